From an optimization exercise on the open Yosys and OpenROAD flow, aimed at small area and a short achievable clock period; shortcuts taken in it are not production practice.
Where RTL was checked, it was by simulation tests only, not by an equivalence proof against the original.
Runs are listed by start time; runs that overlapped did not see each other's results, and the first one shown may already differ from the original design.
Some runs may be left out. An edit can pass the tests and still lose a function that they never use.
For runs 1 to 6 and 8 to 15, only the layout was checked, not whether the RTL still works.
Power is estimated from default activity; no workload was simulated.

[design/flow/constraint.sdc]
create_clock -name core_clock -period 5.0 [get_ports {clk}]
set_input_delay 1.0000 -clock core_clock [delete_from_list [all_inputs] [get_ports {clk}]]
set_output_delay 1.0000 -clock core_clock [all_outputs]
set_load 0.01 [all_outputs]
[design/flow/run.sh]
#!/bin/bash
# synth_recipe.tcl (not shown) runs the flow's synth.tcl, then flattens the netlist and writes it again
# the make line also repeats each setting of config.mk as NAME=value (left out here)
make -C /OpenROAD-flow-scripts/flow DESIGN_CONFIG=/design/flow/config.mk WORK_HOME=/design/flow/orfs CLKGATE_MAP_FILE= SYNTH_SCRIPT=/design/flow/synth_recipe.tcl finish
[design/flow/config.mk]
export PLATFORM = sky130hd
export DESIGN_NAME = gcd_vector_sequencer
export DESIGN_NICKNAME = gcd_vector_sequencer
export VERILOG_FILES = /design/flow/design.v
export SDC_FILE = /design/flow/constraint.sdc
export NUM_CORES = 4
export LEC_CHECK = 0
export CAP_MARGIN = 20
export CORE_MARGIN = 2
export CORE_UTILIZATION = 40
export SLEW_MARGIN = 20
[design/flow/design.v]
module gcd_vector_sequencer #(
  parameter int WIDTH         = 32,
  parameter int IDX_W         = 4,
  parameter int ADDR_W        = 4,
  parameter int FIN_ADDR      = 9,
  parameter int RST_CYCLES    = 1,
  parameter int SETTLE_CYCLES = 10,
  parameter int TIMEOUT       = 4096
) (
  input  logic              clk,
  input  logic              rst,
  input  logic              start,
  input  logic [IDX_W:0]    n_tests,
  input  logic              vec_we,
  input  logic [IDX_W-1:0]  vec_idx,
  input  logic [WIDTH-1:0]  vec_a,
  input  logic [WIDTH-1:0]  vec_b,
  input  logic [WIDTH-1:0]  vec_g,
  output logic              dut_rst,
  output logic              dut_en,
  output logic              dut_ld,
  output logic [WIDTH-1:0]  dut_a,
  output logic [WIDTH-1:0]  dut_b,
  input  logic [ADDR_W-1:0] dut_addr,
  input  logic [WIDTH-1:0]  dut_res,
  output logic              busy,
  output logic              done,
  output logic [IDX_W:0]    pass_cnt,
  output logic [IDX_W:0]    fail_cnt,
  output logic [IDX_W:0]    timeout_cnt,
  output logic              first_fail_vld,
  output logic [IDX_W-1:0]  first_fail_idx
);
  localparam int DEPTH = 2 ** IDX_W;
  localparam int CNT_W = IDX_W + 1;
  localparam int TM_W  = $clog2(TIMEOUT);
  logic [WIDTH-1:0] ram_a [DEPTH];
  logic [WIDTH-1:0] ram_b [DEPTH];
  logic [WIDTH-1:0] ram_g [DEPTH];
  logic [WIDTH-1:0] g_q;       
  logic [IDX_W-1:0] ridx;      
  logic [CNT_W-1:0] rem;       
  logic [TM_W-1:0]  cnt;       
  logic             st_drst, st_run, st_settle, st_chk, tmo;
  function automatic logic [CNT_W-1:0] sat_inc(input logic [CNT_W-1:0] v);
    sat_inc = (&v) ? v : v + 1'b1;
  endfunction
  always_ff @(posedge clk) begin
    if (vec_we && !busy) begin
      ram_a[vec_idx] <= vec_a;
      ram_b[vec_idx] <= vec_b;
      ram_g[vec_idx] <= vec_g;
    end
  end
  always_ff @(posedge clk) begin
    dut_a <= ram_a[ridx];
    dut_b <= ram_b[ridx];
    g_q   <= ram_g[ridx];
  end
  wire fin  = (dut_addr == ADDR_W'(FIN_ADDR));
  wire last = (rem == CNT_W'(1));
  wire fail = tmo || (dut_res != g_q);
  always_ff @(posedge clk) begin
    if (dut_ld || (st_run && fin)) cnt <= '0;
    else                           cnt <= cnt + 1'b1;
  end
  always_ff @(posedge clk) begin
    if (st_chk && !first_fail_vld) first_fail_idx <= ridx;
  end
  always_ff @(posedge clk) begin
    if (rst) begin
      dut_rst        <= 1'b1;
      dut_en         <= 1'b0;
      dut_ld         <= 1'b0;
      busy           <= 1'b0;
      done           <= 1'b0;
      pass_cnt       <= '0;
      fail_cnt       <= '0;
      timeout_cnt    <= '0;
      first_fail_vld <= 1'b0;
      st_drst        <= 1'b0;
      st_run         <= 1'b0;
      st_settle      <= 1'b0;
      st_chk         <= 1'b0;
      tmo            <= 1'b0;
      rem            <= '0;
      ridx           <= '0;
    end else begin
      if (!busy) begin
        if (start) begin
          pass_cnt       <= '0;
          fail_cnt       <= '0;
          timeout_cnt    <= '0;
          first_fail_vld <= 1'b0;
          rem            <= n_tests;
          ridx           <= '0;
          if (n_tests == '0) begin
            done <= 1'b1;
          end else begin
            busy    <= 1'b1;
            done    <= 1'b0;
            st_drst <= 1'b1;
          end
        end
      end
      if (st_drst) begin
        st_drst <= 1'b0;
        dut_rst <= 1'b0;
        dut_ld  <= 1'b1;
      end
      if (dut_ld) begin
        dut_ld <= 1'b0;
        dut_en <= 1'b1;
        st_run <= 1'b1;
        tmo    <= 1'b0;
      end
      if (st_run) begin
        if (fin) begin
          st_run    <= 1'b0;
          st_settle <= 1'b1;
        end else if (&cnt) begin
          st_run <= 1'b0;
          st_chk <= 1'b1;
          tmo    <= 1'b1;
          dut_en <= 1'b0;
        end
      end
      if (st_settle && cnt == TM_W'(SETTLE_CYCLES - 1)) begin
        st_settle <= 1'b0;
        st_chk    <= 1'b1;
        dut_en    <= 1'b0;
      end
      if (st_chk) begin
        st_chk <= 1'b0;
        if (fail) begin
          fail_cnt       <= sat_inc(fail_cnt);
          first_fail_vld <= 1'b1;
        end else begin
          pass_cnt <= sat_inc(pass_cnt);
        end
        if (tmo) timeout_cnt <= sat_inc(timeout_cnt);
        ridx    <= ridx + 1'b1;
        rem     <= rem - 1'b1;
        dut_rst <= 1'b1;
        if (last) begin
          busy <= 1'b0;
          done <= 1'b1;
        end else begin
          st_drst <= 1'b1;
        end
      end
    end
  end
endmodule
==> impl_results.html, run 1 <==
<table>
<tr><th>Metric</th><th>Value</th></tr>
<tr><th colspan="2">Outcome</th></tr>
<tr><td>Run status</td><td>finished clean</td></tr>
<tr><th colspan="2">Finish</th></tr>
<tr><td>Final layout net count</td><td>3064</td></tr>
<tr><td>Final cell count without fillers</td><td>5102</td></tr>
<tr><td>Final standard cell area without fillers</td><td>0.07296 mm²</td></tr>
<tr><td>Commonest non-fill, non-tap cells in the layout</td><td>edfxtp_1, mux4_2, clkdlybuf4s50_1, clkbuf_16, dfxtp_1</td></tr>
<tr><td>Most common cell after layout, fill and taps aside</td><td>edfxtp_1</td></tr>
<tr><td>Area growth from synthesis to layout</td><td>17.44%</td></tr>
<tr><td>Fraction of final layout cells with drive strength greater than 1</td><td>26.20%</td></tr>
<tr><th colspan="2">Hold path</th></tr>
<tr><td>Hold endpoint</td><td>dut_rst</td></tr>
<tr><td>Worst Min Path Start</td><td>dut_rst</td></tr>
<tr><td>Type of the most critical hold path</td><td>flop to flop</td></tr>
<tr><td>Instance count along the most critical hold path</td><td>2</td></tr>
<tr><th colspan="2">Power</th></tr>
<tr><td>Total power divided by cell area</td><td>388.9 mW/mm²</td></tr>
<tr><td>Static leakage</td><td>22.10 nW</td></tr>
<tr><td>VDD IR-drop max</td><td>0.3721 mV</td></tr>
<tr><th colspan="2">Global routing</th></tr>
<tr><td>M3 GR Usage</td><td>4.066%</td></tr>
<tr><td>GRT met2 Usage</td><td>28.79%</td></tr>
<tr><td>Layer carrying the most global-route usage</td><td>met2</td></tr>
<tr><td>Via count of the first global-routing pass</td><td>29620</td></tr>
<tr><td>Antenna violations before repair</td><td>26</td></tr>
<tr><td>Routing usage on met1</td><td>24.49%</td></tr>
<tr><td>Largest net degree at the start of global routing</td><td>97</td></tr>
<tr><td>All-layer global routing usage</td><td>17.76%</td></tr>
<tr><td>First-pass GRT wire length</td><td>203700 µm</td></tr>
<tr><td>Final global-route overflow total</td><td>0</td></tr>
<tr><th colspan="2">Logic synthesis</th></tr>
<tr><td>Number of flops mapped to enable cells by yosys</td><td>1540</td></tr>
<tr><td>Flop and latch count out of synthesis</td><td>1683</td></tr>
<tr><td>Sequential area share after synthesis</td><td>79.05%</td></tr>
<tr><td>Cell variety after synth</td><td>51</td></tr>
<tr><td>Ys flop type</td><td>edfxtp_1</td></tr>
<tr><td>Gate Count Post-Synth</td><td>2560</td></tr>
<tr><td>Post-Syn Area per Cell</td><td>24.27 µm²</td></tr>
<tr><td>Warnings, synthesis</td><td>1</td></tr>
<tr><td>Synth async-reset ratio</td><td>0%</td></tr>
<tr><td>Cell area after technology mapping</td><td>0.06212 mm²</td></tr>
<tr><td>Net count after synthesis</td><td>2716</td></tr>
<tr><th colspan="2">Run</th></tr>
<tr><td>Total of max-cap violations</td><td>0</td></tr>
<tr><th colspan="2">Place</th></tr>
<tr><td>Global placer's final weighted congestion</td><td>0.7820</td></tr>
<tr><td>Post-placement cell area</td><td>0.06756 mm²</td></tr>
<tr><td>Total half-perimeter wirelength after legalization and detailed placement</td><td>70960 µm</td></tr>
<tr><td>Placed cells</td><td>4778</td></tr>
<tr><td>Port Buffer Count</td><td>233</td></tr>
<tr><th colspan="2">Timing</th></tr>
<tr><td>RSZ-0062 raised after global routing</td><td>false</td></tr>
<tr><td>Max_slew headroom</td><td>32.43%</td></tr>
<tr><td>F_max</td><td>0.3480 GHz</td></tr>
<tr><td>Endpoints failing hold</td><td>0</td></tr>
<tr><td>Final clock period utilization by the worst path</td><td>57.47%</td></tr>
<tr><td>Time the worst path needs with I/O delays and setup</td><td>2874 ps</td></tr>
<tr><td>Final worst clock skew</td><td>22.68 ps</td></tr>
<tr><td>Worst Tran Pin Value</td><td>1014 ps</td></tr>
<tr><td>Endpoints failing setup</td><td>0</td></tr>
<tr><td>Final Max Slew Viols</td><td>0</td></tr>
<tr><th colspan="2">Detailed routing</th></tr>
<tr><td>Drt drc</td><td>0</td></tr>
<tr><td>Average detailed-routed wire length per instance</td><td>27.40 µm</td></tr>
<tr><td>Total detailed-routing wirelength</td><td>139800 µm</td></tr>
<tr><td>Number of DRC markers in iteration 0</td><td>2416</td></tr>
<tr><td>Vias per inst</td><td>5.452</td></tr>
<tr><td>First-pass iteration count of the detailed router</td><td>5</td></tr>
<tr><td>Number of routed nets with antenna violations</td><td>0</td></tr>
<tr><td>Total vias in the final route</td><td>27820</td></tr>
<tr><th colspan="2">Critical path</th></tr>
<tr><td>Critical-path top delay cell</td><td>dfxtp_1</td></tr>
<tr><td>Worst R2R End</td><td>fail_cnt[3]</td></tr>
<tr><td>Worst EP required</td><td>5690 ps</td></tr>
<tr><td>Worst path cell trace</td><td>clkinv_1 -&gt; nor2_1 -&gt; o31ai_2 -&gt; or4_1 -&gt; o31ai_1</td></tr>
<tr><td>Crit path arrival time</td><td>3570 ps</td></tr>
<tr><td>Startpoint kind of the worst setup timing path</td><td>flop</td></tr>
<tr><td>Worst-path maximum fanout</td><td>25</td></tr>
<tr><td>Crit Path Category</td><td>flop to flop</td></tr>
<tr><td>Reg2Reg Setup Slack</td><td>2130 ps</td></tr>
<tr><td>Biggest cell delay along the critical path</td><td>930 ps</td></tr>
<tr><td>Type of element capturing the critical path</td><td>flop</td></tr>
<tr><td>Count of cells along the worst register-to-register path</td><td>5</td></tr>
<tr><td>Launching point of the worst reg2reg path</td><td>st_chk</td></tr>
<tr><th colspan="2">CTS</th></tr>
<tr><td>Maximum clock insertion buffer count</td><td>3</td></tr>
<tr><td>Hold-fix buffers, CTS</td><td>0</td></tr>
<tr><td>Clock root buffer master</td><td>clkbuf_16</td></tr>
<tr><td>Depth of the CTS H-tree</td><td>4</td></tr>
<tr><td>TritonCTS clock tree</td><td>built</td></tr>
<tr><td>Post-CTS Setup Bufs</td><td>0</td></tr>
<tr><td>Number of gates resized after cts</td><td>0</td></tr>
<tr><td>Clock tree sinks</td><td>1683</td></tr>
<tr><td>Latest clock arrival within the worst-skew pair</td><td>790 ps</td></tr>
<tr><td>Number of clock buffers inserted by TritonCTS</td><td>172</td></tr>
<tr><td>Clock edge transition at the registers on the reported setup and hold paths</td><td>60 ps</td></tr>
<tr><th colspan="2">Floorplanning</th></tr>
<tr><td>Vertical die dimension</td><td>398.1 µm</td></tr>
<tr><td>Starting density of the core</td><td>40.28%</td></tr>
<tr><td>Placeable core region</td><td>0.1542 mm²</td></tr>
<tr><td>Die outline area</td><td>0.1585 mm²</td></tr>
<tr><td>Ports</td><td>234</td></tr>
<tr><td>Die Width</td><td>398.1 µm</td></tr>
<tr><td>Number of rows in the core area</td><td>144</td></tr>
</table>
[metrics by stage]
step / hold WS, ps / utilization (%) / total power [mW] / setup WS, ps / TNS [ps]
after floorplan: 406.4 / - / 16.05 / -1006 / -353220
after global placement: 449.7 / 43.81 / 16.40 / 1256 / 0
after detailed placement: 460.7 / 43.81 / 16.45 / 1263 / 0
after CTS: 471.1 / 47.30 / 28.70 / 2043 / 0
after global routing: 501.3 / 47.30 / 29.30 / 2012 / 0
final: 470.2 / 47.31 / 28.37 / 2126 / 0
[synth_stat cells (all sizes together) (2+ instances only)]
cell type | n | area [µm²]
edfxtp | 1540 | 46240
mux4 | 480 | 10810
dfxtp | 143 | 2863
clkbuf | 66 | 247.7
nor2 | 52 | 195.2
buf | 50 | 207.7
xor2 | 36 | 315.3
a21oi | 22 | 110.1
nand2 | 21 | 78.83
nand3 | 17 | 85.08
inv | 12 | 45.04
ha | 11 | 137.6
nor3 | 11 | 55.05
and3 | 10 | 62.56
nor4 | 9 | 71.32
o21ai | 7 | 35.03
nand2b | 6 | 37.54
nand4 | 6 | 37.54
nor2b | 6 | 37.54
a211oi | 5 | 37.54
xnor2 | 5 | 43.79
a311oi | 4 | 35.03
a31oi | 4 | 25.02
a21o | 3 | 22.52
and2 | 3 | 18.77
mux2 | 3 | 33.78
nor3b | 3 | 22.52
or4 | 3 | 26.27
a21boi | 2 | 15.01
a22oi | 2 | 15.01
clkinv | 2 | 7.510
nor4b | 2 | 17.52
o31ai | 2 | 20.02
[metal layers]
layer	part of all wire (%)	vias to the layer above
met1	43	15130
li1	-	11680
met3	6.2	191
met4	1.8	30
met5	0.13	-
met2	49	786
[worst max-delay path by stage]
stage | endpoint | from | cells after the start
floorplan | ram_a[1][0] | vec_we | 3
global placement | fail_cnt[3] | dut_res[4] | 7
detailed placement | fail_cnt[3] | dut_res[4] | 7
CTS | dut_b[28] | dut_b[28] | 1
global route | fail_cnt[3] | st_chk | 5
finish | fail_cnt[3] | st_chk | 5
[flip-flops by register name, indices dropped and copies added (netlist names), 4 cells and up]
signal	count
first_fail_idx	4
pass_cnt	5
timeout_cnt	5
ram_g	512
ram_b	512
rem	5
fail_cnt	5
ram_a	512
g_q	32
cnt	12
dut_b	32
ridx	4
dut_a	32
[where the power goes]
group	internal (mW)	total (mW)	switching, mW
Sequential	15.5	15.6	0.0620
Combinational	0.207	0.569	0.362
Clock	7.09	12.2	5.13
Total	22.8	28.4	5.56
[cell families after synthesis]
logic type | after synthesis | synth area share [%]
AO/OA/AOI/OAI | 57 | 0.5982
AND/OR/NAND/NOR | 154 | 1.267
adder cells (fa/ha/maj) | 11 | 0.2215
XOR/XNOR | 41 | 0.5780
multiplexers | 484 | 17.47
flip-flops | 1683 | 79.05
buffers and inverters | 130 | 0.8177
[critical path: cells and delay by family (launching register included)]
kind	cells	cell delay, ps
flip-flops	1	930
AND/OR/NAND/NOR	2	920
buffers and inverters	1	660
AO/OA/AOI/OAI	2	260
[cell type report]
cell class                      instances  area (µm²)
Antenna cell                            4       10.01
Multi-Input combinational cell        747       12640
Sequential cell                      1683       49120
Fill cell                           12440       81270
Timing Repair Buffer                  290        3181
Clock buffer                          245        4805
Clock inverter                         75       589.3
Inverter                               14       52.55
Tap cell                             2044        2557
==> run 2, diff against run 1 <==
--- a/design/flow/config.mk
+++ b/design/flow/config.mk
@@ -8,4 +8,5 @@
 export CAP_MARGIN = 20
 export CORE_MARGIN = 2
 export CORE_UTILIZATION = 40
+export SETUP_SLACK_MARGIN = 2.6
 export SLEW_MARGIN = 20
==> impl_results.html, run 2 <==
<table>
<tr><th>Metric</th><th>Value</th></tr>
<tr><th colspan="2">Finish</th></tr>
<tr><td>Most common cell after layout, fill and taps aside</td><td>edfxtp_1</td></tr>
<tr><td>Fraction of final layout cells with drive strength greater than 1</td><td>31.75%</td></tr>
<tr><td>Number of fill cells in the layout</td><td>12360</td></tr>
<tr><td>Final standard cell area without fillers</td><td>0.07383 mm²</td></tr>
<tr><td>Reg area</td><td>0.04921 mm²</td></tr>
<tr><td>Post-layout utilization of the core</td><td>47.87%</td></tr>
<tr><td>Final layout net count</td><td>3110</td></tr>
<tr><td>Area growth from synthesis to layout</td><td>18.84%</td></tr>
<tr><td>Multi-input combinational cell area</td><td>0.01276 mm²</td></tr>
<tr><td>Commonest non-fill, non-tap cells in the layout</td><td>edfxtp_1, mux4_2, clkbuf_16, clkdlybuf4s50_1, dfxtp_1</td></tr>
<tr><td>Leading registers by flop count</td><td>ram_a (512), ram_b (512), ram_g (512)</td></tr>
<tr><th colspan="2">Place</th></tr>
<tr><td>Global placer's final weighted congestion</td><td>0.7956</td></tr>
<tr><td>Total half-perimeter wirelength after legalization and detailed placement</td><td>72670 µm</td></tr>
<tr><td>Port Buffer Count</td><td>233</td></tr>
<tr><td>Post-placement cell area</td><td>0.06764 mm²</td></tr>
<tr><th colspan="2">Hold path</th></tr>
<tr><td>Type of the most critical hold path</td><td>flop to flop</td></tr>
<tr><th colspan="2">Logic synthesis</th></tr>
<tr><td>Ys flop type</td><td>edfxtp_1</td></tr>
<tr><td>Top cell type by total area after synthesis</td><td>edfxtp_1</td></tr>
<tr><td>Warnings, synthesis</td><td>1</td></tr>
<tr><td>Post-Syn Area per Cell</td><td>24.27 µm²</td></tr>
<tr><td>Synth async-reset ratio</td><td>0%</td></tr>
<tr><td>Sequential area share after synthesis</td><td>79.05%</td></tr>
<tr><td>Net count after synthesis</td><td>2716</td></tr>
<tr><td>Gate Count Post-Synth</td><td>2560</td></tr>
<tr><td>Cell area after technology mapping</td><td>0.06212 mm²</td></tr>
<tr><td>Flop and latch count out of synthesis</td><td>1683</td></tr>
<tr><td>Share of Yosys cell area claimed by the top area cell type</td><td>74.44%</td></tr>
<tr><td>Cell variety after synth</td><td>51</td></tr>
<tr><td>Number of flops mapped to enable cells by yosys</td><td>1540</td></tr>
<tr><td>Cells taking the most area after synthesis</td><td>edfxtp_1, mux4_2, dfxtp_1, xor2_1, clkbuf_1</td></tr>
<tr><td>Library cell with the highest instance count after synthesis</td><td>edfxtp_1</td></tr>
<tr><td>Top cell types by occurrence after synthesis</td><td>edfxtp_1, mux4_2, dfxtp_1</td></tr>
<tr><th colspan="2">Detailed routing</th></tr>
<tr><td>First-pass iteration count of the detailed router</td><td>5</td></tr>
<tr><td>Number of DRC markers in iteration 0</td><td>2598</td></tr>
<tr><td>Total vias in the final route</td><td>28290</td></tr>
<tr><td>Total detailed-routing wirelength</td><td>145600 µm</td></tr>
<tr><td>Number of routed nets with antenna violations</td><td>0</td></tr>
<tr><td>Sum of met2 wire segment lengths after detailed routing</td><td>72510 µm</td></tr>
<tr><td>Drt drc</td><td>0</td></tr>
<tr><td>Average detailed-routed wire length per instance</td><td>28.22 µm</td></tr>
<tr><td>Vias per inst</td><td>5.485</td></tr>
<tr><td>Topmost layer with routed signal wires</td><td>met5</td></tr>
<tr><td>Metal1 wirelength</td><td>61160 µm</td></tr>
<tr><td>Met3 wirelength from detailed routing</td><td>8705 µm</td></tr>
<tr><th colspan="2">Power</th></tr>
<tr><td>Static leakage</td><td>22.72 nW</td></tr>
<tr><td>VDD IR-drop max</td><td>0.3305 mV</td></tr>
<tr><td>Total power divided by cell area</td><td>386.0 mW/mm²</td></tr>
<tr><th colspan="2">CTS</th></tr>
<tr><td>Depth of the CTS H-tree</td><td>4</td></tr>
<tr><td>Maximum clock insertion buffer count</td><td>3</td></tr>
<tr><td>Clock edge transition at the registers on the reported setup and hold paths</td><td>50 ps</td></tr>
<tr><td>Number of clock buffers inserted by TritonCTS</td><td>173</td></tr>
<tr><td>Latest clock arrival within the worst-skew pair</td><td>800 ps</td></tr>
<tr><td>Clock root buffer master</td><td>clkbuf_16</td></tr>
<tr><td>TritonCTS clock tree</td><td>built</td></tr>
<tr><td>Clock tree sinks</td><td>1683</td></tr>
<tr><th colspan="2">Timing</th></tr>
<tr><td>Max_slew headroom</td><td>34.36%</td></tr>
<tr><td>Worst Tran Pin Value</td><td>984.6 ps</td></tr>
<tr><td>Final clock period utilization by the worst path</td><td>48.49%</td></tr>
<tr><td>Setup_tns</td><td>0 ps</td></tr>
<tr><td>Endpoints failing hold</td><td>0</td></tr>
<tr><td>Time the worst path needs with I/O delays and setup</td><td>2425 ps</td></tr>
<tr><td>RSZ-0062 raised after global routing</td><td>true</td></tr>
<tr><td>F_max</td><td>0.4125 GHz</td></tr>
<tr><td>Endpoints failing setup</td><td>0</td></tr>
<tr><td>Final Max Slew Viols</td><td>0</td></tr>
<tr><td>Final worst clock skew</td><td>24.53 ps</td></tr>
<tr><th colspan="2">Critical path</th></tr>
<tr><td>Worst-path maximum fanout</td><td>80</td></tr>
<tr><td>Critical-path top delay cell</td><td>clkdlybuf4s50_1</td></tr>
<tr><td>Dominant delay contributor by cell family on the critical path</td><td>buffers and inverters</td></tr>
<tr><td>Crit Path Category</td><td>input pin to flop</td></tr>
<tr><td>Worst path buffer plus inverter count</td><td>2</td></tr>
<tr><td>Type of element capturing the critical path</td><td>flop</td></tr>
<tr><td>Biggest cell delay along the critical path</td><td>600 ps</td></tr>
<tr><td>Startpoint kind of the worst setup timing path</td><td>input pin</td></tr>
<tr><td>Worst path cell trace</td><td>clkdlybuf4s50_1 -&gt; nand2b_4 -&gt; or3_4 -&gt; nor2_4 -&gt; clkbuf_16</td></tr>
<tr><td>Crit path arrival time</td><td>2840 ps</td></tr>
<tr><td>Worst EP required</td><td>5410 ps</td></tr>
<tr><th colspan="2">Floorplanning</th></tr>
<tr><td>Starting density of the core</td><td>40.28%</td></tr>
<tr><td>Vertical die dimension</td><td>398.1 µm</td></tr>
<tr><td>Die Width</td><td>398.1 µm</td></tr>
<tr><td>Ports</td><td>234</td></tr>
<tr><td>Number of rows in the core area</td><td>144</td></tr>
<tr><td>Die outline area</td><td>0.1585 mm²</td></tr>
<tr><td>Placeable core region</td><td>0.1542 mm²</td></tr>
<tr><th colspan="2">Global routing</th></tr>
<tr><td>First-pass GRT wire length</td><td>208600 µm</td></tr>
<tr><td>Largest net degree at the start of global routing</td><td>97</td></tr>
<tr><td>Final global-route overflow total</td><td>0</td></tr>
<tr><td>Via count of the first global-routing pass</td><td>29590</td></tr>
<tr><td>All-layer global routing usage</td><td>18.27%</td></tr>
<tr><td>Antenna violations before repair</td><td>26</td></tr>
<tr><th colspan="2">Run</th></tr>
<tr><td>Total of max-cap violations</td><td>0</td></tr>
<tr><th colspan="2">Outcome</th></tr>
<tr><td>Run status</td><td>finished clean</td></tr>
</table>
==> run 2: cell types whose count changed in the layout (fill, tap and decap cells not counted), moves of 7 or more <==
cell	before	now
buf_16	0	15
buf_2	1	56
buf_4	23	39
clkdlybuf4s15_1	0	13
clkdlybuf4s15_2	0	18
clkdlybuf4s50_1	232	134
clkinv_2	27	36
dfxtp_1	139	105
dfxtp_2	0	16
dfxtp_4	4	22
nor4_1	8	1
nor4_2	0	7
==> run 2: what timing repair did <==
action	4_1_cts	5_1_grt
cloned	6	3
pin swaps	14	12
setup endpoints to repair	1625	449
setup buffers	33	4
hold buffers	0	0
resized for setup	373	36
==> run 2: power by group <==
group	switching [mW]	internal, mW	total, mW
Combinational	0.379	0.219	0.598
Sequential	0.0595	15.5	15.6
Clock	5.27	7.06	12.3
==> run 2: area by class of cell <==
cell class                 count  area share [%]
clock buffer                 237           6.340
sequential                  1683           66.66
multi-input combinational    747           17.28
clock inverter                90           1.049
tap                         2044           3.464
inverter                      14         0.07627
antenna                        7         0.02373
timing repair buffer         335           5.108
==> run 2: metal layers <==
metal  global-route usage [%]  vias to the layer above
met5                        0                        -
met4                    4.549                       26
met3                    4.120                      213
met2                    29.89                      873
met1                    24.95                    15390
li1                         -                    11780
==> run 2: metrics by stage <==
step,setup slack (ps),power (mW),std cells,hold slack (ps)
floorplan,786.6,16.04,2560,406.4
global placement,1276,16.41,4776,461.8
detailed placement,1207,16.46,4777,474.3
CTS,2556,28.78,5143,457.4
global route,2540,29.37,5151,492.1
finish,2575,28.49,5157,457.7
==> run 2: cell families (layout without fill, tap and decap cells) <==
group	Yosys count	after routing	synth area share (%)
AO/OA/AOI/OAI	57	57	0.5982
XOR/XNOR	41	41	0.5780
adder cells (fa/ha/maj)	11	11	0.2215
buffers and inverters	130	676	0.8177
flip-flops	1683	1683	79.05
multiplexers	484	484	17.47
other	0	7	0
AND/OR/NAND/NOR	154	154	1.267
==> run 2: worst paths after layout <==
check             cells past startpoint  slack (ps)  startpoint           end
setup / recovery                      5        2580      vec_we  ram_b[3][11]
hold / removal                        1         460      dut_ld        dut_ld
setup reg to reg                      6        2630     g_q[10]   pass_cnt[0]
hold reg to reg                       1         460      dut_ld        dut_ld
==> run 3, diff against run 2 <==
--- a/design/flow/design.v
+++ b/design/flow/design.v
@@ -52,10 +52,25 @@
       ram_g[vec_idx] <= vec_g;
     end
   end
+  logic [DEPTH-1:0] rsel, rsel_n, rsel_g;
+  logic [WIDTH-1:0] rd_a, rd_b, rd_g;
+  always_comb begin
+    rd_a = '0;
+    rd_b = '0;
+    rd_g = '0;
+    for (int k = 0; k < DEPTH; k++) begin
+      rd_a = rd_a | (ram_a[k] & {WIDTH{rsel[k]}});
+      rd_b = rd_b | (ram_b[k] & {WIDTH{!rsel_n[k]}});
+      rd_g = rd_g | (ram_g[k] & {WIDTH{rsel_g[k]}});
+    end
+  end
   always_ff @(posedge clk) begin
-    dut_a <= ram_a[ridx];
-    dut_b <= ram_b[ridx];
-    g_q   <= ram_g[ridx];
+    if (dut_ld) rsel_g <= rsel;
+  end
+  always_ff @(posedge clk) begin
+    dut_a <= rd_a;
+    dut_b <= rd_b;
+    g_q   <= rd_g;
   end
   wire fin  = (dut_addr == ADDR_W'(FIN_ADDR));
   wire last = (rem == CNT_W'(1));
@@ -85,6 +100,8 @@
       tmo            <= 1'b0;
       rem            <= '0;
       ridx           <= '0;
+      rsel           <= DEPTH'(1);
+      rsel_n         <= ~DEPTH'(1);
     end else begin
       if (!busy) begin
         if (start) begin
@@ -94,6 +111,8 @@
           first_fail_vld <= 1'b0;
           rem            <= n_tests;
           ridx           <= '0;
+          rsel           <= DEPTH'(1);
+          rsel_n         <= ~DEPTH'(1);
           if (n_tests == '0) begin
             done <= 1'b1;
           end else begin
@@ -140,6 +159,8 @@
         end
         if (tmo) timeout_cnt <= sat_inc(timeout_cnt);
         ridx    <= ridx + 1'b1;
+        rsel    <= {rsel[DEPTH-2:0], rsel[DEPTH-1]};
+        rsel_n  <= {rsel_n[DEPTH-2:0], rsel_n[DEPTH-1]};
         rem     <= rem - 1'b1;
         dut_rst <= 1'b1;
         if (last) begin
==> design/flow/flow/run.sh (new file) <==
#!/bin/bash
# The standard layout (standard.sh), with these changes:
#  - port buffers are plain buf_2 cells (buffer_ports -buffer_cell) instead of the delay cells it picks;
#  - clock tree synthesis without dummy loads.
set -euo pipefail
bash standard.sh \
  BUFFER_PORTS_ARGS="-buffer_cell sky130_fd_sc_hd__buf_2" \
  CTS_ARGS="-sink_clustering_enable -repair_clock_nets -dont_use_dummy_load" \
  finish > standard.log 2>&1
==> design/flow/standard.sh (new file) <==
#!/bin/bash
# synth_recipe.tcl (not shown) runs the flow's synth.tcl, then flattens the netlist and writes it again
# the make line also repeats each setting of config.mk as NAME=value (left out here)
make -C /OpenROAD-flow-scripts/flow DESIGN_CONFIG=/design/flow/config.mk WORK_HOME=/design/flow/orfs CLKGATE_MAP_FILE= SYNTH_SCRIPT=/design/flow/synth_recipe.tcl "${@:-finish}"
--- a/design/flow/config.mk
+++ b/design/flow/config.mk
@@ -8,5 +8,5 @@
 export CAP_MARGIN = 20
 export CORE_MARGIN = 2
 export CORE_UTILIZATION = 40
-export SETUP_SLACK_MARGIN = 2.6
+export SETUP_SLACK_MARGIN = 3.0
 export SLEW_MARGIN = 20
removed: design/flow/run.sh
==> impl_results.html, run 3 <==
<table>
<tr><th>Metric</th><th>Value</th></tr>
<tr><th colspan="2">Finish</th></tr>
<tr><td>Area growth from synthesis to layout</td><td>21.85%</td></tr>
<tr><td>Post-layout utilization of the core</td><td>49.15%</td></tr>
<tr><td>Fraction of final layout cells with drive strength greater than 1</td><td>22.57%</td></tr>
<tr><td>Final cell count without fillers</td><td>5699</td></tr>
<tr><td>Leading registers by flop count</td><td>ram_a (512), ram_b (512), ram_g (512)</td></tr>
<tr><td>Final standard cell area without fillers</td><td>0.07370 mm²</td></tr>
<tr><td>Commonest non-fill, non-tap cells in the layout</td><td>edfxtp_1, a22o_1, a221oi_1, clkbuf_16, buf_2</td></tr>
<tr><td>Number of fill cells in the layout</td><td>12130</td></tr>
<tr><td>Multi-input combinational cell area</td><td>0.009839 mm²</td></tr>
<tr><td>Reg area</td><td>0.05035 mm²</td></tr>
<tr><td>Most common cell after layout, fill and taps aside</td><td>edfxtp_1</td></tr>
<tr><td>Final layout net count</td><td>3826</td></tr>
<tr><th colspan="2">Timing</th></tr>
<tr><td>Endpoints failing hold</td><td>0</td></tr>
<tr><td>Final worst clock skew</td><td>55.32 ps</td></tr>
<tr><td>Worst Tran Pin Value</td><td>1130 ps</td></tr>
<tr><td>Time the worst path needs with I/O delays and setup</td><td>2374 ps</td></tr>
<tr><td>Endpoints failing setup</td><td>0</td></tr>
<tr><td>RSZ-0062 raised after global routing</td><td>true</td></tr>
<tr><td>F_max</td><td>0.4212 GHz</td></tr>
<tr><td>Final clock period utilization by the worst path</td><td>47.49%</td></tr>
<tr><td>Final Max Slew Viols</td><td>0</td></tr>
<tr><td>Setup_tns</td><td>0 ps</td></tr>
<tr><td>Max_slew headroom</td><td>24.65%</td></tr>
<tr><th colspan="2">Logic synthesis</th></tr>
<tr><td>Top cell type by total area after synthesis</td><td>edfxtp_1</td></tr>
<tr><td>Flop and latch count out of synthesis</td><td>1731</td></tr>
<tr><td>Gate Count Post-Synth</td><td>3165</td></tr>
<tr><td>Share of Yosys cell area claimed by the top area cell type</td><td>77.25%</td></tr>
<tr><td>Library cell with the highest instance count after synthesis</td><td>edfxtp_1</td></tr>
<tr><td>Cell area after technology mapping</td><td>0.06049 mm²</td></tr>
<tr><td>Synth async-reset ratio</td><td>0%</td></tr>
<tr><td>Cell variety after synth</td><td>48</td></tr>
<tr><td>Number of flops mapped to enable cells by yosys</td><td>1556</td></tr>
<tr><td>Post-Syn Area per Cell</td><td>19.11 µm²</td></tr>
<tr><td>Top cell types by occurrence after synthesis</td><td>edfxtp_1, a221oi_1, a22o_1</td></tr>
<tr><td>Cells taking the most area after synthesis</td><td>edfxtp_1, dfxtp_1, a221oi_1, a22o_1, nand4_1</td></tr>
<tr><td>Net count after synthesis</td><td>3321</td></tr>
<tr><td>Warnings, synthesis</td><td>1</td></tr>
<tr><td>Ys flop type</td><td>edfxtp_1</td></tr>
<tr><td>Sequential area share after synthesis</td><td>83.04%</td></tr>
<tr><th colspan="2">Power</th></tr>
<tr><td>VDD IR-drop max</td><td>0.3686 mV</td></tr>
<tr><td>Sw Share</td><td>19.84%</td></tr>
<tr><td>Internal power</td><td>22.04 mW</td></tr>
<tr><td>Clock network power share</td><td>39.3%</td></tr>
<tr><td>Tot Pwr</td><td>27.49 mW</td></tr>
<tr><td>Combinational group share of total power</td><td>2.6%</td></tr>
<tr><td>Power share of the sequential group</td><td>58.1%</td></tr>
<tr><td>Net switching power figure</td><td>5.454 mW</td></tr>
<tr><td>Static leakage</td><td>23.86 nW</td></tr>
<tr><td>Total power divided by cell area</td><td>373.0 mW/mm²</td></tr>
<tr><th colspan="2">Critical path</th></tr>
<tr><td>Worst path cell trace</td><td>buf_6</td></tr>
<tr><td>Dominant delay contributor by cell family on the critical path</td><td>flip-flops</td></tr>
<tr><td>Critical-path top delay cell</td><td>dfxtp_4</td></tr>
<tr><td>Biggest cell delay along the critical path</td><td>430 ps</td></tr>
<tr><td>Type of element capturing the critical path</td><td>primary output</td></tr>
<tr><td>Crit Path Category</td><td>flop to primary output</td></tr>
<tr><td>Startpoint kind of the worst setup timing path</td><td>flop</td></tr>
<tr><td>Worst EP required</td><td>4000 ps</td></tr>
<tr><td>Crit path arrival time</td><td>1370 ps</td></tr>
<tr><td>Worst path buffer plus inverter count</td><td>1</td></tr>
<tr><td>Worst-path maximum fanout</td><td>4</td></tr>
<tr><th colspan="2">Global routing</th></tr>
<tr><td>Via count of the first global-routing pass</td><td>33210</td></tr>
<tr><td>Largest net degree at the start of global routing</td><td>97</td></tr>
<tr><td>All-layer global routing usage</td><td>23.63%</td></tr>
<tr><td>First-pass GRT wire length</td><td>256100 µm</td></tr>
<tr><td>Antenna violations before repair</td><td>43</td></tr>
<tr><td>Final global-route overflow total</td><td>0</td></tr>
<tr><th colspan="2">Floorplanning</th></tr>
<tr><td>Starting density of the core</td><td>40.34%</td></tr>
<tr><td>Vertical die dimension</td><td>392.9 µm</td></tr>
<tr><td>Die Width</td><td>392.9 µm</td></tr>
<tr><td>Ports</td><td>234</td></tr>
<tr><td>Placeable core region</td><td>0.1500 mm²</td></tr>
<tr><td>Die outline area</td><td>0.1543 mm²</td></tr>
<tr><td>Number of rows in the core area</td><td>142</td></tr>
<tr><th colspan="2">CTS</th></tr>
<tr><td>Clock tree sinks</td><td>1731</td></tr>
<tr><td>Number of clock buffers inserted by TritonCTS</td><td>169</td></tr>
<tr><td>TritonCTS clock tree</td><td>built</td></tr>
<tr><td>Latest clock arrival within the worst-skew pair</td><td>800 ps</td></tr>
<tr><td>Maximum clock insertion buffer count</td><td>3</td></tr>
<tr><td>Clock edge transition at the registers on the reported setup and hold paths</td><td>60 ps</td></tr>
<tr><td>Clock root buffer master</td><td>clkbuf_16</td></tr>
<tr><td>Depth of the CTS H-tree</td><td>4</td></tr>
<tr><th colspan="2">Place</th></tr>
<tr><td>Port Buffer Count</td><td>233</td></tr>
<tr><td>Post-placement cell area</td><td>0.06454 mm²</td></tr>
<tr><td>Placed cells</td><td>5308</td></tr>
<tr><td>Total half-perimeter wirelength after legalization and detailed placement</td><td>83490 µm</td></tr>
<tr><td>Global placer's final weighted congestion</td><td>0.7511</td></tr>
<tr><th colspan="2">Detailed routing</th></tr>
<tr><td>Number of routed nets with antenna violations</td><td>0</td></tr>
<tr><td>Topmost layer with routed signal wires</td><td>met5</td></tr>
<tr><td>First-pass iteration count of the detailed router</td><td>6</td></tr>
<tr><td>Met3 wirelength from detailed routing</td><td>22190 µm</td></tr>
<tr><td>Drt drc</td><td>0</td></tr>
<tr><td>Total vias in the final route</td><td>35560</td></tr>
<tr><td>Vias per inst</td><td>6.240</td></tr>
<tr><td>Metal1 wirelength</td><td>74110 µm</td></tr>
<tr><td>Sum of met2 wire segment lengths after detailed routing</td><td>92790 µm</td></tr>
<tr><td>Average detailed-routed wire length per instance</td><td>34.34 µm</td></tr>
<tr><td>Number of DRC markers in iteration 0</td><td>4895</td></tr>
<tr><td>Total detailed-routing wirelength</td><td>195700 µm</td></tr>
<tr><th colspan="2">Run</th></tr>
<tr><td>Total of max-cap violations</td><td>0</td></tr>
<tr><th colspan="2">Outcome</th></tr>
<tr><td>Run status</td><td>finished clean</td></tr>
<tr><th colspan="2">Hold path</th></tr>
<tr><td>Type of the most critical hold path</td><td>flop to flop</td></tr>
</table>
## run 3: worst paths after layout
path,start,to,slack [ps],depth (start not counted)
worst max-delay path,busy,busy,2630,1
worst min-delay path,ram_g[15][21],g_q[21],460,2
worst max register to register,busy,ram_g[2][17],2700,8
worst min register to register,ram_g[15][21],g_q[21],460,2
## run 3: power by group through the flow
stage	clock network (mW)	logic, mW	registers [mW]
floorplan	0	0.191	16.3
global placement	0	0.542	16.3
detailed placement	0	0.560	16.3
CTS	10.9	0.651	16.0
global route	11.4	0.757	16.0
finish	10.8	0.714	16.0
## run 3: layout make-up
cell class	count	share of cell area, %
Antenna cell	15	0.05093
Clock buffer	169	5.738
Inverter	28	0.1647
Multi-Input combinational cell	1223	13.35
Sequential cell	1731	68.31
Tap cell	2016	3.422
Timing Repair Buffer	517	8.967
## run 3: kinds of logic after synthesis
family	synth area share, %
AOI/OAI and AO/OA	11.99
and+or+nand+nor	2.778
xor gates and xnor gates	0.6082
buffers and inverters	1.318
DFF	83.04
adders and majority gates	0.2275
muxes	0.03310
## run 3: repair_timing
action | in CTS | in global routing
gates resized for setup | 258 | 110
cloned | 48 | 45
endpoints found under the setup margin | 1631 | 1007
hold buffers | 0 | 0
setup buffers | 79 | 35
pin swaps | 27 | 24
## run 3: per-stage QoR
step / worst slack (ps) / hold slack [ps]
finish: 2626 / 456.7
detailed placement: 1702 / 454.9
CTS: 2589 / 396.1
floorplan: 744.2 / 406.4
global placement: 1668 / 442.8
global route: 2607 / 444.2
## run 3: metal layers
metal  track usage [%]  up-vias
li1                  -    14380
met1             31.65    18620
met2             38.03     2155
met3             5.790      364
met4             7.454       36
met5                 0        -
==> run 4, diff against run 3 <==
==> design/flow/flow/run.sh (replaced) <==
#!/bin/bash
# The standard layout (standard.sh), with these changes:
#  - port buffers are plain buf_2 cells (buffer_ports -buffer_cell) instead of the delay cells it picks;
#  - clock tree synthesis without dummy loads and with larger sink clusters (fewer leaf buffers).
set -euo pipefail
bash standard.sh \
  BUFFER_PORTS_ARGS="-buffer_cell sky130_fd_sc_hd__buf_2" \
  CTS_ARGS="-sink_clustering_enable -repair_clock_nets -dont_use_dummy_load -sink_clustering_size 25 -sink_clustering_max_diameter 100" \
  finish > standard.log 2>&1
--- a/design/flow/config.mk
+++ b/design/flow/config.mk
@@ -7,6 +7,6 @@
 export LEC_CHECK = 0
 export CAP_MARGIN = 20
 export CORE_MARGIN = 2
-export CORE_UTILIZATION = 40
+export CORE_UTILIZATION = 60
 export SETUP_SLACK_MARGIN = 3.0
 export SLEW_MARGIN = 20
==> impl_results.html, run 4 <==
<table>
<tr><th>Metric</th><th>Value</th></tr>
<tr><th colspan="2">Power</th></tr>
<tr><td>Tot Pwr</td><td>23.57 mW</td></tr>
<tr><td>Total power divided by cell area</td><td>342.5 mW/mm²</td></tr>
<tr><td>Clock network power share</td><td>29.6%</td></tr>
<tr><td>VDD IR-drop max</td><td>0.2923 mV</td></tr>
<tr><td>Power share of the sequential group</td><td>67.7%</td></tr>
<tr><td>Net switching power figure</td><td>4.656 mW</td></tr>
<tr><td>Internal power</td><td>18.91 mW</td></tr>
<tr><td>Combinational group share of total power</td><td>2.7%</td></tr>
<tr><td>Sw Share</td><td>19.75%</td></tr>
<tr><td>Static leakage</td><td>22.08 nW</td></tr>
<tr><th colspan="2">Detailed routing</th></tr>
<tr><td>Drt drc</td><td>0</td></tr>
<tr><td>Total vias in the final route</td><td>34390</td></tr>
<tr><td>First-pass iteration count of the detailed router</td><td>6</td></tr>
<tr><td>Average detailed-routed wire length per instance</td><td>35.96 µm</td></tr>
<tr><td>Number of routed nets with antenna violations</td><td>0</td></tr>
<tr><td>Total detailed-routing wirelength</td><td>173700 µm</td></tr>
<tr><td>Vias per inst</td><td>7.118</td></tr>
<tr><td>Number of DRC markers in iteration 0</td><td>4989</td></tr>
<tr><th colspan="2">Place</th></tr>
<tr><td>Post-placement cell area</td><td>0.06384 mm²</td></tr>
<tr><td>Placed cells</td><td>4605</td></tr>
<tr><td>Total half-perimeter wirelength after legalization and detailed placement</td><td>82150 µm</td></tr>
<tr><td>Global placer's final weighted congestion</td><td>0.8099</td></tr>
<tr><td>Port Buffer Count</td><td>233</td></tr>
<tr><td>Worst setup timing slack at the placement stage</td><td>1044 ps</td></tr>
<tr><th colspan="2">Timing</th></tr>
<tr><td>Max_slew headroom</td><td>20.03%</td></tr>
<tr><td>Post-route worst setup slack</td><td>2445 ps</td></tr>
<tr><td>Endpoints failing hold</td><td>0</td></tr>
<tr><td>Endpoints failing setup</td><td>0</td></tr>
<tr><td>Setup_tns</td><td>0 ps</td></tr>
<tr><td>Final Max Slew Viols</td><td>0</td></tr>
<tr><td>Time the worst path needs with I/O delays and setup</td><td>2555 ps</td></tr>
<tr><td>Final worst clock skew</td><td>50.00 ps</td></tr>
<tr><td>Worst Tran Pin Value</td><td>1200 ps</td></tr>
<tr><td>RSZ-0062 raised after global routing</td><td>true</td></tr>
<tr><td>Final clock period utilization by the worst path</td><td>51.09%</td></tr>
<tr><td>F_max</td><td>0.3914 GHz</td></tr>
<tr><td>Hold_ws</td><td>470.6 ps</td></tr>
<tr><th colspan="2">Finish</th></tr>
<tr><td>Most common cell after layout, fill and taps aside</td><td>edfxtp_1</td></tr>
<tr><td>Number of fill cells in the layout</td><td>6379</td></tr>
<tr><td>Multi-input combinational cell area</td><td>0.009791 mm²</td></tr>
<tr><td>Post-layout utilization of the core</td><td>68.81%</td></tr>
<tr><td>Final layout net count</td><td>3683</td></tr>
<tr><td>Commonest non-fill, non-tap cells in the layout</td><td>edfxtp_1, a22o_1, a221oi_1, buf_2, buf_4</td></tr>
<tr><td>Fraction of final layout cells with drive strength greater than 1</td><td>19.15%</td></tr>
<tr><td>Area growth from synthesis to layout</td><td>13.76%</td></tr>
<tr><td>Final cell count without fillers</td><td>4831</td></tr>
<tr><td>Final standard cell area without fillers</td><td>0.06881 mm²</td></tr>
<tr><td>Leading registers by flop count</td><td>ram_a (512), ram_b (512), ram_g (512)</td></tr>
<tr><td>Reg area</td><td>0.05036 mm²</td></tr>
<tr><th colspan="2">Critical path</th></tr>
<tr><td>Count of cells along the worst register-to-register path</td><td>7</td></tr>
<tr><td>Biggest cell delay along the critical path</td><td>470 ps</td></tr>
<tr><td>Worst-path maximum fanout</td><td>5</td></tr>
<tr><td>Crit path arrival time</td><td>3110 ps</td></tr>
<tr><td>Worst path cell trace</td><td>buf_8 -&gt; xor2_4 -&gt; nor4_4 -&gt; nand4_1 -&gt; buf_4 -&gt; or4_4 -&gt; and3_4 -&gt; a311o_1</td></tr>
<tr><td>Startpoint kind of the worst setup timing path</td><td>input pin</td></tr>
<tr><td>Critical-path top delay cell</td><td>or4_4</td></tr>
<tr><td>Worst EP required</td><td>5560 ps</td></tr>
<tr><td>Type of element capturing the critical path</td><td>flop</td></tr>
<tr><td>Path length in cells of the critical path</td><td>8</td></tr>
<tr><td>Dominant delay contributor by cell family on the critical path</td><td>simple AND/OR/NAND/NOR gates</td></tr>
<tr><td>Worst path buffer plus inverter count</td><td>2</td></tr>
<tr><td>Crit Path Category</td><td>input pin to flop</td></tr>
<tr><th colspan="2">CTS</th></tr>
<tr><td>Clock tree sinks</td><td>1731</td></tr>
<tr><td>Clock root buffer master</td><td>clkbuf_16</td></tr>
<tr><td>Latest clock arrival within the worst-skew pair</td><td>690 ps</td></tr>
<tr><td>Number of clock buffers inserted by TritonCTS</td><td>79</td></tr>
<tr><td>Depth of the CTS H-tree</td><td>3</td></tr>
<tr><td>Hold-fix buffers, CTS</td><td>0</td></tr>
<tr><td>Clock edge transition at the registers on the reported setup and hold paths</td><td>100 ps</td></tr>
<tr><td>Maximum clock insertion buffer count</td><td>3</td></tr>
<tr><td>TritonCTS clock tree</td><td>built</td></tr>
<tr><th colspan="2">Floorplanning</th></tr>
<tr><td>Starting density of the core</td><td>60.48%</td></tr>
<tr><td>Number of rows in the core area</td><td>116</td></tr>
<tr><td>Ports</td><td>234</td></tr>
<tr><td>Die outline area</td><td>0.1034 mm²</td></tr>
<tr><td>Vertical die dimension</td><td>321.5 µm</td></tr>
<tr><td>Placeable core region</td><td>0.1000 mm²</td></tr>
<tr><td>Die Width</td><td>321.5 µm</td></tr>
<tr><th colspan="2">Hold path</th></tr>
<tr><td>Instance count along the most critical hold path</td><td>0</td></tr>
<tr><td>Type of the most critical hold path</td><td>flop to flop</td></tr>
<tr><th colspan="2">Logic synthesis</th></tr>
<tr><td>Flop and latch count out of synthesis</td><td>1731</td></tr>
<tr><td>Share of Yosys cell area claimed by the top area cell type</td><td>77.25%</td></tr>
<tr><td>Sequential area share after synthesis</td><td>83.04%</td></tr>
<tr><td>Library cell with the highest instance count after synthesis</td><td>edfxtp_1</td></tr>
<tr><td>Net count after synthesis</td><td>3321</td></tr>
<tr><td>Ys flop type</td><td>edfxtp_1</td></tr>
<tr><td>Cells taking the most area after synthesis</td><td>edfxtp_1, dfxtp_1, a221oi_1, a22o_1, nand4_1</td></tr>
<tr><td>Cell area after technology mapping</td><td>0.06049 mm²</td></tr>
<tr><td>Warnings, synthesis</td><td>1</td></tr>
<tr><td>Cell variety after synth</td><td>48</td></tr>
<tr><td>Synth async-reset ratio</td><td>0%</td></tr>
<tr><td>Number of flops mapped to enable cells by yosys</td><td>1556</td></tr>
<tr><td>Post-Syn Area per Cell</td><td>19.11 µm²</td></tr>
<tr><td>Top cell type by total area after synthesis</td><td>edfxtp_1</td></tr>
<tr><td>Gate Count Post-Synth</td><td>3165</td></tr>
<tr><td>Top cell types by occurrence after synthesis</td><td>edfxtp_1, a221oi_1, a22o_1</td></tr>
<tr><th colspan="2">Global routing</th></tr>
<tr><td>First-pass GRT wire length</td><td>238200 µm</td></tr>
<tr><td>Antenna violations before repair</td><td>20</td></tr>
<tr><td>Via count of the first global-routing pass</td><td>33210</td></tr>
<tr><td>All-layer global routing usage</td><td>32.45%</td></tr>
<tr><td>Largest net degree at the start of global routing</td><td>70</td></tr>
<tr><td>Final global-route overflow total</td><td>0</td></tr>
<tr><th colspan="2">Outcome</th></tr>
<tr><td>Run status</td><td>finished clean</td></tr>
<tr><th colspan="2">Run</th></tr>
<tr><td>Total of max-cap violations</td><td>0</td></tr>
</table>
## run 4: cell counts after synthesis
Identical to the previous run, type by type.
## run 4: logic make-up (layout without fill, tap and decap cells)
| group | count (synthesis) | count (layout) | synth area share [%] |
|---|---|---|---|
| flops | 1731 | 1731 | 83.04 |
| compound gates | 856 | 856 | 11.99 |
| simple gates | 311 | 311 | 2.778 |
| mux | 2 | 2 | 0.03310 |
| other cells | 0 | 8 | 0 |
| xor+xnor | 42 | 42 | 0.6082 |
| fa+ha+maj | 11 | 11 | 0.2275 |
| buf+inv | 212 | 572 | 1.318 |
## run 4: power by group through the flow
stage	Sequential (mW)	Clock [mW]	Combinational, mW
final	15.9	6.98	0.641
after global routing	16.0	7.48	0.684
after CTS	15.9	7.02	0.604
after detailed placement	16.3	0	0.553
after global placement	16.3	0	0.524
after floorplan	16.3	0	0.191
## run 4: final cells by class
| class | count | share of cell area [%] |
|---|---|---|
| multi-input combinational | 1222 | 14.23 |
| antenna | 8 | 0.02909 |
| timing repair buffer | 465 | 7.144 |
| sequential | 1731 | 73.19 |
| clock buffer | 79 | 2.873 |
| inverter | 28 | 0.1746 |
| tap | 1298 | 2.360 |
## run 4: routing by layer
layer / routed length [µm] / global-route usage, % / vias to the layer above / share of wire [%]
li1: - / - / 14040 / -
met1: 67750 / 46.70 / 17970 / 39
met2: 83620 / 52.65 / 2097 / 48
met3: 18000 / 5.055 / 256 / 10
met4: 4219 / 8.525 / 22 / 2.4
met5: 142 / 0 / - / 0.082
## run 4: final timing paths
kind | startpoint | endpoint | slack (ps)
max reg2reg | g_q[22] | pass_cnt[3] | 2500
max | dut_res[22] | pass_cnt[3] | 2450
min reg2reg | ridx[3] | first_fail_idx[3] | 470
min | ridx[3] | first_fail_idx[3] | 470
## run 4: repair_timing
action	4_1_cts	5_1_grt
endpoints found under the setup margin	1391	792
cloned	18	26
resized for setup	168	69
setup buffers	72	23
pin swaps	21	17
## run 4: worst reg2reg max path, delay by kind of cell (launching register included)
| family | cells | cell delay (ps) |
|---|---|---|
| XOR/XNOR | 1 | 190 |
| AND/OR/NAND/NOR | 4 | 1350 |
| buffers and inverters | 1 | 200 |
| AO/OA/AOI/OAI | 1 | 320 |
| flip-flops | 1 | 350 |
==> run 5, diff against run 4 <==
--- a/design/flow/design.v
+++ b/design/flow/design.v
@@ -74,7 +74,9 @@
   end
   wire fin  = (dut_addr == ADDR_W'(FIN_ADDR));
   wire last = (rem == CNT_W'(1));
-  wire fail = tmo || (dut_res != g_q);
+  wire res_ok  = (dut_res == g_q);
+  wire pass_en = st_chk && !tmo && res_ok;
+  wire fail_en = st_chk && !(!tmo && res_ok);
   always_ff @(posedge clk) begin
     if (dut_ld || (st_run && fin)) cnt <= '0;
     else                           cnt <= cnt + 1'b1;
@@ -151,12 +153,6 @@
       end
       if (st_chk) begin
         st_chk <= 1'b0;
-        if (fail) begin
-          fail_cnt       <= sat_inc(fail_cnt);
-          first_fail_vld <= 1'b1;
-        end else begin
-          pass_cnt <= sat_inc(pass_cnt);
-        end
         if (tmo) timeout_cnt <= sat_inc(timeout_cnt);
         ridx    <= ridx + 1'b1;
         rsel    <= {rsel[DEPTH-2:0], rsel[DEPTH-1]};
@@ -170,6 +166,11 @@
           st_drst <= 1'b1;
         end
       end
+      if (pass_en) pass_cnt <= sat_inc(pass_cnt);
+      if (fail_en) begin
+        fail_cnt       <= sat_inc(fail_cnt);
+        first_fail_vld <= 1'b1;
+      end
     end
   end
 endmodule
==> impl_results.html, run 5 <==
<table>
<tr><th>Metric</th><th>Value</th></tr>
<tr><th colspan="2">Critical path</th></tr>
<tr><td>Crit path arrival time</td><td>1320 ps</td></tr>
<tr><td>Startpoint kind of the worst setup timing path</td><td>flop</td></tr>
<tr><td>Type of element capturing the critical path</td><td>primary output</td></tr>
<tr><td>Worst-path maximum fanout</td><td>2</td></tr>
<tr><td>Worst EP required</td><td>4000 ps</td></tr>
<tr><td>Crit Path Category</td><td>flop to primary output</td></tr>
<tr><th colspan="2">Finish</th></tr>
<tr><td>Reg area</td><td>0.05039 mm²</td></tr>
<tr><td>Commonest non-fill, non-tap cells in the layout</td><td>edfxtp_1, a22o_1, a221oi_1, buf_2, buf_4</td></tr>
<tr><td>Final standard cell area without fillers</td><td>0.07015 mm²</td></tr>
<tr><td>Most common cell after layout, fill and taps aside</td><td>edfxtp_1</td></tr>
<tr><td>Area growth from synthesis to layout</td><td>15.96%</td></tr>
<tr><td>Final cell count without fillers</td><td>4883</td></tr>
<tr><td>Fraction of final layout cells with drive strength greater than 1</td><td>20.90%</td></tr>
<tr><td>Final layout net count</td><td>3733</td></tr>
<tr><td>Leading registers by flop count</td><td>ram_a (512), ram_b (512), ram_g (512)</td></tr>
<tr><td>Multi-input combinational cell area</td><td>0.009894 mm²</td></tr>
<tr><td>Number of fill cells in the layout</td><td>6200</td></tr>
<tr><th colspan="2">CTS</th></tr>
<tr><td>Hold-fix buffers, CTS</td><td>0</td></tr>
<tr><td>TritonCTS clock tree</td><td>built</td></tr>
<tr><td>Clock tree sinks</td><td>1731</td></tr>
<tr><td>Maximum clock insertion buffer count</td><td>3</td></tr>
<tr><td>Number of clock buffers inserted by TritonCTS</td><td>79</td></tr>
<tr><td>Latest clock arrival within the worst-skew pair</td><td>700 ps</td></tr>
<tr><td>Depth of the CTS H-tree</td><td>3</td></tr>
<tr><td>Clock root buffer master</td><td>clkbuf_16</td></tr>
<tr><td>Clock edge transition at the registers on the reported setup and hold paths</td><td>100 ps</td></tr>
<tr><th colspan="2">Detailed routing</th></tr>
<tr><td>Vias per inst</td><td>7.210</td></tr>
<tr><td>Number of routed nets with antenna violations</td><td>0</td></tr>
<tr><td>Drt drc</td><td>0</td></tr>
<tr><td>First-pass iteration count of the detailed router</td><td>5</td></tr>
<tr><td>Total detailed-routing wirelength</td><td>182400 µm</td></tr>
<tr><td>Average detailed-routed wire length per instance</td><td>37.36 µm</td></tr>
<tr><td>Number of DRC markers in iteration 0</td><td>5914</td></tr>
<tr><td>Total vias in the final route</td><td>35210</td></tr>
<tr><th colspan="2">Logic synthesis</th></tr>
<tr><td>Cells taking the most area after synthesis</td><td>edfxtp_1, dfxtp_1, a221oi_1, a22o_1, nand4_1</td></tr>
<tr><td>Share of Yosys cell area claimed by the top area cell type</td><td>77.23%</td></tr>
<tr><td>Sequential area share after synthesis</td><td>83.02%</td></tr>
<tr><td>Number of flops mapped to enable cells by yosys</td><td>1556</td></tr>
<tr><td>Cell variety after synth</td><td>51</td></tr>
<tr><td>Warnings, synthesis</td><td>1</td></tr>
<tr><td>Top cell type by total area after synthesis</td><td>edfxtp_1</td></tr>
<tr><td>Ys flop type</td><td>edfxtp_1</td></tr>
<tr><td>Flop and latch count out of synthesis</td><td>1731</td></tr>
<tr><td>Top cell types by occurrence after synthesis</td><td>edfxtp_1, a221oi_1, a22o_1</td></tr>
<tr><td>Library cell with the highest instance count after synthesis</td><td>edfxtp_1</td></tr>
<tr><td>Gate Count Post-Synth</td><td>3164</td></tr>
<tr><td>Cell area after technology mapping</td><td>0.06050 mm²</td></tr>
<tr><td>Net count after synthesis</td><td>3320</td></tr>
<tr><td>Synth async-reset ratio</td><td>0%</td></tr>
<tr><td>Post-Syn Area per Cell</td><td>19.12 µm²</td></tr>
<tr><th colspan="2">Timing</th></tr>
<tr><td>Time the worst path needs with I/O delays and setup</td><td>2317 ps</td></tr>
<tr><td>Max_slew headroom</td><td>18.70%</td></tr>
<tr><td>Post-route worst setup slack</td><td>2683 ps</td></tr>
<tr><td>F_max</td><td>0.4317 GHz</td></tr>
<tr><td>Worst Tran Pin Value</td><td>1220 ps</td></tr>
<tr><td>Endpoints failing setup</td><td>0</td></tr>
<tr><td>Endpoints failing hold</td><td>0</td></tr>
<tr><td>RSZ-0062 raised after global routing</td><td>true</td></tr>
<tr><td>Final Max Slew Viols</td><td>0</td></tr>
<tr><td>Final worst clock skew</td><td>60.98 ps</td></tr>
<tr><td>Setup_tns</td><td>0 ps</td></tr>
<tr><td>Final clock period utilization by the worst path</td><td>46.33%</td></tr>
<tr><th colspan="2">Floorplanning</th></tr>
<tr><td>Number of rows in the core area</td><td>116</td></tr>
<tr><td>Placeable core region</td><td>0.1000 mm²</td></tr>
<tr><td>Die outline area</td><td>0.1034 mm²</td></tr>
<tr><td>Vertical die dimension</td><td>321.5 µm</td></tr>
<tr><td>Starting density of the core</td><td>60.50%</td></tr>
<tr><td>Die Width</td><td>321.5 µm</td></tr>
<tr><td>Ports</td><td>234</td></tr>
<tr><th colspan="2">Global routing</th></tr>
<tr><td>Antenna violations before repair</td><td>17</td></tr>
<tr><td>Largest net degree at the start of global routing</td><td>58</td></tr>
<tr><td>All-layer global routing usage</td><td>34.37%</td></tr>
<tr><td>First-pass GRT wire length</td><td>249100 µm</td></tr>
<tr><td>Final global-route overflow total</td><td>0</td></tr>
<tr><td>Via count of the first global-routing pass</td><td>34040</td></tr>
<tr><th colspan="2">Place</th></tr>
<tr><td>Global placer's final weighted congestion</td><td>0.7844</td></tr>
<tr><td>Port Buffer Count</td><td>233</td></tr>
<tr><td>Placed cells</td><td>4604</td></tr>
<tr><td>Worst setup timing slack at the placement stage</td><td>1545 ps</td></tr>
<tr><td>Post-placement cell area</td><td>0.06375 mm²</td></tr>
<tr><td>Total half-perimeter wirelength after legalization and detailed placement</td><td>83560 µm</td></tr>
<tr><th colspan="2">Power</th></tr>
<tr><td>VDD IR-drop max</td><td>0.2702 mV</td></tr>
<tr><td>Internal power</td><td>18.94 mW</td></tr>
<tr><td>Sw Share</td><td>19.79%</td></tr>
<tr><td>Net switching power figure</td><td>4.673 mW</td></tr>
<tr><td>Combinational group share of total power</td><td>2.9%</td></tr>
<tr><td>Tot Pwr</td><td>23.61 mW</td></tr>
<tr><td>Power share of the sequential group</td><td>67.5%</td></tr>
<tr><td>Static leakage</td><td>22.63 nW</td></tr>
<tr><td>Total power divided by cell area</td><td>336.6 mW/mm²</td></tr>
<tr><td>Clock network power share</td><td>29.5%</td></tr>
<tr><th colspan="2">Hold path</th></tr>
<tr><td>Type of the most critical hold path</td><td>flop to flop</td></tr>
<tr><th colspan="2">Outcome</th></tr>
<tr><td>Run status</td><td>finished clean</td></tr>
<tr><th colspan="2">Run</th></tr>
<tr><td>Total of max-cap violations</td><td>0</td></tr>
</table>
-- run 5: path summary, 6_finish.rpt --
kind              startpoint           to  slack, ps  depth (start not counted)
setup / recovery      dut_ld       dut_ld       2680                          2
hold / removal      rsel[13]   rsel_g[13]        450                          0
setup reg to reg     g_q[12]  pass_cnt[1]       2780                          9
hold reg to reg     rsel[13]   rsel_g[13]        450                          0
-- run 5: timing repair --
item,in CTS,in global routing
pin swaps,24,23
gates cloned,45,25
setup endpoints to repair,1623,828
hold endpoints to repair,0,0
setup buffers,99,21
resized for setup,269,111
-- run 5: critical path, cell delays in order (launching register included) --
cell and delay (ps):
dfxtp_4 370, buf_12 140, buf_6 120
-- run 5: logic make-up (layout without fill, tap and decap cells) --
group / Yosys count / count (layout) / synth area share [%]
compound gates: 860 / 860 / 12.05
fa+ha+maj: 11 / 11 / 0.2275
mux: 2 / 2 / 0.03309
flops: 1731 / 1731 / 83.02
other cells: 0 / 10 / 0
simple gates: 304 / 304 / 2.722
xor+xnor: 42 / 42 / 0.6080
buf+inv: 214 / 625 / 1.334
-- run 5: per-stage QoR --
stage | hold slack, ps | utilization, %
CTS | 449.4 | 68.90
floorplan | 406.4 | -
detailed placement | 419.5 | 63.75
finish | 450.6 | 70.15
global route | 460.3 | 70.13
global placement | 408.1 | 63.71
-- run 5: layout make-up --
type	instances	area share (%)
Sequential cell	1731	71.83
Multi-Input combinational cell	1219	14.10
Timing Repair Buffer	516	8.700
Clock buffer	79	2.818
Tap cell	1298	2.315
Inverter	29	0.1873
Antenna cell	10	0.03567
Timing Repair inverter	1	0.01070
-- run 5: layer usage --
layer	vias to the layer above	track usage, %	wire [µm]	part of all wire (%)
met5	-	0	53	0.029
li1	14160	-	-	-
met4	8	11.16	6449	3.5
met1	18370	49.48	70140	38
met3	313	6.338	20500	11
met2	2350	54.00	85260	47
-- run 5: power by group through the flow --
| stage | registers, mW | clock network [mW] | logic [mW] |
|---|---|---|---|
| after floorplan | 16.3 | 0 | 0.188 |
| after global placement | 16.3 | 0 | 0.526 |
| after detailed placement | 16.3 | 0 | 0.554 |
| after CTS | 15.9 | 7.02 | 0.646 |
| after global routing | 16.0 | 7.51 | 0.728 |
| final | 15.9 | 6.98 | 0.689 |
==> run 6, diff against run 5 <==
--- a/design/flow/design.v
+++ b/design/flow/design.v
@@ -74,12 +74,32 @@
   end
   wire fin  = (dut_addr == ADDR_W'(FIN_ADDR));
   wire last = (rem == CNT_W'(1));
-  wire res_ok  = (dut_res == g_q);
+  logic res_ok;
+  gcd_vector_sequencer_eq #(.WIDTH(WIDTH)) u_eq (.a(dut_res), .b(g_q), .eq(res_ok));
   wire pass_en = st_chk && !tmo && res_ok;
   wire fail_en = st_chk && !(!tmo && res_ok);
   always_ff @(posedge clk) begin
     if (dut_ld || (st_run && fin)) cnt <= '0;
     else                           cnt <= cnt + 1'b1;
+  end
+  wire clr = rst || (!busy && start);
+  logic [CNT_W-1:0] pass_d;
+  logic [CNT_W:0]   fail_d;
+  gcd_vector_sequencer_mux #(.W(CNT_W)) u_pass_mux (
+    .sel(pass_en),
+    .a  (rst ? '0 : sat_inc(pass_cnt)),
+    .b  (clr ? '0 : pass_cnt),
+    .y  (pass_d)
+  );
+  gcd_vector_sequencer_mux #(.W(CNT_W + 1)) u_fail_mux (
+    .sel(fail_en),
+    .a  (rst ? '0 : {1'b1, sat_inc(fail_cnt)}),
+    .b  (clr ? '0 : {first_fail_vld, fail_cnt}),
+    .y  (fail_d)
+  );
+  always_ff @(posedge clk) begin
+    pass_cnt                   <= pass_d;
+    {first_fail_vld, fail_cnt} <= fail_d;
   end
   always_ff @(posedge clk) begin
     if (st_chk && !first_fail_vld) first_fail_idx <= ridx;
@@ -91,10 +111,7 @@
       dut_ld         <= 1'b0;
       busy           <= 1'b0;
       done           <= 1'b0;
-      pass_cnt       <= '0;
-      fail_cnt       <= '0;
       timeout_cnt    <= '0;
-      first_fail_vld <= 1'b0;
       st_drst        <= 1'b0;
       st_run         <= 1'b0;
       st_settle      <= 1'b0;
@@ -107,10 +124,7 @@
     end else begin
       if (!busy) begin
         if (start) begin
-          pass_cnt       <= '0;
-          fail_cnt       <= '0;
           timeout_cnt    <= '0;
-          first_fail_vld <= 1'b0;
           rem            <= n_tests;
           ridx           <= '0;
           rsel           <= DEPTH'(1);
@@ -166,11 +180,25 @@
           st_drst <= 1'b1;
         end
       end
-      if (pass_en) pass_cnt <= sat_inc(pass_cnt);
-      if (fail_en) begin
-        fail_cnt       <= sat_inc(fail_cnt);
-        first_fail_vld <= 1'b1;
-      end
     end
   end
 endmodule
+module gcd_vector_sequencer_eq #(
+  parameter int WIDTH = 32
+) (
+  input  logic [WIDTH-1:0] a,
+  input  logic [WIDTH-1:0] b,
+  output logic             eq
+);
+  assign eq = (a == b);
+endmodule
+module gcd_vector_sequencer_mux #(
+  parameter int W = 1
+) (
+  input  logic         sel,
+  input  logic [W-1:0] a,
+  input  logic [W-1:0] b,
+  output logic [W-1:0] y
+);
+  assign y = sel ? a : b;
+endmodule
--- a/design/flow/config.mk
+++ b/design/flow/config.mk
@@ -8,5 +8,6 @@
 export CAP_MARGIN = 20
 export CORE_MARGIN = 2
 export CORE_UTILIZATION = 60
-export SETUP_SLACK_MARGIN = 3.0
+export SETUP_SLACK_MARGIN = 2.8
 export SLEW_MARGIN = 20
+export SYNTH_HIERARCHICAL = 1
==> impl_results.html, run 6 <==
<table>
<tr><th>Metric</th><th>Value</th></tr>
<tr><th colspan="2">Global routing</th></tr>
<tr><td>Final global-route overflow total</td><td>0</td></tr>
<tr><td>Antenna violations before repair</td><td>24</td></tr>
<tr><td>Largest net degree at the start of global routing</td><td>75</td></tr>
<tr><td>All-layer global routing usage</td><td>31.34%</td></tr>
<tr><td>Via count of the first global-routing pass</td><td>32380</td></tr>
<tr><td>First-pass GRT wire length</td><td>230500 µm</td></tr>
<tr><th colspan="2">Critical path</th></tr>
<tr><td>Worst path cell trace</td><td>buf_12 -&gt; buf_8</td></tr>
<tr><td>Critical-path top delay cell</td><td>dfxtp_4</td></tr>
<tr><td>Biggest cell delay along the critical path</td><td>360 ps</td></tr>
<tr><td>Type of element capturing the critical path</td><td>primary output</td></tr>
<tr><td>Startpoint kind of the worst setup timing path</td><td>flop</td></tr>
<tr><td>Crit Path Category</td><td>flop to primary output</td></tr>
<tr><td>Worst R2R End</td><td>ram_b[12][30]</td></tr>
<tr><td>Worst EP required</td><td>4000 ps</td></tr>
<tr><td>Crit path arrival time</td><td>1310 ps</td></tr>
<tr><td>Critical Path Source</td><td>dut_ld</td></tr>
<tr><td>Worst-path maximum fanout</td><td>2</td></tr>
<tr><td>Launching point of the worst reg2reg path</td><td>busy</td></tr>
<tr><td>Reg2Reg Setup Slack</td><td>2740 ps</td></tr>
<tr><td>Count of cells along the worst register-to-register path</td><td>5</td></tr>
<tr><th colspan="2">Finish</th></tr>
<tr><td>Area growth from synthesis to layout</td><td>9.647%</td></tr>
<tr><td>Number of fill cells in the layout</td><td>6660</td></tr>
<tr><td>Fraction of final layout cells with drive strength greater than 1</td><td>15.81%</td></tr>
<tr><td>Final layout net count</td><td>3577</td></tr>
<tr><td>Most common cell after layout, fill and taps aside</td><td>edfxtp_1</td></tr>
<tr><td>Final cell count without fillers</td><td>4732</td></tr>
<tr><td>Leading registers by flop count</td><td>ram_a (512), ram_b (512), ram_g (512)</td></tr>
<tr><td>Commonest non-fill, non-tap cells in the layout</td><td>edfxtp_1, a221oi_1, a22o_1, buf_2, dfxtp_1</td></tr>
<tr><td>Final standard cell area without fillers</td><td>0.06656 mm²</td></tr>
<tr><th colspan="2">Timing</th></tr>
<tr><td>Final clock period utilization by the worst path</td><td>46.14%</td></tr>
<tr><td>Setup_tns</td><td>0 ps</td></tr>
<tr><td>Endpoints failing hold</td><td>0</td></tr>
<tr><td>Final worst clock skew</td><td>43.33 ps</td></tr>
<tr><td>F_max</td><td>0.4335 GHz</td></tr>
<tr><td>Max_slew headroom</td><td>21.13%</td></tr>
<tr><td>Endpoints failing setup</td><td>0</td></tr>
<tr><td>RSZ-0062 raised after global routing</td><td>true</td></tr>
<tr><td>Final Max Slew Viols</td><td>0</td></tr>
<tr><td>Worst Tran Pin Value</td><td>1183 ps</td></tr>
<tr><td>Time the worst path needs with I/O delays and setup</td><td>2307 ps</td></tr>
<tr><th colspan="2">Detailed routing</th></tr>
<tr><td>Vias per inst</td><td>7.029</td></tr>
<tr><td>Number of DRC markers in iteration 0</td><td>4386</td></tr>
<tr><td>Met3 wirelength from detailed routing</td><td>15780 µm</td></tr>
<tr><td>Metal1 wirelength</td><td>65060 µm</td></tr>
<tr><td>Number of routed nets with antenna violations</td><td>0</td></tr>
<tr><td>Total vias in the final route</td><td>33260</td></tr>
<tr><td>Sum of met2 wire segment lengths after detailed routing</td><td>78610 µm</td></tr>
<tr><td>Total detailed-routing wirelength</td><td>163200 µm</td></tr>
<tr><td>First-pass iteration count of the detailed router</td><td>5</td></tr>
<tr><td>Drt drc</td><td>0</td></tr>
<tr><td>Average detailed-routed wire length per instance</td><td>34.48 µm</td></tr>
<tr><td>Topmost layer with routed signal wires</td><td>met5</td></tr>
<tr><th colspan="2">Floorplanning</th></tr>
<tr><td>Placeable core region</td><td>0.1001 mm²</td></tr>
<tr><td>Starting density of the core</td><td>60.61%</td></tr>
<tr><td>Vertical die dimension</td><td>322.1 µm</td></tr>
<tr><td>Ports</td><td>234</td></tr>
<tr><td>Die outline area</td><td>0.1037 mm²</td></tr>
<tr><td>Number of rows in the core area</td><td>116</td></tr>
<tr><td>Die Width</td><td>322.1 µm</td></tr>
<tr><th colspan="2">CTS</th></tr>
<tr><td>Clock edge transition at the registers on the reported setup and hold paths</td><td>100 ps</td></tr>
<tr><td>TritonCTS clock tree</td><td>built</td></tr>
<tr><td>Clock root buffer master</td><td>clkbuf_16</td></tr>
<tr><td>Hold-fix buffers, CTS</td><td>0</td></tr>
<tr><td>Maximum clock insertion buffer count</td><td>3</td></tr>
<tr><td>Latest clock arrival within the worst-skew pair</td><td>670 ps</td></tr>
<tr><td>Clock tree sinks</td><td>1731</td></tr>
<tr><td>Number of clock buffers inserted by TritonCTS</td><td>79</td></tr>
<tr><td>Depth of the CTS H-tree</td><td>3</td></tr>
<tr><th colspan="2">Run</th></tr>
<tr><td>Total of max-cap violations</td><td>0</td></tr>
<tr><th colspan="2">Logic synthesis</th></tr>
<tr><td>Ys flop type</td><td>edfxtp_1</td></tr>
<tr><td>Warnings, synthesis</td><td>7</td></tr>
<tr><td>Share of Yosys cell area claimed by the top area cell type</td><td>76.97%</td></tr>
<tr><td>Net count after synthesis</td><td>3316</td></tr>
<tr><td>Flop and latch count out of synthesis</td><td>1731</td></tr>
<tr><td>Post-Syn Area per Cell</td><td>19.20 µm²</td></tr>
<tr><td>Top cell types by occurrence after synthesis</td><td>edfxtp_1, a221oi_1, a22o_1</td></tr>
<tr><td>Library cell with the highest instance count after synthesis</td><td>edfxtp_1</td></tr>
<tr><td>Synth async-reset ratio</td><td>0%</td></tr>
<tr><td>Top cell type by total area after synthesis</td><td>edfxtp_1</td></tr>
<tr><td>Cell area after technology mapping</td><td>0.06070 mm²</td></tr>
<tr><td>Cell variety after synth</td><td>52</td></tr>
<tr><td>Gate Count Post-Synth</td><td>3162</td></tr>
<tr><td>Sequential area share after synthesis</td><td>82.75%</td></tr>
<tr><td>Cells taking the most area after synthesis</td><td>edfxtp_1, dfxtp_1, a221oi_1, a22o_1, nand4_1</td></tr>
<tr><td>Number of flops mapped to enable cells by yosys</td><td>1556</td></tr>
<tr><th colspan="2">Place</th></tr>
<tr><td>Global placer's final weighted congestion</td><td>0.8022</td></tr>
<tr><td>Post-placement cell area</td><td>0.06384 mm²</td></tr>
<tr><td>Port Buffer Count</td><td>233</td></tr>
<tr><td>Total half-perimeter wirelength after legalization and detailed placement</td><td>81870 µm</td></tr>
<tr><td>Placed cells</td><td>4591</td></tr>
<tr><th colspan="2">Outcome</th></tr>
<tr><td>Run status</td><td>finished clean</td></tr>
<tr><th colspan="2">Hold path</th></tr>
<tr><td>Hold endpoint</td><td>rsel_n[10]</td></tr>
<tr><td>Instance count along the most critical hold path</td><td>2</td></tr>
<tr><td>Type of the most critical hold path</td><td>flop to flop</td></tr>
<tr><td>Worst Min Path Start</td><td>rsel_n[9]</td></tr>
<tr><th colspan="2">Power</th></tr>
<tr><td>Sw Share</td><td>19.63%</td></tr>
<tr><td>VDD IR-drop max</td><td>0.2913 mV</td></tr>
<tr><td>Static leakage</td><td>21.05 nW</td></tr>
<tr><td>Power share of the sequential group</td><td>68.0%</td></tr>
<tr><td>Combinational group share of total power</td><td>2.5%</td></tr>
<tr><td>Clock network power share</td><td>29.5%</td></tr>
<tr><td>Internal power</td><td>18.87 mW</td></tr>
<tr><td>Total power divided by cell area</td><td>352.7 mW/mm²</td></tr>
<tr><td>Net switching power figure</td><td>4.607 mW</td></tr>
</table>
[run 6: worst max path at each step]
stage | slack (ps) | to
4_1_cts | 2650 | dut_ld
3_3_place_gp | 1540 | fail_cnt[2]
3_5_place_dp | 1490 | fail_cnt[2]
5_1_grt | 2660 | ram_b[12][21]
2_1_floorplan | 740 | ram_a[4][0]
6_report | 2690 | dut_ld
[run 6: what timing repair did]
item | in CTS | in global routing
setup buffers | 45 | 2
pin swaps | 9 | 4
endpoints found under the setup margin | 903 | 33
gates resized for setup | 94 | 9
hold endpoints to repair | 0 | 0
cloned | 1 | 1
[run 6: power by group through the flow]
stage                     Combinational [mW]  Sequential, mW  Clock [mW]
after floorplan                        0.204            16.3           0
after detailed placement               0.576            16.3           0
after CTS                              0.590            16.0        7.02
after global routing                   0.638            16.0        7.49
after global placement                 0.548            16.3           0
final                                  0.592            16.0        6.93
[run 6: cells by family (layout without fill, tap and decap cells)]
group           count (synthesis)  after routing  synth area share [%]
compound gates                846            846                 11.81
flops                        1731           1731                 82.75
buf+inv                       213            471                 1.447
other cells                     0             13                     0
simple gates                  298            299                 2.776
mux                            17             17                0.3422
fa+ha+maj                       9              9                0.1855
xor+xnor                       48             48                0.6926
[run 6: cell type report]
cell class	instances	area [µm²]	share of cell area [%]
Antenna cell	13	32.53	0.04888
Clock buffer	79	1977	2.970
Inverter	27	101.3	0.1523
Multi-Input combinational cell	1219	9798	14.72
Sequential cell	1731	50340	75.64
Tap cell	1298	1624	2.440
Timing Repair Buffer	365	2681	4.029
[run 6: critical path: cells and delay by family (launching register included)]
family,cells,cell delay (ps)
flops,1,360
buf+inv,2,260
[run 6: metal layers]
metal,vias up,track usage (%)
li1,13800,-
met1,17380,44.76
met2,1821,50.57
met3,247,5.760
met4,18,7.902
met5,-,0.4728
[run 6: stage by stage]
stage / worst slack, ps / util (%) / hold slack, ps / power [mW]
after CTS: 2651 / 66.37 / 462.1 / 23.56
after floorplan: 744.2 / - / 402.9 / 16.49
after global routing: 2657 / 66.44 / 486.2 / 24.10
after global placement: 1544 / 63.74 / 439.4 / 16.83
after detailed placement: 1488 / 63.75 / 448.2 / 16.87
final: 2693 / 66.46 / 452.3 / 23.48
==> run 7, diff against run 6 <==
--- a/design/flow/design.v
+++ b/design/flow/design.v
@@ -52,7 +52,7 @@
       ram_g[vec_idx] <= vec_g;
     end
   end
-  logic [DEPTH-1:0] rsel, rsel_n, rsel_g;
+  logic [DEPTH-1:0] rsel;      
   logic [WIDTH-1:0] rd_a, rd_b, rd_g;
   always_comb begin
     rd_a = '0;
@@ -60,12 +60,9 @@
     rd_g = '0;
     for (int k = 0; k < DEPTH; k++) begin
       rd_a = rd_a | (ram_a[k] & {WIDTH{rsel[k]}});
-      rd_b = rd_b | (ram_b[k] & {WIDTH{!rsel_n[k]}});
-      rd_g = rd_g | (ram_g[k] & {WIDTH{rsel_g[k]}});
+      rd_b = rd_b | (ram_b[k] & {WIDTH{rsel[k]}});
+      rd_g = rd_g | (ram_g[k] & {WIDTH{rsel[k]}});
     end
-  end
-  always_ff @(posedge clk) begin
-    if (dut_ld) rsel_g <= rsel;
   end
   always_ff @(posedge clk) begin
     dut_a <= rd_a;
@@ -74,32 +71,10 @@
   end
   wire fin  = (dut_addr == ADDR_W'(FIN_ADDR));
   wire last = (rem == CNT_W'(1));
-  logic res_ok;
-  gcd_vector_sequencer_eq #(.WIDTH(WIDTH)) u_eq (.a(dut_res), .b(g_q), .eq(res_ok));
-  wire pass_en = st_chk && !tmo && res_ok;
-  wire fail_en = st_chk && !(!tmo && res_ok);
+  wire fail = tmo || (dut_res != g_q);
   always_ff @(posedge clk) begin
     if (dut_ld || (st_run && fin)) cnt <= '0;
     else                           cnt <= cnt + 1'b1;
-  end
-  wire clr = rst || (!busy && start);
-  logic [CNT_W-1:0] pass_d;
-  logic [CNT_W:0]   fail_d;
-  gcd_vector_sequencer_mux #(.W(CNT_W)) u_pass_mux (
-    .sel(pass_en),
-    .a  (rst ? '0 : sat_inc(pass_cnt)),
-    .b  (clr ? '0 : pass_cnt),
-    .y  (pass_d)
-  );
-  gcd_vector_sequencer_mux #(.W(CNT_W + 1)) u_fail_mux (
-    .sel(fail_en),
-    .a  (rst ? '0 : {1'b1, sat_inc(fail_cnt)}),
-    .b  (clr ? '0 : {first_fail_vld, fail_cnt}),
-    .y  (fail_d)
-  );
-  always_ff @(posedge clk) begin
-    pass_cnt                   <= pass_d;
-    {first_fail_vld, fail_cnt} <= fail_d;
   end
   always_ff @(posedge clk) begin
     if (st_chk && !first_fail_vld) first_fail_idx <= ridx;
@@ -111,7 +86,10 @@
       dut_ld         <= 1'b0;
       busy           <= 1'b0;
       done           <= 1'b0;
+      pass_cnt       <= '0;
+      fail_cnt       <= '0;
       timeout_cnt    <= '0;
+      first_fail_vld <= 1'b0;
       st_drst        <= 1'b0;
       st_run         <= 1'b0;
       st_settle      <= 1'b0;
@@ -120,15 +98,16 @@
       rem            <= '0;
       ridx           <= '0;
       rsel           <= DEPTH'(1);
-      rsel_n         <= ~DEPTH'(1);
     end else begin
       if (!busy) begin
         if (start) begin
+          pass_cnt       <= '0;
+          fail_cnt       <= '0;
           timeout_cnt    <= '0;
+          first_fail_vld <= 1'b0;
           rem            <= n_tests;
           ridx           <= '0;
           rsel           <= DEPTH'(1);
-          rsel_n         <= ~DEPTH'(1);
           if (n_tests == '0) begin
             done <= 1'b1;
           end else begin
@@ -167,10 +146,15 @@
       end
       if (st_chk) begin
         st_chk <= 1'b0;
+        if (fail) begin
+          fail_cnt       <= sat_inc(fail_cnt);
+          first_fail_vld <= 1'b1;
+        end else begin
+          pass_cnt <= sat_inc(pass_cnt);
+        end
         if (tmo) timeout_cnt <= sat_inc(timeout_cnt);
         ridx    <= ridx + 1'b1;
         rsel    <= {rsel[DEPTH-2:0], rsel[DEPTH-1]};
-        rsel_n  <= {rsel_n[DEPTH-2:0], rsel_n[DEPTH-1]};
         rem     <= rem - 1'b1;
         dut_rst <= 1'b1;
         if (last) begin
@@ -183,22 +167,3 @@
     end
   end
 endmodule
-module gcd_vector_sequencer_eq #(
-  parameter int WIDTH = 32
-) (
-  input  logic [WIDTH-1:0] a,
-  input  logic [WIDTH-1:0] b,
-  output logic             eq
-);
-  assign eq = (a == b);
-endmodule
-module gcd_vector_sequencer_mux #(
-  parameter int W = 1
-) (
-  input  logic         sel,
-  input  logic [W-1:0] a,
-  input  logic [W-1:0] b,
-  output logic [W-1:0] y
-);
-  assign y = sel ? a : b;
-endmodule
==> design/flow/flow/run.sh (replaced) <==
#!/bin/bash
# The standard layout (standard.sh), with these changes:
#  - port buffers are plain buf_2 cells (buffer_ports -buffer_cell) instead of the delay cells it picks;
#  - clock tree synthesis without dummy loads.
set -euo pipefail
bash standard.sh \
  BUFFER_PORTS_ARGS="-buffer_cell sky130_fd_sc_hd__buf_2" \
  CTS_ARGS="-sink_clustering_enable -repair_clock_nets -dont_use_dummy_load" \
  finish > standard.log 2>&1
--- a/design/flow/config.mk
+++ b/design/flow/config.mk
@@ -7,7 +7,6 @@
 export LEC_CHECK = 0
 export CAP_MARGIN = 20
 export CORE_MARGIN = 2
-export CORE_UTILIZATION = 60
-export SETUP_SLACK_MARGIN = 2.8
+export CORE_UTILIZATION = 40
+export SETUP_SLACK_MARGIN = 3.0
 export SLEW_MARGIN = 20
-export SYNTH_HIERARCHICAL = 1
==> impl_results.html, run 7 <==
<table>
<tr><th>Metric</th><th>Value</th></tr>
<tr><th colspan="2">Power</th></tr>
<tr><td>Net switching power figure</td><td>5.330 mW</td></tr>
<tr><td>Total power divided by cell area</td><td>381.1 mW/mm²</td></tr>
<tr><td>Sw Share</td><td>19.63%</td></tr>
<tr><td>Power share of the sequential group</td><td>57.8%</td></tr>
<tr><td>Combinational group share of total power</td><td>2.1%</td></tr>
<tr><td>VDD IR-drop max</td><td>0.3307 mV</td></tr>
<tr><td>Clock network power share</td><td>40.1%</td></tr>
<tr><td>Internal power</td><td>21.82 mW</td></tr>
<tr><td>Static leakage</td><td>22.95 nW</td></tr>
<tr><th colspan="2">Floorplanning</th></tr>
<tr><td>Ports</td><td>234</td></tr>
<tr><td>Placeable core region</td><td>0.1477 mm²</td></tr>
<tr><td>Number of rows in the core area</td><td>141</td></tr>
<tr><td>Vertical die dimension</td><td>389.6 µm</td></tr>
<tr><td>Die outline area</td><td>0.1518 mm²</td></tr>
<tr><td>Starting density of the core</td><td>40.28%</td></tr>
<tr><td>Die Width</td><td>389.6 µm</td></tr>
<tr><th colspan="2">Hold path</th></tr>
<tr><td>Type of the most critical hold path</td><td>flop to flop</td></tr>
<tr><td>Instance count along the most critical hold path</td><td>2</td></tr>
<tr><td>Worst Min Path Start</td><td>ram_g[14][15]</td></tr>
<tr><td>Hold endpoint</td><td>g_q[15]</td></tr>
<tr><th colspan="2">Critical path</th></tr>
<tr><td>Critical-path top delay cell</td><td>dfxtp_4</td></tr>
<tr><td>Worst R2R End</td><td>ram_g[0][6]</td></tr>
<tr><td>Launching point of the worst reg2reg path</td><td>busy</td></tr>
<tr><td>Reg2Reg Setup Slack</td><td>2900 ps</td></tr>
<tr><td>Crit path arrival time</td><td>1280 ps</td></tr>
<tr><td>Dominant delay contributor by cell family on the critical path</td><td>flip-flops</td></tr>
<tr><td>Count of cells along the worst register-to-register path</td><td>7</td></tr>
<tr><td>Startpoint kind of the worst setup timing path</td><td>flop</td></tr>
<tr><td>Worst-path maximum fanout</td><td>1</td></tr>
<tr><td>Crit Path Category</td><td>flop to primary output</td></tr>
<tr><td>Worst path cell trace</td><td>buf_6</td></tr>
<tr><td>Worst path buffer plus inverter count</td><td>1</td></tr>
<tr><td>Type of element capturing the critical path</td><td>primary output</td></tr>
<tr><td>Worst EP required</td><td>4000 ps</td></tr>
<tr><td>Biggest cell delay along the critical path</td><td>400 ps</td></tr>
<tr><th colspan="2">Place</th></tr>
<tr><td>Worst setup timing slack at the placement stage</td><td>1502 ps</td></tr>
<tr><td>Total half-perimeter wirelength after legalization and detailed placement</td><td>78820 µm</td></tr>
<tr><td>Port Buffer Count</td><td>233</td></tr>
<tr><td>Post-placement cell area</td><td>0.06336 mm²</td></tr>
<tr><td>Global placer's final weighted congestion</td><td>0.7389</td></tr>
<tr><th colspan="2">CTS</th></tr>
<tr><td>Latest clock arrival within the worst-skew pair</td><td>810 ps</td></tr>
<tr><td>TritonCTS clock tree</td><td>built</td></tr>
<tr><td>Clock edge transition at the registers on the reported setup and hold paths</td><td>60 ps</td></tr>
<tr><td>Maximum clock insertion buffer count</td><td>3</td></tr>
<tr><td>Clock tree sinks</td><td>1699</td></tr>
<tr><td>Depth of the CTS H-tree</td><td>4</td></tr>
<tr><td>Hold-fix buffers, CTS</td><td>0</td></tr>
<tr><td>Number of clock buffers inserted by TritonCTS</td><td>173</td></tr>
<tr><td>Clock root buffer master</td><td>clkbuf_16</td></tr>
<tr><th colspan="2">Timing</th></tr>
<tr><td>Max_slew headroom</td><td>31.55%</td></tr>
<tr><td>F_max</td><td>0.4388 GHz</td></tr>
<tr><td>Worst Tran Pin Value</td><td>1027 ps</td></tr>
<tr><td>Setup_tns</td><td>0 ps</td></tr>
<tr><td>Time the worst path needs with I/O delays and setup</td><td>2279 ps</td></tr>
<tr><td>Final Max Slew Viols</td><td>0</td></tr>
<tr><td>RSZ-0062 raised after global routing</td><td>true</td></tr>
<tr><td>Final worst clock skew</td><td>76.65 ps</td></tr>
<tr><td>Endpoints failing hold</td><td>0</td></tr>
<tr><td>Final clock period utilization by the worst path</td><td>45.58%</td></tr>
<tr><td>Post-route worst setup slack</td><td>2721 ps</td></tr>
<tr><td>Hold_ws</td><td>462.7 ps</td></tr>
<tr><td>Endpoints failing setup</td><td>0</td></tr>
<tr><th colspan="2">Finish</th></tr>
<tr><td>Leading registers by flop count</td><td>ram_a (512), ram_b (512), ram_g (512)</td></tr>
<tr><td>Final standard cell area without fillers</td><td>0.07125 mm²</td></tr>
<tr><td>Post-layout utilization of the core</td><td>48.25%</td></tr>
<tr><td>Multi-input combinational cell area</td><td>0.009588 mm²</td></tr>
<tr><td>Commonest non-fill, non-tap cells in the layout</td><td>edfxtp_1, a22o_1, a221oi_1, clkbuf_16, buf_2</td></tr>
<tr><td>Fraction of final layout cells with drive strength greater than 1</td><td>21.81%</td></tr>
<tr><td>Area growth from synthesis to layout</td><td>19.78%</td></tr>
<tr><td>Most common cell after layout, fill and taps aside</td><td>edfxtp_1</td></tr>
<tr><td>Final layout net count</td><td>3679</td></tr>
<tr><td>Number of fill cells in the layout</td><td>11940</td></tr>
<tr><td>Reg area</td><td>0.04960 mm²</td></tr>
<tr><th colspan="2">Logic synthesis</th></tr>
<tr><td>Largest family of logic cells by synthesized area</td><td>compound AO/OA/AOI/OAI gates</td></tr>
<tr><td>Share of the synthesized netlist area taken by xor and xnor gates</td><td>0.5890%</td></tr>
<tr><td>Simple-gate share of the synthesized area</td><td>2.612%</td></tr>
<tr><td>Ys flop type</td><td>edfxtp_1</td></tr>
<tr><td>Flop and latch count out of synthesis</td><td>1699</td></tr>
<tr><td>Cell variety after synth</td><td>55</td></tr>
<tr><td>Post-Syn Area per Cell</td><td>19.29 µm²</td></tr>
<tr><td>Top cell types by occurrence after synthesis</td><td>edfxtp_1, a221oi_1, a22o_1</td></tr>
<tr><td>Synth async-reset ratio</td><td>0%</td></tr>
<tr><td>Warnings, synthesis</td><td>1</td></tr>
<tr><td>Share of synthesized cell area in full adder, half adder and majority cells</td><td>0.2314%</td></tr>
<tr><td>Top cell type by total area after synthesis</td><td>edfxtp_1</td></tr>
<tr><td>Number of flops mapped to enable cells by yosys</td><td>1540</td></tr>
<tr><td>Net count after synthesis</td><td>3239</td></tr>
<tr><td>Share of Yosys cell area claimed by the top area cell type</td><td>77.74%</td></tr>
<tr><td>Share of synthesized area spent on multiplexers</td><td>0.07783%</td></tr>
<tr><td>Cell area after technology mapping</td><td>0.05948 mm²</td></tr>
<tr><td>Cells taking the most area after synthesis</td><td>edfxtp_1, a221oi_1, a22o_1, dfxtp_1, nand4_1</td></tr>
<tr><td>Gate Count Post-Synth</td><td>3083</td></tr>
<tr><td>Sequential area share after synthesis</td><td>83.09%</td></tr>
<tr><td>Library cell with the highest instance count after synthesis</td><td>edfxtp_1</td></tr>
<tr><td>Compound-gate portion of the synthesized area</td><td>12.10%</td></tr>
<tr><th colspan="2">Detailed routing</th></tr>
<tr><td>Number of routed nets with antenna violations</td><td>0</td></tr>
<tr><td>First-pass iteration count of the detailed router</td><td>6</td></tr>
<tr><td>Number of DRC markers in iteration 0</td><td>4934</td></tr>
<tr><td>Average detailed-routed wire length per instance</td><td>35.06 µm</td></tr>
<tr><td>Total vias in the final route</td><td>34640</td></tr>
<tr><td>Total detailed-routing wirelength</td><td>191400 µm</td></tr>
<tr><td>Vias per inst</td><td>6.345</td></tr>
<tr><td>Drt drc</td><td>0</td></tr>
<tr><th colspan="2">Global routing</th></tr>
<tr><td>All-layer global routing usage</td><td>23.41%</td></tr>
<tr><td>Via count of the first global-routing pass</td><td>32440</td></tr>
<tr><td>Final global-route overflow total</td><td>0</td></tr>
<tr><td>First-pass GRT wire length</td><td>249900 µm</td></tr>
<tr><td>Antenna violations before repair</td><td>40</td></tr>
<tr><td>Largest net degree at the start of global routing</td><td>99</td></tr>
<tr><th colspan="2">Run</th></tr>
<tr><td>Total of max-cap violations</td><td>0</td></tr>
<tr><th colspan="2">Outcome</th></tr>
<tr><td>Run status</td><td>finished clean</td></tr>
</table>
-- run 7: cell count changes after synthesis, sizes merged, moves of 18 or more --
cell | previous run | this run
clkbuf | 101 | 169
nand2 | 42 | 24
buf | 85 | 24
xor2 | 38 | 19
-- run 7: power by group through the flow --
stage	clock, mW	sequential (mW)	combinational (mW)
floorplan	0	16.0	0.155
global placement	0	16.0	0.482
detailed placement	0	16.0	0.498
CTS	11.0	15.7	0.533
global route	11.5	15.7	0.604
finish	10.9	15.7	0.560
-- run 7: how the worst max path moves through the flow --
| stage | from | endpoint | cells past startpoint |
|---|---|---|---|
| 6_report | dut_b[24] | dut_b[24] | 1 |
| 3_3_place_gp | dut_res[31] | fail_cnt[1] | 7 |
| 3_5_place_dp | dut_res[31] | fail_cnt[1] | 7 |
| 5_1_grt | dut_b[24] | dut_b[24] | 1 |
| 4_1_cts | dut_a[26] | dut_a[26] | 1 |
| 2_1_floorplan | vec_idx[0] | ram_a[0][0] | 2 |
-- run 7: cell type report --
class                           instances  area share (%)
Tap cell                             1930           3.389
Sequential cell                      1699           69.61
Timing Repair inverter                  1         0.01054
Inverter                               12         0.06849
Timing Repair Buffer                  457           7.360
Antenna cell                            9         0.03161
Clock buffer                          173           6.076
Multi-Input combinational cell       1179           13.46
-- run 7: repair_timing --
action	CTS	global route
pin swaps	25	27
resized for setup	183	95
setup buffers	73	45
gates cloned	17	27
setup endpoints to repair	1516	850
hold endpoints to repair	0	0
-- run 7: stage by stage --
stage | power, mW | instances
3_3_place_gp | 16.47 | 5115
3_5_place_dp | 16.49 | 5116
4_1_cts | 27.25 | 5379
6_report | 27.15 | 5460
2_1_floorplan | 16.16 | 3083
5_1_grt | 27.84 | 5455
-- run 7: logic make-up after synthesis --
group / count (synthesis)
AO/OA/AOI/OAI: 843
XOR/XNOR: 40
adder cells (fa/ha/maj): 11
buffers and inverters: 205
flip-flops: 1699
multiplexers: 4
AND/OR/NAND/NOR: 281
-- run 7: per-layer routing --
metal | vias up | routed length [µm] | track usage [%]
li1 | 13930 | - | -
met1 | 18190 | 75130 | 32.19
met2 | 2181 | 89260 | 36.39
met3 | 309 | 21730 | 6.455
met4 | 38 | 4926 | 6.949
met5 | - | 379 | 0.4466
==> run 8, diff against run 7 <==
==> design/flow/design.v (replaced) <==
module gcd_vector_sequencer #(
  parameter int WIDTH         = 32,
  parameter int IDX_W         = 4,
  parameter int ADDR_W        = 4,
  parameter int FIN_ADDR      = 9,
  parameter int RST_CYCLES    = 1,
  parameter int SETTLE_CYCLES = 10,
  parameter int TIMEOUT       = 4096
) (
  input  logic              clk,
  input  logic              rst,
  input  logic              start,
  input  logic [IDX_W:0]    n_tests,
  input  logic              vec_we,
  input  logic [IDX_W-1:0]  vec_idx,
  input  logic [WIDTH-1:0]  vec_a,
  input  logic [WIDTH-1:0]  vec_b,
  input  logic [WIDTH-1:0]  vec_g,
  output logic              dut_rst,
  output logic              dut_en,
  output logic              dut_ld,
  output logic [WIDTH-1:0]  dut_a,
  output logic [WIDTH-1:0]  dut_b,
  input  logic [ADDR_W-1:0] dut_addr,
  input  logic [WIDTH-1:0]  dut_res,
  output logic              busy,
  output logic              done,
  output logic [IDX_W:0]    pass_cnt,
  output logic [IDX_W:0]    fail_cnt,
  output logic [IDX_W:0]    timeout_cnt,
  output logic              first_fail_vld,
  output logic [IDX_W-1:0]  first_fail_idx
);
  localparam int DEPTH = 2 ** IDX_W;
  localparam int CNT_W = IDX_W + 1;
  localparam int TM_W  = $clog2(TIMEOUT);
  function automatic logic [CNT_W-1:0] sat_inc(input logic [CNT_W-1:0] v);
    sat_inc = (&v) ? v : v + 1'b1;
  endfunction
  logic             s_rest, s_drst, s_ld_n, s_run, s_settle, s_chk, tmo;
  logic [IDX_W-1:0] ridx;      
  logic [CNT_W-1:0] rem;       
  logic [TM_W-1:0]  cnt;       
  logic [CNT_W-1:0] pass_n, fail_n, tout_n;    
  logic             ffv_n;                     
  wire s_ld      = !s_ld_n;
  wire [CNT_W-1:0] pass_i = ~pass_n;
  wire [CNT_W-1:0] fail_i = ~fail_n;
  wire [CNT_W-1:0] tout_i = ~tout_n;
  wire             ffv_i  = !ffv_n;
  wire go       = s_rest && start;                  
  wire fin      = (dut_addr == ADDR_W'(FIN_ADDR));
  wire tm_end   = &cnt;
  wire set_end  = (cnt == TM_W'(SETTLE_CYCLES - 1));
  wire last     = (rem == CNT_W'(1));
  wire run_fin  = s_run && fin;
  wire run_tmo  = s_run && !fin && tm_end;
  wire set_done = s_settle && set_end;
  wire n_rest   = (s_rest && !(start && n_tests != '0)) || (s_chk && last);
  wire n_drst   = (go && n_tests != '0) || (s_chk && !last);
  wire n_ld     = s_drst;
  wire n_run    = s_ld || (s_run && !fin && !tm_end);
  wire n_settle = run_fin || (s_settle && !set_end);
  wire n_chk    = run_tmo || set_done;
  always_ff @(posedge clk) begin
    if (rst) begin
      s_rest   <= 1'b1;
      s_drst   <= 1'b0;
      s_ld_n   <= 1'b1;
      s_run    <= 1'b0;
      s_settle <= 1'b0;
      s_chk    <= 1'b0;
    end else begin
      s_rest   <= n_rest;
      s_drst   <= n_drst;
      s_ld_n   <= !n_ld;
      s_run    <= n_run;
      s_settle <= n_settle;
      s_chk    <= n_chk;
    end
  end
  always_ff @(posedge clk) begin
    if (rst) begin
      dut_rst <= 1'b1;
      dut_en  <= 1'b0;
      dut_ld  <= 1'b0;
      busy    <= 1'b0;
      done    <= 1'b0;
    end else begin
      dut_rst <= n_rest || n_drst;
      dut_en  <= n_run || n_settle;
      dut_ld  <= n_ld;
      busy    <= !n_rest;
      if (go)                done <= (n_tests == '0);
      else if (s_chk && last) done <= 1'b1;
    end
  end
  always_ff @(posedge clk) begin
    if (rst) begin
      tmo  <= 1'b0;
      rem  <= '0;
      ridx <= '0;
    end else begin
      if (s_ld)    tmo <= 1'b0;
      if (run_tmo) tmo <= 1'b1;
      if (go) begin
        rem  <= n_tests;
        ridx <= '0;
      end else if (s_chk) begin
        rem  <= rem - 1'b1;
        ridx <= ridx + 1'b1;
      end
    end
  end
  always_ff @(posedge clk) begin
    if (s_ld || run_fin) cnt <= '0;
    else                 cnt <= cnt + 1'b1;
  end
  logic [WIDTH-1:0] ram_a [DEPTH];
  logic [WIDTH-1:0] ram_b [DEPTH];
  logic [WIDTH-1:0] ram_g [DEPTH];
  always_ff @(posedge clk) begin
    if (vec_we && s_rest) begin
      ram_a[vec_idx] <= vec_a;
      ram_b[vec_idx] <= vec_b;
      ram_g[vec_idx] <= vec_g;
    end
  end
  logic [DEPTH-1:0] rsel, rsel_n, rsel_g;
  always_ff @(posedge clk) begin
    if (rst || go) begin
      rsel   <= DEPTH'(1);
      rsel_n <= ~DEPTH'(1);
    end else if (s_chk) begin
      rsel   <= {rsel[DEPTH-2:0], rsel[DEPTH-1]};
      rsel_n <= {rsel_n[DEPTH-2:0], rsel_n[DEPTH-1]};
    end
  end
  always_ff @(posedge clk) begin
    if (s_ld) rsel_g <= rsel;
  end
  logic [WIDTH-1:0] rd_a, rd_b, rd_g;
  always_comb begin
    rd_a = '0;
    rd_b = '0;
    rd_g = '0;
    for (int k = 0; k < DEPTH; k++) begin
      rd_a = rd_a | (ram_a[k] & {WIDTH{rsel[k]}});
      rd_b = rd_b | (ram_b[k] & {WIDTH{!rsel_n[k]}});
      rd_g = rd_g | (ram_g[k] & {WIDTH{rsel_g[k]}});
    end
  end
  logic [WIDTH-1:0] g_q;
  always_ff @(posedge clk) begin
    dut_a <= rd_a;
    dut_b <= rd_b;
    g_q   <= rd_g;
  end
  logic res_ok;
  gcd_vector_sequencer_eq #(.WIDTH(WIDTH)) u_eq (.a(dut_res), .b(g_q), .eq(res_ok));
  wire pass_en = s_chk && !tmo && res_ok;
  wire fail_en = s_chk && !(!tmo && res_ok);
  wire clr = rst || go;
  wire [CNT_W-1:0] pass_inc = rst ? '0 : sat_inc(pass_i);
  wire [CNT_W-1:0] pass_hld = clr ? '0 : pass_i;
  wire [CNT_W:0]   fail_inc = rst ? '0 : {1'b1, sat_inc(fail_i)};
  wire [CNT_W:0]   fail_hld = clr ? '0 : {ffv_i, fail_i};
  logic [CNT_W-1:0] pass_d, pass_dn;
  logic [CNT_W:0]   fail_d, fail_dn;
  gcd_vector_sequencer_mux #(.W(CNT_W)) u_pass_mux (
    .sel(pass_en), .a(pass_inc), .b(pass_hld), .y(pass_d));
  gcd_vector_sequencer_mux #(.W(CNT_W)) u_pass_mux_n (
    .sel(pass_en), .a(~pass_inc), .b(~pass_hld), .y(pass_dn));
  gcd_vector_sequencer_mux #(.W(CNT_W + 1)) u_fail_mux (
    .sel(fail_en), .a(fail_inc), .b(fail_hld), .y(fail_d));
  gcd_vector_sequencer_mux #(.W(CNT_W + 1)) u_fail_mux_n (
    .sel(fail_en), .a(~fail_inc), .b(~fail_hld), .y(fail_dn));
  always_ff @(posedge clk) begin
    pass_cnt                   <= pass_d;
    pass_n                     <= pass_dn;
    {first_fail_vld, fail_cnt} <= fail_d;
    {ffv_n, fail_n}            <= fail_dn;
  end
  wire [CNT_W-1:0] tout_d = clr ? '0 : (s_chk && tmo) ? sat_inc(tout_i) : tout_i;
  always_ff @(posedge clk) begin
    timeout_cnt <= tout_d;
    tout_n      <= ~tout_d;
  end
  always_ff @(posedge clk) begin
    if (s_chk && ffv_n) first_fail_idx <= ridx;
  end
endmodule
module gcd_vector_sequencer_eq #(
  parameter int WIDTH = 32
) (
  input  logic [WIDTH-1:0] a,
  input  logic [WIDTH-1:0] b,
  output logic             eq
);
  assign eq = (a == b);
endmodule
module gcd_vector_sequencer_mux #(
  parameter int W = 1
) (
  input  logic         sel,
  input  logic [W-1:0] a,
  input  logic [W-1:0] b,
  output logic [W-1:0] y
);
  assign y = sel ? a : b;
endmodule
==> design/flow/flow/run.sh (replaced) <==
#!/bin/bash
# The standard layout (standard.sh), with these changes:
#  - port buffers are plain buf_2 cells (buffer_ports -buffer_cell) instead of the delay cells it picks;
#  - clock tree synthesis without dummy loads and with larger sink clusters (fewer leaf buffers).
set -euo pipefail
bash standard.sh \
  BUFFER_PORTS_ARGS="-buffer_cell sky130_fd_sc_hd__buf_2" \
  CTS_ARGS="-sink_clustering_enable -repair_clock_nets -dont_use_dummy_load -sink_clustering_size 25 -sink_clustering_max_diameter 100" \
  finish > standard.log 2>&1
--- a/design/flow/config.mk
+++ b/design/flow/config.mk
@@ -7,6 +7,7 @@
 export LEC_CHECK = 0
 export CAP_MARGIN = 20
 export CORE_MARGIN = 2
-export CORE_UTILIZATION = 40
-export SETUP_SLACK_MARGIN = 3.0
+export CORE_UTILIZATION = 60
+export SETUP_SLACK_MARGIN = 2.8
 export SLEW_MARGIN = 20
+export SYNTH_HIERARCHICAL = 1
==> impl_results.html, run 8 <==
<table>
<tr><th>Metric</th><th>Value</th></tr>
<tr><th colspan="2">Timing</th></tr>
<tr><td>Endpoints failing setup</td><td>0</td></tr>
<tr><td>Final worst clock skew</td><td>31.85 ps</td></tr>
<tr><td>RSZ-0062 raised after global routing</td><td>true</td></tr>
<tr><td>F_max</td><td>0.4326 GHz</td></tr>
<tr><td>Time the worst path needs with I/O delays and setup</td><td>2312 ps</td></tr>
<tr><td>Endpoints failing hold</td><td>0</td></tr>
<tr><td>Hold_ws</td><td>418.9 ps</td></tr>
<tr><td>Worst Tran Pin Value</td><td>1213 ps</td></tr>
<tr><td>Final clock period utilization by the worst path</td><td>46.24%</td></tr>
<tr><td>Setup_tns</td><td>0 ps</td></tr>
<tr><td>Final Max Slew Viols</td><td>0</td></tr>
<tr><td>Max_slew headroom</td><td>19.14%</td></tr>
<tr><th colspan="2">Critical path</th></tr>
<tr><td>Biggest cell delay along the critical path</td><td>330 ps</td></tr>
<tr><td>Type of element capturing the critical path</td><td>flop</td></tr>
<tr><td>Crit path arrival time</td><td>2860 ps</td></tr>
<tr><td>Worst-path maximum fanout</td><td>5</td></tr>
<tr><td>Dominant delay contributor by cell family on the critical path</td><td>simple AND/OR/NAND/NOR gates</td></tr>
<tr><td>Worst path buffer plus inverter count</td><td>2</td></tr>
<tr><td>Startpoint kind of the worst setup timing path</td><td>input pin</td></tr>
<tr><td>Critical-path top delay cell</td><td>nor2_4</td></tr>
<tr><td>Worst EP required</td><td>5550 ps</td></tr>
<tr><td>Worst path cell trace</td><td>buf_2 -&gt; xor2_1 -&gt; nor4_1 -&gt; nand4_1 -&gt; nor2_4 -&gt; buf_6 -&gt; and3_4 -&gt; mux2_4</td></tr>
<tr><td>Crit Path Category</td><td>input pin to flop</td></tr>
<tr><th colspan="2">Logic synthesis</th></tr>
<tr><td>Cells taking the most area after synthesis</td><td>edfxtp_1, dfxtp_1, a221oi_1, a22o_1, nand4_1</td></tr>
<tr><td>Gate Count Post-Synth</td><td>3174</td></tr>
<tr><td>Library cell with the highest instance count after synthesis</td><td>edfxtp_1</td></tr>
<tr><td>Sequential area share after synthesis</td><td>82.76%</td></tr>
<tr><td>Net count after synthesis</td><td>3327</td></tr>
<tr><td>Number of flops mapped to enable cells by yosys</td><td>1556</td></tr>
<tr><td>Top cell types by occurrence after synthesis</td><td>edfxtp_1, a221oi_1, a22o_1</td></tr>
<tr><td>Synth async-reset ratio</td><td>0%</td></tr>
<tr><td>Cell variety after synth</td><td>51</td></tr>
<tr><td>Warnings, synthesis</td><td>7</td></tr>
<tr><td>Cell area after technology mapping</td><td>0.06113 mm²</td></tr>
<tr><td>Ys flop type</td><td>edfxtp_1</td></tr>
<tr><td>Flop and latch count out of synthesis</td><td>1749</td></tr>
<tr><td>Share of Yosys cell area claimed by the top area cell type</td><td>76.44%</td></tr>
<tr><td>Post-Syn Area per Cell</td><td>19.26 µm²</td></tr>
<tr><td>Top cell type by total area after synthesis</td><td>edfxtp_1</td></tr>
<tr><th colspan="2">Floorplanning</th></tr>
<tr><td>Ports</td><td>234</td></tr>
<tr><td>Number of rows in the core area</td><td>117</td></tr>
<tr><td>Starting density of the core</td><td>60.26%</td></tr>
<tr><td>Placeable core region</td><td>0.1014 mm²</td></tr>
<tr><td>Die outline area</td><td>0.1045 mm²</td></tr>
<tr><td>Vertical die dimension</td><td>323.2 µm</td></tr>
<tr><td>Die Width</td><td>323.2 µm</td></tr>
<tr><th colspan="2">CTS</th></tr>
<tr><td>Maximum clock insertion buffer count</td><td>3</td></tr>
<tr><td>Clock edge transition at the registers on the reported setup and hold paths</td><td>100 ps</td></tr>
<tr><td>Clock root buffer master</td><td>clkbuf_16</td></tr>
<tr><td>TritonCTS clock tree</td><td>built</td></tr>
<tr><td>Hold-fix buffers, CTS</td><td>0</td></tr>
<tr><td>Depth of the CTS H-tree</td><td>3</td></tr>
<tr><td>Latest clock arrival within the worst-skew pair</td><td>690 ps</td></tr>
<tr><td>Number of clock buffers inserted by TritonCTS</td><td>79</td></tr>
<tr><td>Clock tree sinks</td><td>1749</td></tr>
<tr><th colspan="2">Hold path</th></tr>
<tr><td>Type of the most critical hold path</td><td>flop to flop</td></tr>
<tr><th colspan="2">Power</th></tr>
<tr><td>Total power divided by cell area</td><td>351.7 mW/mm²</td></tr>
<tr><td>VDD IR-drop max</td><td>0.2787 mV</td></tr>
<tr><td>Static leakage</td><td>21.33 nW</td></tr>
<tr><th colspan="2">Global routing</th></tr>
<tr><td>All-layer global routing usage</td><td>30.30%</td></tr>
<tr><td>Via count of the first global-routing pass</td><td>32030</td></tr>
<tr><td>Largest net degree at the start of global routing</td><td>97</td></tr>
<tr><td>Final global-route overflow total</td><td>0</td></tr>
<tr><td>First-pass GRT wire length</td><td>223700 µm</td></tr>
<tr><td>Antenna violations before repair</td><td>17</td></tr>
<tr><th colspan="2">Finish</th></tr>
<tr><td>Most common cell after layout, fill and taps aside</td><td>edfxtp_1</td></tr>
<tr><td>Leading registers by flop count</td><td>ram_a (512), ram_b (512), ram_g (512)</td></tr>
<tr><td>Post-layout utilization of the core</td><td>66.18%</td></tr>
<tr><td>Area growth from synthesis to layout</td><td>9.839%</td></tr>
<tr><td>Commonest non-fill, non-tap cells in the layout</td><td>edfxtp_1, a221oi_1, a22o_1, buf_2, dfxtp_1</td></tr>
<tr><td>Final layout net count</td><td>3569</td></tr>
<tr><td>Fraction of final layout cells with drive strength greater than 1</td><td>15.20%</td></tr>
<tr><td>Number of fill cells in the layout</td><td>6773</td></tr>
<tr><th colspan="2">Detailed routing</th></tr>
<tr><td>Drt drc</td><td>0</td></tr>
<tr><td>First-pass iteration count of the detailed router</td><td>6</td></tr>
<tr><td>Vias per inst</td><td>6.878</td></tr>
<tr><td>Average detailed-routed wire length per instance</td><td>33.26 µm</td></tr>
<tr><td>Total vias in the final route</td><td>32960</td></tr>
<tr><td>Total detailed-routing wirelength</td><td>159400 µm</td></tr>
<tr><td>Number of routed nets with antenna violations</td><td>0</td></tr>
<tr><td>Number of DRC markers in iteration 0</td><td>4265</td></tr>
<tr><th colspan="2">Place</th></tr>
<tr><td>Global placer's final weighted congestion</td><td>0.7541</td></tr>
<tr><td>Port Buffer Count</td><td>233</td></tr>
<tr><td>Total half-perimeter wirelength after legalization and detailed placement</td><td>73830 µm</td></tr>
<tr><th colspan="2">Run</th></tr>
<tr><td>Total of max-cap violations</td><td>0</td></tr>
<tr><th colspan="2">Outcome</th></tr>
<tr><td>Run status</td><td>finished clean</td></tr>
</table>
run 8: changes by cell type after synthesis, sizes merged, moves of 21 or more:
cell and change:
a21oi -22, clkbuf -23, mux2i +31, inv +40, mux2 +21, xor2 +22, dfxtp +34
run 8: cell families (layout without fill, tap and decap cells):
logic type      after synthesis  count (layout)  synth area share [%]
flops                      1749            1749                 82.76
buf+inv                     232             471                 1.494
mux                          56              56                 1.038
compound gates              797             797                 11.31
xor+xnor                     56              56                0.8024
other cells                   0              10                     0
fa+ha+maj                     8               8                0.1638
simple gates                276             277                 2.430
run 8: stage by stage:
| step | power [mW] | setup WS, ps | area (µm²) | std cells |
|---|---|---|---|---|
| 6_report | 23.62 | 2688 | 67140 | 4792 |
| 5_1_grt | 24.24 | 2671 | 67120 | 4784 |
| 4_1_cts | 23.71 | 2646 | 66980 | 4779 |
| 3_5_place_dp | 16.97 | 1266 | 64330 | 4673 |
| 3_3_place_gp | 16.94 | 1258 | 64330 | 4673 |
| 2_1_floorplan | 16.62 | 736.5 | 61250 | 3174 |
run 8: repair_timing:
item	in CTS	in global routing
setup endpoints to repair	1280	125
pin swaps	13	5
resized for setup	78	14
setup buffers	23	2
cloned	4	1
run 8: worst paths after layout:
path | depth (start not counted) | start | end | slack [ps]
setup reg to reg | 7 | g_q[13] | pass_n[3] | 2740
setup / recovery | 8 | dut_res[27] | pass_n[3] | 2690
hold reg to reg | 1 | s_drst | s_ld_n | 420
hold / removal | 1 | s_drst | s_ld_n | 420
run 8: cell type report:
| class | instances | area (µm²) | area share, % |
|---|---|---|---|
| clock buffers | 79 | 1977 | 2.944 |
| flip-flops and latches | 1749 | 50660 | 75.45 |
| inverters | 53 | 198.9 | 0.2963 |
| repair buffers | 339 | 2634 | 3.923 |
| diodes | 10 | 25.02 | 0.03727 |
| well taps | 1368 | 1712 | 2.549 |
| multi-input cells | 1194 | 9935 | 14.80 |
run 8: routing by layer:
metal	vias up	routed length (µm)	GRT usage, %
met4	16	3365	7.411
met2	1646	77550	49.86
met1	17380	64120	43.10
li1	13710	-	-
met3	211	14230	4.815
met5	-	98	0
run 8: power by group:
part	internal, mW	switching (mW)	total (mW)
clock network	2.84	4.12	6.96
registers	16.0	0.0636	16.1
logic	0.154	0.417	0.572
total	19.0	4.60	23.6
==> run 9, diff against run 8 <==
--- a/design/flow/design.v
+++ b/design/flow/design.v
@@ -119,11 +119,15 @@
   logic [WIDTH-1:0] ram_a [DEPTH];
   logic [WIDTH-1:0] ram_b [DEPTH];
   logic [WIDTH-1:0] ram_g [DEPTH];
-  always_ff @(posedge clk) begin
-    if (vec_we && s_rest) begin
-      ram_a[vec_idx] <= vec_a;
-      ram_b[vec_idx] <= vec_b;
-      ram_g[vec_idx] <= vec_g;
+  logic [DEPTH-1:0] we_a, we_b, we_g;
+  gcd_vector_sequencer_dec #(.IDX_W(IDX_W)) u_dec_a (.we(vec_we), .idle(s_rest), .idx(vec_idx), .sel(we_a));
+  gcd_vector_sequencer_dec #(.IDX_W(IDX_W)) u_dec_b (.we(vec_we), .idle(s_rest), .idx(vec_idx), .sel(we_b));
+  gcd_vector_sequencer_dec #(.IDX_W(IDX_W)) u_dec_g (.we(vec_we), .idle(s_rest), .idx(vec_idx), .sel(we_g));
+  always_ff @(posedge clk) begin
+    for (int k = 0; k < DEPTH; k++) begin
+      if (we_a[k]) ram_a[k] <= vec_a;
+      if (we_b[k]) ram_b[k] <= vec_b;
+      if (we_g[k]) ram_g[k] <= vec_g;
     end
   end
   logic [DEPTH-1:0] rsel, rsel_n, rsel_g;
@@ -137,7 +141,7 @@
     end
   end
   always_ff @(posedge clk) begin
-    if (s_ld) rsel_g <= rsel;
+    rsel_g <= rsel;
   end
   logic [WIDTH-1:0] rd_a, rd_b, rd_g;
   always_comb begin
@@ -209,3 +213,15 @@
 );
   assign y = sel ? a : b;
 endmodule
+module gcd_vector_sequencer_dec #(
+  parameter int IDX_W = 4
+) (
+  input  logic                 we,
+  input  logic                 idle,
+  input  logic [IDX_W-1:0]     idx,
+  output logic [2**IDX_W-1:0]  sel
+);
+  always_comb begin
+    for (int k = 0; k < 2 ** IDX_W; k++) sel[k] = we && idle && (idx == IDX_W'(k));
+  end
+endmodule
==> impl_results.html, run 9 <==
<table>
<tr><th>Metric</th><th>Value</th></tr>
<tr><th colspan="2">Floorplanning</th></tr>
<tr><td>Die Width</td><td>323.4 µm</td></tr>
<tr><td>Ports</td><td>234</td></tr>
<tr><td>Starting density of the core</td><td>60.33%</td></tr>
<tr><td>Placeable core region</td><td>0.1014 mm²</td></tr>
<tr><td>Number of rows in the core area</td><td>117</td></tr>
<tr><td>Vertical die dimension</td><td>323.4 µm</td></tr>
<tr><td>Die outline area</td><td>0.1046 mm²</td></tr>
<tr><th colspan="2">Logic synthesis</th></tr>
<tr><td>Library cell with the highest instance count after synthesis</td><td>edfxtp_1</td></tr>
<tr><td>Sequential area share after synthesis</td><td>82.39%</td></tr>
<tr><td>Cell area after technology mapping</td><td>0.06121 mm²</td></tr>
<tr><td>Number of flops mapped to enable cells by yosys</td><td>1540</td></tr>
<tr><td>Synth async-reset ratio</td><td>0%</td></tr>
<tr><td>Flop and latch count out of synthesis</td><td>1749</td></tr>
<tr><td>Net count after synthesis</td><td>3372</td></tr>
<tr><td>Warnings, synthesis</td><td>11</td></tr>
<tr><td>Top cell types by occurrence after synthesis</td><td>edfxtp_1, a221oi_1, a22o_1</td></tr>
<tr><td>Ys flop type</td><td>edfxtp_1</td></tr>
<tr><td>Cell variety after synth</td><td>53</td></tr>
<tr><td>Post-Syn Area per Cell</td><td>19.01 µm²</td></tr>
<tr><td>Gate Count Post-Synth</td><td>3219</td></tr>
<tr><td>Top cell type by total area after synthesis</td><td>edfxtp_1</td></tr>
<tr><td>Cells taking the most area after synthesis</td><td>edfxtp_1, dfxtp_1, a221oi_1, a22o_1, nand4_1</td></tr>
<tr><td>Share of Yosys cell area claimed by the top area cell type</td><td>75.56%</td></tr>
<tr><th colspan="2">Finish</th></tr>
<tr><td>Fraction of final layout cells with drive strength greater than 1</td><td>18.36%</td></tr>
<tr><td>Area growth from synthesis to layout</td><td>11.31%</td></tr>
<tr><td>Final layout net count</td><td>3711</td></tr>
<tr><td>Leading registers by flop count</td><td>ram_a (512), ram_b (512), ram_g (512)</td></tr>
<tr><td>Post-layout utilization of the core</td><td>67.15%</td></tr>
<tr><td>Most common cell after layout, fill and taps aside</td><td>edfxtp_1</td></tr>
<tr><td>Final standard cell area without fillers</td><td>0.06813 mm²</td></tr>
<tr><td>Commonest non-fill, non-tap cells in the layout</td><td>edfxtp_1, a22o_1, a221oi_1, buf_2, dfxtp_1</td></tr>
<tr><th colspan="2">Power</th></tr>
<tr><td>Sw Share</td><td>19.57%</td></tr>
<tr><td>Total power divided by cell area</td><td>346.7 mW/mm²</td></tr>
<tr><td>Internal power</td><td>19.00 mW</td></tr>
<tr><td>Power share of the sequential group</td><td>68.0%</td></tr>
<tr><td>Tot Pwr</td><td>23.62 mW</td></tr>
<tr><td>Net switching power figure</td><td>4.624 mW</td></tr>
<tr><td>Static leakage</td><td>21.84 nW</td></tr>
<tr><td>VDD IR-drop max</td><td>0.2605 mV</td></tr>
<tr><td>Combinational group share of total power</td><td>2.5%</td></tr>
<tr><td>Clock network power share</td><td>29.4%</td></tr>
<tr><th colspan="2">CTS</th></tr>
<tr><td>Depth of the CTS H-tree</td><td>3</td></tr>
<tr><td>Latest clock arrival within the worst-skew pair</td><td>690 ps</td></tr>
<tr><td>Clock root buffer master</td><td>clkbuf_16</td></tr>
<tr><td>TritonCTS clock tree</td><td>built</td></tr>
<tr><td>Clock tree sinks</td><td>1749</td></tr>
<tr><td>Clock edge transition at the registers on the reported setup and hold paths</td><td>100 ps</td></tr>
<tr><td>Maximum clock insertion buffer count</td><td>3</td></tr>
<tr><td>Hold-fix buffers, CTS</td><td>0</td></tr>
<tr><td>Number of clock buffers inserted by TritonCTS</td><td>79</td></tr>
<tr><th colspan="2">Timing</th></tr>
<tr><td>Setup_tns</td><td>0 ps</td></tr>
<tr><td>Final clock period utilization by the worst path</td><td>47.24%</td></tr>
<tr><td>Endpoints failing hold</td><td>0</td></tr>
<tr><td>Max_slew headroom</td><td>24.35%</td></tr>
<tr><td>Final Max Slew Viols</td><td>0</td></tr>
<tr><td>Hold_ws</td><td>460.3 ps</td></tr>
<tr><td>F_max</td><td>0.4234 GHz</td></tr>
<tr><td>RSZ-0062 raised after global routing</td><td>true</td></tr>
<tr><td>Endpoints failing setup</td><td>0</td></tr>
<tr><td>Final worst clock skew</td><td>49.67 ps</td></tr>
<tr><td>Time the worst path needs with I/O delays and setup</td><td>2362 ps</td></tr>
<tr><td>Worst Tran Pin Value</td><td>1135 ps</td></tr>
<tr><th colspan="2">Global routing</th></tr>
<tr><td>Via count of the first global-routing pass</td><td>33480</td></tr>
<tr><td>All-layer global routing usage</td><td>31.19%</td></tr>
<tr><td>First-pass GRT wire length</td><td>233600 µm</td></tr>
<tr><td>Final global-route overflow total</td><td>0</td></tr>
<tr><td>Largest net degree at the start of global routing</td><td>52</td></tr>
<tr><td>Antenna violations before repair</td><td>8</td></tr>
<tr><th colspan="2">Place</th></tr>
<tr><td>Total half-perimeter wirelength after legalization and detailed placement</td><td>91780 µm</td></tr>
<tr><td>Global placer's final weighted congestion</td><td>0.8423</td></tr>
<tr><td>Port Buffer Count</td><td>233</td></tr>
<tr><td>Post-placement cell area</td><td>0.06494 mm²</td></tr>
<tr><th colspan="2">Detailed routing</th></tr>
<tr><td>Drt drc</td><td>0</td></tr>
<tr><td>Total vias in the final route</td><td>33790</td></tr>
<tr><td>Number of DRC markers in iteration 0</td><td>4622</td></tr>
<tr><td>Average detailed-routed wire length per instance</td><td>33.06 µm</td></tr>
<tr><td>Total detailed-routing wirelength</td><td>163000 µm</td></tr>
<tr><td>Vias per inst</td><td>6.855</td></tr>
<tr><td>Number of routed nets with antenna violations</td><td>0</td></tr>
<tr><td>First-pass iteration count of the detailed router</td><td>5</td></tr>
<tr><th colspan="2">Critical path</th></tr>
<tr><td>Biggest cell delay along the critical path</td><td>380 ps</td></tr>
<tr><td>Worst-path maximum fanout</td><td>5</td></tr>
<tr><td>Worst EP required</td><td>5550 ps</td></tr>
<tr><td>Type of element capturing the critical path</td><td>flop</td></tr>
<tr><td>Crit path arrival time</td><td>2910 ps</td></tr>
<tr><td>Startpoint kind of the worst setup timing path</td><td>input pin</td></tr>
<tr><td>Critical-path top delay cell</td><td>nand4_1</td></tr>
<tr><td>Worst path cell trace</td><td>buf_8 -&gt; xor2_4 -&gt; nor4_4 -&gt; nand4_1 -&gt; nor2_4 -&gt; and3_4 -&gt; mux2_4</td></tr>
<tr><td>Crit Path Category</td><td>input pin to flop</td></tr>
<tr><th colspan="2">Hold path</th></tr>
<tr><td>Type of the most critical hold path</td><td>flop to flop</td></tr>
<tr><th colspan="2">Outcome</th></tr>
<tr><td>Run status</td><td>finished clean</td></tr>
<tr><th colspan="2">Run</th></tr>
<tr><td>Total of max-cap violations</td><td>0</td></tr>
</table>
## run 9: changes by cell type in the layout (fill, tap and decap cells not counted), moves of 8 or more
cell,change
dfxtp_4,-8
buf_6,-19
nor3_4,+8
dfxtp_1,+15
buf_2,+17
edfxtp_1,-16
dfxtp_2,+9
buf_4,+96
nor2_4,+27
## run 9: what timing repair did
item,4_1_cts,5_1_grt
gates cloned,5,1
setup buffers,95,0
endpoints found under the setup margin,1554,208
gates resized for setup,34,22
pin swaps,38,5
## run 9: metal layers
metal,wire (µm),vias up,GRT usage [%]
met2,78090,1893,50.08
met5,52,-,0
met1,66110,17620,44.99
met4,3665,8,7.669
li1,-,14050,-
met3,15030,219,5.572
## run 9: worst paths after layout
kind,endpoint,slack [ps],startpoint,cells after the start
worst min-delay path,s_ld_n,460,s_drst,1
worst max register to register,pass_cnt[1],2700,g_q[2],6
worst min register to register,s_ld_n,460,s_drst,1
worst max-delay path,pass_cnt[1],2640,dut_res[2],7
## run 9: area by class of cell
type,instances,area [µm²]
clock buffer,79,1977
multi-input combinational,1247,10570
antenna,5,12.51
sequential,1749,50480
fill,6731,33320
tap,1368,1712
timing repair buffer,431,3188
inverter,50,187.7
## run 9: per-stage QoR
stage / instances / worst slack (ps)
3_5_place_dp: 4744 / 1307
2_1_floorplan: 3219 / 2358
4_1_cts: 4923 / 2578
6_report: 4929 / 2638
3_3_place_gp: 4731 / 1346
5_1_grt: 4926 / 2628
## run 9: worst max-delay path: cells and delay by family
kind | cells | cell delay (ps)
and+or+nand+nor | 4 | 1350
muxes | 1 | 310
xor gates and xnor gates | 1 | 150
buffers and inverters | 1 | 100
## run 9: cell families (layout without fill, tap and decap cells)
logic type | count (synthesis) | count (layout) | synth area share [%]
simple gates | 321 | 326 | 2.825
compound gates | 802 | 803 | 11.35
mux | 56 | 56 | 1.036
fa+ha+maj | 8 | 8 | 0.1635
other cells | 0 | 5 | 0
flops | 1749 | 1749 | 82.39
xor+xnor | 54 | 54 | 0.7727
buf+inv | 229 | 560 | 1.462
## run 9: power by group through the flow
| stage | Combinational, mW | Sequential, mW | Clock, mW |
|---|---|---|---|
| finish | 0.596 | 16.1 | 6.96 |
| global placement | 0.524 | 16.4 | 0 |
| global route | 0.641 | 16.1 | 7.53 |
| CTS | 0.588 | 16.1 | 7.06 |
| detailed placement | 0.554 | 16.4 | 0 |
| floorplan | 0.173 | 16.4 | 0 |
==> run 10, diff against run 9 <==
--- a/design/flow/design.v
+++ b/design/flow/design.v
@@ -41,13 +41,10 @@
   logic [IDX_W-1:0] ridx;      
   logic [CNT_W-1:0] rem;       
   logic [TM_W-1:0]  cnt;       
-  logic [CNT_W-1:0] pass_n, fail_n, tout_n;    
-  logic             ffv_n;                     
+  logic [CNT_W-1:0] pass_i, fail_i;            
+  logic [CNT_W-1:0] tout_n;                    
   wire s_ld      = !s_ld_n;
-  wire [CNT_W-1:0] pass_i = ~pass_n;
-  wire [CNT_W-1:0] fail_i = ~fail_n;
   wire [CNT_W-1:0] tout_i = ~tout_n;
-  wire             ffv_i  = !ffv_n;
   wire go       = s_rest && start;                  
   wire fin      = (dut_addr == ADDR_W'(FIN_ADDR));
   wire tm_end   = &cnt;
@@ -160,30 +157,25 @@
     dut_b <= rd_b;
     g_q   <= rd_g;
   end
-  logic res_ok;
-  gcd_vector_sequencer_eq #(.WIDTH(WIDTH)) u_eq (.a(dut_res), .b(g_q), .eq(res_ok));
-  wire pass_en = s_chk && !tmo && res_ok;
-  wire fail_en = s_chk && !(!tmo && res_ok);
+  logic pass_en, fail_en;
+  gcd_vector_sequencer_chk #(.WIDTH(WIDTH)) u_chk (
+    .res(dut_res), .exp(g_q), .chk(s_chk), .tmo(tmo), .pass_en(pass_en), .fail_en(fail_en));
   wire clr = rst || go;
   wire [CNT_W-1:0] pass_inc = rst ? '0 : sat_inc(pass_i);
-  wire [CNT_W-1:0] pass_hld = clr ? '0 : pass_i;
+  wire [CNT_W-1:0] pass_hld = clr ? '0 : pass_cnt;
   wire [CNT_W:0]   fail_inc = rst ? '0 : {1'b1, sat_inc(fail_i)};
-  wire [CNT_W:0]   fail_hld = clr ? '0 : {ffv_i, fail_i};
-  logic [CNT_W-1:0] pass_d, pass_dn;
-  logic [CNT_W:0]   fail_d, fail_dn;
+  wire [CNT_W:0]   fail_hld = clr ? '0 : {first_fail_vld, fail_cnt};
+  logic [CNT_W-1:0] pass_d;
+  logic [CNT_W:0]   fail_d;
   gcd_vector_sequencer_mux #(.W(CNT_W)) u_pass_mux (
     .sel(pass_en), .a(pass_inc), .b(pass_hld), .y(pass_d));
-  gcd_vector_sequencer_mux #(.W(CNT_W)) u_pass_mux_n (
-    .sel(pass_en), .a(~pass_inc), .b(~pass_hld), .y(pass_dn));
   gcd_vector_sequencer_mux #(.W(CNT_W + 1)) u_fail_mux (
     .sel(fail_en), .a(fail_inc), .b(fail_hld), .y(fail_d));
-  gcd_vector_sequencer_mux #(.W(CNT_W + 1)) u_fail_mux_n (
-    .sel(fail_en), .a(~fail_inc), .b(~fail_hld), .y(fail_dn));
   always_ff @(posedge clk) begin
     pass_cnt                   <= pass_d;
-    pass_n                     <= pass_dn;
     {first_fail_vld, fail_cnt} <= fail_d;
-    {ffv_n, fail_n}            <= fail_dn;
+    pass_i                     <= pass_cnt;
+    fail_i                     <= fail_cnt;
   end
   wire [CNT_W-1:0] tout_d = clr ? '0 : (s_chk && tmo) ? sat_inc(tout_i) : tout_i;
   always_ff @(posedge clk) begin
@@ -191,17 +183,22 @@
     tout_n      <= ~tout_d;
   end
   always_ff @(posedge clk) begin
-    if (s_chk && ffv_n) first_fail_idx <= ridx;
-  end
-endmodule
-module gcd_vector_sequencer_eq #(
+    if (s_chk && !first_fail_vld) first_fail_idx <= ridx;
+  end
+endmodule
+module gcd_vector_sequencer_chk #(
   parameter int WIDTH = 32
 ) (
-  input  logic [WIDTH-1:0] a,
-  input  logic [WIDTH-1:0] b,
-  output logic             eq
-);
-  assign eq = (a == b);
+  input  logic [WIDTH-1:0] res,
+  input  logic [WIDTH-1:0] exp,
+  input  logic             chk,
+  input  logic             tmo,
+  output logic             pass_en,
+  output logic             fail_en
+);
+  wire ok = !tmo && (res == exp);
+  assign pass_en = chk && ok;
+  assign fail_en = chk && !ok;
 endmodule
 module gcd_vector_sequencer_mux #(
   parameter int W = 1
==> impl_results.html, run 10 <==
<table>
<tr><th>Metric</th><th>Value</th></tr>
<tr><th colspan="2">CTS</th></tr>
<tr><td>Depth of the CTS H-tree</td><td>3</td></tr>
<tr><td>Clock tree sinks</td><td>1748</td></tr>
<tr><td>Latest clock arrival within the worst-skew pair</td><td>690 ps</td></tr>
<tr><td>Clock edge transition at the registers on the reported setup and hold paths</td><td>100 ps</td></tr>
<tr><td>Number of clock buffers inserted by TritonCTS</td><td>79</td></tr>
<tr><td>TritonCTS clock tree</td><td>built</td></tr>
<tr><td>Maximum clock insertion buffer count</td><td>3</td></tr>
<tr><td>Clock root buffer master</td><td>clkbuf_16</td></tr>
<tr><th colspan="2">Critical path</th></tr>
<tr><td>Crit Path Category</td><td>input pin to flop</td></tr>
<tr><td>Worst path cell trace</td><td>buf_6 -&gt; xor2_2 -&gt; nor4_4 -&gt; nand4_1 -&gt; buf_6 -&gt; nor4_4 -&gt; buf_4 -&gt; mux2_4</td></tr>
<tr><td>Startpoint kind of the worst setup timing path</td><td>input pin</td></tr>
<tr><td>Biggest cell delay along the critical path</td><td>430 ps</td></tr>
<tr><td>Critical-path top delay cell</td><td>nor4_4</td></tr>
<tr><td>Launching point of the worst reg2reg path</td><td>g_q[3]</td></tr>
<tr><td>Crit path arrival time</td><td>2810 ps</td></tr>
<tr><td>Type of element capturing the critical path</td><td>flop</td></tr>
<tr><td>Worst EP required</td><td>5550 ps</td></tr>
<tr><td>Worst-path maximum fanout</td><td>3</td></tr>
<tr><td>Reg2Reg Setup Slack</td><td>2810 ps</td></tr>
<tr><td>Count of cells along the worst register-to-register path</td><td>7</td></tr>
<tr><td>Worst R2R End</td><td>pass_cnt[3]</td></tr>
<tr><th colspan="2">Hold path</th></tr>
<tr><td>Instance count along the most critical hold path</td><td>0</td></tr>
<tr><td>Worst Min Path Start</td><td>pass_cnt[4]</td></tr>
<tr><td>Type of the most critical hold path</td><td>flop to flop</td></tr>
<tr><td>Hold endpoint</td><td>pass_i[4]</td></tr>
<tr><th colspan="2">Timing</th></tr>
<tr><td>Setup_tns</td><td>0 ps</td></tr>
<tr><td>Hold_ws</td><td>387.7 ps</td></tr>
<tr><td>Endpoints failing hold</td><td>0</td></tr>
<tr><td>Endpoints failing setup</td><td>0</td></tr>
<tr><td>Time the worst path needs with I/O delays and setup</td><td>2253 ps</td></tr>
<tr><td>Max_slew headroom</td><td>20.50%</td></tr>
<tr><td>Worst Tran Pin Value</td><td>1193 ps</td></tr>
<tr><td>Final Max Slew Viols</td><td>0</td></tr>
<tr><td>F_max</td><td>0.4438 GHz</td></tr>
<tr><td>Final clock period utilization by the worst path</td><td>45.06%</td></tr>
<tr><td>RSZ-0062 raised after global routing</td><td>true</td></tr>
<tr><td>Final worst clock skew</td><td>35.64 ps</td></tr>
<tr><th colspan="2">Finish</th></tr>
<tr><td>Final layout net count</td><td>3655</td></tr>
<tr><td>Final cell count without fillers</td><td>4862</td></tr>
<tr><td>Fraction of final layout cells with drive strength greater than 1</td><td>18.20%</td></tr>
<tr><td>Leading registers by flop count</td><td>ram_a (512), ram_b (512), ram_g (512)</td></tr>
<tr><td>Area growth from synthesis to layout</td><td>10.97%</td></tr>
<tr><td>Commonest non-fill, non-tap cells in the layout</td><td>edfxtp_1, a22o_1, a221oi_1, buf_2, buf_4</td></tr>
<tr><td>Most common cell after layout, fill and taps aside</td><td>edfxtp_1</td></tr>
<tr><th colspan="2">Floorplanning</th></tr>
<tr><td>Placeable core region</td><td>0.1003 mm²</td></tr>
<tr><td>Number of rows in the core area</td><td>116</td></tr>
<tr><td>Starting density of the core</td><td>60.72%</td></tr>
<tr><td>Vertical die dimension</td><td>322.6 µm</td></tr>
<tr><td>Ports</td><td>234</td></tr>
<tr><td>Die Width</td><td>322.6 µm</td></tr>
<tr><td>Die outline area</td><td>0.1041 mm²</td></tr>
<tr><th colspan="2">Global routing</th></tr>
<tr><td>All-layer global routing usage</td><td>30.55%</td></tr>
<tr><td>Antenna violations before repair</td><td>12</td></tr>
<tr><td>Via count of the first global-routing pass</td><td>32670</td></tr>
<tr><td>Largest net degree at the start of global routing</td><td>50</td></tr>
<tr><td>Final global-route overflow total</td><td>0</td></tr>
<tr><td>First-pass GRT wire length</td><td>228300 µm</td></tr>
<tr><th colspan="2">Logic synthesis</th></tr>
<tr><td>Library cell with the highest instance count after synthesis</td><td>edfxtp_1</td></tr>
<tr><td>Top cell types by occurrence after synthesis</td><td>edfxtp_1, a221oi_1, a22o_1</td></tr>
<tr><td>Sequential area share after synthesis</td><td>82.78%</td></tr>
<tr><td>Share of Yosys cell area claimed by the top area cell type</td><td>75.94%</td></tr>
<tr><td>Cell area after technology mapping</td><td>0.06089 mm²</td></tr>
<tr><td>Top cell type by total area after synthesis</td><td>edfxtp_1</td></tr>
<tr><td>Cell variety after synth</td><td>47</td></tr>
<tr><td>Post-Syn Area per Cell</td><td>19.20 µm²</td></tr>
<tr><td>Gate Count Post-Synth</td><td>3171</td></tr>
<tr><td>Net count after synthesis</td><td>3324</td></tr>
<tr><td>Ys flop type</td><td>edfxtp_1</td></tr>
<tr><td>Warnings, synthesis</td><td>11</td></tr>
<tr><td>Number of flops mapped to enable cells by yosys</td><td>1540</td></tr>
<tr><td>Synth async-reset ratio</td><td>0%</td></tr>
<tr><td>Flop and latch count out of synthesis</td><td>1748</td></tr>
<tr><td>Cells taking the most area after synthesis</td><td>edfxtp_1, dfxtp_1, a221oi_1, a22o_1, nand4_1</td></tr>
<tr><th colspan="2">Power</th></tr>
<tr><td>VDD IR-drop max</td><td>0.2869 mV</td></tr>
<tr><td>Total power divided by cell area</td><td>349.4 mW/mm²</td></tr>
<tr><td>Static leakage</td><td>21.50 nW</td></tr>
<tr><td>Tot Pwr</td><td>23.61 mW</td></tr>
<tr><th colspan="2">Place</th></tr>
<tr><td>Total half-perimeter wirelength after legalization and detailed placement</td><td>88580 µm</td></tr>
<tr><td>Global placer's final weighted congestion</td><td>0.8296</td></tr>
<tr><td>Port Buffer Count</td><td>233</td></tr>
<tr><td>Placed cells</td><td>4673</td></tr>
<tr><th colspan="2">Detailed routing</th></tr>
<tr><td>Vias per inst</td><td>6.869</td></tr>
<tr><td>Topmost layer with routed signal wires</td><td>met5</td></tr>
<tr><td>Total vias in the final route</td><td>33400</td></tr>
<tr><td>Average detailed-routed wire length per instance</td><td>32.76 µm</td></tr>
<tr><td>Drt drc</td><td>0</td></tr>
<tr><td>Total detailed-routing wirelength</td><td>159300 µm</td></tr>
<tr><td>First-pass iteration count of the detailed router</td><td>6</td></tr>
<tr><td>Met3 wirelength from detailed routing</td><td>13420 µm</td></tr>
<tr><td>Metal1 wirelength</td><td>64440 µm</td></tr>
<tr><td>Number of DRC markers in iteration 0</td><td>3995</td></tr>
<tr><td>Sum of met2 wire segment lengths after detailed routing</td><td>77170 µm</td></tr>
<tr><td>Number of routed nets with antenna violations</td><td>0</td></tr>
<tr><th colspan="2">Run</th></tr>
<tr><td>Total of max-cap violations</td><td>0</td></tr>
<tr><th colspan="2">Outcome</th></tr>
<tr><td>Run status</td><td>finished clean</td></tr>
</table>
==> run 10: cell count changes in the layout (fill, tap and decap cells not counted), moves of 10 or more <==
cell / change
inv_1: -20
dfxtp_1: -16
dfxtp_2: +16
nand2_1: -16
buf_6: +12
mux2_4: -11
xnor2_1: +10
==> run 10: worst max-delay path: cells and delay by family <==
family        cells  cell delay, ps
xor+xnor          1             140
buf+inv           3             470
mux               1             300
simple gates      3             880
==> run 10: per-stage QoR <==
step / util [%] / setup slack, ps / area, µm²
detailed placement: 64.26 / 1275 / 64450
global placement: 64.01 / 1281 / 64200
CTS: 67.16 / 2764 / 67350
global route: 67.37 / 2729 / 67570
finish: 67.38 / 2747 / 67570
floorplan: - / 2358 / 61260
==> run 10: routing by layer <==
metal / vias up / global-route usage (%)
met1: 17590 / 43.82
met5: - / 0
met3: 231 / 4.740
met4: 14 / 7.809
li1: 13920 / -
met2: 1642 / 49.78
==> run 10: cells by family after synthesis <==
| kind of cell | synth area share (%) |
|---|---|
| buf+inv | 1.299 |
| fa+ha+maj | 0.1644 |
| mux | 0.8342 |
| flops | 82.78 |
| xor+xnor | 0.8055 |
| compound gates | 11.38 |
| simple gates | 2.733 |
==> run 10: where the power goes <==
group	leakage, nW	internal [mW]	switching (mW)
clock	0.974	2.84	4.13
combinational	4.92	0.148	0.428
sequential	15.6	16.0	0.0638
==> run 10: worst max path at each step <==
stage                            startpoint           endpoint  slack, ps
after floorplan                  vec_idx[2]       ram_a[10][0]       2360
after global placement          dut_res[13]     first_fail_vld       1280
after detailed placement        dut_res[13]        fail_cnt[0]       1280
after CTS                 first_fail_idx[2]  first_fail_idx[2]       2760
after global routing             dut_res[3]        pass_cnt[3]       2730
final                            dut_res[3]        pass_cnt[3]       2750
==> run 10: layout make-up <==
type / count / area, µm²
Clock buffer: 79 / 1977
Antenna cell: 5 / 12.51
Timing Repair Buffer: 421 / 3010
Multi-Input combinational cell: 1223 / 10290
Sequential cell: 1748 / 50480
Inverter: 29 / 108.9
Fill cell: 6615 / 32720
Tap cell: 1357 / 1698
==> run 10: what timing repair did <==
item	4_1_cts	5_1_grt
hold buffers	0	0
cloned	5	0
setup buffers	86	14
pin swaps	34	6
gates resized for setup	46	24
setup endpoints to repair	1547	255
==> run 11, diff against run 10 <==
--- a/design/flow/config.mk
+++ b/design/flow/config.mk
@@ -8,6 +8,6 @@
 export CAP_MARGIN = 20
 export CORE_MARGIN = 2
 export CORE_UTILIZATION = 60
-export SETUP_SLACK_MARGIN = 2.8
+export SETUP_SLACK_MARGIN = 2.9
 export SLEW_MARGIN = 20
 export SYNTH_HIERARCHICAL = 1
==> impl_results.html, run 11 <==
<table>
<tr><th>Metric</th><th>Value</th></tr>
<tr><th colspan="2">Logic synthesis</th></tr>
<tr><td>Share of Yosys cell area claimed by the top area cell type</td><td>75.94%</td></tr>
<tr><td>Flop and latch count out of synthesis</td><td>1748</td></tr>
<tr><td>Top cell type by total area after synthesis</td><td>edfxtp_1</td></tr>
<tr><td>Synth async-reset ratio</td><td>0%</td></tr>
<tr><td>Cell variety after synth</td><td>47</td></tr>
<tr><td>Cells taking the most area after synthesis</td><td>edfxtp_1, dfxtp_1, a221oi_1, a22o_1, nand4_1</td></tr>
<tr><td>Library cell with the highest instance count after synthesis</td><td>edfxtp_1</td></tr>
<tr><td>Top cell types by occurrence after synthesis</td><td>edfxtp_1, a221oi_1, a22o_1</td></tr>
<tr><td>Net count after synthesis</td><td>3324</td></tr>
<tr><td>Gate Count Post-Synth</td><td>3171</td></tr>
<tr><td>Number of flops mapped to enable cells by yosys</td><td>1540</td></tr>
<tr><td>Sequential area share after synthesis</td><td>82.78%</td></tr>
<tr><td>Warnings, synthesis</td><td>11</td></tr>
<tr><td>Post-Syn Area per Cell</td><td>19.20 µm²</td></tr>
<tr><td>Cell area after technology mapping</td><td>0.06089 mm²</td></tr>
<tr><td>Ys flop type</td><td>edfxtp_1</td></tr>
<tr><th colspan="2">Critical path</th></tr>
<tr><td>Critical Path Source</td><td>dut_res[28]</td></tr>
<tr><td>Crit path arrival time</td><td>2750 ps</td></tr>
<tr><td>Crit Path Category</td><td>input pin to flop</td></tr>
<tr><td>Startpoint kind of the worst setup timing path</td><td>input pin</td></tr>
<tr><td>Worst path cell trace</td><td>buf_2 -&gt; xor2_1 -&gt; nor4_2 -&gt; nand4_1 -&gt; buf_6 -&gt; nor4_4 -&gt; buf_4 -&gt; mux2_4</td></tr>
<tr><td>Launching point of the worst reg2reg path</td><td>rsel[0]</td></tr>
<tr><td>Type of element capturing the critical path</td><td>flop</td></tr>
<tr><td>Critical-path top delay cell</td><td>nor4_2</td></tr>
<tr><td>Worst EP required</td><td>5560 ps</td></tr>
<tr><td>Biggest cell delay along the critical path</td><td>430 ps</td></tr>
<tr><td>Worst-path maximum fanout</td><td>3</td></tr>
<tr><th colspan="2">Place</th></tr>
<tr><td>Global placer's final weighted congestion</td><td>0.8296</td></tr>
<tr><td>Port Buffer Count</td><td>233</td></tr>
<tr><td>Placed cells</td><td>4673</td></tr>
<tr><td>Total half-perimeter wirelength after legalization and detailed placement</td><td>88580 µm</td></tr>
<tr><th colspan="2">Timing</th></tr>
<tr><td>Setup_tns</td><td>0 ps</td></tr>
<tr><td>RSZ-0062 raised after global routing</td><td>true</td></tr>
<tr><td>F_max</td><td>0.4557 GHz</td></tr>
<tr><td>Time the worst path needs with I/O delays and setup</td><td>2194 ps</td></tr>
<tr><td>Endpoints failing hold</td><td>0</td></tr>
<tr><td>Worst Tran Pin Value</td><td>1204 ps</td></tr>
<tr><td>Final worst clock skew</td><td>34.56 ps</td></tr>
<tr><td>Max_slew headroom</td><td>19.71%</td></tr>
<tr><td>Final clock period utilization by the worst path</td><td>43.88%</td></tr>
<tr><td>Final Max Slew Viols</td><td>0</td></tr>
<tr><td>Endpoints failing setup</td><td>0</td></tr>
<tr><th colspan="2">Finish</th></tr>
<tr><td>Final layout net count</td><td>3656</td></tr>
<tr><td>Post-layout utilization of the core</td><td>67.82%</td></tr>
<tr><td>Leading registers by flop count</td><td>ram_a (512), ram_b (512), ram_g (512)</td></tr>
<tr><td>Fraction of final layout cells with drive strength greater than 1</td><td>19.39%</td></tr>
<tr><td>Area growth from synthesis to layout</td><td>11.71%</td></tr>
<tr><td>Reg area</td><td>0.05052 mm²</td></tr>
<tr><td>Number of fill cells in the layout</td><td>6566</td></tr>
<tr><td>Multi-input combinational cell area</td><td>0.01034 mm²</td></tr>
<tr><td>Final cell count without fillers</td><td>4863</td></tr>
<tr><td>Most common cell after layout, fill and taps aside</td><td>edfxtp_1</td></tr>
<tr><td>Commonest non-fill, non-tap cells in the layout</td><td>edfxtp_1, a22o_1, a221oi_1, buf_2, buf_4</td></tr>
<tr><th colspan="2">Detailed routing</th></tr>
<tr><td>Vias per inst</td><td>6.887</td></tr>
<tr><td>Drt drc</td><td>0</td></tr>
<tr><td>First-pass iteration count of the detailed router</td><td>6</td></tr>
<tr><td>Number of DRC markers in iteration 0</td><td>4035</td></tr>
<tr><td>Total vias in the final route</td><td>33490</td></tr>
<tr><td>Number of routed nets with antenna violations</td><td>0</td></tr>
<tr><td>Total detailed-routing wirelength</td><td>160100 µm</td></tr>
<tr><td>Average detailed-routed wire length per instance</td><td>32.92 µm</td></tr>
<tr><th colspan="2">CTS</th></tr>
<tr><td>Clock edge transition at the registers on the reported setup and hold paths</td><td>90 ps</td></tr>
<tr><td>Clock root buffer master</td><td>clkbuf_16</td></tr>
<tr><td>TritonCTS clock tree</td><td>built</td></tr>
<tr><td>Clock tree sinks</td><td>1748</td></tr>
<tr><td>Latest clock arrival within the worst-skew pair</td><td>690 ps</td></tr>
<tr><td>Depth of the CTS H-tree</td><td>3</td></tr>
<tr><td>Number of clock buffers inserted by TritonCTS</td><td>79</td></tr>
<tr><td>Maximum clock insertion buffer count</td><td>3</td></tr>
<tr><th colspan="2">Power</th></tr>
<tr><td>VDD IR-drop max</td><td>0.2877 mV</td></tr>
<tr><td>Total power divided by cell area</td><td>347.3 mW/mm²</td></tr>
<tr><td>Tot Pwr</td><td>23.62 mW</td></tr>
<tr><td>Static leakage</td><td>21.63 nW</td></tr>
<tr><th colspan="2">Outcome</th></tr>
<tr><td>Run status</td><td>finished clean</td></tr>
<tr><th colspan="2">Global routing</th></tr>
<tr><td>Final global-route overflow total</td><td>0</td></tr>
<tr><td>All-layer global routing usage</td><td>30.68%</td></tr>
<tr><td>M3 GR Usage</td><td>4.445%</td></tr>
<tr><td>GRT met2 Usage</td><td>50.11%</td></tr>
<tr><td>First-pass GRT wire length</td><td>229300 µm</td></tr>
<tr><td>Layer carrying the most global-route usage</td><td>met2</td></tr>
<tr><td>Via count of the first global-routing pass</td><td>32740</td></tr>
<tr><td>Antenna violations before repair</td><td>12</td></tr>
<tr><td>Routing usage on met1</td><td>44.23%</td></tr>
<tr><td>Largest net degree at the start of global routing</td><td>50</td></tr>
<tr><th colspan="2">Hold path</th></tr>
<tr><td>Worst Min Path Start</td><td>rsel[14]</td></tr>
<tr><td>Type of the most critical hold path</td><td>flop to flop</td></tr>
<tr><th colspan="2">Floorplanning</th></tr>
<tr><td>Placeable core region</td><td>0.1003 mm²</td></tr>
<tr><td>Number of rows in the core area</td><td>116</td></tr>
<tr><td>Die Width</td><td>322.6 µm</td></tr>
<tr><td>Starting density of the core</td><td>60.72%</td></tr>
<tr><td>Ports</td><td>234</td></tr>
<tr><td>Die outline area</td><td>0.1041 mm²</td></tr>
<tr><td>Vertical die dimension</td><td>322.6 µm</td></tr>
<tr><th colspan="2">Run</th></tr>
<tr><td>Total of max-cap violations</td><td>0</td></tr>
</table>
run 11: cell types whose count changed in the layout (fill, tap and decap cells not counted), sizes merged:
cell	change
clkbuf	+1
run 11: cell families (layout without fill, tap and decap cells):
logic type / Yosys count / after routing / share of synthesized area (%)
other: 0 / 5 / 0
buffers and inverters: 205 / 530 / 1.299
adder cells (fa/ha/maj): 8 / 8 / 0.1644
multiplexers: 47 / 47 / 0.8342
flip-flops: 1748 / 1748 / 82.78
XOR/XNOR: 56 / 56 / 0.8055
AO/OA/AOI/OAI: 798 / 798 / 11.38
AND/OR/NAND/NOR: 309 / 314 / 2.733
run 11: power breakdown:
part	internal [mW]	leakage (nW)	total (mW)	switching (mW)
registers	16.0	15.6	16.1	0.0645
clock network	2.84	0.974	6.97	4.13
logic	0.154	5.05	0.586	0.432
run 11: cell type report:
cell class              count  area share [%]
diodes                      5         0.01839
multi-input cells        1223           15.21
repair buffers            422           4.939
inverters                  29          0.1600
flip-flops and latches   1748           74.27
well taps                1357           2.496
clock buffers              79           2.906
run 11: what timing repair did:
| action | CTS | global route |
|---|---|---|
| pin swaps | 42 | 5 |
| gates resized for setup | 116 | 55 |
| setup buffers | 99 | 2 |
| hold buffers | 0 | 0 |
| endpoints found under the setup margin | 1618 | 308 |
| cloned | 5 | 0 |
| endpoints found under the hold margin | 0 | 0 |
run 11: final timing paths:
path / end / slack (ps) / cells past startpoint
worst max-delay path: pass_cnt[3] / 2810 / 8
worst min-delay path: rsel_g[14] / 400 / 0
worst max register to register: dut_a[24] / 2860 / 3
worst min register to register: rsel_g[14] / 400 / 0
run 11: critical path, delay by kind of cell:
family / cells / cell delay, ps
mux: 1 / 300
simple gates: 3 / 820
buf+inv: 3 / 470
xor+xnor: 1 / 150
run 11: metrics by stage:
stage / hold slack [ps] / setup slack [ps] / instance area, µm²
after global routing: 397.4 / 2759 / 68020
final: 396.9 / 2806 / 68020
after detailed placement: 364.9 / 1275 / 64450
after floorplan: 329.0 / 2358 / 61260
after CTS: 395.9 / 2764 / 67750
after global placement: 365.7 / 1281 / 64200
run 11: metal layers:
layer  routed length, µm  vias up
met2               77980     1708
met4                3904       12
met3               13410      221
met1               64710    17640
met5                  67        -
li1                    -    13910
==> run 12, diff against run 11 <==
--- a/design/flow/config.mk
+++ b/design/flow/config.mk
@@ -8,6 +8,6 @@
 export CAP_MARGIN = 20
 export CORE_MARGIN = 2
 export CORE_UTILIZATION = 60
-export SETUP_SLACK_MARGIN = 2.9
+export SETUP_SLACK_MARGIN = 3.1
 export SLEW_MARGIN = 20
 export SYNTH_HIERARCHICAL = 1
==> impl_results.html, run 12 <==
<table>
<tr><th>Metric</th><th>Value</th></tr>
<tr><th colspan="2">Logic synthesis</th></tr>
<tr><td>Ys flop type</td><td>edfxtp_1</td></tr>
<tr><td>Gate Count Post-Synth</td><td>3171</td></tr>
<tr><td>Library cell with the highest instance count after synthesis</td><td>edfxtp_1</td></tr>
<tr><td>Sequential area share after synthesis</td><td>82.78%</td></tr>
<tr><td>Flop and latch count out of synthesis</td><td>1748</td></tr>
<tr><td>Number of flops mapped to enable cells by yosys</td><td>1540</td></tr>
<tr><td>Synth async-reset ratio</td><td>0%</td></tr>
<tr><td>Share of Yosys cell area claimed by the top area cell type</td><td>75.94%</td></tr>
<tr><td>Cell variety after synth</td><td>47</td></tr>
<tr><td>Cell area after technology mapping</td><td>0.06089 mm²</td></tr>
<tr><td>Cells taking the most area after synthesis</td><td>edfxtp_1, dfxtp_1, a221oi_1, a22o_1, nand4_1</td></tr>
<tr><td>Top cell type by total area after synthesis</td><td>edfxtp_1</td></tr>
<tr><td>Top cell types by occurrence after synthesis</td><td>edfxtp_1, a221oi_1, a22o_1</td></tr>
<tr><td>Post-Syn Area per Cell</td><td>19.20 µm²</td></tr>
<tr><td>Warnings, synthesis</td><td>11</td></tr>
<tr><td>Net count after synthesis</td><td>3324</td></tr>
<tr><th colspan="2">Power</th></tr>
<tr><td>Clock network power share</td><td>29.4%</td></tr>
<tr><td>Power share of the sequential group</td><td>68.1%</td></tr>
<tr><td>Total power divided by cell area</td><td>345.0 mW/mm²</td></tr>
<tr><td>Internal power</td><td>18.99 mW</td></tr>
<tr><td>VDD IR-drop max</td><td>0.2715 mV</td></tr>
<tr><td>Net switching power figure</td><td>4.585 mW</td></tr>
<tr><td>Combinational group share of total power</td><td>2.5%</td></tr>
<tr><td>Static leakage</td><td>21.69 nW</td></tr>
<tr><td>Sw Share</td><td>19.45%</td></tr>
<tr><td>Tot Pwr</td><td>23.58 mW</td></tr>
<tr><th colspan="2">Finish</th></tr>
<tr><td>Commonest non-fill, non-tap cells in the layout</td><td>edfxtp_1, a22o_1, a221oi_1, buf_2, dfxtp_1</td></tr>
<tr><td>Final cell count without fillers</td><td>4851</td></tr>
<tr><td>Fraction of final layout cells with drive strength greater than 1</td><td>19.54%</td></tr>
<tr><td>Final layout net count</td><td>3640</td></tr>
<tr><td>Most common cell after layout, fill and taps aside</td><td>edfxtp_1</td></tr>
<tr><td>Final standard cell area without fillers</td><td>0.06833 mm²</td></tr>
<tr><td>Post-layout utilization of the core</td><td>68.14%</td></tr>
<tr><td>Area growth from synthesis to layout</td><td>12.22%</td></tr>
<tr><td>Multi-input combinational cell area</td><td>0.01043 mm²</td></tr>
<tr><td>Reg area</td><td>0.05054 mm²</td></tr>
<tr><td>Leading registers by flop count</td><td>ram_a (512), ram_b (512), ram_g (512)</td></tr>
<tr><td>Number of fill cells in the layout</td><td>6476</td></tr>
<tr><th colspan="2">Critical path</th></tr>
<tr><td>Startpoint kind of the worst setup timing path</td><td>flop</td></tr>
<tr><td>Dominant delay contributor by cell family on the critical path</td><td>flip-flops</td></tr>
<tr><td>Crit Path Category</td><td>flop to primary output</td></tr>
<tr><td>Critical-path top delay cell</td><td>edfxtp_1</td></tr>
<tr><td>Type of element capturing the critical path</td><td>primary output</td></tr>
<tr><td>Worst path cell trace</td><td>buf_2</td></tr>
<tr><td>Reg2Reg Setup Slack</td><td>2950 ps</td></tr>
<tr><td>Biggest cell delay along the critical path</td><td>380 ps</td></tr>
<tr><td>Worst EP required</td><td>4000 ps</td></tr>
<tr><td>Crit path arrival time</td><td>1180 ps</td></tr>
<tr><td>Worst path buffer plus inverter count</td><td>1</td></tr>
<tr><td>Worst-path maximum fanout</td><td>1</td></tr>
<tr><th colspan="2">Place</th></tr>
<tr><td>Total half-perimeter wirelength after legalization and detailed placement</td><td>88570 µm</td></tr>
<tr><td>Post-placement cell area</td><td>0.06463 mm²</td></tr>
<tr><td>Placed cells</td><td>4675</td></tr>
<tr><td>Worst setup timing slack at the placement stage</td><td>1369 ps</td></tr>
<tr><td>Port Buffer Count</td><td>233</td></tr>
<tr><td>Global placer's final weighted congestion</td><td>0.8267</td></tr>
<tr><th colspan="2">CTS</th></tr>
<tr><td>Hold-fix buffers, CTS</td><td>0</td></tr>
<tr><td>Depth of the CTS H-tree</td><td>3</td></tr>
<tr><td>TritonCTS clock tree</td><td>built</td></tr>
<tr><td>Latest clock arrival within the worst-skew pair</td><td>690 ps</td></tr>
<tr><td>Clock tree sinks</td><td>1748</td></tr>
<tr><td>Clock root buffer master</td><td>clkbuf_16</td></tr>
<tr><td>Number of clock buffers inserted by TritonCTS</td><td>79</td></tr>
<tr><td>Clock edge transition at the registers on the reported setup and hold paths</td><td>100 ps</td></tr>
<tr><td>Maximum clock insertion buffer count</td><td>3</td></tr>
<tr><th colspan="2">Global routing</th></tr>
<tr><td>All-layer global routing usage</td><td>30.44%</td></tr>
<tr><td>Antenna violations before repair</td><td>13</td></tr>
<tr><td>First-pass GRT wire length</td><td>227800 µm</td></tr>
<tr><td>Final global-route overflow total</td><td>0</td></tr>
<tr><td>Largest net degree at the start of global routing</td><td>36</td></tr>
<tr><td>Via count of the first global-routing pass</td><td>33020</td></tr>
<tr><th colspan="2">Floorplanning</th></tr>
<tr><td>Number of rows in the core area</td><td>116</td></tr>
<tr><td>Starting density of the core</td><td>60.72%</td></tr>
<tr><td>Placeable core region</td><td>0.1003 mm²</td></tr>
<tr><td>Die Width</td><td>322.6 µm</td></tr>
<tr><td>Vertical die dimension</td><td>322.6 µm</td></tr>
<tr><td>Die outline area</td><td>0.1041 mm²</td></tr>
<tr><td>Ports</td><td>234</td></tr>
<tr><th colspan="2">Detailed routing</th></tr>
<tr><td>Total detailed-routing wirelength</td><td>158000 µm</td></tr>
<tr><td>First-pass iteration count of the detailed router</td><td>5</td></tr>
<tr><td>Vias per inst</td><td>6.832</td></tr>
<tr><td>Number of DRC markers in iteration 0</td><td>4147</td></tr>
<tr><td>Number of routed nets with antenna violations</td><td>0</td></tr>
<tr><td>Drt drc</td><td>0</td></tr>
<tr><td>Total vias in the final route</td><td>33140</td></tr>
<tr><td>Average detailed-routed wire length per instance</td><td>32.56 µm</td></tr>
<tr><th colspan="2">Timing</th></tr>
<tr><td>Final worst clock skew</td><td>32.59 ps</td></tr>
<tr><td>Worst Tran Pin Value</td><td>1180 ps</td></tr>
<tr><td>Final clock period utilization by the worst path</td><td>43.61%</td></tr>
<tr><td>Setup_tns</td><td>0 ps</td></tr>
<tr><td>F_max</td><td>0.4586 GHz</td></tr>
<tr><td>Time the worst path needs with I/O delays and setup</td><td>2181 ps</td></tr>
<tr><td>RSZ-0062 raised after global routing</td><td>true</td></tr>
<tr><td>Endpoints failing setup</td><td>0</td></tr>
<tr><td>Final Max Slew Viols</td><td>0</td></tr>
<tr><td>Hold_ws</td><td>388.9 ps</td></tr>
<tr><td>Post-route worst setup slack</td><td>2819 ps</td></tr>
<tr><td>Endpoints failing hold</td><td>0</td></tr>
<tr><td>Max_slew headroom</td><td>21.31%</td></tr>
<tr><th colspan="2">Run</th></tr>
<tr><td>Total of max-cap violations</td><td>0</td></tr>
<tr><th colspan="2">Outcome</th></tr>
<tr><td>Run status</td><td>finished clean</td></tr>
<tr><th colspan="2">Hold path</th></tr>
<tr><td>Type of the most critical hold path</td><td>flop to flop</td></tr>
</table>
run 12: cell count changes in the layout (fill, tap and decap cells not counted), moves of 5 or more:
cell      delta
a221oi_1     -9
dfxtp_4      +5
buf_12      +13
buf_16       +6
buf_6        -7
a221oi_2     +9
buf_4       -33
run 12: routing by layer:
| layer | share of wire [%] | track usage [%] |
|---|---|---|
| met5 | 0.023 | 0 |
| met4 | 2.9 | 9.200 |
| met3 | 7.8 | 4.288 |
| met1 | 40 | 43.08 |
| met2 | 49 | 49.92 |
run 12: repair_timing:
action                                  4_1_cts  5_1_grt
resized for setup                           132       74
setup buffers                                82        1
pin swaps                                    49       10
endpoints found under the setup margin     1672      550
gates cloned                                  3        2
run 12: power by group through the flow:
stage | logic (mW) | registers, mW | clock network (mW)
detailed placement | 0.545 | 16.4 | 0
floorplan | 0.171 | 16.4 | 0
finish | 0.588 | 16.1 | 6.93
global placement | 0.508 | 16.4 | 0
global route | 0.634 | 16.1 | 7.51
CTS | 0.582 | 16.1 | 7.04
run 12: final cells by class:
| type | instances | area share, % |
|---|---|---|
| sequential | 1748 | 73.95 |
| multi-input combinational | 1221 | 15.27 |
| timing repair buffer | 408 | 5.207 |
| clock buffer | 79 | 2.893 |
| tap | 1357 | 2.485 |
| inverter | 29 | 0.1593 |
| antenna | 9 | 0.03296 |
run 12: logic make-up after synthesis:
| kind of cell | share of synthesized area [%] |
|---|---|
| fa+ha+maj | 0.1644 |
| flops | 82.78 |
| simple gates | 2.733 |
| mux | 0.8342 |
| compound gates | 11.38 |
| buf+inv | 1.299 |
| xor+xnor | 0.8055 |
run 12: final timing paths:
| check | startpoint | to | cells past startpoint |
|---|---|---|---|
| setup reg to reg | g_q[3] | fail_cnt[2] | 6 |
| setup / recovery | first_fail_idx[3] | first_fail_idx[3] | 1 |
| hold reg to reg | fail_cnt[1] | fail_i[1] | 0 |
| hold / removal | fail_cnt[1] | fail_i[1] | 0 |
==> run 13, diff against run 12 <==
--- a/design/flow/config.mk
+++ b/design/flow/config.mk
@@ -8,6 +8,6 @@
 export CAP_MARGIN = 20
 export CORE_MARGIN = 2
 export CORE_UTILIZATION = 60
-export SETUP_SLACK_MARGIN = 3.1
+export SETUP_SLACK_MARGIN = 3.3
 export SLEW_MARGIN = 20
 export SYNTH_HIERARCHICAL = 1
==> impl_results.html, run 13 <==
<table>
<tr><th>Metric</th><th>Value</th></tr>
<tr><th colspan="2">Critical path</th></tr>
<tr><td>Startpoint kind of the worst setup timing path</td><td>flop</td></tr>
<tr><td>Worst-path maximum fanout</td><td>1</td></tr>
<tr><td>Type of element capturing the critical path</td><td>primary output</td></tr>
<tr><td>Crit Path Category</td><td>flop to primary output</td></tr>
<tr><td>Worst EP required</td><td>4000 ps</td></tr>
<tr><td>Crit path arrival time</td><td>1190 ps</td></tr>
<tr><td>Critical Path Source</td><td>first_fail_idx[2]</td></tr>
<tr><td>Dominant delay contributor by cell family on the critical path</td><td>flip-flops</td></tr>
<tr><td>Critical-path top delay cell</td><td>edfxtp_1</td></tr>
<tr><td>Worst path cell trace</td><td>buf_2</td></tr>
<tr><td>Launching point of the worst reg2reg path</td><td>g_q[5]</td></tr>
<tr><td>Worst path buffer plus inverter count</td><td>1</td></tr>
<tr><td>Count of cells along the worst register-to-register path</td><td>7</td></tr>
<tr><td>Worst R2R End</td><td>pass_cnt[2]</td></tr>
<tr><td>Biggest cell delay along the critical path</td><td>370 ps</td></tr>
<tr><td>Reg2Reg Setup Slack</td><td>2960 ps</td></tr>
<tr><th colspan="2">Finish</th></tr>
<tr><td>Reg area</td><td>0.05060 mm²</td></tr>
<tr><td>Final layout net count</td><td>3906</td></tr>
<tr><td>Leading registers by flop count</td><td>ram_a (512), ram_b (512), ram_g (512)</td></tr>
<tr><td>Multi-input combinational cell area</td><td>0.01089 mm²</td></tr>
<tr><td>Most common cell after layout, fill and taps aside</td><td>edfxtp_1</td></tr>
<tr><td>Final standard cell area without fillers</td><td>0.07442 mm²</td></tr>
<tr><td>Final cell count without fillers</td><td>5119</td></tr>
<tr><td>Area growth from synthesis to layout</td><td>22.22%</td></tr>
<tr><td>Fraction of final layout cells with drive strength greater than 1</td><td>26.69%</td></tr>
<tr><td>Commonest non-fill, non-tap cells in the layout</td><td>edfxtp_1, a22o_1, a221oi_1, buf_6, buf_2</td></tr>
<tr><td>Number of fill cells in the layout</td><td>5651</td></tr>
<tr><th colspan="2">Logic synthesis</th></tr>
<tr><td>Share of Yosys cell area claimed by the top area cell type</td><td>75.94%</td></tr>
<tr><td>Compound-gate portion of the synthesized area</td><td>11.38%</td></tr>
<tr><td>Top cell types by occurrence after synthesis</td><td>edfxtp_1, a221oi_1, a22o_1</td></tr>
<tr><td>Top cell type by total area after synthesis</td><td>edfxtp_1</td></tr>
<tr><td>Cell variety after synth</td><td>47</td></tr>
<tr><td>Gate Count Post-Synth</td><td>3171</td></tr>
<tr><td>Share of synthesized area spent on multiplexers</td><td>0.8342%</td></tr>
<tr><td>Post-Syn Area per Cell</td><td>19.20 µm²</td></tr>
<tr><td>Largest family of logic cells by synthesized area</td><td>compound AO/OA/AOI/OAI gates</td></tr>
<tr><td>Flop and latch count out of synthesis</td><td>1748</td></tr>
<tr><td>Simple-gate share of the synthesized area</td><td>2.733%</td></tr>
<tr><td>Ys flop type</td><td>edfxtp_1</td></tr>
<tr><td>Cell area after technology mapping</td><td>0.06089 mm²</td></tr>
<tr><td>Share of the synthesized netlist area taken by xor and xnor gates</td><td>0.8055%</td></tr>
<tr><td>Warnings, synthesis</td><td>11</td></tr>
<tr><td>Cells taking the most area after synthesis</td><td>edfxtp_1, dfxtp_1, a221oi_1, a22o_1, nand4_1</td></tr>
<tr><td>Synth async-reset ratio</td><td>0%</td></tr>
<tr><td>Library cell with the highest instance count after synthesis</td><td>edfxtp_1</td></tr>
<tr><td>Sequential area share after synthesis</td><td>82.78%</td></tr>
<tr><td>Net count after synthesis</td><td>3324</td></tr>
<tr><td>Share of synthesized cell area in full adder, half adder and majority cells</td><td>0.1644%</td></tr>
<tr><td>Number of flops mapped to enable cells by yosys</td><td>1540</td></tr>
<tr><th colspan="2">Global routing</th></tr>
<tr><td>Via count of the first global-routing pass</td><td>33900</td></tr>
<tr><td>Final global-route overflow total</td><td>0</td></tr>
<tr><td>All-layer global routing usage</td><td>33.05%</td></tr>
<tr><td>Largest net degree at the start of global routing</td><td>36</td></tr>
<tr><td>Antenna violations before repair</td><td>17</td></tr>
<tr><td>First-pass GRT wire length</td><td>243500 µm</td></tr>
<tr><th colspan="2">Timing</th></tr>
<tr><td>Final clock period utilization by the worst path</td><td>43.87%</td></tr>
<tr><td>RSZ-0062 raised after global routing</td><td>true</td></tr>
<tr><td>Setup_tns</td><td>0 ps</td></tr>
<tr><td>F_max</td><td>0.4559 GHz</td></tr>
<tr><td>Worst Tran Pin Value</td><td>711.9 ps</td></tr>
<tr><td>Final Max Slew Viols</td><td>0</td></tr>
<tr><td>Endpoints failing hold</td><td>0</td></tr>
<tr><td>Time the worst path needs with I/O delays and setup</td><td>2193 ps</td></tr>
<tr><td>Endpoints failing setup</td><td>0</td></tr>
<tr><td>Final worst clock skew</td><td>43.98 ps</td></tr>
<tr><td>Max_slew headroom</td><td>52.54%</td></tr>
<tr><th colspan="2">Floorplanning</th></tr>
<tr><td>Number of rows in the core area</td><td>116</td></tr>
<tr><td>Die outline area</td><td>0.1041 mm²</td></tr>
<tr><td>Starting density of the core</td><td>60.72%</td></tr>
<tr><td>Vertical die dimension</td><td>322.6 µm</td></tr>
<tr><td>Die Width</td><td>322.6 µm</td></tr>
<tr><td>Ports</td><td>234</td></tr>
<tr><td>Placeable core region</td><td>0.1003 mm²</td></tr>
<tr><th colspan="2">Detailed routing</th></tr>
<tr><td>Total detailed-routing wirelength</td><td>182600 µm</td></tr>
<tr><td>Number of DRC markers in iteration 0</td><td>4990</td></tr>
<tr><td>Total vias in the final route</td><td>35740</td></tr>
<tr><td>Number of routed nets with antenna violations</td><td>0</td></tr>
<tr><td>Average detailed-routed wire length per instance</td><td>35.67 µm</td></tr>
<tr><td>First-pass iteration count of the detailed router</td><td>5</td></tr>
<tr><td>Drt drc</td><td>0</td></tr>
<tr><td>Vias per inst</td><td>6.981</td></tr>
<tr><th colspan="2">CTS</th></tr>
<tr><td>Depth of the CTS H-tree</td><td>3</td></tr>
<tr><td>Latest clock arrival within the worst-skew pair</td><td>710 ps</td></tr>
<tr><td>Clock root buffer master</td><td>clkbuf_16</td></tr>
<tr><td>Number of clock buffers inserted by TritonCTS</td><td>79</td></tr>
<tr><td>Clock tree sinks</td><td>1748</td></tr>
<tr><td>Maximum clock insertion buffer count</td><td>3</td></tr>
<tr><td>Hold-fix buffers, CTS</td><td>0</td></tr>
<tr><td>Clock edge transition at the registers on the reported setup and hold paths</td><td>100 ps</td></tr>
<tr><td>TritonCTS clock tree</td><td>built</td></tr>
<tr><th colspan="2">Place</th></tr>
<tr><td>Global placer's final weighted congestion</td><td>0.8084</td></tr>
<tr><td>Placed cells</td><td>4670</td></tr>
<tr><td>Total half-perimeter wirelength after legalization and detailed placement</td><td>87260 µm</td></tr>
<tr><td>Post-placement cell area</td><td>0.06440 mm²</td></tr>
<tr><td>Port Buffer Count</td><td>233</td></tr>
<tr><th colspan="2">Power</th></tr>
<tr><td>Static leakage</td><td>24.20 nW</td></tr>
<tr><td>Total power divided by cell area</td><td>320.6 mW/mm²</td></tr>
<tr><td>VDD IR-drop max</td><td>0.3330 mV</td></tr>
<tr><th colspan="2">Outcome</th></tr>
<tr><td>Run status</td><td>finished clean</td></tr>
<tr><th colspan="2">Hold path</th></tr>
<tr><td>Worst Min Path Start</td><td>fail_cnt[4]</td></tr>
<tr><td>Hold endpoint</td><td>fail_i[4]</td></tr>
<tr><td>Instance count along the most critical hold path</td><td>0</td></tr>
<tr><td>Type of the most critical hold path</td><td>flop to flop</td></tr>
<tr><th colspan="2">Run</th></tr>
<tr><td>Total of max-cap violations</td><td>0</td></tr>
</table>
## run 13: cell counts after synthesis
Identical to the previous run, type by type.
## run 13: area by class of cell
type | count | area share [%]
antenna | 11 | 0.03699
clock buffer | 79 | 2.656
inverter | 29 | 0.1564
multi-input combinational | 1228 | 14.63
sequential | 1748 | 67.99
tap | 1357 | 2.281
timing repair buffer | 667 | 12.24
## run 13: cells by family after synthesis
logic type               count (synthesis)
XOR/XNOR                                56
buffers and inverters                  205
flip-flops                            1748
multiplexers                            47
AND/OR/NAND/NOR                        309
AO/OA/AOI/OAI                          798
adder cells (fa/ha/maj)                  8
## run 13: how the worst max path moves through the flow
stage	to	cells past startpoint
2_1_floorplan	ram_a[10][0]	2
3_3_place_gp	ram_g[15][6]	3
3_5_place_dp	ram_g[3][20]	4
4_1_cts	first_fail_idx[2]	1
5_1_grt	first_fail_idx[2]	1
6_report	first_fail_idx[2]	1
## run 13: through the flow
step / setup WS (ps) / total power, mW / util, % / hold slack (ps)
floorplan: 2358 / 16.56 / - / 329.0
global placement: 1395 / 16.90 / 64.09 / 358.5
detailed placement: 1332 / 16.94 / 64.21 / 363.2
CTS: 2769 / 23.80 / 71.42 / 388.3
global route: 2759 / 24.43 / 74.19 / 390.9
finish: 2807 / 23.86 / 74.20 / 390.7
## run 13: power breakdown
group	switching (mW)	total, mW	internal [mW]
Combinational	0.505	0.803	0.298
Clock	4.16	7.00	2.84
Sequential	0.0735	16.1	16.0
## run 13: what timing repair did
item | in CTS | in global routing
pin swaps | 69 | 56
endpoints found under the hold margin | 0 | 0
endpoints found under the setup margin | 1756 | 1432
resized for setup | 445 | 251
cloned | 61 | 42
setup buffers | 190 | 66
## run 13: layer usage
metal / track usage, % / wire length [µm] / part of all wire, %
met3: 5.814 / 18840 / 10
met5: 0 / 46 / 0.025
met4: 11.15 / 7693 / 4.2
met1: 46.68 / 68310 / 37
met2: 52.87 / 87690 / 48
==> run 14, diff against run 13 <==
--- a/design/flow/config.mk
+++ b/design/flow/config.mk
@@ -8,6 +8,6 @@
 export CAP_MARGIN = 20
 export CORE_MARGIN = 2
 export CORE_UTILIZATION = 60
-export SETUP_SLACK_MARGIN = 3.3
+export SETUP_SLACK_MARGIN = 3.5
 export SLEW_MARGIN = 20
 export SYNTH_HIERARCHICAL = 1
==> impl_results.html, run 14 <==
<table>
<tr><th>Metric</th><th>Value</th></tr>
<tr><th colspan="2">Finish</th></tr>
<tr><td>Most common cell after layout, fill and taps aside</td><td>edfxtp_1</td></tr>
<tr><td>Commonest non-fill, non-tap cells in the layout</td><td>edfxtp_1, a22o_1, buf_6, a221oi_1, buf_12</td></tr>
<tr><td>Reg area</td><td>0.05061 mm²</td></tr>
<tr><td>Fraction of final layout cells with drive strength greater than 1</td><td>34.34%</td></tr>
<tr><td>Area growth from synthesis to layout</td><td>29.31%</td></tr>
<tr><td>Number of fill cells in the layout</td><td>5127</td></tr>
<tr><td>Leading registers by flop count</td><td>ram_a (512), ram_b (512), ram_g (512)</td></tr>
<tr><td>Final standard cell area without fillers</td><td>0.07874 mm²</td></tr>
<tr><td>Multi-input combinational cell area</td><td>0.01176 mm²</td></tr>
<tr><td>Final layout net count</td><td>4115</td></tr>
<tr><th colspan="2">Timing</th></tr>
<tr><td>Final worst clock skew</td><td>46.58 ps</td></tr>
<tr><td>Final clock period utilization by the worst path</td><td>43.99%</td></tr>
<tr><td>RSZ-0062 raised after global routing</td><td>true</td></tr>
<tr><td>F_max</td><td>0.4547 GHz</td></tr>
<tr><td>Endpoints failing hold</td><td>0</td></tr>
<tr><td>Final Max Slew Viols</td><td>0</td></tr>
<tr><td>Setup_tns</td><td>0 ps</td></tr>
<tr><td>Time the worst path needs with I/O delays and setup</td><td>2199 ps</td></tr>
<tr><td>Endpoints failing setup</td><td>0</td></tr>
<tr><td>Max_slew headroom</td><td>49.21%</td></tr>
<tr><td>Worst Tran Pin Value</td><td>761.8 ps</td></tr>
<tr><th colspan="2">Critical path</th></tr>
<tr><td>Worst-path maximum fanout</td><td>1</td></tr>
<tr><td>Reg2Reg Setup Slack</td><td>2950 ps</td></tr>
<tr><td>Launching point of the worst reg2reg path</td><td>s_rest</td></tr>
<tr><td>Count of cells along the worst register-to-register path</td><td>9</td></tr>
<tr><td>Worst path cell trace</td><td>buf_6</td></tr>
<tr><td>Crit path arrival time</td><td>1200 ps</td></tr>
<tr><td>Crit Path Category</td><td>flop to primary output</td></tr>
<tr><td>Startpoint kind of the worst setup timing path</td><td>flop</td></tr>
<tr><td>Type of element capturing the critical path</td><td>primary output</td></tr>
<tr><td>Dominant delay contributor by cell family on the critical path</td><td>flip-flops</td></tr>
<tr><td>Critical-path top delay cell</td><td>dfxtp_2</td></tr>
<tr><td>Worst path buffer plus inverter count</td><td>1</td></tr>
<tr><td>Worst EP required</td><td>4000 ps</td></tr>
<tr><td>Biggest cell delay along the critical path</td><td>380 ps</td></tr>
<tr><td>Worst R2R End</td><td>ram_b[11][9]</td></tr>
<tr><th colspan="2">Global routing</th></tr>
<tr><td>First-pass GRT wire length</td><td>260900 µm</td></tr>
<tr><td>All-layer global routing usage</td><td>35.88%</td></tr>
<tr><td>Via count of the first global-routing pass</td><td>35360</td></tr>
<tr><td>Antenna violations before repair</td><td>24</td></tr>
<tr><td>Largest net degree at the start of global routing</td><td>36</td></tr>
<tr><td>Final global-route overflow total</td><td>0</td></tr>
<tr><th colspan="2">Hold path</th></tr>
<tr><td>Worst Min Path Start</td><td>s_drst</td></tr>
<tr><td>Instance count along the most critical hold path</td><td>1</td></tr>
<tr><td>Type of the most critical hold path</td><td>flop to flop</td></tr>
<tr><td>Hold endpoint</td><td>s_ld_n</td></tr>
<tr><th colspan="2">Place</th></tr>
<tr><td>Total half-perimeter wirelength after legalization and detailed placement</td><td>83330 µm</td></tr>
<tr><td>Post-placement cell area</td><td>0.06438 mm²</td></tr>
<tr><td>Port Buffer Count</td><td>233</td></tr>
<tr><td>Global placer's final weighted congestion</td><td>0.8080</td></tr>
<tr><th colspan="2">Logic synthesis</th></tr>
<tr><td>Net count after synthesis</td><td>3324</td></tr>
<tr><td>Sequential area share after synthesis</td><td>82.78%</td></tr>
<tr><td>Cells taking the most area after synthesis</td><td>edfxtp_1, dfxtp_1, a221oi_1, a22o_1, nand4_1</td></tr>
<tr><td>Top cell types by occurrence after synthesis</td><td>edfxtp_1, a221oi_1, a22o_1</td></tr>
<tr><td>Post-Syn Area per Cell</td><td>19.20 µm²</td></tr>
<tr><td>Ys flop type</td><td>edfxtp_1</td></tr>
<tr><td>Cell variety after synth</td><td>47</td></tr>
<tr><td>Cell area after technology mapping</td><td>0.06089 mm²</td></tr>
<tr><td>Flop and latch count out of synthesis</td><td>1748</td></tr>
<tr><td>Share of Yosys cell area claimed by the top area cell type</td><td>75.94%</td></tr>
<tr><td>Number of flops mapped to enable cells by yosys</td><td>1540</td></tr>
<tr><td>Synth async-reset ratio</td><td>0%</td></tr>
<tr><td>Gate Count Post-Synth</td><td>3171</td></tr>
<tr><td>Top cell type by total area after synthesis</td><td>edfxtp_1</td></tr>
<tr><td>Warnings, synthesis</td><td>11</td></tr>
<tr><td>Library cell with the highest instance count after synthesis</td><td>edfxtp_1</td></tr>
<tr><th colspan="2">CTS</th></tr>
<tr><td>TritonCTS clock tree</td><td>built</td></tr>
<tr><td>Latest clock arrival within the worst-skew pair</td><td>710 ps</td></tr>
<tr><td>Hold-fix buffers, CTS</td><td>0</td></tr>
<tr><td>Depth of the CTS H-tree</td><td>3</td></tr>
<tr><td>Maximum clock insertion buffer count</td><td>3</td></tr>
<tr><td>Clock root buffer master</td><td>clkbuf_16</td></tr>
<tr><td>Number of clock buffers inserted by TritonCTS</td><td>79</td></tr>
<tr><td>Clock tree sinks</td><td>1748</td></tr>
<tr><td>Clock edge transition at the registers on the reported setup and hold paths</td><td>100 ps</td></tr>
<tr><th colspan="2">Outcome</th></tr>
<tr><td>Run status</td><td>finished clean</td></tr>
<tr><th colspan="2">Power</th></tr>
<tr><td>Static leakage</td><td>26.15 nW</td></tr>
<tr><td>Total power divided by cell area</td><td>305.9 mW/mm²</td></tr>
<tr><td>VDD IR-drop max</td><td>0.2832 mV</td></tr>
<tr><th colspan="2">Floorplanning</th></tr>
<tr><td>Ports</td><td>234</td></tr>
<tr><td>Die outline area</td><td>0.1041 mm²</td></tr>
<tr><td>Die Width</td><td>322.6 µm</td></tr>
<tr><td>Placeable core region</td><td>0.1003 mm²</td></tr>
<tr><td>Starting density of the core</td><td>60.72%</td></tr>
<tr><td>Number of rows in the core area</td><td>116</td></tr>
<tr><td>Vertical die dimension</td><td>322.6 µm</td></tr>
<tr><th colspan="2">Detailed routing</th></tr>
<tr><td>Total vias in the final route</td><td>38450</td></tr>
<tr><td>First-pass iteration count of the detailed router</td><td>5</td></tr>
<tr><td>Total detailed-routing wirelength</td><td>208500 µm</td></tr>
<tr><td>Vias per inst</td><td>7.209</td></tr>
<tr><td>Number of routed nets with antenna violations</td><td>0</td></tr>
<tr><td>Drt drc</td><td>0</td></tr>
<tr><td>Number of DRC markers in iteration 0</td><td>6271</td></tr>
<tr><td>Average detailed-routed wire length per instance</td><td>39.09 µm</td></tr>
<tr><th colspan="2">Run</th></tr>
<tr><td>Total of max-cap violations</td><td>0</td></tr>
</table>
## run 14: how the worst max path moves through the flow
| stage | from | to | slack (ps) | cells after the start |
|---|---|---|---|---|
| after CTS | first_fail_idx[2] | first_fail_idx[2] | 2770 | 1 |
| after floorplan | vec_idx[2] | ram_a[10][0] | 2360 | 2 |
| after global placement | dut_res[7] | pass_cnt[0] | 1340 | 6 |
| after detailed placement | dut_res[7] | pass_cnt[0] | 1360 | 6 |
| after global routing | first_fail_idx[2] | first_fail_idx[2] | 2770 | 1 |
| final | dut_a[8] | dut_a[8] | 2800 | 1 |
## run 14: logic make-up after synthesis
kind of cell | synth area share [%]
flops | 82.78
compound gates | 11.38
simple gates | 2.733
buf+inv | 1.299
xor+xnor | 0.8055
mux | 0.8342
fa+ha+maj | 0.1644
## run 14: through the flow
stage	total power, mW	util (%)	std cells	hold WS, ps	setup WS, ps
6_report	24.08	78.51	5334	419.4	2801
5_1_grt	24.56	78.49	5326	424.8	2771
4_1_cts	23.86	74.45	5142	419.9	2771
3_5_place_dp	16.92	64.20	4681	360.0	1362
3_3_place_gp	16.89	64.20	4681	356.7	1340
2_1_floorplan	16.57	-	3171	329.0	2358
## run 14: metal layers
layer	track usage (%)	vias up	wire, µm	part of all wire (%)
met5	0	-	126	0.060
met4	15.45	20	13450	6.5
met3	7.158	691	27260	13
met2	57.05	3288	96730	46
met1	48.94	19500	70920	34
li1	-	14950	-	-
## run 14: cell type report
type                       instances  share of cell area [%]
antenna                           17                 0.05403
clock buffer                      79                   2.511
inverter                          29                  0.1700
multi-input combinational       1226                   14.93
sequential                      1748                   64.27
tap                             1357                   2.156
timing repair buffer             878                   15.91
## run 14: report_power, final
group / internal (mW) / total (mW) / switching (mW) / leakage, nW
registers: 16.0 / 16.1 / 0.0803 / 15.6
logic: 0.345 / 0.882 / 0.537 / 9.56
clock network: 2.84 / 7.14 / 4.29 / 0.974
total: 19.2 / 24.1 / 4.91 / 26.1
## run 14: what timing repair did
action | in CTS | in global routing
resized for setup | 759 | 311
endpoints found under the setup margin | 1791 | 1708
setup buffers | 284 | 119
gates cloned | 98 | 56
pin swaps | 93 | 102
==> run 15, diff against run 14 <==
--- a/design/flow/design.v
+++ b/design/flow/design.v
@@ -182,8 +182,11 @@
     timeout_cnt <= tout_d;
     tout_n      <= ~tout_d;
   end
-  always_ff @(posedge clk) begin
-    if (s_chk && !first_fail_vld) first_fail_idx <= ridx;
+  logic [IDX_W-1:0] ffi_n;
+  wire  [IDX_W-1:0] ffi_d = (s_chk && !first_fail_vld) ? ridx : ~ffi_n;
+  always_ff @(posedge clk) begin
+    ffi_n          <= ~ffi_d;
+    first_fail_idx <= ffi_d;
   end
 endmodule
 module gcd_vector_sequencer_chk #(
--- a/design/flow/config.mk
+++ b/design/flow/config.mk
@@ -8,6 +8,6 @@
 export CAP_MARGIN = 20
 export CORE_MARGIN = 2
 export CORE_UTILIZATION = 60
-export SETUP_SLACK_MARGIN = 3.5
+export SETUP_SLACK_MARGIN = 3.1
 export SLEW_MARGIN = 20
 export SYNTH_HIERARCHICAL = 1
==> impl_results.html, run 15 <==
<table>
<tr><th>Metric</th><th>Value</th></tr>
<tr><th colspan="2">Logic synthesis</th></tr>
<tr><td>Cells taking the most area after synthesis</td><td>edfxtp_1, dfxtp_1, a221oi_1, a22o_1, nand4_1</td></tr>
<tr><td>Sequential area share after synthesis</td><td>82.67%</td></tr>
<tr><td>Gate Count Post-Synth</td><td>3191</td></tr>
<tr><td>Largest family of logic cells by synthesized area</td><td>compound AO/OA/AOI/OAI gates</td></tr>
<tr><td>Cell variety after synth</td><td>46</td></tr>
<tr><td>Simple-gate share of the synthesized area</td><td>2.784%</td></tr>
<tr><td>Synth async-reset ratio</td><td>0%</td></tr>
<tr><td>Flop and latch count out of synthesis</td><td>1752</td></tr>
<tr><td>Top cell types by occurrence after synthesis</td><td>edfxtp_1, a221oi_1, a22o_1</td></tr>
<tr><td>Share of the synthesized netlist area taken by xor and xnor gates</td><td>0.7750%</td></tr>
<tr><td>Share of Yosys cell area claimed by the top area cell type</td><td>75.58%</td></tr>
<tr><td>Share of synthesized cell area in full adder, half adder and majority cells</td><td>0.1640%</td></tr>
<tr><td>Top cell type by total area after synthesis</td><td>edfxtp_1</td></tr>
<tr><td>Ys flop type</td><td>edfxtp_1</td></tr>
<tr><td>Share of synthesized area spent on multiplexers</td><td>0.8488%</td></tr>
<tr><td>Number of flops mapped to enable cells by yosys</td><td>1536</td></tr>
<tr><td>Library cell with the highest instance count after synthesis</td><td>edfxtp_1</td></tr>
<tr><td>Post-Syn Area per Cell</td><td>19.12 µm²</td></tr>
<tr><td>Warnings, synthesis</td><td>11</td></tr>
<tr><td>Cell area after technology mapping</td><td>0.06103 mm²</td></tr>
<tr><td>Net count after synthesis</td><td>3344</td></tr>
<tr><td>Compound-gate portion of the synthesized area</td><td>11.40%</td></tr>
<tr><th colspan="2">Place</th></tr>
<tr><td>Total half-perimeter wirelength after legalization and detailed placement</td><td>88840 µm</td></tr>
<tr><td>Placed cells</td><td>4686</td></tr>
<tr><td>Global placer's final weighted congestion</td><td>0.8344</td></tr>
<tr><td>Port Buffer Count</td><td>233</td></tr>
<tr><td>Post-placement cell area</td><td>0.06456 mm²</td></tr>
<tr><th colspan="2">Detailed routing</th></tr>
<tr><td>Total vias in the final route</td><td>33910</td></tr>
<tr><td>First-pass iteration count of the detailed router</td><td>6</td></tr>
<tr><td>Total detailed-routing wirelength</td><td>160100 µm</td></tr>
<tr><td>Drt drc</td><td>0</td></tr>
<tr><td>Vias per inst</td><td>6.919</td></tr>
<tr><td>Average detailed-routed wire length per instance</td><td>32.66 µm</td></tr>
<tr><td>Number of DRC markers in iteration 0</td><td>4450</td></tr>
<tr><td>Number of routed nets with antenna violations</td><td>0</td></tr>
<tr><th colspan="2">Global routing</th></tr>
<tr><td>Via count of the first global-routing pass</td><td>33160</td></tr>
<tr><td>Largest net degree at the start of global routing</td><td>45</td></tr>
<tr><td>First-pass GRT wire length</td><td>229500 µm</td></tr>
<tr><td>Final global-route overflow total</td><td>0</td></tr>
<tr><td>All-layer global routing usage</td><td>30.64%</td></tr>
<tr><td>Antenna violations before repair</td><td>11</td></tr>
<tr><th colspan="2">Timing</th></tr>
<tr><td>Max_slew headroom</td><td>20.17%</td></tr>
<tr><td>Setup_tns</td><td>0 ps</td></tr>
<tr><td>RSZ-0062 raised after global routing</td><td>true</td></tr>
<tr><td>Time the worst path needs with I/O delays and setup</td><td>2389 ps</td></tr>
<tr><td>Final worst clock skew</td><td>57.63 ps</td></tr>
<tr><td>Hold_ws</td><td>406.0 ps</td></tr>
<tr><td>F_max</td><td>0.4186 GHz</td></tr>
<tr><td>Endpoints failing setup</td><td>0</td></tr>
<tr><td>Final clock period utilization by the worst path</td><td>47.77%</td></tr>
<tr><td>Endpoints failing hold</td><td>0</td></tr>
<tr><td>Worst Tran Pin Value</td><td>1197 ps</td></tr>
<tr><td>Final Max Slew Viols</td><td>0</td></tr>
<tr><th colspan="2">Critical path</th></tr>
<tr><td>Reg2Reg Setup Slack</td><td>2650 ps</td></tr>
<tr><td>Startpoint kind of the worst setup timing path</td><td>input pin</td></tr>
<tr><td>Crit Path Category</td><td>input pin to flop</td></tr>
<tr><td>Worst R2R End</td><td>pass_cnt[1]</td></tr>
<tr><td>Biggest cell delay along the critical path</td><td>490 ps</td></tr>
<tr><td>Launching point of the worst reg2reg path</td><td>g_q[13]</td></tr>
<tr><td>Crit path arrival time</td><td>2950 ps</td></tr>
<tr><td>Capturing instance or port of the critical path</td><td>pass_cnt[1]</td></tr>
<tr><td>Critical Path Source</td><td>dut_res[18]</td></tr>
<tr><td>Count of cells along the worst register-to-register path</td><td>8</td></tr>
<tr><td>Worst path buffer plus inverter count</td><td>4</td></tr>
<tr><td>Worst EP required</td><td>5560 ps</td></tr>
<tr><td>Worst path cell trace</td><td>buf_2 -&gt; xor2_1 -&gt; nor4_4 -&gt; buf_4 -&gt; nand4_1 -&gt; buf_6 -&gt; nor4_4 -&gt; buf_6 -&gt; mux2_4</td></tr>
<tr><td>Type of element capturing the critical path</td><td>flop</td></tr>
<tr><td>Critical-path top delay cell</td><td>nor4_4</td></tr>
<tr><td>Path length in cells of the critical path</td><td>9</td></tr>
<tr><td>Dominant delay contributor by cell family on the critical path</td><td>simple AND/OR/NAND/NOR gates</td></tr>
<tr><td>Worst-path maximum fanout</td><td>5</td></tr>
<tr><th colspan="2">Floorplanning</th></tr>
<tr><td>Die outline area</td><td>0.1043 mm²</td></tr>
<tr><td>Die Width</td><td>322.9 µm</td></tr>
<tr><td>Starting density of the core</td><td>60.76%</td></tr>
<tr><td>Ports</td><td>234</td></tr>
<tr><td>Number of rows in the core area</td><td>116</td></tr>
<tr><td>Vertical die dimension</td><td>322.9 µm</td></tr>
<tr><td>Placeable core region</td><td>0.1004 mm²</td></tr>
<tr><th colspan="2">Finish</th></tr>
<tr><td>Area growth from synthesis to layout</td><td>12.15%</td></tr>
<tr><td>Final layout net count</td><td>3696</td></tr>
<tr><td>Most common cell after layout, fill and taps aside</td><td>edfxtp_1</td></tr>
<tr><td>Final cell count without fillers</td><td>4901</td></tr>
<tr><td>Final standard cell area without fillers</td><td>0.06844 mm²</td></tr>
<tr><td>Leading registers by flop count</td><td>ram_a (512), ram_b (512), ram_g (512)</td></tr>
<tr><td>Fraction of final layout cells with drive strength greater than 1</td><td>19.43%</td></tr>
<tr><td>Post-layout utilization of the core</td><td>68.14%</td></tr>
<tr><td>Commonest non-fill, non-tap cells in the layout</td><td>edfxtp_1, a22o_1, a221oi_1, buf_2, buf_4</td></tr>
<tr><th colspan="2">Power</th></tr>
<tr><td>Static leakage</td><td>21.82 nW</td></tr>
<tr><td>Total power divided by cell area</td><td>346.5 mW/mm²</td></tr>
<tr><td>VDD IR-drop max</td><td>0.2788 mV</td></tr>
<tr><th colspan="2">CTS</th></tr>
<tr><td>Clock tree sinks</td><td>1752</td></tr>
<tr><td>Clock root buffer master</td><td>clkbuf_16</td></tr>
<tr><td>Latest clock arrival within the worst-skew pair</td><td>690 ps</td></tr>
<tr><td>TritonCTS clock tree</td><td>built</td></tr>
<tr><td>Depth of the CTS H-tree</td><td>3</td></tr>
<tr><td>Maximum clock insertion buffer count</td><td>3</td></tr>
<tr><td>Clock edge transition at the registers on the reported setup and hold paths</td><td>90 ps</td></tr>
<tr><td>Hold-fix buffers, CTS</td><td>0</td></tr>
<tr><td>Number of clock buffers inserted by TritonCTS</td><td>80</td></tr>
<tr><th colspan="2">Outcome</th></tr>
<tr><td>Run status</td><td>finished clean</td></tr>
<tr><th colspan="2">Run</th></tr>
<tr><td>Total of max-cap violations</td><td>0</td></tr>
<tr><th colspan="2">Hold path</th></tr>
<tr><td>Instance count along the most critical hold path</td><td>0</td></tr>
<tr><td>Type of the most critical hold path</td><td>flop to flop</td></tr>
</table>
==> run 15: power by group <==
part           total [mW]  internal [mW]  switching [mW]
combinational       0.622          0.168           0.454
clock                7.00           2.87            4.12
sequential           16.1           16.0          0.0703
total                23.7           19.1            4.65
==> run 15: cell type report <==
cell class                      count  area (µm²)
Antenna cell                        3       7.507
Timing Repair Buffer              434        3532
Tap cell                         1357        1698
Multi-Input combinational cell   1241       10510
Sequential cell                  1752       50570
Inverter                           34       127.6
Clock buffer                       80        2002
Fill cell                        6661       31990
==> run 15: worst min path at each step <==
| stage | start | end | slack (ps) |
|---|---|---|---|
| final | pass_cnt[2] | pass_i[2] | 410 |
| after global routing | pass_cnt[2] | pass_i[2] | 410 |
| after CTS | pass_cnt[0] | pass_i[0] | 390 |
| after detailed placement | pass_cnt[4] | pass_i[4] | 360 |
| after global placement | fail_cnt[2] | fail_i[2] | 360 |
| after floorplan | rsel[11] | rsel_g[11] | 330 |
==> run 15: routing by layer <==
metal | vias to the layer above | GRT usage (%) | share of wire [%]
li1 | 14030 | - | -
met1 | 17680 | 44.49 | 40
met2 | 1922 | 48.95 | 48
met3 | 273 | 4.758 | 9.2
met4 | 12 | 8.775 | 3.1
met5 | - | 0 | 0.045
==> run 15: repair_timing <==
item	4_1_cts	5_1_grt
hold endpoints to repair	0	0
pin swaps	55	8
setup buffers	110	9
endpoints found under the setup margin	1665	363
resized for setup	114	60
gates cloned	12	0
==> run 15: kinds of logic after synthesis <==
group                      Yosys count
buffers and inverters              210
and+or+nand+nor                    315
AOI/OAI and AO/OA                  804
adders and majority gates            8
xor gates and xnor gates            54
muxes                               48
DFF                               1752
==> run 15: worst reg2reg max path, stage by stage, from the launching register on <==
cell	delay [ps]
dfxtp_2	340
xor2_2	180
nor4_4	500
buf_4	190
nand4_1	110
buf_6	180
nor4_4	240
buf_6	170
mux2_4	300
==> run 15: through the flow <==
step | setup WS [ps] | power (mW)
2_1_floorplan | 2358 | 16.60
3_3_place_gp | 1232 | 16.96
3_5_place_dp | 1162 | 16.99
4_1_cts | 2605 | 23.81
5_1_grt | 2603 | 24.33
6_report | 2611 | 23.71
==> run 16, diff against run 15 <==
--- a/design/flow/design.v
+++ b/design/flow/design.v
@@ -131,7 +131,7 @@
   always_ff @(posedge clk) begin
     if (rst || go) begin
       rsel   <= DEPTH'(1);
-      rsel_n <= ~DEPTH'(1);
+      rsel_n <= {{(DEPTH-1){1'b1}}, 1'b0};
     end else if (s_chk) begin
       rsel   <= {rsel[DEPTH-2:0], rsel[DEPTH-1]};
       rsel_n <= {rsel_n[DEPTH-2:0], rsel_n[DEPTH-1]};
==> design/flow/flow/run.sh (replaced) <==
#!/bin/bash
# The standard layout (standard.sh), with these changes:
#  - port buffers are plain buf_2 cells (buffer_ports -buffer_cell) instead of the delay cells it picks;
#  - clock tree synthesis without dummy loads and with larger sink clusters (fewer leaf buffers);
#  - the dut_res, dut_a and dut_b pins are each placed next to each other (place_pins -group_pins), which keeps the
#    result compare compact.
set -euo pipefail
bash standard.sh \
  BUFFER_PORTS_ARGS="-buffer_cell sky130_fd_sc_hd__buf_2" \
  CTS_ARGS="-sink_clustering_enable -repair_clock_nets -dont_use_dummy_load -sink_clustering_size 25 -sink_clustering_max_diameter 100" \
  PLACE_PINS_ARGS="-group_pins {dut_res[*]} -group_pins {dut_a[*]} -group_pins {dut_b[*]}" \
  finish > standard.log 2>&1
==> impl_results.html, run 16 <==
<table>
<tr><th>Metric</th><th>Value</th></tr>
<tr><th colspan="2">Critical path</th></tr>
<tr><td>Critical Path Source</td><td>dut_b[9]</td></tr>
<tr><td>Launching point of the worst reg2reg path</td><td>g_q[1]</td></tr>
<tr><td>Worst EP required</td><td>4000 ps</td></tr>
<tr><td>Count of cells along the worst register-to-register path</td><td>7</td></tr>
<tr><td>Worst path buffer plus inverter count</td><td>1</td></tr>
<tr><td>Type of element capturing the critical path</td><td>primary output</td></tr>
<tr><td>Critical-path top delay cell</td><td>dfxtp_4</td></tr>
<tr><td>Crit path arrival time</td><td>1180 ps</td></tr>
<tr><td>Capturing instance or port of the critical path</td><td>dut_b[9]</td></tr>
<tr><td>Dominant delay contributor by cell family on the critical path</td><td>flip-flops</td></tr>
<tr><td>Worst path cell trace</td><td>buf_6</td></tr>
<tr><td>Startpoint kind of the worst setup timing path</td><td>flop</td></tr>
<tr><td>Biggest cell delay along the critical path</td><td>400 ps</td></tr>
<tr><td>Worst-path maximum fanout</td><td>1</td></tr>
<tr><td>Worst R2R End</td><td>pass_cnt[0]</td></tr>
<tr><td>Path length in cells of the critical path</td><td>1</td></tr>
<tr><td>Reg2Reg Setup Slack</td><td>3000 ps</td></tr>
<tr><td>Crit Path Category</td><td>flop to primary output</td></tr>
<tr><th colspan="2">Detailed routing</th></tr>
<tr><td>Average detailed-routed wire length per instance</td><td>33.63 µm</td></tr>
<tr><td>Vias per inst</td><td>6.896</td></tr>
<tr><td>Sum of met2 wire segment lengths after detailed routing</td><td>80400 µm</td></tr>
<tr><td>Number of routed nets with antenna violations</td><td>0</td></tr>
<tr><td>First-pass iteration count of the detailed router</td><td>6</td></tr>
<tr><td>Total detailed-routing wirelength</td><td>164700 µm</td></tr>
<tr><td>Met3 wirelength from detailed routing</td><td>14190 µm</td></tr>
<tr><td>Number of DRC markers in iteration 0</td><td>4474</td></tr>
<tr><td>Total vias in the final route</td><td>33780</td></tr>
<tr><td>Metal1 wirelength</td><td>64480 µm</td></tr>
<tr><td>Topmost layer with routed signal wires</td><td>met5</td></tr>
<tr><td>Drt drc</td><td>0</td></tr>
<tr><th colspan="2">CTS</th></tr>
<tr><td>Clock tree sinks</td><td>1752</td></tr>
<tr><td>TritonCTS clock tree</td><td>built</td></tr>
<tr><td>Latest clock arrival within the worst-skew pair</td><td>680 ps</td></tr>
<tr><td>Number of clock buffers inserted by TritonCTS</td><td>80</td></tr>
<tr><td>Clock root buffer master</td><td>clkbuf_16</td></tr>
<tr><td>Hold-fix buffers, CTS</td><td>0</td></tr>
<tr><td>Clock edge transition at the registers on the reported setup and hold paths</td><td>90 ps</td></tr>
<tr><td>Maximum clock insertion buffer count</td><td>3</td></tr>
<tr><td>Depth of the CTS H-tree</td><td>3</td></tr>
<tr><th colspan="2">Logic synthesis</th></tr>
<tr><td>Largest family of logic cells by synthesized area</td><td>compound AO/OA/AOI/OAI gates</td></tr>
<tr><td>Share of Yosys cell area claimed by the top area cell type</td><td>75.62%</td></tr>
<tr><td>Simple-gate share of the synthesized area</td><td>2.802%</td></tr>
<tr><td>Share of the synthesized netlist area taken by xor and xnor gates</td><td>0.7754%</td></tr>
<tr><td>Top cell types by occurrence after synthesis</td><td>edfxtp_1, a221oi_1, a22o_1</td></tr>
<tr><td>Top cell type by total area after synthesis</td><td>edfxtp_1</td></tr>
<tr><td>Sequential area share after synthesis</td><td>82.71%</td></tr>
<tr><td>Flop and latch count out of synthesis</td><td>1752</td></tr>
<tr><td>Post-Syn Area per Cell</td><td>19.10 µm²</td></tr>
<tr><td>Cell variety after synth</td><td>44</td></tr>
<tr><td>Library cell with the highest instance count after synthesis</td><td>edfxtp_1</td></tr>
<tr><td>Net count after synthesis</td><td>3347</td></tr>
<tr><td>Ys flop type</td><td>edfxtp_1</td></tr>
<tr><td>Cell area after technology mapping</td><td>0.06099 mm²</td></tr>
<tr><td>Number of flops mapped to enable cells by yosys</td><td>1536</td></tr>
<tr><td>Gate Count Post-Synth</td><td>3194</td></tr>
<tr><td>Synth async-reset ratio</td><td>0%</td></tr>
<tr><td>Share of synthesized cell area in full adder, half adder and majority cells</td><td>0.1641%</td></tr>
<tr><td>Warnings, synthesis</td><td>11</td></tr>
<tr><td>Compound-gate portion of the synthesized area</td><td>11.57%</td></tr>
<tr><td>Cells taking the most area after synthesis</td><td>edfxtp_1, dfxtp_1, a221oi_1, a22o_1, nand4_1</td></tr>
<tr><td>Share of synthesized area spent on multiplexers</td><td>0.6195%</td></tr>
<tr><th colspan="2">Finish</th></tr>
<tr><td>Post-layout utilization of the core</td><td>68.60%</td></tr>
<tr><td>Number of fill cells in the layout</td><td>6520</td></tr>
<tr><td>Final cell count without fillers</td><td>4898</td></tr>
<tr><td>Final layout net count</td><td>3693</td></tr>
<tr><td>Leading registers by flop count</td><td>ram_a (512), ram_b (512), ram_g (512)</td></tr>
<tr><td>Commonest non-fill, non-tap cells in the layout</td><td>edfxtp_1, a22o_1, a221oi_1, buf_2, buf_4</td></tr>
<tr><td>Fraction of final layout cells with drive strength greater than 1</td><td>20.77%</td></tr>
<tr><td>Most common cell after layout, fill and taps aside</td><td>edfxtp_1</td></tr>
<tr><td>Area growth from synthesis to layout</td><td>12.96%</td></tr>
<tr><td>Reg area</td><td>0.05064 mm²</td></tr>
<tr><td>Multi-input combinational cell area</td><td>0.01051 mm²</td></tr>
<tr><th colspan="2">Timing</th></tr>
<tr><td>Max_slew headroom</td><td>21.43%</td></tr>
<tr><td>Final clock period utilization by the worst path</td><td>43.51%</td></tr>
<tr><td>Endpoints failing setup</td><td>0</td></tr>
<tr><td>Final worst clock skew</td><td>51.99 ps</td></tr>
<tr><td>Setup_tns</td><td>0 ps</td></tr>
<tr><td>Time the worst path needs with I/O delays and setup</td><td>2176 ps</td></tr>
<tr><td>Endpoints failing hold</td><td>0</td></tr>
<tr><td>RSZ-0062 raised after global routing</td><td>true</td></tr>
<tr><td>F_max</td><td>0.4596 GHz</td></tr>
<tr><td>Hold_ws</td><td>412.9 ps</td></tr>
<tr><td>Final Max Slew Viols</td><td>0</td></tr>
<tr><td>Worst Tran Pin Value</td><td>1179 ps</td></tr>
<tr><th colspan="2">Run</th></tr>
<tr><td>Total of max-cap violations</td><td>0</td></tr>
<tr><th colspan="2">Place</th></tr>
<tr><td>Total half-perimeter wirelength after legalization and detailed placement</td><td>95500 µm</td></tr>
<tr><td>Placed cells</td><td>4689</td></tr>
<tr><td>Global placer's final weighted congestion</td><td>0.8448</td></tr>
<tr><td>Port Buffer Count</td><td>233</td></tr>
<tr><th colspan="2">Power</th></tr>
<tr><td>Static leakage</td><td>22.04 nW</td></tr>
<tr><td>VDD IR-drop max</td><td>0.2650 mV</td></tr>
<tr><td>Total power divided by cell area</td><td>344.0 mW/mm²</td></tr>
<tr><th colspan="2">Global routing</th></tr>
<tr><td>Via count of the first global-routing pass</td><td>32960</td></tr>
<tr><td>First-pass GRT wire length</td><td>233100 µm</td></tr>
<tr><td>Largest net degree at the start of global routing</td><td>64</td></tr>
<tr><td>Final global-route overflow total</td><td>0</td></tr>
<tr><td>All-layer global routing usage</td><td>31.42%</td></tr>
<tr><td>Antenna violations before repair</td><td>11</td></tr>
<tr><th colspan="2">Floorplanning</th></tr>
<tr><td>Vertical die dimension</td><td>322.8 µm</td></tr>
<tr><td>Placeable core region</td><td>0.1004 mm²</td></tr>
<tr><td>Die outline area</td><td>0.1042 mm²</td></tr>
<tr><td>Number of rows in the core area</td><td>116</td></tr>
<tr><td>Starting density of the core</td><td>60.73%</td></tr>
<tr><td>Die Width</td><td>322.8 µm</td></tr>
<tr><td>Ports</td><td>234</td></tr>
<tr><th colspan="2">Outcome</th></tr>
<tr><td>Run status</td><td>finished clean</td></tr>
<tr><th colspan="2">Hold path</th></tr>
<tr><td>Type of the most critical hold path</td><td>flop to flop</td></tr>
</table>
[run 16: cell types whose count changed in the layout (fill, tap and decap cells not counted), moves of 5 or more]
cell and delta:
buf_12 +6, dfxtp_4 +13, a221oi_2 +24, buf_4 -9, a221oi_1 -23, o211ai_1 +14
mux2i_1 -14, buf_6 +26, dfxtp_2 +17, dfxtp_1 -30, nand2_1 +16, nor2_4 -5
nor2_1 -14, buf_2 -33
[run 16: worst min-delay path by stage]
| stage | from | to | slack [ps] | cells after the start |
|---|---|---|---|---|
| 2_1_floorplan | rsel[1] | rsel_g[1] | 330 | 0 |
| 3_5_place_dp | fail_cnt[3] | fail_i[3] | 360 | 0 |
| 6_report | fail_cnt[1] | fail_i[1] | 410 | 0 |
| 3_3_place_gp | fail_cnt[2] | fail_i[2] | 360 | 0 |
| 5_1_grt | fail_cnt[1] | fail_i[1] | 420 | 0 |
| 4_1_cts | fail_cnt[1] | fail_i[1] | 410 | 0 |
[run 16: metrics by stage]
stage	power, mW	setup WS [ps]	instance area (µm²)
after floorplan	16.60	2358	61360
after global placement	16.96	1430	64220
after detailed placement	17.00	1388	64640
after CTS	23.79	2794	68490
after global routing	24.35	2806	68890
final	23.70	2824	68900
[run 16: final cells by class]
| type | count | share of cell area, % |
|---|---|---|
| Antenna cell | 3 | 0.01090 |
| Multi-Input combinational cell | 1238 | 15.26 |
| Sequential cell | 1752 | 73.50 |
| Clock buffer | 80 | 2.906 |
| Timing Repair Buffer | 434 | 5.657 |
| Tap cell | 1357 | 2.464 |
| Timing Repair inverter | 1 | 0.01090 |
| Inverter | 33 | 0.1961 |
[run 16: logic make-up (layout without fill, tap and decap cells)]
family | after synthesis | count (layout)
adder cells (fa/ha/maj) | 8 | 8
AO/OA/AOI/OAI | 818 | 818
AND/OR/NAND/NOR | 317 | 324
other | 0 | 3
buffers and inverters | 211 | 548
flip-flops | 1752 | 1752
multiplexers | 34 | 34
XOR/XNOR | 54 | 54
[run 16: layer usage]
metal	vias up	track usage, %
met5	-	0
met4	10	10.45
met3	257	4.452
met2	1854	51.11
met1	17620	44.45
li1	14030	-
[run 16: timing repair]
item,4_1_cts,5_1_grt
setup buffers,102,12
cloned,8,4
gates resized for setup,235,49
pin swaps,59,10
endpoints found under the setup margin,1712,776
[run 16: power by group]
group / total (mW) / internal (mW) / switching, mW / leakage [nW]
combinational: 0.617 / 0.169 / 0.448 / 5.39
sequential: 16.1 / 16.0 / 0.0773 / 15.7
clock: 6.99 / 2.87 / 4.12 / 0.986
==> run 17, diff against run 16 <==
==> design/flow/flow/run.sh (replaced) <==
#!/bin/bash
# The standard layout (standard.sh), with these changes:
#  - port buffers are plain buf_2 cells (buffer_ports -buffer_cell) instead of the delay cells it picks;
#  - clock tree synthesis without dummy loads and with larger sink clusters (fewer leaf buffers);
#  - the dut_res pins are placed next to each other (place_pins -group_pins), which keeps the
#    result compare compact.
set -euo pipefail
bash standard.sh \
  BUFFER_PORTS_ARGS="-buffer_cell sky130_fd_sc_hd__buf_2" \
  CTS_ARGS="-sink_clustering_enable -repair_clock_nets -dont_use_dummy_load -sink_clustering_size 25 -sink_clustering_max_diameter 100" \
  PLACE_PINS_ARGS="-group_pins {dut_res[*]}" \
  finish > standard.log 2>&1
==> impl_results.html, run 17 <==
<table>
<tr><th>Metric</th><th>Value</th></tr>
<tr><th colspan="2">Power</th></tr>
<tr><td>Static leakage</td><td>22.06 nW</td></tr>
<tr><td>VDD IR-drop max</td><td>0.2823 mV</td></tr>
<tr><td>Total power divided by cell area</td><td>344.4 mW/mm²</td></tr>
<tr><th colspan="2">Logic synthesis</th></tr>
<tr><td>Share of Yosys cell area claimed by the top area cell type</td><td>75.62%</td></tr>
<tr><td>Cell variety after synth</td><td>44</td></tr>
<tr><td>Top cell types by occurrence after synthesis</td><td>edfxtp_1, a221oi_1, a22o_1</td></tr>
<tr><td>Library cell with the highest instance count after synthesis</td><td>edfxtp_1</td></tr>
<tr><td>Share of the synthesized netlist area taken by xor and xnor gates</td><td>0.7754%</td></tr>
<tr><td>Gate Count Post-Synth</td><td>3194</td></tr>
<tr><td>Net count after synthesis</td><td>3347</td></tr>
<tr><td>Post-Syn Area per Cell</td><td>19.10 µm²</td></tr>
<tr><td>Ys flop type</td><td>edfxtp_1</td></tr>
<tr><td>Flop and latch count out of synthesis</td><td>1752</td></tr>
<tr><td>Sequential area share after synthesis</td><td>82.71%</td></tr>
<tr><td>Cells taking the most area after synthesis</td><td>edfxtp_1, dfxtp_1, a221oi_1, a22o_1, nand4_1</td></tr>
<tr><td>Compound-gate portion of the synthesized area</td><td>11.57%</td></tr>
<tr><td>Synth async-reset ratio</td><td>0%</td></tr>
<tr><td>Share of synthesized area spent on multiplexers</td><td>0.6195%</td></tr>
<tr><td>Warnings, synthesis</td><td>11</td></tr>
<tr><td>Share of synthesized cell area in full adder, half adder and majority cells</td><td>0.1641%</td></tr>
<tr><td>Cell area after technology mapping</td><td>0.06099 mm²</td></tr>
<tr><td>Top cell type by total area after synthesis</td><td>edfxtp_1</td></tr>
<tr><td>Number of flops mapped to enable cells by yosys</td><td>1536</td></tr>
<tr><td>Largest family of logic cells by synthesized area</td><td>compound AO/OA/AOI/OAI gates</td></tr>
<tr><td>Simple-gate share of the synthesized area</td><td>2.802%</td></tr>
<tr><th colspan="2">Timing</th></tr>
<tr><td>Worst Tran Pin Value</td><td>1131 ps</td></tr>
<tr><td>Final Max Slew Viols</td><td>0</td></tr>
<tr><td>Time the worst path needs with I/O delays and setup</td><td>2158 ps</td></tr>
<tr><td>Max_slew headroom</td><td>24.61%</td></tr>
<tr><td>RSZ-0062 raised after global routing</td><td>true</td></tr>
<tr><td>Endpoints failing hold</td><td>0</td></tr>
<tr><td>F_max</td><td>0.4635 GHz</td></tr>
<tr><td>Final worst clock skew</td><td>62.65 ps</td></tr>
<tr><td>Endpoints failing setup</td><td>0</td></tr>
<tr><td>Setup_tns</td><td>0 ps</td></tr>
<tr><td>Final clock period utilization by the worst path</td><td>43.15%</td></tr>
<tr><th colspan="2">CTS</th></tr>
<tr><td>Clock root buffer master</td><td>clkbuf_16</td></tr>
<tr><td>Depth of the CTS H-tree</td><td>3</td></tr>
<tr><td>Latest clock arrival within the worst-skew pair</td><td>700 ps</td></tr>
<tr><td>Clock edge transition at the registers on the reported setup and hold paths</td><td>90 ps</td></tr>
<tr><td>Clock tree sinks</td><td>1752</td></tr>
<tr><td>Number of clock buffers inserted by TritonCTS</td><td>80</td></tr>
<tr><td>Maximum clock insertion buffer count</td><td>3</td></tr>
<tr><td>Hold-fix buffers, CTS</td><td>0</td></tr>
<tr><td>TritonCTS clock tree</td><td>built</td></tr>
<tr><th colspan="2">Global routing</th></tr>
<tr><td>Via count of the first global-routing pass</td><td>32440</td></tr>
<tr><td>Antenna violations before repair</td><td>15</td></tr>
<tr><td>Largest net degree at the start of global routing</td><td>63</td></tr>
<tr><td>First-pass GRT wire length</td><td>229200 µm</td></tr>
<tr><td>All-layer global routing usage</td><td>30.84%</td></tr>
<tr><td>Final global-route overflow total</td><td>0</td></tr>
<tr><th colspan="2">Finish</th></tr>
<tr><td>Fraction of final layout cells with drive strength greater than 1</td><td>20.38%</td></tr>
<tr><td>Commonest non-fill, non-tap cells in the layout</td><td>edfxtp_1, a22o_1, a221oi_1, buf_2, dfxtp_1</td></tr>
<tr><td>Post-layout utilization of the core</td><td>68.56%</td></tr>
<tr><td>Final layout net count</td><td>3698</td></tr>
<tr><td>Most common cell after layout, fill and taps aside</td><td>edfxtp_1</td></tr>
<tr><td>Area growth from synthesis to layout</td><td>12.90%</td></tr>
<tr><td>Leading registers by flop count</td><td>ram_a (512), ram_b (512), ram_g (512)</td></tr>
<tr><th colspan="2">Critical path</th></tr>
<tr><td>Startpoint kind of the worst setup timing path</td><td>flop</td></tr>
<tr><td>Biggest cell delay along the critical path</td><td>370 ps</td></tr>
<tr><td>Critical-path top delay cell</td><td>dfxtp_4</td></tr>
<tr><td>Type of element capturing the critical path</td><td>primary output</td></tr>
<tr><td>Dominant delay contributor by cell family on the critical path</td><td>flip-flops</td></tr>
<tr><td>Worst path buffer plus inverter count</td><td>1</td></tr>
<tr><td>Worst path cell trace</td><td>buf_6</td></tr>
<tr><td>Worst EP required</td><td>4000 ps</td></tr>
<tr><td>Worst-path maximum fanout</td><td>1</td></tr>
<tr><td>Crit path arrival time</td><td>1160 ps</td></tr>
<tr><td>Crit Path Category</td><td>flop to primary output</td></tr>
<tr><th colspan="2">Detailed routing</th></tr>
<tr><td>Vias per inst</td><td>6.840</td></tr>
<tr><td>Total vias in the final route</td><td>33570</td></tr>
<tr><td>First-pass iteration count of the detailed router</td><td>6</td></tr>
<tr><td>Average detailed-routed wire length per instance</td><td>32.92 µm</td></tr>
<tr><td>Drt drc</td><td>0</td></tr>
<tr><td>Total detailed-routing wirelength</td><td>161600 µm</td></tr>
<tr><td>Number of routed nets with antenna violations</td><td>0</td></tr>
<tr><td>Number of DRC markers in iteration 0</td><td>4518</td></tr>
<tr><th colspan="2">Floorplanning</th></tr>
<tr><td>Ports</td><td>234</td></tr>
<tr><td>Die outline area</td><td>0.1042 mm²</td></tr>
<tr><td>Vertical die dimension</td><td>322.8 µm</td></tr>
<tr><td>Number of rows in the core area</td><td>116</td></tr>
<tr><td>Placeable core region</td><td>0.1004 mm²</td></tr>
<tr><td>Starting density of the core</td><td>60.73%</td></tr>
<tr><td>Die Width</td><td>322.8 µm</td></tr>
<tr><th colspan="2">Place</th></tr>
<tr><td>Global placer's final weighted congestion</td><td>0.8375</td></tr>
<tr><td>Port Buffer Count</td><td>233</td></tr>
<tr><td>Total half-perimeter wirelength after legalization and detailed placement</td><td>90560 µm</td></tr>
<tr><th colspan="2">Hold path</th></tr>
<tr><td>Type of the most critical hold path</td><td>flop to flop</td></tr>
<tr><th colspan="2">Run</th></tr>
<tr><td>Total of max-cap violations</td><td>0</td></tr>
<tr><th colspan="2">Outcome</th></tr>
<tr><td>Run status</td><td>finished clean</td></tr>
</table>
==> run 17: timing repair <==
action                                  in CTS  in global routing
gates cloned                                13                  2
gates resized for setup                    173                 78
endpoints found under the setup margin    1668                361
pin swaps                                   61                 13
setup buffers                              101                 11
==> run 17: cells by family (layout without fill, tap and decap cells) <==
logic type / Yosys count / after routing
other cells: 0 / 8
mux: 34 / 34
compound gates: 818 / 818
simple gates: 317 / 329
buf+inv: 211 / 548
flops: 1752 / 1752
fa+ha+maj: 8 / 8
xor+xnor: 54 / 54
==> run 17: layout make-up <==
| cell class | instances | area (µm²) |
|---|---|---|
| repair buffers | 435 | 3809 |
| fillers | 6541 | 31580 |
| diodes | 8 | 20.02 |
| flip-flops and latches | 1752 | 50570 |
| multi-input cells | 1243 | 10640 |
| clock buffers | 80 | 2002 |
| inverters | 33 | 127.6 |
| well taps | 1357 | 1698 |
==> run 17: where the power goes <==
part	switching [mW]	internal (mW)
Sequential	0.0730	16.0
Combinational	0.450	0.174
Clock	4.12	2.87
==> run 17: per-stage QoR <==
stage	hold slack [ps]	setup slack (ps)	instance area (µm²)	std cells	total power, mW
after global placement	356.9	1468	64250	4682	16.95
after CTS	384.8	2799	68350	4887	23.81
final	384.8	2842	68860	4908	23.72
after floorplan	325.8	2358	61360	3194	16.60
after global routing	393.6	2800	68850	4904	24.37
after detailed placement	364.8	1374	64540	4693	16.99
==> run 17: worst paths after layout <==
kind | startpoint | depth (start not counted) | slack (ps) | to
worst max-delay path | dut_a[9] | 1 | 2840 | dut_a[9]
worst max register to register | g_q[5] | 6 | 2990 | pass_cnt[2]
worst min register to register | fail_cnt[0] | 0 | 380 | fail_i[0]
worst min-delay path | fail_cnt[0] | 0 | 380 | fail_i[0]
==> run 17: metal layers <==
metal,vias to the layer above,GRT usage (%),routed length [µm],part of all wire (%)
li1,14060,-,-,-
met1,17410,44.23,64240,40
met2,1839,47.98,76230,47
met3,249,6.868,16280,10
met4,12,9.447,4754,2.9
met5,-,0,78,0.048
==> run 18, diff against run 17 <==
--- a/design/flow/design.v
+++ b/design/flow/design.v
@@ -141,15 +141,29 @@
     rsel_g <= rsel;
   end
   logic [WIDTH-1:0] rd_a, rd_b, rd_g;
-  always_comb begin
-    rd_a = '0;
-    rd_b = '0;
-    rd_g = '0;
-    for (int k = 0; k < DEPTH; k++) begin
-      rd_a = rd_a | (ram_a[k] & {WIDTH{rsel[k]}});
-      rd_b = rd_b | (ram_b[k] & {WIDTH{!rsel_n[k]}});
-      rd_g = rd_g | (ram_g[k] & {WIDTH{rsel_g[k]}});
-    end
+  logic [DEPTH-1:0] sel_a, sel_b, sel_g;
+  assign sel_a = rsel;
+  assign sel_b = ~rsel_n;
+  assign sel_g = rsel_g;
+  for (genvar j = 0; j < WIDTH; j++) begin : g_rd
+    logic [5:0] pa, pb, pg;
+    for (genvar q = 0; q < 5; q++) begin : g_grp
+      gcd_vector_sequencer_ao3 u_a (
+        .d0(ram_a[3*q][j]), .s0(sel_a[3*q]), .d1(ram_a[3*q+1][j]), .s1(sel_a[3*q+1]),
+        .d2(ram_a[3*q+2][j]), .s2(sel_a[3*q+2]), .y_n(pa[q]));
+      gcd_vector_sequencer_ao3 u_b (
+        .d0(ram_b[3*q][j]), .s0(sel_b[3*q]), .d1(ram_b[3*q+1][j]), .s1(sel_b[3*q+1]),
+        .d2(ram_b[3*q+2][j]), .s2(sel_b[3*q+2]), .y_n(pb[q]));
+      gcd_vector_sequencer_ao3 u_g (
+        .d0(ram_g[3*q][j]), .s0(sel_g[3*q]), .d1(ram_g[3*q+1][j]), .s1(sel_g[3*q+1]),
+        .d2(ram_g[3*q+2][j]), .s2(sel_g[3*q+2]), .y_n(pg[q]));
+    end
+    assign pa[5] = !(ram_a[15][j] && sel_a[15]);
+    assign pb[5] = !(ram_b[15][j] && sel_b[15]);
+    assign pg[5] = !(ram_g[15][j] && sel_g[15]);
+    assign rd_a[j] = !(&pa);
+    assign rd_b[j] = !(&pb);
+    assign rd_g[j] = !(&pg);
   end
   logic [WIDTH-1:0] g_q;
   always_ff @(posedge clk) begin
@@ -225,3 +239,9 @@
     for (int k = 0; k < 2 ** IDX_W; k++) sel[k] = we && idle && (idx == IDX_W'(k));
   end
 endmodule
+module gcd_vector_sequencer_ao3 (
+  input  logic d0, s0, d1, s1, d2, s2,
+  output logic y_n
+);
+  assign y_n = !((d0 && s0) || (d1 && s1) || (d2 && s2));
+endmodule
==> impl_results.html, run 18 <==
<table>
<tr><th>Metric</th><th>Value</th></tr>
<tr><th colspan="2">Outcome</th></tr>
<tr><td>Run status</td><td>finished clean</td></tr>
<tr><th colspan="2">Global routing</th></tr>
<tr><td>Largest net degree at the start of global routing</td><td>37</td></tr>
<tr><td>Antenna violations before repair</td><td>11</td></tr>
<tr><td>All-layer global routing usage</td><td>28.49%</td></tr>
<tr><td>Final global-route overflow total</td><td>0</td></tr>
<tr><td>Via count of the first global-routing pass</td><td>32440</td></tr>
<tr><td>First-pass GRT wire length</td><td>212900 µm</td></tr>
<tr><th colspan="2">Logic synthesis</th></tr>
<tr><td>Cell area after technology mapping</td><td>0.05948 mm²</td></tr>
<tr><td>Ys flop type</td><td>edfxtp_1</td></tr>
<tr><td>Post-Syn Area per Cell</td><td>20.16 µm²</td></tr>
<tr><td>Synth async-reset ratio</td><td>0%</td></tr>
<tr><td>Top cell types by occurrence after synthesis</td><td>edfxtp_1, a222oi_1, dfxtp_1</td></tr>
<tr><td>Sequential area share after synthesis</td><td>84.82%</td></tr>
<tr><td>Share of Yosys cell area claimed by the top area cell type</td><td>77.55%</td></tr>
<tr><td>Cell variety after synth</td><td>45</td></tr>
<tr><td>Flop and latch count out of synthesis</td><td>1752</td></tr>
<tr><td>Warnings, synthesis</td><td>14</td></tr>
<tr><td>Top cell type by total area after synthesis</td><td>edfxtp_1</td></tr>
<tr><td>Cells taking the most area after synthesis</td><td>edfxtp_1, a222oi_1, dfxtp_1, nand4_1, nand2_1</td></tr>
<tr><td>Number of flops mapped to enable cells by yosys</td><td>1536</td></tr>
<tr><td>Library cell with the highest instance count after synthesis</td><td>edfxtp_1</td></tr>
<tr><td>Gate Count Post-Synth</td><td>2950</td></tr>
<tr><td>Net count after synthesis</td><td>3103</td></tr>
<tr><th colspan="2">Finish</th></tr>
<tr><td>Area growth from synthesis to layout</td><td>14.23%</td></tr>
<tr><td>Commonest non-fill, non-tap cells in the layout</td><td>edfxtp_1, a222oi_1, buf_2, dfxtp_1, buf_4</td></tr>
<tr><td>Post-layout utilization of the core</td><td>69.13%</td></tr>
<tr><td>Most common cell after layout, fill and taps aside</td><td>edfxtp_1</td></tr>
<tr><td>Final layout net count</td><td>3632</td></tr>
<tr><td>Reg area</td><td>0.05057 mm²</td></tr>
<tr><td>Fraction of final layout cells with drive strength greater than 1</td><td>20.74%</td></tr>
<tr><td>Number of fill cells in the layout</td><td>6226</td></tr>
<tr><td>Leading registers by flop count</td><td>ram_a (512), ram_b (512), ram_g (512)</td></tr>
<tr><td>Multi-input combinational cell area</td><td>0.009663 mm²</td></tr>
<tr><td>Final cell count without fillers</td><td>4770</td></tr>
<tr><th colspan="2">Timing</th></tr>
<tr><td>Final clock period utilization by the worst path</td><td>43.42%</td></tr>
<tr><td>Setup_tns</td><td>0 ps</td></tr>
<tr><td>Endpoints failing setup</td><td>0</td></tr>
<tr><td>Final Max Slew Viols</td><td>0</td></tr>
<tr><td>Max_slew headroom</td><td>24.36%</td></tr>
<tr><td>Worst Tran Pin Value</td><td>1135 ps</td></tr>
<tr><td>Endpoints failing hold</td><td>0</td></tr>
<tr><td>Time the worst path needs with I/O delays and setup</td><td>2171 ps</td></tr>
<tr><td>Final worst clock skew</td><td>54.28 ps</td></tr>
<tr><td>F_max</td><td>0.4606 GHz</td></tr>
<tr><td>RSZ-0062 raised after global routing</td><td>true</td></tr>
<tr><th colspan="2">Critical path</th></tr>
<tr><td>Launching point of the worst reg2reg path</td><td>g_q[4]</td></tr>
<tr><td>Crit path arrival time</td><td>1170 ps</td></tr>
<tr><td>Type of element capturing the critical path</td><td>primary output</td></tr>
<tr><td>Reg2Reg Setup Slack</td><td>2980 ps</td></tr>
<tr><td>Worst EP required</td><td>4000 ps</td></tr>
<tr><td>Startpoint kind of the worst setup timing path</td><td>flop</td></tr>
<tr><td>Worst path buffer plus inverter count</td><td>1</td></tr>
<tr><td>Crit Path Category</td><td>flop to primary output</td></tr>
<tr><td>Worst-path maximum fanout</td><td>1</td></tr>
<tr><td>Critical-path top delay cell</td><td>dfxtp_4</td></tr>
<tr><td>Biggest cell delay along the critical path</td><td>400 ps</td></tr>
<tr><td>Worst R2R End</td><td>pass_cnt[4]</td></tr>
<tr><td>Count of cells along the worst register-to-register path</td><td>7</td></tr>
<tr><td>Dominant delay contributor by cell family on the critical path</td><td>flip-flops</td></tr>
<tr><td>Worst path cell trace</td><td>buf_6</td></tr>
<tr><th colspan="2">Hold path</th></tr>
<tr><td>Worst Min Path Start</td><td>rsel[12]</td></tr>
<tr><td>Hold endpoint</td><td>rsel_g[12]</td></tr>
<tr><td>Instance count along the most critical hold path</td><td>0</td></tr>
<tr><td>Type of the most critical hold path</td><td>flop to flop</td></tr>
<tr><th colspan="2">Power</th></tr>
<tr><td>Internal power</td><td>19.07 mW</td></tr>
<tr><td>Combinational group share of total power</td><td>2.7%</td></tr>
<tr><td>Power share of the sequential group</td><td>68.1%</td></tr>
<tr><td>Total power divided by cell area</td><td>348.0 mW/mm²</td></tr>
<tr><td>Net switching power figure</td><td>4.579 mW</td></tr>
<tr><td>VDD IR-drop max</td><td>0.3032 mV</td></tr>
<tr><td>Clock network power share</td><td>29.3%</td></tr>
<tr><td>Static leakage</td><td>21.95 nW</td></tr>
<tr><td>Sw Share</td><td>19.36%</td></tr>
<tr><th colspan="2">CTS</th></tr>
<tr><td>Number of clock buffers inserted by TritonCTS</td><td>80</td></tr>
<tr><td>Clock root buffer master</td><td>clkbuf_16</td></tr>
<tr><td>Hold-fix buffers, CTS</td><td>0</td></tr>
<tr><td>Clock tree sinks</td><td>1752</td></tr>
<tr><td>Maximum clock insertion buffer count</td><td>3</td></tr>
<tr><td>Clock edge transition at the registers on the reported setup and hold paths</td><td>100 ps</td></tr>
<tr><td>Latest clock arrival within the worst-skew pair</td><td>680 ps</td></tr>
<tr><td>TritonCTS clock tree</td><td>built</td></tr>
<tr><td>Depth of the CTS H-tree</td><td>3</td></tr>
<tr><th colspan="2">Detailed routing</th></tr>
<tr><td>Number of DRC markers in iteration 0</td><td>5402</td></tr>
<tr><td>Total detailed-routing wirelength</td><td>145500 µm</td></tr>
<tr><td>Number of routed nets with antenna violations</td><td>0</td></tr>
<tr><td>Average detailed-routed wire length per instance</td><td>30.51 µm</td></tr>
<tr><td>Total vias in the final route</td><td>32400</td></tr>
<tr><td>Vias per inst</td><td>6.792</td></tr>
<tr><td>Drt drc</td><td>0</td></tr>
<tr><td>First-pass iteration count of the detailed router</td><td>14</td></tr>
<tr><th colspan="2">Place</th></tr>
<tr><td>Placed cells</td><td>4499</td></tr>
<tr><td>Port Buffer Count</td><td>233</td></tr>
<tr><td>Total half-perimeter wirelength after legalization and detailed placement</td><td>81700 µm</td></tr>
<tr><td>Global placer's final weighted congestion</td><td>0.8400</td></tr>
<tr><th colspan="2">Floorplanning</th></tr>
<tr><td>Ports</td><td>234</td></tr>
<tr><td>Die Width</td><td>318.8 µm</td></tr>
<tr><td>Die outline area</td><td>0.1017 mm²</td></tr>
<tr><td>Number of rows in the core area</td><td>115</td></tr>
<tr><td>Vertical die dimension</td><td>318.8 µm</td></tr>
<tr><td>Placeable core region</td><td>0.09828 mm²</td></tr>
<tr><td>Starting density of the core</td><td>60.52%</td></tr>
<tr><th colspan="2">Run</th></tr>
<tr><td>Total of max-cap violations</td><td>0</td></tr>
</table>
-- run 18: cell types whose count changed after synthesis, moves of 63 or more --
cell	change
a221oi_1	-383
a22o_1	-384
clkbuf_1	-99
a21oi_1	+63
nand2_1	+63
a222oi_1	+480
-- run 18: through the flow --
stage,cell area [µm²],total power [mW],worst slack (ps),hold slack [ps]
floorplan,59840,16.60,2358,329.0
global placement,63070,16.93,1478,340.7
detailed placement,63100,16.97,1255,341.3
CTS,67620,23.76,2790,359.7
global route,67930,24.32,2782,370.4
finish,67940,23.65,2829,359.8
-- run 18: cell families after synthesis --
kind of cell             Yosys count  share of synthesized area [%]
flip-flops                      1752                          84.82
buffers and inverters             94                         0.6185
AO/OA/AOI/OAI                    625                          9.645
XOR/XNOR                          54                         0.7952
AND/OR/NAND/NOR                  382                          3.301
adder cells (fa/ha/maj)            8                         0.1683
multiplexers                      35                         0.6521
-- run 18: worst max path at each step --
| stage | from | end | slack [ps] | cells after the start |
|---|---|---|---|---|
| 3_5_place_dp | vec_idx[1] | ram_a[2][30] | 1250 | 4 |
| 6_report | dut_b[3] | dut_b[3] | 2830 | 1 |
| 3_3_place_gp | vec_idx[1] | ram_a[6][28] | 1480 | 3 |
| 5_1_grt | first_fail_idx[3] | first_fail_idx[3] | 2780 | 1 |
| 4_1_cts | first_fail_idx[3] | first_fail_idx[3] | 2790 | 1 |
| 2_1_floorplan | vec_idx[2] | ram_a[10][0] | 2360 | 2 |
-- run 18: final cells by class --
type | instances | share of cell area [%]
sequential | 1752 | 74.43
multi-input combinational | 1137 | 14.22
timing repair buffer | 444 | 5.656
clock buffer | 80 | 2.947
tap | 1287 | 2.370
inverter | 64 | 0.3536
antenna | 6 | 0.02210
-- run 18: timing repair --
action                                   CTS  global route
endpoints found under the setup margin  1669           412
gates resized for setup                  161            72
gates cloned                              33             0
pin swaps                                 76            14
setup buffers                            150             2
-- run 18: power by group through the flow --
stage               registers (mW)  logic (mW)  clock network, mW
CTS                           16.1       0.620               7.04
finish                        16.1       0.630               6.92
floorplan                     16.4       0.167                  0
global route                  16.1       0.676               7.53
global placement              16.4       0.498                  0
detailed placement            16.4       0.528                  0
-- run 18: Yosys stat by module, one instance, submodules excluded, excerpt --
module	times used	area (µm²)	flops+latches	cells
gcd_vector_sequencer	1	53800	1752	2343
gcd_vector_sequencer_ao3	480	10.01	0	1
-- run 18: per-layer routing --
layer  up-vias  track usage (%)  part of all wire [%]
li1      13940                -                     -
met3       197            4.356                   8.9
met4         8            6.825                   2.2
met2      1660            48.12                    50
met1     16590            39.55                    38
met5         -                0                 0.041
==> run 19, diff against run 18 <==
==> design/flow/flow/run.sh (replaced) <==
#!/bin/bash
# The standard layout (standard.sh), with these changes:
#  - port buffers are plain buf_2 cells (buffer_ports -buffer_cell) instead of the delay cells it picks;
#  - clock tree synthesis without dummy loads, with larger sink clusters (fewer leaf buffers)
#    and a buf_16 at the root;
#  - the dut_res pins are placed next to each other (place_pins -group_pins), which keeps the
#    result compare compact.
set -euo pipefail
bash standard.sh \
  BUFFER_PORTS_ARGS="-buffer_cell sky130_fd_sc_hd__buf_2" \
  CTS_ARGS="-sink_clustering_enable -repair_clock_nets -dont_use_dummy_load -sink_clustering_size 25 -sink_clustering_max_diameter 100 -root_buf sky130_fd_sc_hd__buf_16" \
  PLACE_PINS_ARGS="-group_pins {dut_res[*]}" \
  finish > standard.log 2>&1
--- a/design/flow/config.mk
+++ b/design/flow/config.mk
@@ -8,6 +8,6 @@
 export CAP_MARGIN = 20
 export CORE_MARGIN = 2
 export CORE_UTILIZATION = 60
-export SETUP_SLACK_MARGIN = 3.1
+export SETUP_SLACK_MARGIN = 3.0
 export SLEW_MARGIN = 20
 export SYNTH_HIERARCHICAL = 1
==> impl_results.html, run 19 <==
<table>
<tr><th>Metric</th><th>Value</th></tr>
<tr><th colspan="2">Outcome</th></tr>
<tr><td>Run status</td><td>finished clean</td></tr>
<tr><th colspan="2">Floorplanning</th></tr>
<tr><td>Vertical die dimension</td><td>318.8 µm</td></tr>
<tr><td>Die Width</td><td>318.8 µm</td></tr>
<tr><td>Starting density of the core</td><td>60.52%</td></tr>
<tr><td>Placeable core region</td><td>0.09828 mm²</td></tr>
<tr><td>Number of rows in the core area</td><td>115</td></tr>
<tr><td>Die outline area</td><td>0.1017 mm²</td></tr>
<tr><td>Ports</td><td>234</td></tr>
<tr><th colspan="2">Critical path</th></tr>
<tr><td>Critical-path top delay cell</td><td>dfxtp_4</td></tr>
<tr><td>Startpoint kind of the worst setup timing path</td><td>flop</td></tr>
<tr><td>Biggest cell delay along the critical path</td><td>450 ps</td></tr>
<tr><td>Worst path buffer plus inverter count</td><td>1</td></tr>
<tr><td>Launching point of the worst reg2reg path</td><td>g_q[8]</td></tr>
<tr><td>Type of element capturing the critical path</td><td>primary output</td></tr>
<tr><td>Dominant delay contributor by cell family on the critical path</td><td>flip-flops</td></tr>
<tr><td>Worst R2R End</td><td>fail_cnt[2]</td></tr>
<tr><td>Worst EP required</td><td>4000 ps</td></tr>
<tr><td>Count of cells along the worst register-to-register path</td><td>5</td></tr>
<tr><td>Crit path arrival time</td><td>1230 ps</td></tr>
<tr><td>Worst path cell trace</td><td>buf_6</td></tr>
<tr><td>Crit Path Category</td><td>flop to primary output</td></tr>
<tr><td>Reg2Reg Setup Slack</td><td>3080 ps</td></tr>
<tr><td>Worst-path maximum fanout</td><td>1</td></tr>
<tr><th colspan="2">Finish</th></tr>
<tr><td>Number of fill cells in the layout</td><td>6233</td></tr>
<tr><td>Area growth from synthesis to layout</td><td>14.11%</td></tr>
<tr><td>Final layout net count</td><td>3631</td></tr>
<tr><td>Leading registers by flop count</td><td>ram_a (512), ram_b (512), ram_g (512)</td></tr>
<tr><td>Commonest non-fill, non-tap cells in the layout</td><td>edfxtp_1, a222oi_1, buf_2, buf_4, dfxtp_1</td></tr>
<tr><td>Fraction of final layout cells with drive strength greater than 1</td><td>20.68%</td></tr>
<tr><td>Most common cell after layout, fill and taps aside</td><td>edfxtp_1</td></tr>
<tr><th colspan="2">Power</th></tr>
<tr><td>Tot Pwr</td><td>23.77 mW</td></tr>
<tr><td>VDD IR-drop max</td><td>0.3290 mV</td></tr>
<tr><td>Static leakage</td><td>21.95 nW</td></tr>
<tr><td>Total power divided by cell area</td><td>350.3 mW/mm²</td></tr>
<tr><th colspan="2">CTS</th></tr>
<tr><td>Number of clock buffers inserted by TritonCTS</td><td>80</td></tr>
<tr><td>Clock tree sinks</td><td>1752</td></tr>
<tr><td>Depth of the CTS H-tree</td><td>3</td></tr>
<tr><td>Maximum clock insertion buffer count</td><td>3</td></tr>
<tr><td>TritonCTS clock tree</td><td>built</td></tr>
<tr><td>Clock root buffer master</td><td>buf_16</td></tr>
<tr><td>Clock edge transition at the registers on the reported setup and hold paths</td><td>100 ps</td></tr>
<tr><td>Latest clock arrival within the worst-skew pair</td><td>660 ps</td></tr>
<tr><td>Hold-fix buffers, CTS</td><td>0</td></tr>
<tr><th colspan="2">Detailed routing</th></tr>
<tr><td>Vias per inst</td><td>6.867</td></tr>
<tr><td>Met3 wirelength from detailed routing</td><td>12090 µm</td></tr>
<tr><td>Sum of met2 wire segment lengths after detailed routing</td><td>74070 µm</td></tr>
<tr><td>Drt drc</td><td>0</td></tr>
<tr><td>Total detailed-routing wirelength</td><td>147200 µm</td></tr>
<tr><td>First-pass iteration count of the detailed router</td><td>13</td></tr>
<tr><td>Average detailed-routed wire length per instance</td><td>30.89 µm</td></tr>
<tr><td>Number of routed nets with antenna violations</td><td>0</td></tr>
<tr><td>Number of DRC markers in iteration 0</td><td>5411</td></tr>
<tr><td>Total vias in the final route</td><td>32720</td></tr>
<tr><td>Topmost layer with routed signal wires</td><td>met5</td></tr>
<tr><td>Metal1 wirelength</td><td>57520 µm</td></tr>
<tr><th colspan="2">Hold path</th></tr>
<tr><td>Type of the most critical hold path</td><td>flop to flop</td></tr>
<tr><td>Instance count along the most critical hold path</td><td>0</td></tr>
<tr><td>Worst Min Path Start</td><td>rsel[4]</td></tr>
<tr><td>Hold endpoint</td><td>rsel_g[4]</td></tr>
<tr><th colspan="2">Global routing</th></tr>
<tr><td>Final global-route overflow total</td><td>0</td></tr>
<tr><td>All-layer global routing usage</td><td>28.71%</td></tr>
<tr><td>Via count of the first global-routing pass</td><td>32110</td></tr>
<tr><td>First-pass GRT wire length</td><td>214200 µm</td></tr>
<tr><td>Antenna violations before repair</td><td>5</td></tr>
<tr><td>Largest net degree at the start of global routing</td><td>63</td></tr>
<tr><th colspan="2">Logic synthesis</th></tr>
<tr><td>Cell variety after synth</td><td>45</td></tr>
<tr><td>Top cell type by total area after synthesis</td><td>edfxtp_1</td></tr>
<tr><td>Number of flops mapped to enable cells by yosys</td><td>1536</td></tr>
<tr><td>Ys flop type</td><td>edfxtp_1</td></tr>
<tr><td>Gate Count Post-Synth</td><td>2950</td></tr>
<tr><td>Synth async-reset ratio</td><td>0%</td></tr>
<tr><td>Warnings, synthesis</td><td>14</td></tr>
<tr><td>Share of Yosys cell area claimed by the top area cell type</td><td>77.55%</td></tr>
<tr><td>Post-Syn Area per Cell</td><td>20.16 µm²</td></tr>
<tr><td>Library cell with the highest instance count after synthesis</td><td>edfxtp_1</td></tr>
<tr><td>Flop and latch count out of synthesis</td><td>1752</td></tr>
<tr><td>Top cell types by occurrence after synthesis</td><td>edfxtp_1, a222oi_1, dfxtp_1</td></tr>
<tr><td>Sequential area share after synthesis</td><td>84.82%</td></tr>
<tr><td>Cells taking the most area after synthesis</td><td>edfxtp_1, a222oi_1, dfxtp_1, nand4_1, nand2_1</td></tr>
<tr><td>Net count after synthesis</td><td>3103</td></tr>
<tr><td>Cell area after technology mapping</td><td>0.05948 mm²</td></tr>
<tr><th colspan="2">Timing</th></tr>
<tr><td>Final Max Slew Viols</td><td>0</td></tr>
<tr><td>Time the worst path needs with I/O delays and setup</td><td>2228 ps</td></tr>
<tr><td>RSZ-0062 raised after global routing</td><td>true</td></tr>
<tr><td>Final clock period utilization by the worst path</td><td>44.57%</td></tr>
<tr><td>F_max</td><td>0.4487 GHz</td></tr>
<tr><td>Endpoints failing setup</td><td>0</td></tr>
<tr><td>Worst Tran Pin Value</td><td>1058 ps</td></tr>
<tr><td>Max_slew headroom</td><td>29.49%</td></tr>
<tr><td>Final worst clock skew</td><td>52.33 ps</td></tr>
<tr><td>Setup_tns</td><td>0 ps</td></tr>
<tr><td>Endpoints failing hold</td><td>0</td></tr>
<tr><th colspan="2">Place</th></tr>
<tr><td>Global placer's final weighted congestion</td><td>0.8544</td></tr>
<tr><td>Total half-perimeter wirelength after legalization and detailed placement</td><td>82960 µm</td></tr>
<tr><td>Port Buffer Count</td><td>233</td></tr>
<tr><th colspan="2">Run</th></tr>
<tr><td>Total of max-cap violations</td><td>0</td></tr>
</table>
run 19: area by class of cell:
cell class	instances	area (µm²)	share of cell area, %
Antenna cell	1	2.502	0.003687
Tap cell	1287	1610	2.373
Sequential cell	1752	50550	74.48
Timing Repair Buffer	448	3871	5.704
Clock buffer	80	2024	2.983
Inverter	64	240.2	0.3540
Multi-Input combinational cell	1132	9572	14.10
run 19: routing by layer:
layer / vias to the layer above / GRT usage [%]
met2: 1659 / 48.47
met3: 199 / 3.842
li1: 13930 / -
met1: 16920 / 40.11
met5: - / 0
met4: 10 / 7.256
run 19: worst max-delay path by stage:
stage	to	start	slack [ps]	cells past startpoint
final	busy	busy	2770	1
after global routing	busy	busy	2740	1
after CTS	busy	busy	2750	1
after detailed placement	ram_b[15][12]	vec_idx[1]	1350	3
after global placement	ram_a[11][6]	vec_idx[1]	1480	3
after floorplan	ram_a[10][0]	vec_idx[2]	2360	2
run 19: what timing repair did:
action	in CTS	in global routing
cloned	28	1
pin swaps	74	12
setup endpoints to repair	1672	837
setup buffers	145	7
gates resized for setup	154	70
run 19: kinds of logic (layout without fill, tap and decap cells):
family	count (synthesis)	after routing	share of synthesized area, %
flip-flops	1752	1752	84.82
AO/OA/AOI/OAI	625	625	9.645
AND/OR/NAND/NOR	382	410	3.301
buffers and inverters	94	592	0.6185
XOR/XNOR	54	54	0.7952
multiplexers	35	35	0.6521
adder cells (fa/ha/maj)	8	8	0.1683
other	0	1	0
run 19: Yosys stat by module (local to each module, per instance), a selection:
| module | copies in the design | flip-flops and latches |
|---|---|---|
| gcd_vector_sequencer | 1 | 1752 |
| gcd_vector_sequencer_ao3 | 480 | 0 |
run 19: per-stage QoR:
step	util [%]	cell area (µm²)	hold WS [ps]	setup slack (ps)	instances
4_1_cts	68.69	67510	361.2	2749	4755
3_5_place_dp	64.26	63150	346.2	1354	4502
6_report	69.06	67870	363.7	2772	4764
5_1_grt	69.06	67870	380.3	2737	4763
3_3_place_gp	64.21	63100	342.9	1484	4500
2_1_floorplan	-	59840	329.0	2358	2950
run 19: where the power goes:
| part | switching, mW | leakage [nW] | internal (mW) | total [mW] |
|---|---|---|---|---|
| Combinational | 0.462 | 5.31 | 0.172 | 0.635 |
| Clock | 4.09 | 0.989 | 2.94 | 7.03 |
| Sequential | 0.0735 | 15.6 | 16.0 | 16.1 |
| Total | 4.63 | 21.9 | 19.1 | 23.8 |
==> run 20, diff against run 19 <==
--- a/design/flow/config.mk
+++ b/design/flow/config.mk
@@ -8,6 +8,6 @@
 export CAP_MARGIN = 20
 export CORE_MARGIN = 2
 export CORE_UTILIZATION = 60
-export SETUP_SLACK_MARGIN = 3.0
+export SETUP_SLACK_MARGIN = 3.1
 export SLEW_MARGIN = 20
 export SYNTH_HIERARCHICAL = 1
==> impl_results.html, run 20 <==
<table>
<tr><th>Metric</th><th>Value</th></tr>
<tr><th colspan="2">Critical path</th></tr>
<tr><td>Critical-path top delay cell</td><td>dfxtp_4</td></tr>
<tr><td>Critical Path Source</td><td>first_fail_idx[3]</td></tr>
<tr><td>Launching point of the worst reg2reg path</td><td>g_q[4]</td></tr>
<tr><td>Dominant delay contributor by cell family on the critical path</td><td>flip-flops</td></tr>
<tr><td>Worst path buffer plus inverter count</td><td>1</td></tr>
<tr><td>Worst path cell trace</td><td>buf_6</td></tr>
<tr><td>Biggest cell delay along the critical path</td><td>370 ps</td></tr>
<tr><td>Worst-path maximum fanout</td><td>1</td></tr>
<tr><td>Type of element capturing the critical path</td><td>primary output</td></tr>
<tr><td>Worst EP required</td><td>4000 ps</td></tr>
<tr><td>Crit Path Category</td><td>flop to primary output</td></tr>
<tr><td>Startpoint kind of the worst setup timing path</td><td>flop</td></tr>
<tr><td>Crit path arrival time</td><td>1150 ps</td></tr>
<tr><th colspan="2">Timing</th></tr>
<tr><td>Max_slew headroom</td><td>24.25%</td></tr>
<tr><td>Setup_tns</td><td>0 ps</td></tr>
<tr><td>RSZ-0062 raised after global routing</td><td>true</td></tr>
<tr><td>Final worst clock skew</td><td>56.00 ps</td></tr>
<tr><td>Endpoints failing hold</td><td>0</td></tr>
<tr><td>Final Max Slew Viols</td><td>0</td></tr>
<tr><td>Worst Tran Pin Value</td><td>1136 ps</td></tr>
<tr><td>Time the worst path needs with I/O delays and setup</td><td>2150 ps</td></tr>
<tr><td>Post-route worst setup slack</td><td>2850 ps</td></tr>
<tr><td>F_max</td><td>0.4650 GHz</td></tr>
<tr><td>Endpoints failing setup</td><td>0</td></tr>
<tr><td>Final clock period utilization by the worst path</td><td>43.01%</td></tr>
<tr><th colspan="2">Power</th></tr>
<tr><td>Total power divided by cell area</td><td>349.2 mW/mm²</td></tr>
<tr><td>Static leakage</td><td>21.97 nW</td></tr>
<tr><td>VDD IR-drop max</td><td>0.3044 mV</td></tr>
<tr><th colspan="2">Logic synthesis</th></tr>
<tr><td>Share of Yosys cell area claimed by the top area cell type</td><td>77.55%</td></tr>
<tr><td>Library cell with the highest instance count after synthesis</td><td>edfxtp_1</td></tr>
<tr><td>Cell variety after synth</td><td>45</td></tr>
<tr><td>Synth async-reset ratio</td><td>0%</td></tr>
<tr><td>Post-Syn Area per Cell</td><td>20.16 µm²</td></tr>
<tr><td>Top cell types by occurrence after synthesis</td><td>edfxtp_1, a222oi_1, dfxtp_1</td></tr>
<tr><td>Cell area after technology mapping</td><td>0.05948 mm²</td></tr>
<tr><td>Net count after synthesis</td><td>3103</td></tr>
<tr><td>Number of flops mapped to enable cells by yosys</td><td>1536</td></tr>
<tr><td>Sequential area share after synthesis</td><td>84.82%</td></tr>
<tr><td>Warnings, synthesis</td><td>14</td></tr>
<tr><td>Cells taking the most area after synthesis</td><td>edfxtp_1, a222oi_1, dfxtp_1, nand4_1, nand2_1</td></tr>
<tr><td>Gate Count Post-Synth</td><td>2950</td></tr>
<tr><td>Ys flop type</td><td>edfxtp_1</td></tr>
<tr><td>Top cell type by total area after synthesis</td><td>edfxtp_1</td></tr>
<tr><td>Flop and latch count out of synthesis</td><td>1752</td></tr>
<tr><th colspan="2">Finish</th></tr>
<tr><td>Final layout net count</td><td>3631</td></tr>
<tr><td>Reg area</td><td>0.05056 mm²</td></tr>
<tr><td>Area growth from synthesis to layout</td><td>14.40%</td></tr>
<tr><td>Commonest non-fill, non-tap cells in the layout</td><td>edfxtp_1, a222oi_1, buf_2, dfxtp_1, buf_4</td></tr>
<tr><td>Most common cell after layout, fill and taps aside</td><td>edfxtp_1</td></tr>
<tr><td>Multi-input combinational cell area</td><td>0.009662 mm²</td></tr>
<tr><td>Fraction of final layout cells with drive strength greater than 1</td><td>20.66%</td></tr>
<tr><td>Leading registers by flop count</td><td>ram_a (512), ram_b (512), ram_g (512)</td></tr>
<tr><td>Number of fill cells in the layout</td><td>6216</td></tr>
<tr><th colspan="2">CTS</th></tr>
<tr><td>TritonCTS clock tree</td><td>built</td></tr>
<tr><td>Clock root buffer master</td><td>buf_16</td></tr>
<tr><td>Clock edge transition at the registers on the reported setup and hold paths</td><td>90 ps</td></tr>
<tr><td>Hold-fix buffers, CTS</td><td>0</td></tr>
<tr><td>Number of clock buffers inserted by TritonCTS</td><td>80</td></tr>
<tr><td>Latest clock arrival within the worst-skew pair</td><td>660 ps</td></tr>
<tr><td>Maximum clock insertion buffer count</td><td>3</td></tr>
<tr><td>Depth of the CTS H-tree</td><td>3</td></tr>
<tr><td>Clock tree sinks</td><td>1752</td></tr>
<tr><th colspan="2">Global routing</th></tr>
<tr><td>Antenna violations before repair</td><td>9</td></tr>
<tr><td>Largest net degree at the start of global routing</td><td>37</td></tr>
<tr><td>First-pass GRT wire length</td><td>212900 µm</td></tr>
<tr><td>Final global-route overflow total</td><td>0</td></tr>
<tr><td>All-layer global routing usage</td><td>28.47%</td></tr>
<tr><td>Via count of the first global-routing pass</td><td>32310</td></tr>
<tr><th colspan="2">Outcome</th></tr>
<tr><td>Run status</td><td>finished clean</td></tr>
<tr><th colspan="2">Hold path</th></tr>
<tr><td>Worst Min Path Start</td><td>rsel[12]</td></tr>
<tr><td>Type of the most critical hold path</td><td>flop to flop</td></tr>
<tr><th colspan="2">Floorplanning</th></tr>
<tr><td>Ports</td><td>234</td></tr>
<tr><td>Die outline area</td><td>0.1017 mm²</td></tr>
<tr><td>Placeable core region</td><td>0.09828 mm²</td></tr>
<tr><td>Starting density of the core</td><td>60.52%</td></tr>
<tr><td>Die Width</td><td>318.8 µm</td></tr>
<tr><td>Number of rows in the core area</td><td>115</td></tr>
<tr><td>Vertical die dimension</td><td>318.8 µm</td></tr>
<tr><th colspan="2">Detailed routing</th></tr>
<tr><td>Number of routed nets with antenna violations</td><td>0</td></tr>
<tr><td>Vias per inst</td><td>6.824</td></tr>
<tr><td>Average detailed-routed wire length per instance</td><td>30.67 µm</td></tr>
<tr><td>Drt drc</td><td>0</td></tr>
<tr><td>Total detailed-routing wirelength</td><td>146100 µm</td></tr>
<tr><td>Number of DRC markers in iteration 0</td><td>5397</td></tr>
<tr><td>Total vias in the final route</td><td>32510</td></tr>
<tr><td>First-pass iteration count of the detailed router</td><td>15</td></tr>
<tr><th colspan="2">Place</th></tr>
<tr><td>Total half-perimeter wirelength after legalization and detailed placement</td><td>81700 µm</td></tr>
<tr><td>Port Buffer Count</td><td>233</td></tr>
<tr><td>Worst setup timing slack at the placement stage</td><td>1255 ps</td></tr>
<tr><td>Global placer's final weighted congestion</td><td>0.8400</td></tr>
<tr><th colspan="2">Run</th></tr>
<tr><td>Total of max-cap violations</td><td>0</td></tr>
</table>
run 20: cell counts after synthesis:
No cell type changed its count.
run 20: layout make-up:
cell class	instances	share of cell area (%)
well taps	1287	2.367
flip-flops and latches	1752	74.31
repair buffers	443	5.790
inverters	64	0.3531
clock buffers	80	2.975
multi-input cells	1137	14.20
diodes	1	0.003678
run 20: cells by family after synthesis:
logic type | after synthesis | share of synthesized area, %
buffers and inverters | 94 | 0.6185
multiplexers | 35 | 0.6521
XOR/XNOR | 54 | 0.7952
AO/OA/AOI/OAI | 625 | 9.645
AND/OR/NAND/NOR | 382 | 3.301
flip-flops | 1752 | 84.82
adder cells (fa/ha/maj) | 8 | 0.1683
run 20: path summary, 6_finish.rpt:
check / cells past startpoint / to / slack [ps]
worst min register to register: 0 / rsel_g[12] / 360
worst max-delay path: 1 / first_fail_idx[3] / 2850
worst min-delay path: 0 / rsel_g[12] / 360
worst max register to register: 7 / pass_cnt[4] / 2970
run 20: per-stage QoR:
stage                     std cells  hold slack [ps]  util, %  area (µm²)  power (mW)
final                          4764            359.6    69.24       68040       23.76
after global routing           4764            370.4    69.24       68040       24.43
after CTS                      4758            359.7    68.88       67690       23.86
after detailed placement       4499            341.3    64.21       63100       16.97
after global placement         4498            340.7    64.18       63070       16.93
after floorplan                2950            329.0        -       59840       16.60
run 20: layer usage:
metal	vias up	track usage (%)	part of all wire [%]
met4	10	6.667	2.2
met1	16650	39.47	39
met3	208	4.350	8.7
met2	1704	48.24	50
li1	13940	-	-
met5	-	0	0.044
run 20: what timing repair did:
item	in CTS	in global routing
setup buffers	146	5
setup endpoints to repair	1669	364
hold endpoints to repair	0	0
pin swaps	76	16
cloned	33	0
resized for setup	167	74
run 20: per-module statistics from Yosys (local to each module, per instance), a selection:
module | cells inside | flip-flops and latches | cell area (µm²) | times used
gcd_vector_sequencer_ao3 | 1 | 0 | 10.01 | 480
gcd_vector_sequencer | 2343 | 1752 | 53800 | 1
run 20: power by group:
group	total, mW	internal (mW)	leakage, nW	switching (mW)
combinational	0.634	0.175	5.33	0.459
clock	7.03	2.94	0.989	4.09
sequential	16.1	16.0	15.6	0.0735
total	23.8	19.1	22.0	4.62

[what the ideal ports hide]
No port has a modelled driver above. Below, the same layouts with a new extraction and two added sets of constraints.
Step 1 assumes that a clkbuf_16 drives the clock port and a buf_2 every other input.
Step 2 also shifts input and output timing later by t, the mid clock arrival at the registers, as if the neighbouring blocks saw the same clock.
Slacks: ideal ports / drivers / drivers and shift; pairs: ideal ports / drivers.
run	shift t [ns]	setup slack, ns	clock arrival spread, ns
run 1	0.851	2.126 / 2.065 / 1.297	0.031 / 0.031
run 2	0.865	2.575 / 2.596 / 1.748	0.030 / 0.030
run 3	0.859	2.626 / 2.541 / 1.903	0.061 / 0.061
run 4	0.746	2.445 / 2.481 / 1.735	0.052 / 0.051
run 5	0.741	2.683 / 2.609 / 2.015	0.062 / 0.062
run 6	0.728	2.693 / 2.624 / 2.042	0.057 / 0.056
run 7	0.839	2.721 / 2.644 / 2.031	0.095 / 0.095
run 8	0.738	2.688 / 2.726 / 1.996	0.041 / 0.041
run 9	0.738	2.638 / 2.658 / 1.921	0.055 / 0.055
run 10	0.749	2.747 / 2.729 / 2.040	0.042 / 0.042
run 11	0.750	2.806 / 2.733 / 2.112	0.038 / 0.039
run 12	0.736	2.819 / 2.750 / 2.196	0.037 / 0.036
run 13	0.762	2.807 / 2.727 / 2.201	0.061 / 0.060
run 14	0.761	2.801 / 2.723 / 2.210	0.056 / 0.056
run 15	0.736	2.611 / 2.652 / 1.916	0.063 / 0.062
run 16	0.724	2.824 / 2.757 / 2.278	0.058 / 0.058
run 17	0.734	2.842 / 2.774 / 2.226	0.066 / 0.067
run 18	0.731	2.829 / 2.754 / 2.222	0.070 / 0.070
run 19	0.712	2.772 / 2.695 / 2.268	0.058 / 0.058
run 20	0.719	2.850 / 2.772 / 2.221	0.073 / 0.073
After both steps setup and hold are still met in every run listed. For run 1, which loses most, drivers alone change the setup slack by -0.061 ns; drivers and shift together by -0.829 ns.
